Source: an optimization exercise on an open RTL-to-GDS flow (aim: small area, a short achievable clock period and few clock cycles). Production flows keep margins and buffers that such runs may drop.
In this exercise RTL edits were held to simulation tests only and were not proved equivalent to the original.
Order is by start time. A run may have started before the one above it ended, and the first run may already hold edits.
Some runs may be left out. An edit can pass the tests and still lose a function that they never use.
No activity file was given, so power comes from the tool's default toggle rates.

[design/flow/run.sh]
#!/bin/bash
# synth_recipe.tcl (not shown) runs the flow's synth.tcl, then flattens the netlist and writes it again
# the make line also repeats each setting of config.mk as NAME=value (left out here)
make -C /OpenROAD-flow-scripts/flow DESIGN_CONFIG=/design/flow/config.mk WORK_HOME=/design/flow/orfs CLKGATE_MAP_FILE= SYNTH_SCRIPT=/design/flow/synth_recipe.tcl finish
[design/flow/config.mk]
export PLATFORM = sky130hd
export DESIGN_NAME = backend_top
export DESIGN_NICKNAME = backend_top
export VERILOG_FILES = /design/flow/design.v
export SDC_FILE = /design/flow/constraint.sdc
export NUM_CORES = 4
export LEC_CHECK = 0
export CAP_MARGIN = 20
export CORE_MARGIN = 2
export CORE_UTILIZATION = 30
export PLACE_DENSITY = 0.5
export SLEW_MARGIN = 20
[design/flow/design.v]
`timescale 1ns/1ps
`default_nettype none
module backend_top (
	input  logic        clk,
	input  logic        rst_n,
	input  logic        fetch_valid,
	input  logic [31:0] fetch_pc,
	input  logic [3:0]  fetch_opcode,
	input  logic [3:0]  fetch_dest,
	input  logic [3:0]  fetch_src1,
	input  logic [3:0]  fetch_src2,
	input  logic [15:0] fetch_imm,
	output logic        fetch_ready,
	output logic        retire_valid,
	output logic [31:0] retire_pc,
	output logic [3:0]  retire_dest,
	output logic [31:0] retire_result,
	output logic        retire_is_branch,
	output logic        retire_taken,
	output logic        retire_exc_flag,
	output logic        retire_br_misp,
	output logic [31:0] retire_redirect_pc,
	output logic        retire_exception
);
	logic halted;       
	logic d_valid;
	logic ex_valid;
	logic rt_valid;
	logic rt_misp;      
	logic rt_exc;       
	logic kill;         
	assign fetch_ready = !halted;
	assign kill        = rt_misp || rt_exc;
	logic [31:0] d_pc;
	logic [3:0]  d_rd;       
	logic        d_we;       
	logic [3:0]  d_rs1;
	logic [3:0]  d_rs2;
	logic [15:0] d_imm;
	logic        d_imm_b;    
	logic        d_sub;
	logic        d_arith;    
	logic        d_and;
	logic        d_or;
	logic        d_br;
	logic        d_bne;
	logic        d_ill;
	logic f_alu;
	assign f_alu = (fetch_opcode <= 4'd5);
	always_ff @(posedge clk) begin
		d_pc    <= fetch_pc;
		d_rd    <= f_alu ? fetch_dest : 4'd0;
		d_we    <= f_alu && (fetch_dest != 4'd0);
		d_rs1   <= fetch_src1;
		d_rs2   <= fetch_src2;
		d_imm   <= fetch_imm;
		d_imm_b <= (fetch_opcode == 4'd5);
		d_sub   <= (fetch_opcode == 4'd1);
		d_arith <= (fetch_opcode == 4'd0) || (fetch_opcode == 4'd1) || (fetch_opcode == 4'd5);
		d_and   <= (fetch_opcode == 4'd2);
		d_or    <= (fetch_opcode == 4'd3);
		d_br    <= (fetch_opcode == 4'd6) || (fetch_opcode == 4'd7);
		d_bne   <= (fetch_opcode == 4'd7);
		d_ill   <= fetch_opcode[3];
	end
	logic [15:1][31:0] rf;
	logic [15:1] rf_ok;
	logic [31:0] rt_result;
	logic [3:0]  rt_rd;
	logic        rt_we;
	always_ff @(posedge clk) begin
		for (int i = 1; i < 16; i++)
			if (rt_valid && rt_we && rt_rd == 4'(i))
				rf[i] <= rt_result;
	end
	always_ff @(posedge clk or negedge rst_n) begin
		if (!rst_n)
			rf_ok <= '0;
		else
			for (int i = 1; i < 16; i++)
				if (rt_valid && rt_we && rt_rd == 4'(i))
					rf_ok[i] <= 1'b1;
	end
	logic [31:0] rf_a;
	logic [31:0] rf_b;
	logic        ok_a;
	logic        ok_b;
	logic [15:0] ok_vec;
	assign ok_vec = {rf_ok, 1'b0};
	assign ok_a   = ok_vec[d_rs1];
	assign ok_b   = ok_vec[d_rs2];
	always_comb begin
		rf_a = 32'd0;
		if (ok_a)
			case (d_rs1)
				4'd1: rf_a = rf[1];
				4'd2: rf_a = rf[2];
				4'd3: rf_a = rf[3];
				4'd4: rf_a = rf[4];
				4'd5: rf_a = rf[5];
				4'd6: rf_a = rf[6];
				4'd7: rf_a = rf[7];
				4'd8: rf_a = rf[8];
				4'd9: rf_a = rf[9];
				4'd10: rf_a = rf[10];
				4'd11: rf_a = rf[11];
				4'd12: rf_a = rf[12];
				4'd13: rf_a = rf[13];
				4'd14: rf_a = rf[14];
				4'd15: rf_a = rf[15];
			default: rf_a = 32'd0;
			endcase
	end
	always_comb begin
		rf_b = 32'd0;
		if (ok_b)
			case (d_rs2)
				4'd1: rf_b = rf[1];
				4'd2: rf_b = rf[2];
				4'd3: rf_b = rf[3];
				4'd4: rf_b = rf[4];
				4'd5: rf_b = rf[5];
				4'd6: rf_b = rf[6];
				4'd7: rf_b = rf[7];
				4'd8: rf_b = rf[8];
				4'd9: rf_b = rf[9];
				4'd10: rf_b = rf[10];
				4'd11: rf_b = rf[11];
				4'd12: rf_b = rf[12];
				4'd13: rf_b = rf[13];
				4'd14: rf_b = rf[14];
				4'd15: rf_b = rf[15];
			default: rf_b = 32'd0;
			endcase
	end
	logic [31:0] ex_pc;
	logic [15:0] ex_imm;
	logic [31:0] ex_a;
	logic [31:0] ex_b;
	logic [3:0]  ex_rd;
	logic        ex_we;
	logic        ex_sub;
	logic        ex_arith;
	logic        ex_and;
	logic        ex_or;
	logic        ex_br;
	logic        ex_bne;
	logic        ex_ill;
	logic [31:0] alu;
	logic fwd_ex_a;
	logic fwd_ex_b;
	logic fwd_rt_a;
	logic fwd_rt_b;
	logic [31:0] opnd_a;
	logic [31:0] opnd_b;
	assign fwd_ex_a = ex_valid && ex_we && (ex_rd == d_rs1);
	assign fwd_ex_b = ex_valid && ex_we && (ex_rd == d_rs2);
	assign fwd_rt_a = rt_valid && rt_we && (rt_rd == d_rs1);
	assign fwd_rt_b = rt_valid && rt_we && (rt_rd == d_rs2);
	assign opnd_a = fwd_ex_a ? alu : fwd_rt_a ? rt_result : rf_a;
	assign opnd_b = d_imm_b ? {{16{d_imm[15]}}, d_imm} :
		fwd_ex_b ? alu : fwd_rt_b ? rt_result : rf_b;
	always_ff @(posedge clk) begin
		ex_pc    <= d_pc;
		ex_imm   <= d_imm;
		ex_a     <= opnd_a;
		ex_b     <= opnd_b;
		ex_rd    <= d_rd;
		ex_we    <= d_we;
		ex_sub   <= d_sub;
		ex_arith <= d_arith;
		ex_and   <= d_and;
		ex_or    <= d_or;
		ex_br    <= d_br;
		ex_bne   <= d_bne;
		ex_ill   <= d_ill;
	end
	logic [31:0] sum;
	logic [31:0] logic_res;
	logic        eq;
	logic        taken;
	logic [31:0] target;
	assign sum       = ex_a + (ex_sub ? ~ex_b : ex_b) + {31'd0, ex_sub};
	assign logic_res = ex_and ? (ex_a & ex_b) : ex_or ? (ex_a | ex_b) : (ex_a ^ ex_b);
	assign alu       = ex_arith ? sum : logic_res;
	assign eq        = (ex_a == ex_b);
	assign taken     = ex_br && (eq ^ ex_bne);
	assign target    = ex_pc + {{16{ex_imm[15]}}, ex_imm};
	logic [31:0] rt_pc;
	logic        rt_br;
	logic        rt_taken;
	always_ff @(posedge clk) begin
		rt_pc     <= ex_pc;
		rt_result <= ex_br ? target : alu;
		rt_rd     <= ex_rd;
		rt_we     <= ex_we;
		rt_br     <= ex_br;
		rt_taken  <= taken;
	end
	always_ff @(posedge clk or negedge rst_n) begin
		if (!rst_n) begin
			halted   <= 1'b0;
			d_valid  <= 1'b0;
			ex_valid <= 1'b0;
			rt_valid <= 1'b0;
			rt_misp  <= 1'b0;
			rt_exc   <= 1'b0;
		end else begin
			halted   <= halted || rt_exc;
			d_valid  <= fetch_valid && !halted && !kill;
			ex_valid <= d_valid && !kill;
			rt_valid <= ex_valid && !kill;
			rt_misp  <= ex_valid && !kill && taken;
			rt_exc   <= ex_valid && !kill && ex_ill;
		end
	end
	assign retire_valid       = rt_valid;
	assign retire_pc          = rt_pc;
	assign retire_dest        = rt_rd;
	assign retire_result      = rt_result;
	assign retire_is_branch   = rt_br;
	assign retire_taken       = rt_taken;
	assign retire_exc_flag    = rt_exc;
	assign retire_br_misp     = rt_misp;
	assign retire_redirect_pc = rt_result;
	assign retire_exception   = rt_exc;
endmodule
`default_nettype wire
[design/flow/constraint.sdc]
create_clock -name core_clock -period 10.0 [get_ports {clk}]
set_input_delay 2.0000 -clock core_clock [delete_from_list [all_inputs] [get_ports {clk}]]
set_output_delay 2.0000 -clock core_clock [all_outputs]
set_load 0.01 [all_outputs]
==> qor.yml, run 1 <==
clocking:
  post_cts_buffers: 0
  cts_buffer_depth: 3
  cts_tree: "done"
  holdBufCountCts: 0
  cts.sinks: 765
  clkLatencyLatePin_ps: 660
  cts_resized: 0
  htreeDepth: 3
  clk_pin_slew_ps: 60
  cts_root_buf: "clkbuf_16"
  cts_buffers: 83
detailed_routing:
  vias: 26700
  drt_iter0_drc: 4204
  wirelength_um: 138000
  drc: 0
  firstDrtPassIters: 8
  wire_per_inst_um: 30.5
  viasPerCell: 5.91
  ant_nets: 0
finish:
  final_common_cell: "edfxtp_1"
  drive_gt1_share_pct: 10.5
  final_util_pct: 35.9
  finalInstanceArea_um2: 40400
  final_cell_mix: "edfxtp_1, a22oi_1, dfxtp_1"
  area_growth_pct: 18.5
  final_cells: 4521
  nNetsFinal: 3150
timing:
  max_slew.worst_pin.slew_ps: 978
  fin_crit_ps: 4330
  max_freq_mhz: 231
  drv_slew: 0
  final.setup.tns_ps: 0
  relSlewSlack_pct: 34.1
  finalCritPeriodShare_pct: 43.3
  hold_viol: 0
  setup_viol: 0
  rsz0062_at_grt: "false"
  worst_slack_ps: 5670
  finalClockSkew_ps: 34.8
synth:
  ys.flop_type: "edfxtp_1"
  yosysTopAreaCell: "edfxtp_1"
  syn-cell-area_um2: 34100
  synth-simple-area-share_pct: 8.10
  yosysUniqueCellTypes: 86
  synth_edf_count: 480
  synth_cells: 2828
  synth_comb_area_leader: "compound AO/OA/AOI/OAI gates"
  ys_async_sr_fraction_pct: 2.75
  ys_seq_elements: 765
  synth-compound-area-share_pct: 20.2
  yosys.area_share.adder_pct: 4.81
  yosys.area.top_type_share_pct: 42.2
  syn_nets: 3025
  ys_seq_area_share_pct: 59.3
  synthTopCellsByArea: "edfxtp_1, dfxtp_1, a22oi_1, ha_1, a21oi_1"
  avgSynthCellArea_um2: 12.1
  synth_warnings: 1
  synth_mux_area_share_pct: 1.46
  synthXorXnorAreaFrac_pct: 2.08
worst_setup_path:
  crit_family: "flip-flops"
  crit_type: "flip-flop to output pin"
  crit_start: "rt_result[8]$_DFF_P_"
  required_ps: 8000
  path_cells: "clkdlybuf4s50_1"
  critical_path_arrival_ps: 2330
  crit_slowest_cell: "dfxtp_1"
  path_max_fanout: 19
  r2r_start: "d_rs2[0]$_DFF_P_"
  slowest_delay_ps: 960
  critPathCaptureType: "output pin"
  startpoint_type: "flip-flop"
  crit_buf_inv: 1
floorplanning:
  rows: 123
  dieWidth_um: 341
  die_h_um: 341
  boundaryPins: 174
  start_util_pct: 30.3
  dieArea_um2: 116000
  core_area_um2: 113000
status:
  status: "timing/DRC/antenna clean"
min_path:
  min_path_type: "flip-flop to flip-flop"
  hp-start: "d_pc[3]$_DFF_P_"
placed_design:
  dp_cells: 4368
  placed_cell_area_um2: 37600
  dp_hpwl_um: 80300
  gp_congestion: 0.872
  pre_cts_slack_ps: 6100
  port_buffers: 173
power:
  power_density_nw_per_um2: 189
  p_leak_nw: 14.3
  peakVddDrop_v: 0.000133
global_routing:
  grt_pass1_vias: 25600
  track_usage_pct: 22.9
  grt_max_degree: 50
  antenna_found_initial: 5
  grt.overflow.total: 0
  grt_pass1_wl_um: 192000
run:
  cap_violations: 0
cell families after synthesis:
group / count (synthesis)
AOI/OAI and AO/OA: 948
xor gates and xnor gates: 81
adders and majority gates: 130
buffers and inverters: 311
DFF: 765
muxes: 40
and+or+nand+nor: 553
Yosys cell counts, drive strengths merged, types with 15 or more instances:
| cell | n |
|---|---|
| a22oi | 260 |
| a221oi | 77 |
| edfxtp | 480 |
| a21o | 43 |
| or2 | 17 |
| ha | 128 |
| nor3 | 35 |
| clkbuf | 106 |
| buf | 101 |
| nand2 | 89 |
| a22o | 63 |
| xor2 | 50 |
| nor2 | 186 |
| a31oi | 38 |
| mux2i | 27 |
| nor4 | 16 |
| nand3 | 59 |
| o21a | 15 |
| inv | 104 |
| a211oi | 59 |
| xnor2 | 31 |
| and3 | 39 |
| nand4 | 35 |
| o21ai | 93 |
| nand2b | 22 |
| a21oi | 154 |
| dfxtp | 264 |
| dfrtp | 21 |
| a222oi | 65 |
registers in the layout, indices dropped and copies added (netlist names), 15 cells and up:
signal     count
rf           480
d_pc          32
ex_a          32
ex_b          32
ex_pc         32
rt_pc         32
rt_result     32
d_imm         16
ex_imm        16
rf_ok         15
path summary, 6_finish.rpt:
path / endpoint / slack, ps / cells after the start
setup reg to reg: ex_b[29]$_DFF_P_ / 5850 / 10
max in group asynchronous: rf_ok[2]$_DFFE_PN0P_ / 8290 / 1
hold reg to reg: ex_pc[3]$_DFF_P_ / 310 / 0
setup / recovery: retire_result[8] / 5670 / 1
hold / removal: ex_pc[3]$_DFF_P_ / 310 / 0
min in group asynchronous: rf_ok[6]$_DFFE_PN0P_ / 1330 / 1
power breakdown:
group	leakage (nW)	internal [W]	switching (W)	total (W)
Combinational	6.06	0.000315	0.000495	0.000810
Clock	1.35	0.00183	0.00135	0.00319
Sequential	6.87	0.00349	0.000150	0.00364
Total	14.3	0.00564	0.00200	0.00764
layer usage:
layer  vias up  global-route usage (%)  wire length, um
met5         -                       0               21
met4         4                    9.54             5980
met3       386                    5.39            14900
met2      1830                    36.2            62300
met1     13200                    30.0            54500
li1      11300                       -                -
worst reg2reg max path: cells and delay by family, from the launching register on:
family	cells	cell delay, ps
flip-flops	1	700
AO/OA/AOI/OAI	5	1640
buffers and inverters	2	930
AND/OR/NAND/NOR	3	800
through the flow:
| step | hold slack, ps | power, W |
|---|---|---|
| after CTS | 301 | 0.00767 |
| after global routing | 311 | 0.00788 |
| after detailed placement | 312 | 0.00451 |
| final | 311 | 0.00764 |
| after global placement | 311 | 0.00451 |
| after floorplan | 310 | 0.00408 |
area by class of cell:
| type | count | area (um^2) |
|---|---|---|
| Antenna cell | 1 | 2.50 |
| Timing Repair Buffer | 247 | 2280 |
| Inverter | 104 | 390 |
| Clock inverter | 51 | 608 |
| Fill cell | 11000 | 72200 |
| Tap cell | 1500 | 1880 |
| Multi-Input combinational cell | 1752 | 12800 |
| Clock buffer | 101 | 2210 |
| Sequential cell | 765 | 20200 |
Testbench counts, summed over its fixed seeds: cycles 29,094.
==> run 2: changes to the inputs <==
==> design/flow/flow/run.sh (new file) <==
#!/bin/bash
set -euo pipefail
cd "$(dirname "$0")/.."
MARGIN=$(cat flow/setup_margin)
bash standard.sh SETUP_SLACK_MARGIN="$MARGIN" finish > flow_make.log 2>&1
==> design/flow/flow/setup_margin (new file) <==
7.0
==> design/flow/standard.sh (new file) <==
#!/bin/bash
# synth_recipe.tcl (not shown) runs the flow's synth.tcl, then flattens the netlist and writes it again
# the make line also repeats each setting of config.mk as NAME=value (left out here)
make -C /OpenROAD-flow-scripts/flow DESIGN_CONFIG=/design/flow/config.mk WORK_HOME=/design/flow/orfs CLKGATE_MAP_FILE= SYNTH_SCRIPT=/design/flow/synth_recipe.tcl "${@:-finish}"
removed: design/flow/run.sh
==> qor.yml, run 2 <==
timing:
  max_freq_mhz: 303  # +31%
  final.setup.tns_ps: 0  # unchanged
  max_slew.worst_pin.slew_ps: 1120  # +143 ps
  rsz0062_at_grt: "true"
  relSlewSlack_pct: 25.3  # -8.8 points
  hold_viol: 0  # unchanged
  finalCritPeriodShare_pct: 33.0  # -10 points
  fin_crit_ps: 3300  # -1030 ps
  finalClockSkew_ps: 51.0  # +16.2 ps
  drv_slew: 0  # unchanged
  setup_viol: 0  # unchanged
finish:
  area_growth_pct: 26.9
  final_cell_mix: "edfxtp_1, a22oi_1, dfxtp_1"
  antennaDiodeCount: 0  # -1
  largest_register_ffs: 480  # unchanged
  largest_register: "rf"
  nNetsFinal: 3294  # +4.6%
  final_common_cell: "edfxtp_1"
  drive_gt1_share_pct: 24.3  # +14 points
worst_setup_path:
  endpoint: "retire_redirect_pc[29]"
  startpoint_type: "flip-flop"
  path_cells: "buf_12, buf_8"
  r2r_start: "ex_sub$_DFF_P_"
  critPathCaptureType: "output pin"
  crit_slowest_cell: "dfxtp_4"
  worstRegToRegCells: 14  # +4
  crit_start: "rt_result[29]$_DFF_P_"
  required_ps: 8000  # about the same
  crit_type: "flip-flop to output pin"
  slowest_delay_ps: 350  # -610 ps
  r2r_slack_ps: 6760  # +910 ps
  critical_path_arrival_ps: 1300  # -1030 ps
  path_max_fanout: 2  # -17
  rr_endpoint: "rt_result[24]$_DFF_P_"
synth:
  yosysUniqueCellTypes: 86  # unchanged
  ys_seq_elements: 765  # unchanged
  synthTopCellsByArea: "edfxtp_1, dfxtp_1, a22oi_1, ha_1, a21oi_1"
  synth_mux_area_share_pct: 1.46  # unchanged
  avgSynthCellArea_um2: 12.1  # unchanged
  synth_edf_count: 480  # unchanged
  syn-cell-area_um2: 34100  # unchanged
  yosys.area.top_type_share_pct: 42.2  # unchanged
  yosysTopAreaCell: "edfxtp_1"
  synth_warnings: 1  # unchanged
  synth-simple-area-share_pct: 8.10  # unchanged
  synthXorXnorAreaFrac_pct: 2.08  # unchanged
  synth-compound-area-share_pct: 20.2  # unchanged
  yosys.area_share.adder_pct: 4.81  # unchanged
  syn_nets: 3025  # unchanged
  synth_commonest_cells: "edfxtp_1, dfxtp_1, a22oi_1, nor2_1, a21oi_1"
  synth_most_common_cell: "edfxtp_1"
  ys.flop_type: "edfxtp_1"
  synth_cells: 2828  # unchanged
  ys_async_sr_fraction_pct: 2.75  # unchanged
  synth_comb_area_leader: "compound AO/OA/AOI/OAI gates"
  ys_seq_area_share_pct: 59.3  # unchanged
placed_design:
  gp_congestion: 0.893  # +2.5%
  dp_hpwl_um: 79000  # -1.6%
  port_buffers: 173  # unchanged
power:
  fin_total_pwr_w: 0.00780  # +2.1%
  power_switching_w: 0.00207  # +3.8%
  power_density_nw_per_um2: 180  # -4.7%
  p_leak_nw: 15.6  # +9.2%
  peakVddDrop_v: 0.000115  # -13%
  clkPwrFrac_pct: 39.9  # -1.8 points
  p_int_w: 0.00572  # +1.5%
  swShare_pct: 26.6  # +0.45 points
  seqPwrFrac_pct: 46.0  # -1.7 points
  combPwrFrac_pct: 14.1  # +3.5 points
floorplanning:
  dieWidth_um: 341  # unchanged
  rows: 123  # unchanged
  core_area_um2: 113000  # unchanged
  dieArea_um2: 116000  # unchanged
  start_util_pct: 30.3  # unchanged
  boundaryPins: 174  # unchanged
  die_h_um: 341  # unchanged
global_routing:
  track_usage_pct: 23.7  # +0.83 points
  grt_pass1_vias: 26400  # +3.3%
  antenna_found_initial: 6  # +1
  grt_max_degree: 77  # +54%
  grt.overflow.total: 0  # unchanged
  grt_pass1_wl_um: 198000  # +3.1%
clocking:
  htreeDepth: 3  # unchanged
  cts_tree: "done"
  cts.sinks: 765  # unchanged
  clk_pin_slew_ps: 60  # about the same
  cts_root_buf: "clkbuf_16"
  holdBufCountCts: 0  # unchanged
  cts_buffer_depth: 3  # unchanged
  clkLatencyLatePin_ps: 680  # +20 ps
  cts_buffers: 85  # +2.4%
detailed_routing:
  wirelength_um: 143000  # +3.6%
  ant_nets: 0  # unchanged
  drt_iter0_drc: 4335  # +3.1%
  drc: 0  # unchanged
  vias: 27500  # +2.7%
  viasPerCell: 5.89  # -0.34%
  firstDrtPassIters: 7  # -1
  wire_per_inst_um: 30.6  # +0.56%
status:
  status: "timing/DRC/antenna clean"
min_path:
  min_path_type: "flip-flop to flip-flop"
  min_path_cells: 0  # unchanged
run:
  cap_violations: 0  # unchanged
==> run 2: cell types whose count changed in the layout (fill, tap and decap cells not counted), sizes merged <==
cell	delta
buf	+246
clkdlybuf4s50	-106
clkbuf	+14
clkinvlp	-5
bufinv	-4
clkinv	-3
inv	-2
diode	-1
==> run 2: worst max-delay path: cells and delay by family (launching register included) <==
family,cells,cell delay [ps]
buffers and inverters,2,260
flip-flops,1,350
==> run 2: logic make-up after synthesis <==
kind of cell	after synthesis
AO/OA/AOI/OAI	948
adder cells (fa/ha/maj)	130
buffers and inverters	311
multiplexers	40
flip-flops	765
AND/OR/NAND/NOR	553
XOR/XNOR	81
==> run 2: cell type report <==
cell class                      count  area [um^2]
Fill cell                       10900        69300
Sequential cell                   765        20400
Multi-Input combinational cell   1752        14000
Timing Repair Buffer              389         3940
Clock buffer                      113         2340
Tap cell                         1500         1880
Clock inverter                     37          393
Inverter                          104          390
==> run 2: timing repair <==
action                                  4_1_cts  5_1_grt
endpoints found under the setup margin      199      182
gates resized for setup                     797      178
pin swaps                                    43       83
setup buffers                                95       39
cloned                                        1        0
==> run 2: worst min path at each step <==
stage / from / endpoint
after global routing: d_pc[2]$_DFF_P_ / ex_pc[2]$_DFF_P_
after detailed placement: d_pc[18]$_DFF_P_ / ex_pc[18]$_DFF_P_
after CTS: d_pc[2]$_DFF_P_ / ex_pc[2]$_DFF_P_
after global placement: d_pc[3]$_DFF_P_ / ex_pc[3]$_DFF_P_
after floorplan: d_and$_DFF_P_ / ex_and$_DFF_P_
final: d_pc[21]$_DFF_P_ / ex_pc[21]$_DFF_P_
==> run 2: power groups by stage <==
stage	registers, W	logic, W	clock network, W
final	0.00359	0.00110	0.00311
after CTS	0.00359	0.00102	0.00317
after global placement	0.00368	0.000831	0
after detailed placement	0.00368	0.000829	0
after global routing	0.00360	0.00116	0.00328
after floorplan	0.00366	0.000429	0
==> run 2: through the flow <==
step           hold WS, ps  utilization [%]  worst slack (ps)  std cells  cell area, um^2
5_1_grt                318             38.5              6670       4660            43300
6_report               308             38.5              6700       4660            43300
4_1_cts                307             37.5              6650       4620            42200
3_5_place_dp           312             33.5              6020       4374            37700
3_3_place_gp           310             33.5              6140       4373            37700
2_1_floorplan          310                -              6900       2828            34200
==> run 2: layer usage <==
layer | global-route usage, % | vias up | wire (um)
li1 | - | 11600 | -
met1 | 31.1 | 13600 | 55900
met2 | 36.4 | 1876 | 63300
met3 | 7.03 | 388 | 17300
met4 | 9.73 | 2 | 6280
met5 | 0.204 | - | 13
==> run 3: changes to the inputs <==
--- a/design/flow/design.v
+++ b/design/flow/design.v
@@ -24,7 +24,6 @@
 );
 	logic halted;       
 	logic d_valid;
-	logic ex_valid;
 	logic rt_valid;
 	logic rt_misp;      
 	logic rt_exc;       
@@ -65,20 +64,22 @@
 	end
 	logic [15:1][31:0] rf;
 	logic [15:1] rf_ok;
+	logic [31:0] alu;
 	logic [31:0] rt_result;
 	logic [3:0]  rt_rd;
-	logic        rt_we;
+	logic wr_en;
+	assign wr_en = d_valid && d_we && !kill;
 	always_ff @(posedge clk) begin
 		for (int i = 1; i < 16; i++)
-			if (rt_valid && rt_we && rt_rd == 4'(i))
-				rf[i] <= rt_result;
+			if (wr_en && d_rd == 4'(i))
+				rf[i] <= alu;
 	end
 	always_ff @(posedge clk or negedge rst_n) begin
 		if (!rst_n)
 			rf_ok <= '0;
 		else
 			for (int i = 1; i < 16; i++)
-				if (rt_valid && rt_we && rt_rd == 4'(i))
+				if (wr_en && d_rd == 4'(i))
 					rf_ok[i] <= 1'b1;
 	end
 	logic [31:0] rf_a;
@@ -133,85 +134,44 @@
 			default: rf_b = 32'd0;
 			endcase
 	end
-	logic [31:0] ex_pc;
-	logic [15:0] ex_imm;
-	logic [31:0] ex_a;
-	logic [31:0] ex_b;
-	logic [3:0]  ex_rd;
-	logic        ex_we;
-	logic        ex_sub;
-	logic        ex_arith;
-	logic        ex_and;
-	logic        ex_or;
-	logic        ex_br;
-	logic        ex_bne;
-	logic        ex_ill;
-	logic [31:0] alu;
-	logic fwd_ex_a;
-	logic fwd_ex_b;
-	logic fwd_rt_a;
-	logic fwd_rt_b;
 	logic [31:0] opnd_a;
 	logic [31:0] opnd_b;
-	assign fwd_ex_a = ex_valid && ex_we && (ex_rd == d_rs1);
-	assign fwd_ex_b = ex_valid && ex_we && (ex_rd == d_rs2);
-	assign fwd_rt_a = rt_valid && rt_we && (rt_rd == d_rs1);
-	assign fwd_rt_b = rt_valid && rt_we && (rt_rd == d_rs2);
-	assign opnd_a = fwd_ex_a ? alu : fwd_rt_a ? rt_result : rf_a;
-	assign opnd_b = d_imm_b ? {{16{d_imm[15]}}, d_imm} :
-		fwd_ex_b ? alu : fwd_rt_b ? rt_result : rf_b;
-	always_ff @(posedge clk) begin
-		ex_pc    <= d_pc;
-		ex_imm   <= d_imm;
-		ex_a     <= opnd_a;
-		ex_b     <= opnd_b;
-		ex_rd    <= d_rd;
-		ex_we    <= d_we;
-		ex_sub   <= d_sub;
-		ex_arith <= d_arith;
-		ex_and   <= d_and;
-		ex_or    <= d_or;
-		ex_br    <= d_br;
-		ex_bne   <= d_bne;
-		ex_ill   <= d_ill;
-	end
+	assign opnd_a = rf_a;
+	assign opnd_b = d_imm_b ? {{16{d_imm[15]}}, d_imm} : rf_b;
 	logic [31:0] sum;
 	logic [31:0] logic_res;
 	logic        eq;
 	logic        taken;
 	logic [31:0] target;
-	assign sum       = ex_a + (ex_sub ? ~ex_b : ex_b) + {31'd0, ex_sub};
-	assign logic_res = ex_and ? (ex_a & ex_b) : ex_or ? (ex_a | ex_b) : (ex_a ^ ex_b);
-	assign alu       = ex_arith ? sum : logic_res;
-	assign eq        = (ex_a == ex_b);
-	assign taken     = ex_br && (eq ^ ex_bne);
-	assign target    = ex_pc + {{16{ex_imm[15]}}, ex_imm};
+	assign sum       = opnd_a + (d_sub ? ~opnd_b : opnd_b) + {31'd0, d_sub};
+	assign logic_res = d_and ? (opnd_a & opnd_b) : d_or ? (opnd_a | opnd_b) : (opnd_a ^ opnd_b);
+	assign alu       = d_arith ? sum : logic_res;
+	assign eq        = (opnd_a == opnd_b);
+	assign taken     = d_br && (eq ^ d_bne);
+	assign target    = d_pc + {{16{d_imm[15]}}, d_imm};
 	logic [31:0] rt_pc;
 	logic        rt_br;
 	logic        rt_taken;
 	always_ff @(posedge clk) begin
-		rt_pc     <= ex_pc;
-		rt_result <= ex_br ? target : alu;
-		rt_rd     <= ex_rd;
-		rt_we     <= ex_we;
-		rt_br     <= ex_br;
+		rt_pc     <= d_pc;
+		rt_result <= d_br ? target : alu;
+		rt_rd     <= d_rd;
+		rt_br     <= d_br;
 		rt_taken  <= taken;
 	end
 	always_ff @(posedge clk or negedge rst_n) begin
 		if (!rst_n) begin
 			halted   <= 1'b0;
 			d_valid  <= 1'b0;
-			ex_valid <= 1'b0;
 			rt_valid <= 1'b0;
 			rt_misp  <= 1'b0;
 			rt_exc   <= 1'b0;
 		end else begin
 			halted   <= halted || rt_exc;
 			d_valid  <= fetch_valid && !halted && !kill;
-			ex_valid <= d_valid && !kill;
-			rt_valid <= ex_valid && !kill;
-			rt_misp  <= ex_valid && !kill && taken;
-			rt_exc   <= ex_valid && !kill && ex_ill;
+			rt_valid <= d_valid && !kill;
+			rt_misp  <= d_valid && !kill && taken;
+			rt_exc   <= d_valid && !kill && d_ill;
 		end
 	end
 	assign retire_valid       = rt_valid;
==> qor.yml, run 3 <==
floorplanning:
  dieWidth_um: 321  # -5.8%
  boundaryPins: 174  # unchanged
  dieArea_um2: 103000  # -11%
  core_area_um2: 100000  # -11%
  die_h_um: 321  # -5.8%
  start_util_pct: 30.2  # -0.087 points
  rows: 116  # -5.7%
clocking:
  holdBufCountCts: 0  # unchanged
  clkLatencyLatePin_ps: 660  # -20 ps
  cts_buffers: 69  # -19%
  cts_root_buf: "clkbuf_16"
  cts.sinks: 639  # -16%
  htreeDepth: 3  # unchanged
  clk_pin_slew_ps: 60  # about the same
  cts_tree: "done"
  cts_buffer_depth: 3  # unchanged
synth:
  ys_seq_area_share_pct: 58.6  # -0.68 points
  avgSynthCellArea_um2: 12.2  # +0.89%
  yosysUniqueCellTypes: 80  # -7.0%
  ys.flop_type: "edfxtp_1"
  synth_most_common_cell: "edfxtp_1"
  ys_async_sr_fraction_pct: 3.13  # +0.38 points
  synth_cells: 2481  # -12%
  synth_edf_count: 480  # unchanged
  synth_warnings: 1  # unchanged
  ys_seq_elements: 639  # -16%
  syn_nets: 2675  # -12%
  synth_commonest_cells: "edfxtp_1, a22oi_1, dfxtp_1, ha_1, nor2_1"
  synthTopCellsByArea: "edfxtp_1, dfxtp_1, a22oi_1, ha_1, a222oi_1"
  yosysTopAreaCell: "edfxtp_1"
  syn-cell-area_um2: 30200  # -11%
  yosys.area.top_type_share_pct: 47.7  # +5.5 points
finish:
  area_growth_pct: 33.5
  final_cell_mix: "edfxtp_1, a22oi_1, buf_6"
  num-fill-cells: 9229  # -15%
  final_common_cell: "edfxtp_1"
  nNetsFinal: 3002  # -8.9%
  final_cells: 4164  # -11%
  final_util_pct: 40.3  # +1.9 points
  drive_gt1_share_pct: 30.1  # +5.7 points
  largest_register: "rf"
  largest_register_ffs: 480  # unchanged
worst_setup_path:
  required_ps: 10530  # +2530 ps
  crit_type: "flip-flop to flip-flop"
  path_max_fanout: 8  # +6
  startpoint_type: "flip-flop"
  critPathCaptureType: "flip-flop"
  critical_path_arrival_ps: 5540  # +4240 ps
global_routing:
  grt_pass1_vias: 24600  # -7.0%
  antenna_found_initial: 1  # -5
  grt_pass1_wl_um: 177000  # -10%
  track_usage_pct: 24.0  # +0.27 points
  grt_max_degree: 59  # -23%
  grt.overflow.total: 0  # unchanged
status:
  status: "timing/DRC/antenna clean"
placed_design:
  port_buffers: 173  # unchanged
  dp_hpwl_um: 68700  # -13%
  gp_congestion: 0.898  # +0.48%
  dp_cells: 3831  # -12%
  pre_cts_slack_ps: 3710  # -2310 ps
power:
  peakVddDrop_v: 0.000114  # -1.3%
  power_density_nw_per_um2: 168  # -6.7%
  p_leak_nw: 14.9  # -4.3%
detailed_routing:
  viasPerCell: 6.08  # +3.2%
  wire_per_inst_um: 31.3  # +2.3%
  drt_iter0_drc: 4436  # +2.3%
  firstDrtPassIters: 9  # +2
  ant_nets: 0  # unchanged
  drc: 0  # unchanged
  vias: 25300  # -7.8%
  wirelength_um: 130000  # -8.6%
run:
  cap_violations: 0  # unchanged
timing:
  fin_crit_ps: 5010  # +1700 ps
  worst_slack_ps: 4990  # -1700 ps
  final.setup.tns_ps: 0  # unchanged
  setup_viol: 0  # unchanged
  finalClockSkew_ps: 36.4  # -14.6 ps
  drv_slew: 0  # unchanged
  hold_viol: 0  # unchanged
  rsz0062_at_grt: "true"
  max_freq_mhz: 200  # -34%
  max_slew.worst_pin.slew_ps: 1190  # +64.2 ps
  hold_slack_ps: 354  # +45.9 ps
  finalCritPeriodShare_pct: 50.1  # +17 points
  relSlewSlack_pct: 20.5  # -4.8 points
min_path:
  min_path_type: "flip-flop to flip-flop"
## run 3: changes by cell type in the layout (fill, tap and decap cells not counted), moves of 29 or more
cell	previous run	this run
nand3_1	55	84
a221oi_1	70	19
and3_1	38	8
nor2_1	152	76
a22oi_1	259	332
dfxtp_1	191	79
a22o_1	63	28
a21oi_1	120	68
## run 3: cells by family after synthesis
family / synth area share [%]
compound gates: 18.9
flops: 58.6
simple gates: 8.10
buf+inv: 4.10
fa+ha+maj: 5.31
xor+xnor: 2.46
mux: 2.57
## run 3: final timing paths
kind | endpoint | startpoint | cells after the start | slack [ps]
worst max-delay path | rt_result[12]$_DFF_P_ | d_rs2[0]$_DFF_P_ | 20 | 4990
worst min-delay path | rt_pc[30]$_DFF_P_ | d_pc[30]$_DFF_P_ | 0 | 350
worst max register to register | rt_result[12]$_DFF_P_ | d_rs2[0]$_DFF_P_ | 20 | 4990
worst min register to register | rt_pc[30]$_DFF_P_ | d_pc[30]$_DFF_P_ | 0 | 350
max in group asynchronous | rf_ok[6]$_DFFE_PN0P_ | rst_n | 1 | 7510
min in group asynchronous | halted$_DFF_PN0_ | rst_n | 1 | 1900
## run 3: metrics by stage
step	instance area, um^2	total power (W)
2_1_floorplan	30700	0.00359
3_3_place_gp	33900	0.00395
3_5_place_dp	33900	0.00396
4_1_cts	38500	0.00667
5_1_grt	40300	0.00698
6_report	40300	0.00677
## run 3: metal layers
layer  part of all wire, %  global-route usage, %  vias up  routed length [um]
met5                     0                      0        -                   0
met4                   6.7                   13.4        0                8790
met3                    12                   6.41      567               15700
met2                    44                   37.0     2008               57700
met1                    37                   30.4    12300               48200
li1                      -                      -    10400                   -
## run 3: final cells by class
class / instances / area (um^2) / share of cell area [%]
sequential: 639 / 17800 / 44.2
multi-input combinational: 1564 / 13600 / 33.8
timing repair buffer: 425 / 4660 / 11.6
clock buffer: 92 / 1870 / 4.64
tap: 1298 / 1620 / 4.03
inverter: 109 / 414 / 1.03
clock inverter: 36 / 318 / 0.788
antenna: 1 / 2.50 / 0.00621
## run 3: what timing repair did
action | 4_1_cts | 5_1_grt
endpoints found under the setup margin | 621 | 743
endpoints found under the hold margin | 0 | 0
resized for setup | 795 | 212
setup buffers | 115 | 69
cloned | 10 | 10
pin swaps | 56 | 93
## run 3: worst max-delay path, stage by stage (launching register included)
cell and delay [ps]:
dfxtp_4 430, mux2_4 320, mux4_2 530, o221a_4 360
buf_12 180, a22o_4 230, xor2_1 140, ha_1 370
a21o_1 250, a221oi_4 390, buf_4 180, buf_6 100
o21ai_4 50, a21o_1 210, a21oi_2 210, o21ai_2 110
xor2_1 170, nand2_1 130, o21ai_4 120, buf_6 170
mux2_4 250
## run 3: power by group
group | leakage (nW) | switching (W) | internal [W]
Clock | 1.08 | 0.00111 | 0.00141
Combinational | 7.99 | 0.000675 | 0.000544
Sequential | 5.84 | 0.0000594 | 0.00298
Testbench counts for the RTL of run 3, summed over its fixed seeds: cycles 27,396.
==> run 4: changes to the inputs <==
==> design/flow/design.v (replaced) <==
`timescale 1ns/1ps
`default_nettype none
module backend_top (
	input  logic        clk,
	input  logic        rst_n,
	input  logic        fetch_valid,
	input  logic [31:0] fetch_pc,
	input  logic [3:0]  fetch_opcode,
	input  logic [3:0]  fetch_dest,
	input  logic [3:0]  fetch_src1,
	input  logic [3:0]  fetch_src2,
	input  logic [15:0] fetch_imm,
	output logic        fetch_ready,
	output logic        retire_valid,
	output logic [31:0] retire_pc,
	output logic [3:0]  retire_dest,
	output logic [31:0] retire_result,
	output logic        retire_is_branch,
	output logic        retire_taken,
	output logic        retire_exc_flag,
	output logic        retire_br_misp,
	output logic [31:0] retire_redirect_pc,
	output logic        retire_exception
);
	logic halted;       
	logic ex_valid;
	logic rt_valid;
	logic rt_misp;      
	logic rt_exc;       
	logic kill;         
	assign fetch_ready = !halted;
	assign kill        = rt_misp || rt_exc;
	logic [15:1][31:0] rf;
	logic [15:1]       rf_ok;
	logic [31:0] alu;
	logic [3:0]  ex_rd;
	logic        ex_we;
	logic        wr_en;
	assign wr_en = ex_valid && ex_we && !kill;
	always_ff @(posedge clk) begin
		for (int i = 1; i < 16; i++)
			if (wr_en && ex_rd == 4'(i))
				rf[i] <= alu;
	end
	always_ff @(posedge clk or negedge rst_n) begin
		if (!rst_n)
			rf_ok <= '0;
		else
			for (int i = 1; i < 16; i++)
				if (wr_en && ex_rd == 4'(i))
					rf_ok[i] <= 1'b1;
	end
	logic [31:0] rf_a;
	logic [31:0] rf_b;
	logic        ok_a;
	logic        ok_b;
	logic [15:0] ok_vec;
	assign ok_vec = {rf_ok, 1'b0};
	assign ok_a   = ok_vec[fetch_src1];
	assign ok_b   = ok_vec[fetch_src2];
	always_comb begin
		rf_a = 32'd0;
		if (ok_a)
			case (fetch_src1)
				4'd1:  rf_a = rf[1];
				4'd2:  rf_a = rf[2];
				4'd3:  rf_a = rf[3];
				4'd4:  rf_a = rf[4];
				4'd5:  rf_a = rf[5];
				4'd6:  rf_a = rf[6];
				4'd7:  rf_a = rf[7];
				4'd8:  rf_a = rf[8];
				4'd9:  rf_a = rf[9];
				4'd10: rf_a = rf[10];
				4'd11: rf_a = rf[11];
				4'd12: rf_a = rf[12];
				4'd13: rf_a = rf[13];
				4'd14: rf_a = rf[14];
				4'd15: rf_a = rf[15];
				default: rf_a = 32'd0;
			endcase
	end
	always_comb begin
		rf_b = 32'd0;
		if (ok_b)
			case (fetch_src2)
				4'd1:  rf_b = rf[1];
				4'd2:  rf_b = rf[2];
				4'd3:  rf_b = rf[3];
				4'd4:  rf_b = rf[4];
				4'd5:  rf_b = rf[5];
				4'd6:  rf_b = rf[6];
				4'd7:  rf_b = rf[7];
				4'd8:  rf_b = rf[8];
				4'd9:  rf_b = rf[9];
				4'd10: rf_b = rf[10];
				4'd11: rf_b = rf[11];
				4'd12: rf_b = rf[12];
				4'd13: rf_b = rf[13];
				4'd14: rf_b = rf[14];
				4'd15: rf_b = rf[15];
				default: rf_b = 32'd0;
			endcase
	end
	logic        f_alu;
	logic        f_addi;
	logic        fwd_a;
	logic        fwd_b;
	logic [31:0] opnd_a;
	logic [31:0] opnd_b;
	assign f_alu  = (fetch_opcode <= 4'd5);
	assign f_addi = (fetch_opcode == 4'd5);
	assign fwd_a  = ex_valid && ex_we && (ex_rd == fetch_src1);
	assign fwd_b  = ex_valid && ex_we && (ex_rd == fetch_src2);
	assign opnd_a = fwd_a ? alu : rf_a;
	assign opnd_b = f_addi ? {{16{fetch_imm[15]}}, fetch_imm} : fwd_b ? alu : rf_b;
	logic [31:0] ex_pc;
	logic [15:0] ex_imm;
	logic [31:0] ex_a;
	logic [31:0] ex_b;
	logic        ex_sub;
	logic        ex_arith;   
	logic        ex_and;
	logic        ex_or;
	logic        ex_br;
	logic        ex_bne;
	logic        ex_ill;
	always_ff @(posedge clk) begin
		ex_pc    <= fetch_pc;
		ex_imm   <= fetch_imm;
		ex_a     <= opnd_a;
		ex_b     <= opnd_b;
		ex_rd    <= f_alu ? fetch_dest : 4'd0;
		ex_we    <= f_alu && (fetch_dest != 4'd0);
		ex_sub   <= (fetch_opcode == 4'd1);
		ex_arith <= (fetch_opcode == 4'd0) || (fetch_opcode == 4'd1) || f_addi;
		ex_and   <= (fetch_opcode == 4'd2);
		ex_or    <= (fetch_opcode == 4'd3);
		ex_br    <= (fetch_opcode == 4'd6) || (fetch_opcode == 4'd7);
		ex_bne   <= (fetch_opcode == 4'd7);
		ex_ill   <= fetch_opcode[3];
	end
	logic [31:0] sum;
	logic [31:0] logic_res;
	logic        eq;
	logic        taken;
	logic [31:0] target;
	assign sum       = ex_a + (ex_sub ? ~ex_b : ex_b) + {31'd0, ex_sub};
	assign logic_res = ex_and ? (ex_a & ex_b) : ex_or ? (ex_a | ex_b) : (ex_a ^ ex_b);
	assign alu       = ex_arith ? sum : logic_res;
	assign eq        = (ex_a == ex_b);
	assign taken     = ex_br && (eq ^ ex_bne);
	assign target    = ex_pc + {{16{ex_imm[15]}}, ex_imm};
	logic [31:0] rt_pc;
	logic [31:0] rt_result;
	logic [31:0] rt_target;
	logic [3:0]  rt_rd;
	logic        rt_br;
	logic        rt_taken;
	always_ff @(posedge clk) begin
		rt_pc     <= ex_pc;
		rt_result <= alu;
		rt_target <= target;
		rt_rd     <= ex_rd;
		rt_br     <= ex_br;
		rt_taken  <= taken;
	end
	always_ff @(posedge clk or negedge rst_n) begin
		if (!rst_n) begin
			halted   <= 1'b0;
			ex_valid <= 1'b0;
			rt_valid <= 1'b0;
			rt_misp  <= 1'b0;
			rt_exc   <= 1'b0;
		end else begin
			halted   <= halted || rt_exc;
			ex_valid <= fetch_valid && !halted && !kill;
			rt_valid <= ex_valid && !kill;
			rt_misp  <= ex_valid && !kill && taken;
			rt_exc   <= ex_valid && !kill && ex_ill;
		end
	end
	assign retire_valid       = rt_valid;
	assign retire_pc          = rt_pc;
	assign retire_dest        = rt_rd;
	assign retire_result      = rt_result;
	assign retire_is_branch   = rt_br;
	assign retire_taken       = rt_taken;
	assign retire_exc_flag    = rt_exc;
	assign retire_br_misp     = rt_misp;
	assign retire_redirect_pc = rt_target;
	assign retire_exception   = rt_exc;
endmodule
`default_nettype wire
--- a/design/flow/config.mk
+++ b/design/flow/config.mk
@@ -5,6 +5,7 @@
 export SDC_FILE = /design/flow/constraint.sdc
 export NUM_CORES = 4
 export LEC_CHECK = 0
+export ABC_CLOCK_PERIOD_IN_PS = 2500
 export CAP_MARGIN = 20
 export CORE_MARGIN = 2
 export CORE_UTILIZATION = 30
==> qor.yml, run 4 <==
status:
  status: "timing/DRC/antenna clean"
synth:
  synth_warnings: 1  # unchanged
  synth_cells: 2555  # +3.0%
  ys_async_sr_fraction_pct: 2.75  # -0.38 points
  syn_nets: 2752  # +2.9%
  yosysUniqueCellTypes: 68  # -15%
  ys_seq_elements: 726  # +14%
  yosysTopAreaCell: "edfxtp_1"
  ys.flop_type: "edfxtp_1"
  synth_edf_count: 480  # unchanged
  synth_commonest_cells: "edfxtp_1, a22oi_1, dfxtp_1, nor2_1, a21oi_1"
  synth_most_common_cell: "edfxtp_1"
  synthTopCellsByArea: "edfxtp_1, dfxtp_1, a22oi_1, ha_1, a21oi_1"
  avgSynthCellArea_um2: 12.4  # +2.0%
  syn-cell-area_um2: 31700  # +5.0%
  ys_seq_area_share_pct: 61.3  # +2.7 points
  yosys.area.top_type_share_pct: 45.4  # -2.3 points
detailed_routing:
  wire_per_inst_um: 31.3  # about the same
  vias: 26800  # +5.7%
  drc: 0  # unchanged
  firstDrtPassIters: 10  # +1
  ant_nets: 0  # unchanged
  wirelength_um: 140000  # +7.1%
  drt_iter0_drc: 4913  # +11%
  viasPerCell: 6.00  # -1.3%
worst_setup_path:
  critPathCaptureType: "flip-flop"
  critical_path_arrival_ps: 4040  # -1500 ps
  path_max_fanout: 4  # -4
  slowest_delay_ps: 410  # -120 ps
  required_ps: 10410  # -120 ps
  crit_type: "flip-flop to flip-flop"
  crit_slowest_cell: "a2111oi_4"
  startpoint_type: "flip-flop"
  path_cells: "buf_12, buf_16, buf_6, xor2_1, ha_1, o21ai_2, o21ai_2, a21oi_2, nand3_2, o21ai_4, buf_12, o21ai_4, buf_12, buf_6, buf_6, a2111oi_4, nor3_4, buf_12, buf_6, buf_16"
timing:
  finalCritPeriodShare_pct: 36.3  # -14 points
  fin_crit_ps: 3630  # -1370 ps
  max_slew.worst_pin.slew_ps: 993  # -193 ps
  final.setup.tns_ps: 0  # unchanged
  relSlewSlack_pct: 33.6  # +13 points
  max_freq_mhz: 275  # +38%
  finalClockSkew_ps: 33.6  # -2.77 ps
  hold_viol: 0  # unchanged
  hold_slack_ps: 348  # -5.83 ps
  worst_slack_ps: 6370  # +1370 ps
  setup_viol: 0  # unchanged
  drv_slew: 0  # unchanged
  rsz0062_at_grt: "true"
clocking:
  cts.sinks: 726  # +14%
  cts_buffer_depth: 3  # unchanged
  cts_buffers: 80  # +16%
  cts_tree: "done"
  holdBufCountCts: 0  # unchanged
  cts_root_buf: "clkbuf_16"
  clk_pin_slew_ps: 70  # about the same
  htreeDepth: 3  # unchanged
  clkLatencyLatePin_ps: 650  # about the same
finish:
  num-fill-cells: 9490  # +2.8%
  final_common_cell: "edfxtp_1"
  multi_input_area_um2: 13800  # +1.1%
  final_cell_mix: "edfxtp_1, a22oi_1, dfxtp_1"
  register_area_um2: 19500  # +9.7%
  finalInstanceArea_um2: 44600  # +10%
  largest_register: "rf"
  nNetsFinal: 3195  # +6.4%
  largest_register_ffs: 480  # unchanged
  drive_gt1_share_pct: 32.7  # +2.7 points
  area_growth_pct: 40.4
  final_util_pct: 42.4  # +2.1 points
power:
  swShare_pct: 26.6  # -0.61 points
  combPwrFrac_pct: 16.5  # -1.5 points
  clkPwrFrac_pct: 39.1  # +1.9 points
  seqPwrFrac_pct: 44.3  # -0.5 points
  power_density_nw_per_um2: 174  # +3.8%
  p_leak_nw: 16.2  # +8.5%
  p_int_w: 0.00570  # +16%
  power_switching_w: 0.00206  # +12%
  peakVddDrop_v: 0.000209  # +84%
global_routing:
  antenna_found_initial: 5  # +4
  grt_max_degree: 65  # +10%
  grt_pass1_wl_um: 192000  # +8.3%
  track_usage_pct: 24.8  # +0.82 points
  grt_pass1_vias: 26100  # +6.3%
  grt.overflow.total: 0  # unchanged
floorplanning:
  die_h_um: 329  # +2.5%
  dieArea_um2: 108000  # +5.0%
  rows: 119  # +2.6%
  core_area_um2: 105000  # +5.1%
  dieWidth_um: 329  # +2.5%
  boundaryPins: 174  # unchanged
  start_util_pct: 30.2  # about the same
min_path:
  min_path_type: "flip-flop to flip-flop"
placed_design:
  placed_cell_area_um2: 35700  # +5.3%
  pre_cts_slack_ps: 4350  # +645 ps
  dp_hpwl_um: 70800  # +3.2%
  port_buffers: 173  # unchanged
  gp_congestion: 0.885  # -1.4%
run:
  cap_violations: 0  # unchanged
## run 4: what timing repair did
item                        CTS  global route
hold endpoints to repair      0             0
gates cloned                 41             6
resized for setup          1004           206
setup endpoints to repair   771           659
pin swaps                   117            76
setup buffers               174            52
## run 4: kinds of logic after synthesis
kind of cell	share of synthesized area (%)
AO/OA/AOI/OAI	19.3
flip-flops	61.3
AND/OR/NAND/NOR	7.28
buffers and inverters	3.15
adder cells (fa/ha/maj)	5.17
XOR/XNOR	2.54
multiplexers	1.31
## run 4: power groups by stage
| stage | clock network (W) | logic [W] | registers, W |
|---|---|---|---|
| CTS | 0.00308 | 0.00114 | 0.00343 |
| global placement | 0 | 0.000834 | 0.00349 |
| global route | 0.00319 | 0.00135 | 0.00345 |
| detailed placement | 0 | 0.000848 | 0.00349 |
| finish | 0.00304 | 0.00128 | 0.00344 |
| floorplan | 0 | 0.000448 | 0.00348 |
## run 4: layout make-up
| type | count | area share (%) |
|---|---|---|
| clock buffers | 110 | 5.13 |
| diodes | 2 | 0.0112 |
| well taps | 1391 | 3.91 |
| flip-flops and latches | 726 | 43.8 |
| multi-input cells | 1571 | 30.9 |
| inverters | 111 | 1.05 |
| clock inverters | 39 | 0.972 |
| repair inverters | 6 | 0.101 |
| repair buffers | 502 | 14.0 |
## run 4: worst max-delay path: cells and delay by family (launching register included)
kind	cells	cell delay (ps)
compound gates	6	1020
xor+xnor	1	150
fa+ha+maj	1	360
buf+inv	10	1260
flops	1	360
simple gates	2	230
## run 4: final timing paths
| path | start | endpoint | slack, ps | cells past startpoint |
|---|---|---|---|---|
| worst max-delay path | ex_sub$_DFF_P_ | rf[217]$_DFFE_PP_ | 6370 | 20 |
| worst min-delay path | ex_pc[14]$_DFF_P_ | rt_pc[14]$_DFF_P_ | 350 | 0 |
| worst max register to register | ex_sub$_DFF_P_ | rf[217]$_DFFE_PP_ | 6370 | 20 |
| worst min register to register | ex_pc[14]$_DFF_P_ | rt_pc[14]$_DFF_P_ | 350 | 0 |
| max in group asynchronous | rst_n | rf_ok[10]$_DFFE_PN0P_ | 7500 | 1 |
| min in group asynchronous | rst_n | rf_ok[5]$_DFFE_PN0P_ | 1900 | 1 |
## run 4: layer usage
| metal | GRT usage, % | routed length (um) | up-vias |
|---|---|---|---|
| li1 | - | - | 11000 |
| met1 | 31.0 | 50000 | 13000 |
| met2 | 38.3 | 61100 | 2250 |
| met3 | 7.49 | 19400 | 550 |
| met4 | 13.7 | 9110 | 4 |
| met5 | 0 | 121 | - |
## run 4: per-stage QoR
step	cells	power [W]
after floorplan	2555	0.00393
after global placement	4034	0.00432
after detailed placement	4034	0.00434
after CTS	4398	0.00765
after global routing	4457	0.00799
final	4458	0.00776
Testbench counts for the RTL of run 4, summed over its fixed seeds: cycles 27,396.
==> run 5: changes to the inputs <==
==> design/flow/design.v: back to that of run 1 <==
==> design/flow/flow/setup_margin (replaced) <==
6.8
--- a/design/flow/config.mk
+++ b/design/flow/config.mk
@@ -8,6 +8,8 @@
 export ABC_CLOCK_PERIOD_IN_PS = 2500
 export CAP_MARGIN = 20
 export CORE_MARGIN = 2
-export CORE_UTILIZATION = 30
-export PLACE_DENSITY = 0.5
+export CORE_UTILIZATION = 45
+export CTS_CLUSTER_DIAMETER = 60
+export CTS_CLUSTER_SIZE = 22
+export PLACE_DENSITY = 0.65
 export SLEW_MARGIN = 20
==> qor.yml, run 5 <==
clocking:
  cts_buffer_depth: 3  # unchanged
  clkLatencyLatePin_ps: 680  # +30 ps
  clk_pin_slew_ps: 70  # about the same
  cts_tree: "done"
  holdBufCountCts: 0  # unchanged
  htreeDepth: 2  # -1
  cts.sinks: 765  # +5.4%
  cts_root_buf: "clkbuf_16"
  cts_buffers: 56  # -30%
detailed_routing:
  firstDrtPassIters: 9  # -1
  vias: 27700  # +3.5%
  drt_iter0_drc: 5207  # +6.0%
  viasPerCell: 6.89  # +15%
  drc: 0  # unchanged
  wire_per_inst_um: 32.5  # +3.6%
  ant_nets: 0  # unchanged
  wirelength_um: 131000  # -6.6%
synth:
  syn_nets: 3025  # +9.9%
  ys.flop_type: "edfxtp_1"
  yosysTopAreaCell: "edfxtp_1"
  synth_warnings: 1  # unchanged
  yosys.area.top_type_share_pct: 42.2  # -3.2 points
  synth_edf_count: 480  # unchanged
  synth_cells: 2828  # +11%
  synth_most_common_cell: "edfxtp_1"
  ys_seq_area_share_pct: 59.3  # -2.0 points
  synthTopCellsByArea: "edfxtp_1, dfxtp_1, a22oi_1, ha_1, a21oi_1"
  ys_async_sr_fraction_pct: 2.75  # -0.0097 points
  synth_commonest_cells: "edfxtp_1, dfxtp_1, a22oi_1, nor2_1, a21oi_1"
  yosysUniqueCellTypes: 86  # +26%
  ys_seq_elements: 765  # +5.4%
  syn-cell-area_um2: 34100  # +7.6%
  avgSynthCellArea_um2: 12.1  # -2.8%
floorplanning:
  boundaryPins: 174  # unchanged
  rows: 100  # -16%
  start_util_pct: 45.6  # +15 points
  core_area_um2: 74800  # -29%
  dieWidth_um: 279  # -15%
  dieArea_um2: 78100  # -28%
  die_h_um: 279  # -15%
timing:
  drv_slew: 0  # unchanged
  hold_slack_ps: 325  # -23.1 ps
  hold_viol: 0  # unchanged
  relSlewSlack_pct: 35.6  # +2.0 points
  worst_slack_ps: 6700  # +334 ps
  setup_viol: 0  # unchanged
  final.setup.tns_ps: 0  # unchanged
  fin_crit_ps: 3300  # -334 ps
  finalClockSkew_ps: 45.0  # +11.4 ps
  max_freq_mhz: 303  # +10%
  rsz0062_at_grt: "true"
  max_slew.worst_pin.slew_ps: 965  # -27.3 ps
  finalCritPeriodShare_pct: 33.0  # -3.3 points
placed_design:
  port_buffers: 173  # unchanged
  gp_congestion: 0.956  # +8.0%
  dp_hpwl_um: 72500  # +2.4%
  placed_cell_area_um2: 36900  # +3.3%
  pre_cts_slack_ps: 6300  # +1940 ps
global_routing:
  grt_pass1_wl_um: 186000  # -3.4%
  track_usage_pct: 32.6  # +7.8 points
  grt_pass1_vias: 27400  # +4.8%
  antenna_found_initial: 3  # -2
  grt_max_degree: 77  # +18%
  grt.overflow.total: 0  # unchanged
status:
  status: "timing/DRC/antenna clean"
worst_setup_path:
  crit_slowest_cell: "dfxtp_4"
  critical_path_arrival_ps: 1300  # -2740 ps
  path_max_fanout: 3  # -1
  crit_type: "flip-flop to output pin"
  path_cells: "buf_12, buf_6"
  required_ps: 8000  # -2410 ps
  crit_family: "flip-flops"
  slowest_delay_ps: 380  # -30 ps
  critPathCaptureType: "output pin"
  crit_buf_inv: 2  # -8
  startpoint_type: "flip-flop"
finish:
  largest_register_ffs: 480  # unchanged
  final_common_cell: "edfxtp_1"
  final_cell_mix: "edfxtp_1, a22oi_1, dfxtp_1"
  finalInstanceArea_um2: 40200  # -9.8%
  largest_register: "rf"
  antennaDiodeCount: 0  # -2
  nNetsFinal: 3206  # +0.34%
  drive_gt1_share_pct: 18.8  # -14 points
  area_growth_pct: 17.7
power:
  p_leak_nw: 14.6  # -9.7%
  peakVddDrop_v: 0.000194  # -7.2%
  power_density_nw_per_um2: 173  # -0.52%
  fin_total_pwr_w: 0.00696  # -10%
min_path:
  min_path_type: "flip-flop to flip-flop"
run:
  cap_violations: 0  # unchanged
run 5: final timing paths:
check	startpoint	end	slack [ps]	cells past startpoint
max in group asynchronous	rst_n	rf_ok[2]$_DFFE_PN0P_	8320	1
min in group asynchronous	rst_n	rt_exc$_DFF_PN0_	1300	1
hold / removal	d_pc[28]$_DFF_P_	ex_pc[28]$_DFF_P_	320	0
setup / recovery	rt_result[27]$_DFF_P_	retire_result[27]	6700	2
hold reg to reg	d_pc[28]$_DFF_P_	ex_pc[28]$_DFF_P_	320	0
setup reg to reg	d_rs2[3]$_DFF_P_	ex_b[27]$_DFF_P_	6740	8
run 5: repair_timing:
action                                  in CTS  in global routing
endpoints found under the setup margin     175                119
setup buffers                               60                 24
pin swaps                                    6                 36
resized for setup                          619                108
gates cloned                                 3                  0
run 5: per-layer routing:
| metal | part of all wire [%] | vias to the layer above | track usage, % | wire length (um) |
|---|---|---|---|---|
| li1 | - | 11400 | - | - |
| met1 | 35 | 13400 | 40.9 | 45500 |
| met2 | 44 | 2281 | 50.4 | 57800 |
| met3 | 13 | 625 | 8.02 | 16500 |
| met4 | 8.2 | 2 | 21.6 | 10800 |
| met5 | 0.011 | - | 0 | 14 |
run 5: cell type report:
type,instances,area [um^2]
fill,6282,34700
sequential,765,20400
inverter,104,390
multi-input combinational,1752,13200
tap,969,1210
clock buffer,61,1420
timing repair buffer,330,3060
clock inverter,41,509
run 5: logic make-up (layout without fill, tap and decap cells):
group / count (synthesis) / count (layout) / share of synthesized area [%]
adders and majority gates: 130 / 130 / 4.81
AOI/OAI and AO/OA: 948 / 948 / 20.2
muxes: 40 / 40 / 1.46
DFF: 765 / 765 / 59.3
and+or+nand+nor: 553 / 553 / 8.10
xor gates and xnor gates: 81 / 81 / 2.08
buffers and inverters: 311 / 536 / 4.05
run 5: report_power, final:
group / leakage (nW) / switching, W / internal [W]
logic: 6.78 / 0.000575 / 0.000387
clock network: 0.947 / 0.00126 / 0.00116
registers: 6.89 / 0.0000887 / 0.00349
total: 14.6 / 0.00193 / 0.00504
run 5: metrics by stage:
step / utilization (%) / instances
2_1_floorplan: - / 2828
4_1_cts: 52.9 / 3998
3_3_place_gp: 49.3 / 3833
3_5_place_dp: 49.3 / 3833
5_1_grt: 53.7 / 4022
6_report: 53.7 / 4022
Testbench counts for the RTL of run 5, summed over its fixed seeds: cycles 29,094.
==> run 6: changes to the inputs <==
--- a/design/flow/design.v
+++ b/design/flow/design.v
@@ -34,8 +34,12 @@
 	logic [31:0] d_pc;
 	logic [3:0]  d_rd;       
 	logic        d_we;       
-	logic [3:0]  d_rs1;
-	logic [3:0]  d_rs2;
+	logic [15:1] d_sel1;     
+	logic [15:1] d_sel2;     
+	logic        d_fex1;     
+	logic        d_fex2;
+	logic        d_frt1;     
+	logic        d_frt2;
 	logic [15:0] d_imm;
 	logic        d_imm_b;    
 	logic        d_sub;
@@ -45,14 +49,22 @@
 	logic        d_br;
 	logic        d_bne;
 	logic        d_ill;
+	logic [3:0]  ex_rd;
+	logic        ex_we;
 	logic f_alu;
 	assign f_alu = (fetch_opcode <= 4'd5);
 	always_ff @(posedge clk) begin
 		d_pc    <= fetch_pc;
 		d_rd    <= f_alu ? fetch_dest : 4'd0;
 		d_we    <= f_alu && (fetch_dest != 4'd0);
-		d_rs1   <= fetch_src1;
-		d_rs2   <= fetch_src2;
+		for (int i = 1; i < 16; i++) begin
+			d_sel1[i] <= (fetch_src1 == 4'(i));
+			d_sel2[i] <= (fetch_src2 == 4'(i));
+		end
+		d_fex1  <= d_valid && d_we && (d_rd == fetch_src1);
+		d_fex2  <= d_valid && d_we && (d_rd == fetch_src2);
+		d_frt1  <= ex_valid && ex_we && (ex_rd == fetch_src1);
+		d_frt2  <= ex_valid && ex_we && (ex_rd == fetch_src2);
 		d_imm   <= fetch_imm;
 		d_imm_b <= (fetch_opcode == 4'd5);
 		d_sub   <= (fetch_opcode == 4'd1);
@@ -64,14 +76,14 @@
 		d_ill   <= fetch_opcode[3];
 	end
 	logic [15:1][31:0] rf;
-	logic [15:1] rf_ok;
-	logic [31:0] rt_result;
+	logic [15:1]       rf_ok;
+	logic [31:0] rt_wb;      
 	logic [3:0]  rt_rd;
 	logic        rt_we;
 	always_ff @(posedge clk) begin
 		for (int i = 1; i < 16; i++)
 			if (rt_valid && rt_we && rt_rd == 4'(i))
-				rf[i] <= rt_result;
+				rf[i] <= rt_wb;
 	end
 	always_ff @(posedge clk or negedge rst_n) begin
 		if (!rst_n)
@@ -83,88 +95,36 @@
 	end
 	logic [31:0] rf_a;
 	logic [31:0] rf_b;
-	logic        ok_a;
-	logic        ok_b;
-	logic [15:0] ok_vec;
-	assign ok_vec = {rf_ok, 1'b0};
-	assign ok_a   = ok_vec[d_rs1];
-	assign ok_b   = ok_vec[d_rs2];
 	always_comb begin
 		rf_a = 32'd0;
-		if (ok_a)
-			case (d_rs1)
-				4'd1: rf_a = rf[1];
-				4'd2: rf_a = rf[2];
-				4'd3: rf_a = rf[3];
-				4'd4: rf_a = rf[4];
-				4'd5: rf_a = rf[5];
-				4'd6: rf_a = rf[6];
-				4'd7: rf_a = rf[7];
-				4'd8: rf_a = rf[8];
-				4'd9: rf_a = rf[9];
-				4'd10: rf_a = rf[10];
-				4'd11: rf_a = rf[11];
-				4'd12: rf_a = rf[12];
-				4'd13: rf_a = rf[13];
-				4'd14: rf_a = rf[14];
-				4'd15: rf_a = rf[15];
-			default: rf_a = 32'd0;
-			endcase
+		rf_b = 32'd0;
+		for (int i = 1; i < 16; i++) begin
+			rf_a = rf_a | (rf[i] & {32{d_sel1[i] && rf_ok[i]}});
+			rf_b = rf_b | (rf[i] & {32{d_sel2[i] && rf_ok[i]}});
+		end
 	end
-	always_comb begin
-		rf_b = 32'd0;
-		if (ok_b)
-			case (d_rs2)
-				4'd1: rf_b = rf[1];
-				4'd2: rf_b = rf[2];
-				4'd3: rf_b = rf[3];
-				4'd4: rf_b = rf[4];
-				4'd5: rf_b = rf[5];
-				4'd6: rf_b = rf[6];
-				4'd7: rf_b = rf[7];
-				4'd8: rf_b = rf[8];
-				4'd9: rf_b = rf[9];
-				4'd10: rf_b = rf[10];
-				4'd11: rf_b = rf[11];
-				4'd12: rf_b = rf[12];
-				4'd13: rf_b = rf[13];
-				4'd14: rf_b = rf[14];
-				4'd15: rf_b = rf[15];
-			default: rf_b = 32'd0;
-			endcase
-	end
+	logic [31:0] alu;
+	logic [31:0] opnd_a;
+	logic [31:0] opnd_b;
+	assign opnd_a = d_fex1 ? alu : d_frt1 ? rt_wb : rf_a;
+	assign opnd_b = d_imm_b ? {{16{d_imm[15]}}, d_imm} :
+		d_fex2 ? alu : d_frt2 ? rt_wb : rf_b;
 	logic [31:0] ex_pc;
 	logic [15:0] ex_imm;
 	logic [31:0] ex_a;
-	logic [31:0] ex_b;
-	logic [3:0]  ex_rd;
-	logic        ex_we;
-	logic        ex_sub;
+	logic [31:0] ex_b;       
+	logic        ex_sub;     
 	logic        ex_arith;
 	logic        ex_and;
 	logic        ex_or;
 	logic        ex_br;
 	logic        ex_bne;
 	logic        ex_ill;
-	logic [31:0] alu;
-	logic fwd_ex_a;
-	logic fwd_ex_b;
-	logic fwd_rt_a;
-	logic fwd_rt_b;
-	logic [31:0] opnd_a;
-	logic [31:0] opnd_b;
-	assign fwd_ex_a = ex_valid && ex_we && (ex_rd == d_rs1);
-	assign fwd_ex_b = ex_valid && ex_we && (ex_rd == d_rs2);
-	assign fwd_rt_a = rt_valid && rt_we && (rt_rd == d_rs1);
-	assign fwd_rt_b = rt_valid && rt_we && (rt_rd == d_rs2);
-	assign opnd_a = fwd_ex_a ? alu : fwd_rt_a ? rt_result : rf_a;
-	assign opnd_b = d_imm_b ? {{16{d_imm[15]}}, d_imm} :
-		fwd_ex_b ? alu : fwd_rt_b ? rt_result : rf_b;
 	always_ff @(posedge clk) begin
 		ex_pc    <= d_pc;
 		ex_imm   <= d_imm;
 		ex_a     <= opnd_a;
-		ex_b     <= opnd_b;
+		ex_b     <= d_sub ? ~opnd_b : opnd_b;
 		ex_rd    <= d_rd;
 		ex_we    <= d_we;
 		ex_sub   <= d_sub;
@@ -180,18 +140,20 @@
 	logic        eq;
 	logic        taken;
 	logic [31:0] target;
-	assign sum       = ex_a + (ex_sub ? ~ex_b : ex_b) + {31'd0, ex_sub};
+	assign sum       = ex_a + ex_b + {31'd0, ex_sub};
 	assign logic_res = ex_and ? (ex_a & ex_b) : ex_or ? (ex_a | ex_b) : (ex_a ^ ex_b);
 	assign alu       = ex_arith ? sum : logic_res;
-	assign eq        = (ex_a == ex_b);
+	assign eq        = ~|(ex_a ^ ex_b);
 	assign taken     = ex_br && (eq ^ ex_bne);
 	assign target    = ex_pc + {{16{ex_imm[15]}}, ex_imm};
 	logic [31:0] rt_pc;
+	logic [31:0] rt_result;
 	logic        rt_br;
 	logic        rt_taken;
 	always_ff @(posedge clk) begin
 		rt_pc     <= ex_pc;
 		rt_result <= ex_br ? target : alu;
+		rt_wb     <= alu;
 		rt_rd     <= ex_rd;
 		rt_we     <= ex_we;
 		rt_br     <= ex_br;
==> qor.yml, run 6 <==
status:
  status: "timing/DRC/antenna clean"
timing:
  hold_viol: 0  # unchanged
  setup_viol: 0  # unchanged
  relSlewSlack_pct: 21.5  # -14 points
  finalCritPeriodShare_pct: 32.3  # -0.75 points
  fin_crit_ps: 3230  # -74.5 ps
  drv_slew: 0  # unchanged
  rsz0062_at_grt: "true"
  max_slew.worst_pin.slew_ps: 1180  # +212 ps
  final.setup.tns_ps: 0  # unchanged
  finalClockSkew_ps: 38.7  # -6.24 ps
  worst_slack_ps: 6770  # +74.5 ps
  max_freq_mhz: 310  # +2.3%
worst_setup_path:
  slowest_delay_ps: 420  # +40 ps
  worstRegToRegCells: 12  # +4
  crit_buf_inv: 1  # -1
  crit_slowest_cell: "dfrtp_1"
  crit_type: "flip-flop to output pin"
  crit_family: "flip-flops"
  crit_start: "rt_exc$_DFF_PN0_"
  endpoint: "retire_exception"
  critical_path_arrival_ps: 1230  # -70 ps
  path_max_fanout: 3  # unchanged
  r2r_start: "ex_imm[0]$_DFF_P_"
  crit_cells: 1  # -1
  startpoint_type: "flip-flop"
  critPathCaptureType: "output pin"
  r2r_slack_ps: 6850  # +110 ps
  required_ps: 8000  # about the same
  rr_endpoint: "rt_result[26]$_DFF_P_"
  path_cells: "buf_2"
floorplanning:
  die_h_um: 282  # +0.80%
  dieArea_um2: 79300  # +1.6%
  dieWidth_um: 282  # +0.80%
  start_util_pct: 45.6  # about the same
  core_area_um2: 76100  # +1.7%
  rows: 101  # +1.0%
  boundaryPins: 174  # unchanged
detailed_routing:
  ant_nets: 0  # unchanged
  drt_iter0_drc: 3858  # -26%
  top_layer: "met5"
  wirelength_um: 119000  # -8.9%
  wl_met2_um: 52100  # -9.9%
  wl_met1_um: 42800  # -5.9%
  wl_met3_um: 16900  # +2.7%
  wire_per_inst_um: 29.4  # -9.5%
  viasPerCell: 6.65  # -3.5%
  drc: 0  # unchanged
  firstDrtPassIters: 9  # unchanged
  vias: 26900  # -2.8%
synth:
  synth_warnings: 1  # unchanged
  syn_nets: 3070  # +1.5%
  synth_commonest_cells: "edfxtp_1, a22oi_1, dfxtp_1, clkbuf_1, a21oi_1"
  synth_most_common_cell: "edfxtp_1"
  yosysUniqueCellTypes: 74  # -14%
  ys_seq_elements: 823  # +7.6%
  synth-simple-area-share_pct: 8.46  # +0.36 points
  synthXorXnorAreaFrac_pct: 2.17  # +0.093 points
  yosys.area.top_type_share_pct: 41.6  # -0.67 points
  ys_seq_area_share_pct: 61.7  # +2.4 points
  ys_async_sr_fraction_pct: 2.55  # -0.19 points
  synth_edf_count: 480  # unchanged
  yosys.area_share.adder_pct: 3.60  # -1.2 points
  synth_mux_area_share_pct: 1.01  # -0.45 points
  synthTopCellsByArea: "edfxtp_1, dfxtp_1, a22oi_1, ha_1, a21oi_1"
  syn-cell-area_um2: 34700  # +1.6%
  avgSynthCellArea_um2: 11.9  # -1.1%
  synth_cells: 2905  # +2.7%
  yosysTopAreaCell: "edfxtp_1"
  synth_comb_area_leader: "compound AO/OA/AOI/OAI gates"
  ys.flop_type: "edfxtp_1"
  synth-compound-area-share_pct: 19.0  # -1.3 points
clocking:
  clkLatencyLatePin_ps: 660  # -20 ps
  cts_buffer_depth: 3  # unchanged
  cts.sinks: 823  # +7.6%
  cts_root_buf: "clkbuf_16"
  htreeDepth: 2  # unchanged
  cts_buffers: 56  # unchanged
  holdBufCountCts: 0  # unchanged
  clk_pin_slew_ps: 80  # about the same
  cts_tree: "done"
finish:
  finalInstanceArea_um2: 39200  # -2.4%
  antennaDiodeCount: 0  # unchanged
  final_cells: 4048  # +0.65%
  final_cell_mix: "edfxtp_1, a22oi_1, dfxtp_1"
  nNetsFinal: 3136  # -2.2%
  final_common_cell: "edfxtp_1"
  largest_register: "rf"
  drive_gt1_share_pct: 14.3  # -4.5 points
  area_growth_pct: 13.0
  num-fill-cells: 6522  # +3.8%
  largest_register_ffs: 480  # unchanged
  final_util_pct: 51.5  # -2.1 points
global_routing:
  grt_max_degree: 65  # -16%
  grt.overflow.total: 0  # unchanged
  track_usage_pct: 29.2  # -3.4 points
  grt_pass1_vias: 26200  # -4.4%
  grt_pass1_wl_um: 171000  # -7.9%
  antenna_found_initial: 2  # -1
placed_design:
  placed_cell_area_um2: 37200  # +0.98%
  gp_congestion: 0.956  # about the same
  dp_hpwl_um: 65500  # -9.7%
  pre_cts_slack_ps: 6260  # -38.9 ps
  dp_cells: 3924  # +2.4%
  port_buffers: 173  # unchanged
power:
  power_density_nw_per_um2: 180  # +3.6%
  peakVddDrop_v: 0.000128  # -34%
  p_leak_nw: 13.9  # -4.9%
run:
  cap_violations: 0  # unchanged
min_path:
  min_path_type: "flip-flop to flip-flop"
-- run 6: changes by cell type in the layout (fill, tap and decap cells not counted), moves of 46 or more --
cell      before  now
a22oi_1      259  339
dfxtp_1      207  275
a222oi_1      65    2
buf_6         81    1
buf_2         45  105
nand4_1       35   81
-- run 6: cell type report --
cell class	count	area (um^2)	share of cell area [%]
sequential	823	21500	54.7
clock inverter	37	483	1.23
tap	1030	1290	3.29
clock buffer	68	1500	3.82
inverter	105	394	1.01
timing repair buffer	251	1790	4.56
multi-input combinational	1734	12300	31.3
-- run 6: power breakdown --
| group | switching, W | internal (W) |
|---|---|---|
| sequential | 0.000148 | 0.00375 |
| combinational | 0.000376 | 0.000248 |
| clock | 0.00129 | 0.00123 |
| total | 0.00181 | 0.00523 |
-- run 6: worst min path at each step --
stage / cells after the start / to / from / slack, ps
floorplan: 0 / ex_and$_DFF_P_ / d_and$_DFF_P_ / 310
global placement: 0 / ex_br$_DFF_P_ / d_br$_DFF_P_ / 310
detailed placement: 0 / ex_pc[14]$_DFF_P_ / d_pc[14]$_DFF_P_ / 310
CTS: 0 / ex_pc[14]$_DFF_P_ / d_pc[14]$_DFF_P_ / 330
global route: 0 / ex_pc[14]$_DFF_P_ / d_pc[14]$_DFF_P_ / 340
finish: 0 / ex_pc[14]$_DFF_P_ / d_pc[14]$_DFF_P_ / 330
-- run 6: logic make-up after synthesis --
family | count (synthesis)
buf+inv | 348
compound gates | 938
mux | 34
simple gates | 578
fa+ha+maj | 98
xor+xnor | 86
flops | 823
-- run 6: worst reg2reg max path, cell delays in order (launching register included) --
cell and delay (ps):
dfxtp_2 350, ha_4 140, inv_2 40, fa_2 360
nand2b_4 170, a21oi_4 170, o221ai_4 150, o211ai_4 270
a2111oi_4 130, o41a_1 500, o31ai_2 320, xor2_1 160
mux2_4 280
-- run 6: metrics by stage --
| stage | hold slack (ps) | power [W] |
|---|---|---|
| after CTS | 330 | 0.00703 |
| after global routing | 337 | 0.00726 |
| final | 330 | 0.00704 |
| after detailed placement | 312 | 0.00460 |
| after floorplan | 310 | 0.00430 |
| after global placement | 311 | 0.00458 |
-- run 6: metal layers --
layer | up-vias | GRT usage, %
met5 | - | 0
met4 | 4 | 15.0
met3 | 508 | 8.52
met2 | 2218 | 45.3
met1 | 13000 | 37.3
li1 | 11200 | -
-- run 6: repair_timing --
item | 4_1_cts | 5_1_grt
setup endpoints to repair | 163 | 63
pin swaps | 14 | 18
resized for setup | 481 | 58
setup buffers | 11 | 8
Testbench counts for the RTL of run 6, summed over its fixed seeds: cycles 29,094.
==> run 7: changes to the inputs <==
--- a/design/flow/design.v
+++ b/design/flow/design.v
@@ -145,7 +145,16 @@
 	assign alu       = ex_arith ? sum : logic_res;
 	assign eq        = ~|(ex_a ^ ex_b);
 	assign taken     = ex_br && (eq ^ ex_bne);
-	assign target    = ex_pc + {{16{ex_imm[15]}}, ex_imm};
+	logic [16:0] tgt_lo;
+	logic [15:0] tgt_hi;
+	logic        tgt_c;
+	logic        tgt_s;
+	assign tgt_lo = {1'b0, ex_pc[15:0]} + {1'b0, ex_imm};
+	assign tgt_c  = tgt_lo[16];
+	assign tgt_s  = ex_imm[15];
+	assign tgt_hi = (tgt_c && !tgt_s) ? ex_pc[31:16] + 16'd1 :
+		(!tgt_c && tgt_s) ? ex_pc[31:16] - 16'd1 : ex_pc[31:16];
+	assign target = {tgt_hi, tgt_lo[15:0]};
 	logic [31:0] rt_pc;
 	logic [31:0] rt_result;
 	logic        rt_br;
==> qor.yml, run 7 <==
power:
  peakVddDrop_v: 0.000153  # +19%
  p_leak_nw: 13.8  # -0.73%
  power_density_nw_per_um2: 175  # -2.6%
  fin_total_pwr_w: 0.00682  # -3.1%
worst_setup_path:
  crit_family: "flip-flops"
  crit_type: "flip-flop to output pin"
  startpoint_type: "flip-flop"
  crit_buf_inv: 1  # unchanged
  required_ps: 8000  # about the same
  critPathCaptureType: "output pin"
  slowest_delay_ps: 420  # about the same
  crit_slowest_cell: "dfrtp_1"
  path_cells: "buf_2"
  critical_path_arrival_ps: 1230  # about the same
  path_max_fanout: 4  # +1
finish:
  antennaDiodeCount: 0  # unchanged
  drive_gt1_share_pct: 14.1  # -0.20 points
  largest_register_ffs: 480  # unchanged
  final_cell_mix: "edfxtp_1, a22oi_1, dfxtp_1"
  nNetsFinal: 3108  # -0.89%
  largest_register: "rf"
  final_util_pct: 51.2  # -0.29 points
  area_growth_pct: 12.5
  final_common_cell: "edfxtp_1"
timing:
  max_slew.worst_pin.slew_ps: 1100  # -76.9 ps
  finalClockSkew_ps: 46.8  # +8.10 ps
  hold_viol: 0  # unchanged
  setup_viol: 0  # unchanged
  rsz0062_at_grt: "true"
  max_freq_mhz: 310  # about the same
  relSlewSlack_pct: 26.5  # +5.0 points
  drv_slew: 0  # unchanged
  finalCritPeriodShare_pct: 32.3  # about the same
  worst_slack_ps: 6770  # -1.78 ps
  fin_crit_ps: 3230  # +1.78 ps
  final.setup.tns_ps: 0  # unchanged
synth:
  synth_cells: 2903  # -0.069%
  ys_seq_elements: 823  # unchanged
  synth_commonest_cells: "edfxtp_1, a22oi_1, dfxtp_1, clkbuf_1, a21oi_1"
  synth-compound-area-share_pct: 18.7  # -0.24 points
  synth_comb_area_leader: "compound AO/OA/AOI/OAI gates"
  synth_warnings: 1  # unchanged
  ys.flop_type: "edfxtp_1"
  avgSynthCellArea_um2: 11.9  # about the same
  synth_edf_count: 480  # unchanged
  syn-cell-area_um2: 34700  # about the same
  synthTopCellsByArea: "edfxtp_1, dfxtp_1, a22oi_1, ha_1, a21oi_1"
  ys_async_sr_fraction_pct: 2.55  # unchanged
  syn_nets: 3055  # -0.49%
  synth-simple-area-share_pct: 8.86  # +0.40 points
  yosys.area.top_type_share_pct: 41.6  # about the same
  ys_seq_area_share_pct: 61.7  # about the same
  yosysUniqueCellTypes: 79  # +6.8%
  yosys.area_share.adder_pct: 3.13  # -0.47 points
  yosysTopAreaCell: "edfxtp_1"
  synth_most_common_cell: "edfxtp_1"
  synth_mux_area_share_pct: 1.15  # +0.13 points
  synthXorXnorAreaFrac_pct: 2.07  # -0.099 points
clocking:
  cts_buffer_depth: 3  # unchanged
  clk_pin_slew_ps: 80  # about the same
  cts_buffers: 51  # -8.9%
  cts_tree: "done"
  cts_root_buf: "clkbuf_16"
  clkLatencyLatePin_ps: 660  # about the same
  cts.sinks: 823  # unchanged
  htreeDepth: 2  # unchanged
  holdBufCountCts: 0  # unchanged
detailed_routing:
  viasPerCell: 6.65  # about the same
  wirelength_um: 120000  # +0.93%
  drc: 0  # unchanged
  vias: 26800  # -0.51%
  wire_per_inst_um: 29.8  # +1.4%
  ant_nets: 0  # unchanged
  firstDrtPassIters: 9  # unchanged
  drt_iter0_drc: 4228  # +9.6%
placed_design:
  gp_congestion: 0.971  # +1.5%
  port_buffers: 173  # unchanged
  pre_cts_slack_ps: 6570  # +311 ps
  dp_hpwl_um: 66600  # +1.6%
status:
  status: "timing/DRC/antenna clean"
floorplanning:
  start_util_pct: 45.6  # about the same
  die_h_um: 282  # about the same
  rows: 101  # unchanged
  dieWidth_um: 282  # about the same
  dieArea_um2: 79200  # about the same
  boundaryPins: 174  # unchanged
  core_area_um2: 76100  # unchanged
global_routing:
  grt_pass1_vias: 26000  # -0.39%
  antenna_found_initial: 2  # unchanged
  grt_max_degree: 65  # unchanged
  track_usage_pct: 29.5  # +0.27 points
  grt.overflow.total: 0  # unchanged
  grt_pass1_wl_um: 171000  # +0.11%
run:
  cap_violations: 0  # unchanged
min_path:
  min_path_type: "flip-flop to flip-flop"
==> run 7: cell types whose count changed after synthesis, sizes merged, moves of 8 or more <==
cell | previous run | this run
xnor2 | 51 | 43
nand4b | 10 | 2
o21a | 17 | 8
ha | 95 | 82
o211ai | 9 | 20
a21oi | 171 | 159
nand4 | 81 | 93
buf | 57 | 68
mux2i | 25 | 33
a21o | 27 | 18
==> run 7: path summary, 6_finish.rpt <==
check                                 start                     to  slack (ps)  depth (start not counted)
max                        rt_exc$_DFF_PN0_       retire_exception        6770                          1
min                        d_pc[19]$_DFF_P_      ex_pc[19]$_DFF_P_         330                          0
max reg2reg                  ex_sub$_DFF_P_  rt_result[22]$_DFF_P_        6850                         12
min reg2reg                d_pc[19]$_DFF_P_      ex_pc[19]$_DFF_P_         330                          0
max in group asynchronous             rst_n       halted$_DFF_PN0_        8260                          1
min in group asynchronous             rst_n  rf_ok[14]$_DFFE_PN0P_        1330                          1
==> run 7: cell families (layout without fill, tap and decap cells) <==
logic type / after synthesis / after routing
adders and majority gates: 85 / 85
DFF: 823 / 823
buffers and inverters: 360 / 455
AOI/OAI and AO/OA: 923 / 923
and+or+nand+nor: 591 / 591
xor gates and xnor gates: 82 / 82
muxes: 39 / 39
==> run 7: what timing repair did <==
item	CTS	global route
cloned	1	0
pin swaps	4	14
resized for setup	415	95
setup endpoints to repair	128	88
setup buffers	10	4
==> run 7: through the flow <==
stage / hold slack, ps / instance area, um^2 / instances
CTS: 328 / 38900 / 4024
floorplan: 310 / 34700 / 2903
global route: 334 / 39000 / 4028
global placement: 313 / 37200 / 3918
detailed placement: 312 / 37200 / 3918
finish: 328 / 39000 / 4028
==> run 7: routing by layer <==
| layer | share of wire, % | wire, um | up-vias | global-route usage (%) |
|---|---|---|---|---|
| met5 | 0 | 0 | - | 0 |
| met4 | 6.2 | 7470 | 0 | 15.3 |
| met3 | 14 | 17300 | 557 | 8.13 |
| met2 | 45 | 53600 | 2299 | 47.1 |
| met1 | 35 | 41600 | 12700 | 36.7 |
| li1 | - | - | 11200 | - |
==> run 7: where the power goes <==
group / switching (W) / internal [W] / leakage [nW] / total, W
clock: 0.00120 / 0.00114 / 0.882 / 0.00234
combinational: 0.000348 / 0.000229 / 5.56 / 0.000577
sequential: 0.000150 / 0.00375 / 7.36 / 0.00390
==> run 7: cell type report <==
cell class / instances / area (um^2)
clock inverters: 28 / 332
multi-input cells: 1720 / 12100
inverters: 112 / 420
repair buffers: 248 / 1890
fillers: 6460 / 37100
flip-flops and latches: 823 / 21500
clock buffers: 67 / 1450
well taps: 1030 / 1290
Testbench counts for the RTL of run 7, summed over its fixed seeds: cycles 29,094.
==> run 8: changes to the inputs <==
==> design/flow/flow/setup_margin (replaced) <==
7.0
==> qor.yml, run 8 <==
status:
  status: "timing/DRC/antenna clean"
synth:
  syn_nets: 3055  # unchanged
  yosysTopAreaCell: "edfxtp_1"
  synth_warnings: 1  # unchanged
  yosys.area.top_type_share_pct: 41.6  # unchanged
  syn-cell-area_um2: 34700  # unchanged
  yosysUniqueCellTypes: 79  # unchanged
  synth_cells: 2903  # unchanged
  ys_seq_area_share_pct: 61.7  # unchanged
  ys_seq_elements: 823  # unchanged
  avgSynthCellArea_um2: 11.9  # unchanged
  ys.flop_type: "edfxtp_1"
  synthTopCellsByArea: "edfxtp_1, dfxtp_1, a22oi_1, ha_1, a21oi_1"
  synth_edf_count: 480  # unchanged
  synth_commonest_cells: "edfxtp_1, a22oi_1, dfxtp_1, clkbuf_1, a21oi_1"
  ys_async_sr_fraction_pct: 2.55  # unchanged
  synth_most_common_cell: "edfxtp_1"
power:
  clkPwrFrac_pct: 33.8  # -0.6 points
  fin_total_pwr_w: 0.00695  # +1.9%
  swShare_pct: 25.1  # +0.13 points
  power_switching_w: 0.00174  # +2.5%
  p_int_w: 0.00521  # +1.8%
  peakVddDrop_v: 0.000163  # +6.5%
  power_density_nw_per_um2: 172  # -1.5%
  p_leak_nw: 14.3  # +3.3%
  seqPwrFrac_pct: 56.3  # -0.9 points
  combPwrFrac_pct: 9.9  # +1.4 points
timing:
  rsz0062_at_grt: "true"
  relSlewSlack_pct: 34.3  # +7.8 points
  finalClockSkew_ps: 49.4  # +2.61 ps
  max_slew.worst_pin.slew_ps: 985  # -116 ps
  setup_viol: 0  # unchanged
  hold_viol: 0  # unchanged
  finalCritPeriodShare_pct: 32.2  # -0.10 points
  fin_crit_ps: 3220  # -10.3 ps
  max_freq_mhz: 311  # +0.32%
  drv_slew: 0  # unchanged
  final.setup.tns_ps: 0  # unchanged
global_routing:
  antenna_found_initial: 3  # +1
  grt_pass1_vias: 26100  # +0.32%
  grt_max_degree: 65  # unchanged
  grt_pass1_wl_um: 172000  # +0.60%
  grt.overflow.total: 0  # unchanged
  track_usage_pct: 29.7  # +0.21 points
detailed_routing:
  wire_per_inst_um: 29.9  # +0.42%
  vias: 27000  # +0.93%
  viasPerCell: 6.64  # -0.12%
  drt_iter0_drc: 4414  # +4.4%
  firstDrtPassIters: 15  # +6
  wirelength_um: 122000  # +1.5%
  ant_nets: 0  # unchanged
  drc: 0  # unchanged
min_path:
  min_path_type: "flip-flop to flip-flop"
  hp-start: "d_pc[19]$_DFF_P_"
  holdPathEnd: "ex_pc[19]$_DFF_P_"
  min_path_cells: 0  # unchanged
worst_setup_path:
  crit_start: "rt_exc$_DFF_PN0_"
  rr_endpoint: "ex_b[30]$_DFF_P_"
  required_ps: 8000  # about the same
  path_max_fanout: 4  # unchanged
  r2r_start: "ex_a[0]$_DFF_P_"
  startpoint_type: "flip-flop"
  crit_type: "flip-flop to output pin"
  worstRegToRegCells: 14  # +2
  crit_slowest_cell: "dfrtp_1"
  r2r_slack_ps: 6850  # about the same
  crit_buf_inv: 1  # unchanged
  path_cells: "buf_2"
  critPathCaptureType: "output pin"
  critical_path_arrival_ps: 1220  # about the same
  crit_family: "flip-flops"
  slowest_delay_ps: 410  # about the same
finish:
  largest_register: "rf"
  area_growth_pct: 16.3
  final_cell_mix: "edfxtp_1, a22oi_1, dfxtp_1"
  final_common_cell: "edfxtp_1"
  drive_gt1_share_pct: 18.0  # +3.9 points
  final_util_pct: 53.0  # +1.8 points
  largest_register_ffs: 480  # unchanged
  nNetsFinal: 3149  # +1.3%
clocking:
  cts_root_buf: "clkbuf_16"
  cts_tree: "done"
  clk_pin_slew_ps: 90  # about the same
  htreeDepth: 2  # unchanged
  cts_buffers: 51  # unchanged
  cts_buffer_depth: 3  # unchanged
  cts.sinks: 823  # unchanged
  holdBufCountCts: 0  # unchanged
  clkLatencyLatePin_ps: 660  # about the same
placed_design:
  gp_congestion: 0.971  # unchanged
  dp_hpwl_um: 66600  # unchanged
  port_buffers: 173  # unchanged
floorplanning:
  rows: 101  # unchanged
  dieArea_um2: 79200  # unchanged
  die_h_um: 282  # unchanged
  dieWidth_um: 282  # unchanged
  boundaryPins: 174  # unchanged
  core_area_um2: 76100  # unchanged
  start_util_pct: 45.6  # unchanged
run:
  cap_violations: 0  # unchanged
## run 8: kinds of logic after synthesis
kind of cell	count (synthesis)	synth area share, %
AOI/OAI and AO/OA	923	18.7
DFF	823	61.7
adders and majority gates	85	3.13
and+or+nand+nor	591	8.86
buffers and inverters	360	4.34
muxes	39	1.15
xor gates and xnor gates	82	2.07
## run 8: how the worst max path moves through the flow
stage	to	slack, ps	cells past startpoint
finish	retire_exc_flag	6780	1
detailed placement	rt_result[31]$_DFF_P_	6570	13
global route	retire_exc_flag	6760	1
floorplan	rt_result[24]$_DFF_P_	7140	14
CTS	retire_exc_flag	6760	1
global placement	rt_result[31]$_DFF_P_	6610	13
## run 8: through the flow
step	setup slack, ps	cells	instance area [um^2]	hold WS (ps)
2_1_floorplan	7140	2903	34700	310
3_3_place_gp	6610	3918	37200	313
3_5_place_dp	6570	3918	37200	312
4_1_cts	6760	4035	39300	328
5_1_grt	6760	4070	40300	334
6_report	6780	4070	40300	321
## run 8: cell type report
type,count,area [um^2]
fill,6265,35800
multi-input combinational,1720,12600
timing repair inverter,1,5.00
tap,1030,1290
clock inverter,28,332
clock buffer,67,1450
timing repair buffer,288,2670
sequential,823,21500
antenna,1,2.50
inverter,112,424
## run 8: per-layer routing
layer	up-vias	GRT usage (%)	share of wire (%)
met4	0	15.9	6.3
met1	12900	37.0	35
met5	-	0	0
met2	2317	47.3	45
met3	561	7.96	14
li1	11300	-	-
## run 8: power groups by stage
stage | registers [W] | logic (W) | clock network (W)
2_1_floorplan | 0.00392 | 0.000339 | 0
3_3_place_gp | 0.00396 | 0.000568 | 0
3_5_place_dp | 0.00397 | 0.000576 | 0
4_1_cts | 0.00390 | 0.000606 | 0.00237
5_1_grt | 0.00393 | 0.000737 | 0.00248
6_report | 0.00391 | 0.000689 | 0.00235
## run 8: timing repair
item,4_1_cts,5_1_grt
pin swaps,20,61
gates resized for setup,611,156
setup buffers,20,34
cloned,2,0
endpoints found under the setup margin,153,164
==> run 9: changes to the inputs <==
--- a/design/flow/design.v
+++ b/design/flow/design.v
@@ -22,15 +22,16 @@
 	output logic [31:0] retire_redirect_pc,
 	output logic        retire_exception
 );
-	logic halted;       
 	logic d_valid;
 	logic ex_valid;
 	logic rt_valid;
 	logic rt_misp;      
 	logic rt_exc;       
+	logic rt_kill;      
 	logic kill;         
-	assign fetch_ready = !halted;
-	assign kill        = rt_misp || rt_exc;
+	logic ready;        
+	assign fetch_ready = ready;
+	assign kill        = rt_kill;
 	logic [31:0] d_pc;
 	logic [3:0]  d_rd;       
 	logic        d_we;       
@@ -79,10 +80,10 @@
 	logic [15:1]       rf_ok;
 	logic [31:0] rt_wb;      
 	logic [3:0]  rt_rd;
-	logic        rt_we;
+	logic        rt_wr;      
 	always_ff @(posedge clk) begin
 		for (int i = 1; i < 16; i++)
-			if (rt_valid && rt_we && rt_rd == 4'(i))
+			if (rt_wr && rt_rd == 4'(i))
 				rf[i] <= rt_wb;
 	end
 	always_ff @(posedge clk or negedge rst_n) begin
@@ -90,7 +91,7 @@
 			rf_ok <= '0;
 		else
 			for (int i = 1; i < 16; i++)
-				if (rt_valid && rt_we && rt_rd == 4'(i))
+				if (rt_wr && rt_rd == 4'(i))
 					rf_ok[i] <= 1'b1;
 	end
 	logic [31:0] rf_a;
@@ -159,30 +160,35 @@
 	logic [31:0] rt_result;
 	logic        rt_br;
 	logic        rt_taken;
+	logic        rt_ill;     
 	always_ff @(posedge clk) begin
 		rt_pc     <= ex_pc;
 		rt_result <= ex_br ? target : alu;
 		rt_wb     <= alu;
 		rt_rd     <= ex_rd;
-		rt_we     <= ex_we;
 		rt_br     <= ex_br;
+		rt_ill    <= ex_ill;
 		rt_taken  <= taken;
 	end
 	always_ff @(posedge clk or negedge rst_n) begin
 		if (!rst_n) begin
-			halted   <= 1'b0;
+			ready    <= 1'b1;
 			d_valid  <= 1'b0;
 			ex_valid <= 1'b0;
 			rt_valid <= 1'b0;
+			rt_wr    <= 1'b0;
 			rt_misp  <= 1'b0;
 			rt_exc   <= 1'b0;
+			rt_kill  <= 1'b0;
 		end else begin
-			halted   <= halted || rt_exc;
-			d_valid  <= fetch_valid && !halted && !kill;
+			ready    <= ready && !rt_exc;
+			d_valid  <= fetch_valid && ready && !kill;
 			ex_valid <= d_valid && !kill;
 			rt_valid <= ex_valid && !kill;
+			rt_wr    <= ex_valid && !kill && ex_we;
 			rt_misp  <= ex_valid && !kill && taken;
 			rt_exc   <= ex_valid && !kill && ex_ill;
+			rt_kill  <= ex_valid && !kill && (taken || ex_ill);
 		end
 	end
 	assign retire_valid       = rt_valid;
@@ -191,7 +197,7 @@
 	assign retire_result      = rt_result;
 	assign retire_is_branch   = rt_br;
 	assign retire_taken       = rt_taken;
-	assign retire_exc_flag    = rt_exc;
+	assign retire_exc_flag    = rt_ill;
 	assign retire_br_misp     = rt_misp;
 	assign retire_redirect_pc = rt_result;
 	assign retire_exception   = rt_exc;
==> design/flow/flow/setup_margin (replaced) <==
6.8
==> qor.yml, run 9 <==
detailed_routing:
  ant_nets: 0  # unchanged
  wirelength_um: 118000  # -3.4%
  drc: 0  # unchanged
  firstDrtPassIters: 14  # -1
  drt_iter0_drc: 4033  # -8.6%
  viasPerCell: 6.56  # -1.2%
  vias: 26800  # -0.87%
  wire_per_inst_um: 28.8  # -3.7%
synth:
  synth_cells: 2931  # +0.96%
  ys_seq_elements: 825  # +0.24%
  synthTopCellsByArea: "edfxtp_1, dfxtp_1, a22oi_1, ha_1, a21oi_1"
  synth_commonest_cells: "edfxtp_1, a22oi_1, dfxtp_1, clkbuf_1, a21oi_1"
  avgSynthCellArea_um2: 11.9  # -0.28%
  yosysTopAreaCell: "edfxtp_1"
  synth_warnings: 1  # unchanged
  syn-cell-area_um2: 34900  # +0.68%
  yosys.area.top_type_share_pct: 41.3  # -0.28 points
  ys_async_sr_fraction_pct: 2.79  # +0.24 points
  ys_seq_area_share_pct: 61.4  # -0.27 points
  synth_edf_count: 480  # unchanged
  yosysUniqueCellTypes: 88  # +11%
  synth_most_common_cell: "edfxtp_1"
  syn_nets: 3083  # +0.92%
  ys.flop_type: "edfxtp_1"
timing:
  rsz0062_at_grt: "true"
  max_slew.worst_pin.slew_ps: 1100  # +113 ps
  worst_slack_ps: 6710  # -77.3 ps
  drv_slew: 0  # unchanged
  max_freq_mhz: 304  # -2.3%
  finalCritPeriodShare_pct: 32.9  # +0.77 points
  hold_slack_ps: 331  # +10.4 ps
  setup_viol: 0  # unchanged
  relSlewSlack_pct: 26.0  # -8.3 points
  final.setup.tns_ps: 0  # unchanged
  finalClockSkew_ps: 49.8  # +0.361 ps
  fin_crit_ps: 3290  # +77.3 ps
  hold_viol: 0  # unchanged
finish:
  final_common_cell: "edfxtp_1"
  largest_register: "rf"
  final_cell_mix: "edfxtp_1, a22oi_1, dfxtp_1"
  finalInstanceArea_um2: 39300  # -2.6%
  area_growth_pct: 12.6
  nNetsFinal: 3158  # +0.29%
  drive_gt1_share_pct: 14.1  # -3.9 points
  largest_register_ffs: 480  # unchanged
  antennaDiodeCount: 0  # -1
worst_setup_path:
  crit_slowest_cell: "dfstp_2"
  crit_type: "flip-flop to output pin"
  path_cells: "buf_6"
  required_ps: 8000  # about the same
  path_max_fanout: 2  # -2
  critPathCaptureType: "output pin"
  startpoint_type: "flip-flop"
  crit_family: "flip-flops"
  crit_buf_inv: 1  # unchanged
  slowest_delay_ps: 550  # +140 ps
  critical_path_arrival_ps: 1290  # +70 ps
clocking:
  cts_root_buf: "clkbuf_16"
  holdBufCountCts: 0  # unchanged
  cts_tree: "done"
  htreeDepth: 2  # unchanged
  clkLatencyLatePin_ps: 660  # about the same
  cts_buffers: 51  # unchanged
  cts_buffer_depth: 3  # unchanged
  cts.sinks: 825  # +0.24%
  clk_pin_slew_ps: 80  # about the same
placed_design:
  dp_hpwl_um: 64800  # -2.7%
  pre_cts_slack_ps: 6420  # -155 ps
  gp_congestion: 0.923  # -4.9%
  port_buffers: 173  # unchanged
  placed_cell_area_um2: 37500  # +0.80%
global_routing:
  grt_max_degree: 65  # unchanged
  track_usage_pct: 28.6  # -1.1 points
  grt_pass1_vias: 26000  # -0.42%
  antenna_found_initial: 3  # unchanged
  grt_pass1_wl_um: 168000  # -2.7%
  grt.overflow.total: 0  # unchanged
floorplanning:
  dieArea_um2: 79800  # +0.67%
  boundaryPins: 174  # unchanged
  rows: 102  # +0.99%
  core_area_um2: 77100  # +1.3%
  start_util_pct: 45.3  # -0.29 points
  die_h_um: 282  # +0.34%
  dieWidth_um: 282  # +0.34%
power:
  peakVddDrop_v: 0.000138  # -15%
  power_density_nw_per_um2: 163  # -5.6%
  p_leak_nw: 14.1  # -0.97%
run:
  cap_violations: 0  # unchanged
status:
  status: "timing/DRC/antenna clean"
min_path:
  min_path_type: "flip-flop to flip-flop"
## run 9: changes by cell type after synthesis, sizes merged, moves of 8 or more
cell	before	now
nand2	104	120
nor2	127	140
mux2i	33	45
nand4	93	82
and2	49	41
## run 9: cell families (layout without fill, tap and decap cells)
| kind of cell | count (synthesis) | after routing | synth area share, % |
|---|---|---|---|
| buf+inv | 356 | 469 | 4.22 |
| fa+ha+maj | 85 | 85 | 3.11 |
| simple gates | 614 | 614 | 8.98 |
| xor+xnor | 77 | 77 | 1.93 |
| flops | 825 | 825 | 61.4 |
| mux | 55 | 55 | 1.61 |
| compound gates | 919 | 920 | 18.7 |
## run 9: layout make-up
cell class | instances | area, um^2
fillers | 6615 | 37800
flip-flops and latches | 825 | 21500
multi-input cells | 1751 | 12300
repair buffers | 266 | 2020
clock buffers | 70 | 1460
well taps | 1040 | 1300
inverters | 111 | 420
clock inverters | 22 | 264
## run 9: final timing paths
check / startpoint / endpoint / slack [ps] / depth (start not counted)
min reg2reg: d_pc[16]$_DFF_P_ / ex_pc[16]$_DFF_P_ / 330 / 0
max: ready$_DFF_PN1_ / fetch_ready / 6710 / 1
min in group asynchronous: rst_n / d_valid$_DFF_PN0_ / 1310 / 1
max reg2reg: ex_a[0]$_DFF_P_ / ex_b[28]$_DFF_P_ / 6830 / 12
max in group asynchronous: rst_n / ready$_DFF_PN1_ / 8320 / 1
min: d_pc[16]$_DFF_P_ / ex_pc[16]$_DFF_P_ / 330 / 0
## run 9: repair_timing
item | in CTS | in global routing
resized for setup | 423 | 61
pin swaps | 5 | 17
gates cloned | 1 | 0
setup buffers | 15 | 14
endpoints found under the setup margin | 141 | 75
## run 9: power by group
part | switching (W) | internal (W)
clock | 0.00119 | 0.00111
sequential | 0.0000892 | 0.00368
combinational | 0.000185 | 0.000141
## run 9: layer usage
metal | global-route usage, % | routed length [um] | vias up
li1 | - | - | 11300
met5 | 0 | 21 | -
met2 | 44.3 | 51500 | 2182
met4 | 15.3 | 7120 | 4
met3 | 8.71 | 16600 | 582
met1 | 35.9 | 42400 | 12700
## run 9: per-stage QoR
stage               total power, W  cells  utilization, %
floorplan                  0.00400   2931               -
global placement           0.00416   3963            48.6
detailed placement         0.00417   3963            48.6
CTS                        0.00640   4071            50.8
global route               0.00657   4085            51.0
finish                     0.00639   4085            51.0
Testbench counts for the RTL of run 9, summed over its fixed seeds: cycles 29,094.
==> run 10: changes to the inputs <==
--- a/design/flow/design.v
+++ b/design/flow/design.v
@@ -113,9 +113,9 @@
 	logic [31:0] ex_pc;
 	logic [15:0] ex_imm;
 	logic [31:0] ex_a;
-	logic [31:0] ex_b;       
-	logic        ex_sub;     
-	logic        ex_arith;
+	logic [31:0] ex_b;
+	logic        ex_sub;
+	logic        ex_add;     
 	logic        ex_and;
 	logic        ex_or;
 	logic        ex_br;
@@ -125,11 +125,11 @@
 		ex_pc    <= d_pc;
 		ex_imm   <= d_imm;
 		ex_a     <= opnd_a;
-		ex_b     <= d_sub ? ~opnd_b : opnd_b;
+		ex_b     <= opnd_b;
 		ex_rd    <= d_rd;
 		ex_we    <= d_we;
 		ex_sub   <= d_sub;
-		ex_arith <= d_arith;
+		ex_add   <= d_arith && !d_sub;
 		ex_and   <= d_and;
 		ex_or    <= d_or;
 		ex_br    <= d_br;
@@ -137,13 +137,15 @@
 		ex_ill   <= d_ill;
 	end
 	logic [31:0] sum;
+	logic [31:0] diff;
 	logic [31:0] logic_res;
 	logic        eq;
 	logic        taken;
 	logic [31:0] target;
-	assign sum       = ex_a + ex_b + {31'd0, ex_sub};
+	assign sum       = ex_a + ex_b;
+	assign diff      = ex_a - ex_b;
 	assign logic_res = ex_and ? (ex_a & ex_b) : ex_or ? (ex_a | ex_b) : (ex_a ^ ex_b);
-	assign alu       = ex_arith ? sum : logic_res;
+	assign alu       = ex_add ? sum : ex_sub ? diff : logic_res;
 	assign eq        = ~|(ex_a ^ ex_b);
 	assign taken     = ex_br && (eq ^ ex_bne);
 	logic [16:0] tgt_lo;
==> qor.yml, run 10 <==
status:
  status: "timing/DRC/antenna clean"
synth:
  synthXorXnorAreaFrac_pct: 1.10  # -0.83 points
  ys_async_sr_fraction_pct: 2.79  # unchanged
  yosys.area.top_type_share_pct: 40.2  # -1.2 points
  yosysTopAreaCell: "edfxtp_1"
  avgSynthCellArea_um2: 11.6  # -2.9%
  syn_nets: 3287  # +6.6%
  ys.flop_type: "edfxtp_1"
  synth_comb_area_leader: "compound AO/OA/AOI/OAI gates"
  synthTopCellsByArea: "edfxtp_1, dfxtp_1, a22oi_1, ha_1, a21oi_1"
  yosys.area_share.adder_pct: 4.11  # +0.99 points
  synth_edf_count: 480  # unchanged
  synth_commonest_cells: "edfxtp_1, a22oi_1, dfxtp_1, a21oi_1, clkbuf_1"
  synth-simple-area-share_pct: 9.01  # +0.032 points
  synth-compound-area-share_pct: 20.5  # +1.8 points
  syn-cell-area_um2: 35900  # +2.9%
  yosysUniqueCellTypes: 87  # -1.1%
  synth_warnings: 1  # unchanged
  ys_seq_elements: 825  # unchanged
  synth_mux_area_share_pct: 1.17  # -0.44 points
  synth_most_common_cell: "edfxtp_1"
  ys_seq_area_share_pct: 59.7  # -1.7 points
  synth_cells: 3104  # +5.9%
detailed_routing:
  ant_nets: 0  # unchanged
  wirelength_um: 134000  # +14%
  wire_per_inst_um: 30.9  # +7.4%
  firstDrtPassIters: 8  # -6
  drc: 0  # unchanged
  drt_iter0_drc: 4875  # +21%
  viasPerCell: 6.76  # +3.0%
  vias: 29300  # +9.2%
power:
  peakVddDrop_v: 0.000124  # -10%
  power_density_nw_per_um2: 159  # -2.5%
  swShare_pct: 24.2  # +1.3 points
  seqPwrFrac_pct: 56.7  # -2.2 points
  combPwrFrac_pct: 6.2  # +1.1 points
  fin_total_pwr_w: 0.00663  # +3.6%
  clkPwrFrac_pct: 37.1  # +1.1 points
  power_switching_w: 0.00161  # +9.7%
  p_leak_nw: 14.6  # +3.6%
  p_int_w: 0.00502  # +1.8%
placed_design:
  dp_hpwl_um: 78800  # +22%
  gp_congestion: 1.00  # +8.8%
  pre_cts_slack_ps: 5500  # -918 ps
  port_buffers: 173  # unchanged
  placed_cell_area_um2: 38500  # +2.6%
clocking:
  cts_buffer_depth: 3  # unchanged
  htreeDepth: 2  # unchanged
  clk_pin_slew_ps: 90  # about the same
  cts_root_buf: "clkbuf_16"
  cts.sinks: 825  # unchanged
  cts_buffers: 56  # +9.8%
  clkLatencyLatePin_ps: 680  # +20 ps
  cts_tree: "done"
worst_setup_path:
  crit_slowest_cell: "dfstp_2"
  path_max_fanout: 3  # +1
  crit_family: "flip-flops"
  rr_endpoint: "rt_result[25]$_DFF_P_"
  crit_buf_inv: 1  # unchanged
  r2r_slack_ps: 6740  # -90 ps
  path_cells: "buf_6"
  required_ps: 8000  # about the same
  slowest_delay_ps: 560  # about the same
  critPathCaptureType: "output pin"
  startpoint_type: "flip-flop"
  crit_type: "flip-flop to output pin"
  endpoint: "fetch_ready"
  critical_path_arrival_ps: 1330  # +40 ps
  worstRegToRegCells: 15  # +3
  r2r_start: "ex_b[15]$_DFF_P_"
  crit_start: "ready$_DFF_PN1_"
  crit_cells: 1  # unchanged
finish:
  register_area_um2: 21500  # +0.20%
  finalInstanceArea_um2: 41700  # +6.3%
  largest_register_ffs: 480  # unchanged
  final_cell_mix: "edfxtp_1, a22oi_1, dfxtp_1"
  nNetsFinal: 3419  # +8.3%
  num-fill-cells: 6706  # +1.4%
  antennaDiodeCount: 0  # unchanged
  area_growth_pct: 16.3
  final_common_cell: "edfxtp_1"
  multi_input_area_um2: 14000  # +14%
  drive_gt1_share_pct: 19.6  # +5.5 points
  largest_register: "rf"
floorplanning:
  die_h_um: 286  # +1.4%
  rows: 103  # +0.98%
  core_area_um2: 79000  # +2.5%
  dieWidth_um: 286  # +1.4%
  boundaryPins: 174  # unchanged
  start_util_pct: 45.4  # +0.17 points
  dieArea_um2: 82000  # +2.8%
timing:
  setup_viol: 0  # unchanged
  worst_slack_ps: 6670  # -37.6 ps
  fin_crit_ps: 3330  # +37.6 ps
  finalCritPeriodShare_pct: 33.3  # +0.38 points
  finalClockSkew_ps: 44.5  # -5.33 ps
  drv_slew: 0  # unchanged
  rsz0062_at_grt: "true"
  hold_viol: 0  # unchanged
  max_slew.worst_pin.slew_ps: 1130  # +29.2 ps
  relSlewSlack_pct: 24.7  # -1.3 points
  final.setup.tns_ps: 0  # unchanged
  max_freq_mhz: 300  # -1.1%
global_routing:
  grt_max_degree: 67  # +3.1%
  antenna_found_initial: 3  # unchanged
  grt_pass1_vias: 28300  # +8.7%
  grt_use_met2_pct: 48.5  # +4.2 points
  grt_busiest_layer: "met2"
  grtUsageMet3_pct: 8.04  # -0.68 points
  grt_pass1_wl_um: 190000  # +13%
  grt.overflow.total: 0  # unchanged
  track_usage_pct: 31.4  # +2.8 points
  met1_usage_pct: 41.0  # +5.1 points
min_path:
  min_path_type: "flip-flop to flip-flop"
run:
  cap_violations: 0  # unchanged
[run 10: cell types whose count changed after synthesis, sizes merged, moves of 21 or more]
cell    previous run  this run
ha                82       113
inv              111       132
o22ai             51        84
nor2             140       173
mux2i             45        23
a21oi            152       208
a221oi            54        77
[run 10: layout make-up]
type	count	share of cell area (%)
well taps	1050	3.15
multi-input cells	1896	33.6
repair buffers	325	5.81
flip-flops and latches	825	51.6
clock inverters	35	0.908
inverters	132	1.20
clock buffers	67	3.68
[run 10: worst min-delay path by stage]
stage	to	cells past startpoint	startpoint	slack, ps
2_1_floorplan	ex_and$_DFF_P_	0	d_and$_DFF_P_	310
3_3_place_gp	ex_br$_DFF_P_	0	d_br$_DFF_P_	310
3_5_place_dp	ex_pc[1]$_DFF_P_	0	d_pc[1]$_DFF_P_	310
4_1_cts	ex_pc[28]$_DFF_P_	0	d_pc[28]$_DFF_P_	330
5_1_grt	ex_br$_DFF_P_	0	d_br$_DFF_P_	320
6_report	ex_pc[28]$_DFF_P_	0	d_pc[28]$_DFF_P_	330
[run 10: cells by family after synthesis]
kind of cell,after synthesis
AOI/OAI and AO/OA,1047
DFF,825
and+or+nand+nor,648
buffers and inverters,383
adders and majority gates,116
xor gates and xnor gates,45
muxes,40
[run 10: power groups by stage]
stage / clock network [W] / registers [W] / logic, W
4_1_cts: 0.00247 / 0.00375 / 0.000383
3_3_place_gp: 0 / 0.00383 / 0.000367
3_5_place_dp: 0 / 0.00383 / 0.000370
6_report: 0.00246 / 0.00376 / 0.000410
2_1_floorplan: 0 / 0.00380 / 0.000200
5_1_grt: 0.00260 / 0.00377 / 0.000437
[run 10: repair_timing]
item                       4_1_cts  5_1_grt
setup buffers                   45       43
resized for setup              606      123
pin swaps                       40       65
hold endpoints to repair         0        0
hold buffers                     0        0
setup endpoints to repair      208       70
[run 10: routing by layer]
metal	wire, um	part of all wire, %
met5	34	0.025
met4	8020	6.0
met3	18600	14
met2	59400	44
met1	47900	36
[run 10: through the flow]
step                      std cells  util [%]  hold slack [ps]
after detailed placement       4140      48.7              312
after global placement         4140      48.7              312
after global routing           4330      52.8              319
after CTS                      4287      51.8              330
after floorplan                3104         -              310
final                          4330      52.8              327
Testbench counts for the RTL of run 10, summed over its fixed seeds: cycles 29,094.
==> run 11: changes to the inputs <==
--- a/design/flow/design.v
+++ b/design/flow/design.v
@@ -29,8 +29,8 @@
 	logic rt_exc;       
 	logic rt_kill;      
 	logic kill;         
-	logic ready;        
-	assign fetch_ready = ready;
+	logic halted;       
+	assign fetch_ready = !halted;
 	assign kill        = rt_kill;
 	logic [31:0] d_pc;
 	logic [3:0]  d_rd;       
@@ -113,9 +113,9 @@
 	logic [31:0] ex_pc;
 	logic [15:0] ex_imm;
 	logic [31:0] ex_a;
-	logic [31:0] ex_b;
-	logic        ex_sub;
-	logic        ex_add;     
+	logic [31:0] ex_b;       
+	logic        ex_sub;     
+	logic        ex_arith;
 	logic        ex_and;
 	logic        ex_or;
 	logic        ex_br;
@@ -125,11 +125,11 @@
 		ex_pc    <= d_pc;
 		ex_imm   <= d_imm;
 		ex_a     <= opnd_a;
-		ex_b     <= opnd_b;
+		ex_b     <= d_sub ? ~opnd_b : opnd_b;
 		ex_rd    <= d_rd;
 		ex_we    <= d_we;
 		ex_sub   <= d_sub;
-		ex_add   <= d_arith && !d_sub;
+		ex_arith <= d_arith;
 		ex_and   <= d_and;
 		ex_or    <= d_or;
 		ex_br    <= d_br;
@@ -137,15 +137,13 @@
 		ex_ill   <= d_ill;
 	end
 	logic [31:0] sum;
-	logic [31:0] diff;
 	logic [31:0] logic_res;
 	logic        eq;
 	logic        taken;
 	logic [31:0] target;
-	assign sum       = ex_a + ex_b;
-	assign diff      = ex_a - ex_b;
+	assign sum       = ex_a + ex_b + {31'd0, ex_sub};
 	assign logic_res = ex_and ? (ex_a & ex_b) : ex_or ? (ex_a | ex_b) : (ex_a ^ ex_b);
-	assign alu       = ex_add ? sum : ex_sub ? diff : logic_res;
+	assign alu       = ex_arith ? sum : logic_res;
 	assign eq        = ~|(ex_a ^ ex_b);
 	assign taken     = ex_br && (eq ^ ex_bne);
 	logic [16:0] tgt_lo;
@@ -174,7 +172,7 @@
 	end
 	always_ff @(posedge clk or negedge rst_n) begin
 		if (!rst_n) begin
-			ready    <= 1'b1;
+			halted   <= 1'b0;
 			d_valid  <= 1'b0;
 			ex_valid <= 1'b0;
 			rt_valid <= 1'b0;
@@ -183,8 +181,8 @@
 			rt_exc   <= 1'b0;
 			rt_kill  <= 1'b0;
 		end else begin
-			ready    <= ready && !rt_exc;
-			d_valid  <= fetch_valid && ready && !kill;
+			halted   <= halted || rt_exc;
+			d_valid  <= fetch_valid && !halted && !kill;
 			ex_valid <= d_valid && !kill;
 			rt_valid <= ex_valid && !kill;
 			rt_wr    <= ex_valid && !kill && ex_we;
==> qor.yml, run 11 <==
global_routing:
  grt_use_met2_pct: 45.3  # -3.3 points
  grt_busiest_layer: "met2"
  grt_pass1_wl_um: 178000  # -6.1%
  grtUsageMet3_pct: 8.43  # +0.40 points
  grt_max_degree: 63  # -6.0%
  antenna_found_initial: 3  # unchanged
  track_usage_pct: 29.3  # -2.1 points
  met1_usage_pct: 38.6  # -2.4 points
  grt.overflow.total: 0  # unchanged
  grt_pass1_vias: 27200  # -3.7%
placed_design:
  dp_cells: 4022  # -2.9%
  gp_congestion: 0.994  # -1.1%
  pre_cts_slack_ps: 6430  # +934 ps
  port_buffers: 173  # unchanged
  dp_hpwl_um: 69700  # -12%
finish:
  largest_register_ffs: 480  # unchanged
  final_common_cell: "edfxtp_1"
  area_growth_pct: 12.3
  final_cells: 4139  # -4.4%
  num-fill-cells: 6795  # +1.3%
  final_cell_mix: "edfxtp_1, a22oi_1, dfxtp_1"
  drive_gt1_share_pct: 13.3  # -6.3 points
  nNetsFinal: 3203  # -6.3%
  largest_register: "rf"
  final_util_pct: 51.1  # -1.7 points
floorplanning:
  dieArea_um2: 80700  # -1.6%
  dieWidth_um: 284  # -0.80%
  core_area_um2: 77600  # -1.8%
  start_util_pct: 45.5  # +0.073 points
  boundaryPins: 174  # unchanged
  die_h_um: 284  # -0.80%
  rows: 102  # -0.97%
synth:
  avgSynthCellArea_um2: 11.8  # +2.1%
  ys.flop_type: "edfxtp_1"
  synth_cells: 2991  # -3.6%
  synth_edf_count: 480  # unchanged
  yosysUniqueCellTypes: 87  # unchanged
  ys_seq_area_share_pct: 60.7  # +0.98 points
  ys_async_sr_fraction_pct: 2.79  # unchanged
  syn_nets: 3143  # -4.4%
  synthTopCellsByArea: "edfxtp_1, dfxtp_1, a22oi_1, ha_1, a21oi_1"
  ys_seq_elements: 825  # unchanged
  synth_warnings: 1  # unchanged
  synth_commonest_cells: "edfxtp_1, a22oi_1, dfxtp_1, clkbuf_1, a21oi_1"
  yosys.area.top_type_share_pct: 40.8  # +0.66 points
  synth_most_common_cell: "edfxtp_1"
  syn-cell-area_um2: 35300  # -1.6%
  yosysTopAreaCell: "edfxtp_1"
power:
  p_leak_nw: 14.1  # -3.3%
  clkPwrFrac_pct: 35.9  # -1.2 points
  power_density_nw_per_um2: 178  # +12%
  swShare_pct: 26.3  # +2.1 points
  power_switching_w: 0.00186  # +16%
  p_int_w: 0.00520  # +3.6%
  peakVddDrop_v: 0.000132  # +6.9%
  combPwrFrac_pct: 8.6  # +2.4 points
  seqPwrFrac_pct: 55.4  # -1.3 points
detailed_routing:
  drt_iter0_drc: 4408  # -9.6%
  viasPerCell: 6.72  # -0.62%
  wirelength_um: 123000  # -8.2%
  ant_nets: 0  # unchanged
  vias: 27800  # -5.0%
  drc: 0  # unchanged
  firstDrtPassIters: 12  # +4
  wire_per_inst_um: 29.7  # -4.0%
worst_setup_path:
  worstRegToRegCells: 11  # -4
  r2r_slack_ps: 6820  # +80 ps
  r2r_start: "ex_b[0]$_DFF_P_"
  critPathCaptureType: "output pin"
  required_ps: 8000  # about the same
  path_max_fanout: 2  # -1
  startpoint_type: "flip-flop"
  crit_buf_inv: 2  # +1
  crit_type: "flip-flop to output pin"
  slowest_delay_ps: 380  # -180 ps
  crit_start: "halted$_DFF_PN0_"
  crit_slowest_cell: "dfrtp_1"
  rr_endpoint: "ex_a[26]$_DFF_P_"
  crit_family: "flip-flops"
  path_cells: "inv_1, buf_2"
  critical_path_arrival_ps: 1210  # -120 ps
timing:
  final.setup.tns_ps: 0  # unchanged
  setup_viol: 0  # unchanged
  fin_crit_ps: 3210  # -121 ps
  finalClockSkew_ps: 47.4  # +2.92 ps
  hold_viol: 0  # unchanged
  finalCritPeriodShare_pct: 32.1  # -1.2 points
  drv_slew: 0  # unchanged
  relSlewSlack_pct: 28.3  # +3.6 points
  worst_slack_ps: 6790  # +121 ps
  max_freq_mhz: 311  # +3.8%
  max_slew.worst_pin.slew_ps: 1070  # -53.3 ps
  rsz0062_at_grt: "true"
  hold_slack_ps: 330  # +2.94 ps
min_path:
  holdPathEnd: "ex_or$_DFF_P_"
  min_path_cells: 0  # unchanged
  hp-start: "d_or$_DFF_P_"
  min_path_type: "flip-flop to flip-flop"
clocking:
  cts_buffer_depth: 3  # unchanged
  htreeDepth: 2  # unchanged
  holdBufCountCts: 0  # unchanged
  clkLatencyLatePin_ps: 660  # -20 ps
  cts.sinks: 825  # unchanged
  cts_tree: "done"
  cts_buffers: 58  # +3.6%
  clk_pin_slew_ps: 80  # about the same
  cts_root_buf: "clkbuf_16"
run:
  cap_violations: 0  # unchanged
status:
  status: "timing/DRC/antenna clean"
run 11: repair_timing:
item | CTS | global route
setup endpoints to repair | 120 | 47
setup buffers | 6 | 3
gates resized for setup | 467 | 28
pin swaps | 2 | 5
cloned | 0 | 0
run 11: worst register-to-register path: cells and delay by family, from the launching register on:
family	cells	cell delay [ps]
AO/OA/AOI/OAI	3	780
XOR/XNOR	1	170
adder cells (fa/ha/maj)	2	630
buffers and inverters	1	60
flip-flops	1	390
multiplexers	2	700
AND/OR/NAND/NOR	2	310
run 11: cells by family after synthesis:
logic type,count (synthesis),synth area share (%)
DFF,825,60.7
adders and majority gates,85,3.08
xor gates and xnor gates,67,1.66
buffers and inverters,352,4.13
and+or+nand+nor,650,9.39
AOI/OAI and AO/OA,972,19.9
muxes,40,1.14
run 11: stage by stage:
stage / area (um^2) / power, W
after floorplan: 35300 / 0.00430
after global placement: 37900 / 0.00458
after detailed placement: 37900 / 0.00461
after CTS: 39600 / 0.00706
after global routing: 39700 / 0.00727
final: 39700 / 0.00706
run 11: final cells by class:
| class | count | area (um^2) | share of cell area (%) |
|---|---|---|---|
| diodes | 1 | 2.50 | 0.00631 |
| clock buffers | 69 | 1510 | 3.81 |
| clock inverters | 38 | 488 | 1.23 |
| inverters | 106 | 398 | 1.00 |
| multi-input cells | 1814 | 12700 | 32.0 |
| flip-flops and latches | 825 | 21500 | 54.2 |
| well taps | 1040 | 1300 | 3.28 |
| repair buffers | 246 | 1750 | 4.42 |
run 11: power groups by stage:
stage / clock network, W / logic, W / registers, W
global route: 0.00269 / 0.000657 / 0.00393
global placement: 0 / 0.000611 / 0.00397
finish: 0.00254 / 0.000609 / 0.00391
detailed placement: 0 / 0.000624 / 0.00398
floorplan: 0 / 0.000369 / 0.00393
CTS: 0.00256 / 0.000592 / 0.00390
run 11: routing by layer:
metal  part of all wire (%)  vias to the layer above  wire length [um]
li1                       -                    11600                 -
met5                  0.011                        -                13
met3                     15                      475             18200
met1                     36                    13400             44400
met4                    4.7                        2              5740
met2                     44                     2322             54600
run 11: how the worst max path moves through the flow:
stage | cells past startpoint | slack [ps] | end
5_1_grt | 2 | 6750 | fetch_ready
3_5_place_dp | 3 | 6430 | d_we$_DFF_P_
3_3_place_gp | 3 | 6490 | d_we$_DFF_P_
2_1_floorplan | 11 | 7160 | ex_b[30]$_DFF_P_
4_1_cts | 1 | 6740 | retire_dest[0]
6_report | 2 | 6790 | fetch_ready
Testbench counts for the RTL of run 11, summed over its fixed seeds: cycles 29,094.
==> run 12: changes to the inputs <==
--- a/design/flow/design.v
+++ b/design/flow/design.v
@@ -35,8 +35,8 @@
 	logic [31:0] d_pc;
 	logic [3:0]  d_rd;       
 	logic        d_we;       
-	logic [15:1] d_sel1;     
-	logic [15:1] d_sel2;     
+	logic [15:1] d_sel1;
+	logic [15:1] d_sel2;
 	logic        d_fex1;     
 	logic        d_fex2;
 	logic        d_frt1;     
@@ -52,22 +52,39 @@
 	logic        d_ill;
 	logic [3:0]  ex_rd;
 	logic        ex_we;
-	logic f_alu;
-	assign f_alu = (fetch_opcode <= 4'd5);
+	logic [15:1] rf_ok;
+	logic [15:1] ok_nxt;     
+	logic [3:0]  rt_rd;
+	logic        rt_wr;      
+	logic        f_alu;
+	logic        f_addi;
+	logic        f_ex1;
+	logic        f_ex2;
+	logic        f_rt1;
+	logic        f_rt2;
+	assign f_alu  = (fetch_opcode <= 4'd5);
+	assign f_addi = (fetch_opcode == 4'd5);
+	assign f_ex1  = d_valid && d_we && (d_rd == fetch_src1);
+	assign f_ex2  = d_valid && d_we && (d_rd == fetch_src2);
+	assign f_rt1  = ex_valid && ex_we && (ex_rd == fetch_src1);
+	assign f_rt2  = ex_valid && ex_we && (ex_rd == fetch_src2);
+	always_comb
+		for (int i = 1; i < 16; i++)
+			ok_nxt[i] = rf_ok[i] || (rt_wr && rt_rd == 4'(i));
 	always_ff @(posedge clk) begin
 		d_pc    <= fetch_pc;
 		d_rd    <= f_alu ? fetch_dest : 4'd0;
 		d_we    <= f_alu && (fetch_dest != 4'd0);
 		for (int i = 1; i < 16; i++) begin
-			d_sel1[i] <= (fetch_src1 == 4'(i));
-			d_sel2[i] <= (fetch_src2 == 4'(i));
+			d_sel1[i] <= (fetch_src1 == 4'(i)) && ok_nxt[i] && !f_ex1 && !f_rt1;
+			d_sel2[i] <= (fetch_src2 == 4'(i)) && ok_nxt[i] && !f_ex2 && !f_rt2 && !f_addi;
 		end
-		d_fex1  <= d_valid && d_we && (d_rd == fetch_src1);
-		d_fex2  <= d_valid && d_we && (d_rd == fetch_src2);
-		d_frt1  <= ex_valid && ex_we && (ex_rd == fetch_src1);
-		d_frt2  <= ex_valid && ex_we && (ex_rd == fetch_src2);
+		d_fex1  <= f_ex1;
+		d_fex2  <= f_ex2 && !f_addi;
+		d_frt1  <= f_rt1 && !f_ex1;
+		d_frt2  <= f_rt2 && !f_ex2 && !f_addi;
 		d_imm   <= fetch_imm;
-		d_imm_b <= (fetch_opcode == 4'd5);
+		d_imm_b <= f_addi;
 		d_sub   <= (fetch_opcode == 4'd1);
 		d_arith <= (fetch_opcode == 4'd0) || (fetch_opcode == 4'd1) || (fetch_opcode == 4'd5);
 		d_and   <= (fetch_opcode == 4'd2);
@@ -77,10 +94,7 @@
 		d_ill   <= fetch_opcode[3];
 	end
 	logic [15:1][31:0] rf;
-	logic [15:1]       rf_ok;
 	logic [31:0] rt_wb;      
-	logic [3:0]  rt_rd;
-	logic        rt_wr;      
 	always_ff @(posedge clk) begin
 		for (int i = 1; i < 16; i++)
 			if (rt_wr && rt_rd == 4'(i))
@@ -100,16 +114,16 @@
 		rf_a = 32'd0;
 		rf_b = 32'd0;
 		for (int i = 1; i < 16; i++) begin
-			rf_a = rf_a | (rf[i] & {32{d_sel1[i] && rf_ok[i]}});
-			rf_b = rf_b | (rf[i] & {32{d_sel2[i] && rf_ok[i]}});
+			rf_a = rf_a | (rf[i] & {32{d_sel1[i]}});
+			rf_b = rf_b | (rf[i] & {32{d_sel2[i]}});
 		end
 	end
 	logic [31:0] alu;
 	logic [31:0] opnd_a;
 	logic [31:0] opnd_b;
-	assign opnd_a = d_fex1 ? alu : d_frt1 ? rt_wb : rf_a;
-	assign opnd_b = d_imm_b ? {{16{d_imm[15]}}, d_imm} :
-		d_fex2 ? alu : d_frt2 ? rt_wb : rf_b;
+	assign opnd_a = rf_a | (alu & {32{d_fex1}}) | (rt_wb & {32{d_frt1}});
+	assign opnd_b = rf_b | (alu & {32{d_fex2}}) | (rt_wb & {32{d_frt2}}) |
+		({{16{d_imm[15]}}, d_imm} & {32{d_imm_b}});
 	logic [31:0] ex_pc;
 	logic [15:0] ex_imm;
 	logic [31:0] ex_a;
==> qor.yml, run 12 <==
status:
  status: "timing/DRC/antenna clean"
synth:
  yosysTopAreaCell: "edfxtp_1"
  synth_mux_area_share_pct: 0.419  # -0.73 points
  yosys.area_share.adder_pct: 3.22  # +0.15 points
  ys.flop_type: "edfxtp_1"
  synth_cells: 2661  # -11%
  ys_seq_elements: 825  # unchanged
  syn_nets: 2813  # -10%
  synth_most_common_cell: "edfxtp_1"
  yosys.area.top_type_share_pct: 42.8  # +1.9 points
  ys_async_sr_fraction_pct: 2.79  # unchanged
  synthTopCellsByArea: "edfxtp_1, dfxtp_1, a22oi_1, ha_1, nand4_1"
  syn-cell-area_um2: 33700  # -4.5%
  synth_edf_count: 480  # unchanged
  synth_commonest_cells: "edfxtp_1, a22oi_1, dfxtp_1, clkbuf_1, nor2_1"
  yosysUniqueCellTypes: 95  # +9.2%
  avgSynthCellArea_um2: 12.7  # +7.3%
  synth_warnings: 1  # unchanged
  synth-simple-area-share_pct: 7.69  # -1.7 points
  synth-compound-area-share_pct: 18.6  # -1.3 points
  ys_seq_area_share_pct: 63.6  # +2.9 points
  synthXorXnorAreaFrac_pct: 2.52  # +0.86 points
  synth_comb_area_leader: "compound AO/OA/AOI/OAI gates"
global_routing:
  grt_max_degree: 65  # +3.2%
  grt.overflow.total: 0  # unchanged
  track_usage_pct: 29.2  # -0.15 points
  grt_pass1_wl_um: 166000  # -6.9%
  grt_pass1_vias: 24600  # -9.6%
  grt_use_met2_pct: 42.7  # -2.6 points
  grtUsageMet3_pct: 9.54  # +1.1 points
  grt_busiest_layer: "met2"
  antenna_found_initial: 1  # -2
  met1_usage_pct: 39.5  # +0.89 points
worst_setup_path:
  r2r_slack_ps: 6860  # +40 ps
  startpoint_type: "flip-flop"
  crit_type: "flip-flop to output pin"
  critPathCaptureType: "output pin"
  crit_family: "flip-flops"
  worstRegToRegCells: 11  # unchanged
  slowest_delay_ps: 380  # about the same
  r2r_start: "ex_b[24]$_DFF_P_"
  path_max_fanout: 2  # unchanged
  crit_slowest_cell: "dfrtp_1"
  critical_path_arrival_ps: 1190  # -20 ps
  crit_buf_inv: 2  # unchanged
  path_cells: "inv_1, buf_2"
  rr_endpoint: "ex_b[29]$_DFF_P_"
  required_ps: 8000  # about the same
floorplanning:
  boundaryPins: 174  # unchanged
  start_util_pct: 45.4  # -0.15 points
  rows: 100  # -2.0%
  core_area_um2: 74300  # -4.2%
  dieArea_um2: 77100  # -4.5%
  dieWidth_um: 278  # -2.3%
  die_h_um: 278  # -2.3%
clocking:
  holdBufCountCts: 0  # unchanged
  cts_root_buf: "clkbuf_16"
  clk_pin_slew_ps: 90  # about the same
  cts.sinks: 825  # unchanged
  clkLatencyLatePin_ps: 660  # about the same
  cts_buffers: 56  # -3.4%
  htreeDepth: 2  # unchanged
  cts_tree: "done"
  cts_buffer_depth: 3  # unchanged
finish:
  largest_register_ffs: 480  # unchanged
  num-fill-cells: 6353  # -6.5%
  multi_input_area_um2: 11300  # -11%
  largest_register: "rf"
  area_growth_pct: 13.1
  final_cell_mix: "edfxtp_1, a22oi_1, dfxtp_1"
  register_area_um2: 21500  # unchanged
  nNetsFinal: 2923  # -8.7%
  drive_gt1_share_pct: 15.1  # +1.8 points
  final_cells: 3790  # -8.4%
  final_common_cell: "edfxtp_1"
  final_util_pct: 51.3  # +0.19 points
power:
  fin_total_pwr_w: 0.00686  # -2.8%
  power_density_nw_per_um2: 180  # +1.1%
  peakVddDrop_v: 0.000157  # +19%
  p_leak_nw: 13.7  # -3.4%
detailed_routing:
  viasPerCell: 6.72  # about the same
  wirelength_um: 116000  # -5.6%
  vias: 25500  # -8.3%
  drc: 0  # unchanged
  wire_per_inst_um: 30.6  # +3.1%
  ant_nets: 0  # unchanged
  firstDrtPassIters: 10  # -2
  drt_iter0_drc: 4945  # +12%
timing:
  final.setup.tns_ps: 0  # unchanged
  drv_slew: 0  # unchanged
  finalCritPeriodShare_pct: 31.9  # -0.22 points
  finalClockSkew_ps: 40.9  # -6.48 ps
  setup_viol: 0  # unchanged
  max_freq_mhz: 313  # +0.67%
  hold_viol: 0  # unchanged
  relSlewSlack_pct: 35.6  # +7.3 points
  rsz0062_at_grt: "true"
  fin_crit_ps: 3190  # -21.5 ps
  max_slew.worst_pin.slew_ps: 964  # -110 ps
placed_design:
  port_buffers: 173  # unchanged
  dp_hpwl_um: 62400  # -10%
  dp_cells: 3668  # -8.8%
  gp_congestion: 0.926  # -6.8%
run:
  cap_violations: 0  # unchanged
min_path:
  hp-start: "d_br$_DFF_P_"
  min_path_type: "flip-flop to flip-flop"
  min_path_cells: 0  # unchanged
  holdPathEnd: "ex_br$_DFF_P_"
-- run 12: how the worst max path moves through the flow --
stage                                start                 end  slack [ps]  cells after the start
after floorplan              fetch_src1[0]   d_sel1[1]$_DFF_P_        6740                      7
after global placement     fetch_opcode[3]  d_sel2[15]$_DFF_P_        5730                      6
after detailed placement   fetch_opcode[3]  d_sel2[15]$_DFF_P_        5700                      6
after CTS                 rt_rd[0]$_DFF_P_      retire_dest[0]        6610                      1
after global routing      halted$_DFF_PN0_         fetch_ready        6760                      2
final                     halted$_DFF_PN0_         fetch_ready        6810                      2
-- run 12: final cells by class --
type | instances | area share (%)
multi-input combinational | 1531 | 29.6
antenna | 3 | 0.0197
sequential | 825 | 56.4
timing repair buffer | 249 | 4.72
inverter | 108 | 1.07
clock buffer | 68 | 3.99
clock inverter | 37 | 1.02
tap | 969 | 3.18
-- run 12: report_power, final --
part           internal [W]  leakage (nW)  switching, W
Clock               0.00116         0.946       0.00127
Sequential          0.00375          7.38      0.000135
Combinational      0.000212          5.34      0.000339
-- run 12: logic make-up after synthesis --
kind of cell	count (synthesis)
simple gates	506
buf+inv	305
flops	825
xor+xnor	97
mux	13
compound gates	830
fa+ha+maj	85
-- run 12: routing by layer --
| metal | part of all wire [%] | wire (um) |
|---|---|---|
| met1 | 37 | 42500 |
| met3 | 16 | 18800 |
| met2 | 42 | 49100 |
| met5 | 0 | 0 |
| met4 | 4.8 | 5590 |
-- run 12: repair_timing --
item,4_1_cts,5_1_grt
endpoints found under the setup margin,174,80
gates resized for setup,473,52
setup buffers,5,9
pin swaps,5,10
-- run 12: worst register-to-register path, delay by kind of cell, from the launching register on --
family	cells	cell delay [ps]
adder cells (fa/ha/maj)	1	410
flip-flops	1	370
AO/OA/AOI/OAI	6	1420
buffers and inverters	1	60
XOR/XNOR	2	350
multiplexers	1	390
-- run 12: through the flow --
| step | hold WS, ps | setup slack (ps) | instance area, um^2 |
|---|---|---|---|
| floorplan | 310 | 6740 | 33800 |
| global route | 327 | 6760 | 38100 |
| detailed placement | 313 | 5700 | 36300 |
| finish | 326 | 6810 | 38100 |
| global placement | 312 | 5730 | 36300 |
| CTS | 328 | 6610 | 37900 |
Testbench counts for the RTL of run 12, summed over its fixed seeds: cycles 29,094.
==> run 13: changes to the inputs <==
==> design/flow/flow/setup_margin (replaced) <==
6.75
==> qor.yml, run 13 <==
run:
  cap_violations: 0  # unchanged
synth:
  ys_seq_area_share_pct: 63.6  # unchanged
  synth_cells: 2661  # unchanged
  ys_seq_elements: 825  # unchanged
  synth_most_common_cell: "edfxtp_1"
  ys_async_sr_fraction_pct: 2.79  # unchanged
  yosysUniqueCellTypes: 95  # unchanged
  synth_warnings: 1  # unchanged
  yosys.area.top_type_share_pct: 42.8  # unchanged
  avgSynthCellArea_um2: 12.7  # unchanged
  yosysTopAreaCell: "edfxtp_1"
  syn_nets: 2813  # unchanged
  synthTopCellsByArea: "edfxtp_1, dfxtp_1, a22oi_1, ha_1, nand4_1"
  synth_commonest_cells: "edfxtp_1, a22oi_1, dfxtp_1, clkbuf_1, nor2_1"
  synth_edf_count: 480  # unchanged
  ys.flop_type: "edfxtp_1"
  syn-cell-area_um2: 33700  # unchanged
finish:
  drive_gt1_share_pct: 12.9  # -2.2 points
  largest_register: "rf"
  nNetsFinal: 2918  # -0.17%
  final_util_pct: 51.7  # +0.44 points
  final_cell_mix: "edfxtp_1, a22oi_1, dfxtp_1"
  largest_register_ffs: 480  # unchanged
  area_growth_pct: 14.1
  num-fill-cells: 6297  # -0.88%
  final_common_cell: "edfxtp_1"
clocking:
  cts.sinks: 825  # unchanged
  cts_buffer_depth: 3  # unchanged
  htreeDepth: 2  # unchanged
  cts_tree: "done"
  clkLatencyLatePin_ps: 660  # about the same
  cts_buffers: 56  # unchanged
  clk_pin_slew_ps: 80  # about the same
  cts_root_buf: "clkbuf_16"
detailed_routing:
  firstDrtPassIters: 8  # -2
  ant_nets: 0  # unchanged
  vias: 25500  # +0.039%
  wire_per_inst_um: 30.6  # about the same
  wl_met1_um: 42500  # about the same
  viasPerCell: 6.74  # +0.20%
  wl_met2_um: 48800  # -0.73%
  wl_met3_um: 18600  # -1.1%
  wirelength_um: 116000  # -0.20%
  drc: 0  # unchanged
  drt_iter0_drc: 4878  # -1.4%
  top_layer: "met4"
timing:
  worst_slack_ps: 6770  # -35.4 ps
  hold_viol: 0  # unchanged
  rsz0062_at_grt: "true"
  setup_viol: 0  # unchanged
  fin_crit_ps: 3230  # +35.4 ps
  relSlewSlack_pct: 36.7  # +1.1 points
  max_freq_mhz: 310  # -1.1%
  drv_slew: 0  # unchanged
  hold_slack_ps: 328  # +2.09 ps
  finalClockSkew_ps: 42.4  # +1.52 ps
  finalCritPeriodShare_pct: 32.3  # +0.35 points
  max_slew.worst_pin.slew_ps: 948  # -16.2 ps
  final.setup.tns_ps: 0  # unchanged
floorplanning:
  dieWidth_um: 278  # unchanged
  boundaryPins: 174  # unchanged
  rows: 100  # unchanged
  dieArea_um2: 77100  # unchanged
  start_util_pct: 45.4  # unchanged
  core_area_um2: 74300  # unchanged
  die_h_um: 278  # unchanged
worst_setup_path:
  r2r_slack_ps: 6780  # -80 ps
  rr_endpoint: "ex_b[19]$_DFF_P_"
  critical_path_arrival_ps: 1230  # +40 ps
  path_max_fanout: 2  # unchanged
  crit_type: "flip-flop to output pin"
  crit_cells: 1  # -1
  worstRegToRegCells: 10  # -1
  startpoint_type: "flip-flop"
  critPathCaptureType: "output pin"
  r2r_start: "ex_a[15]$_DFF_P_"
  required_ps: 8000  # about the same
  crit_family: "flip-flops"
  crit_slowest_cell: "dfxtp_2"
  crit_buf_inv: 1  # -1
  endpoint: "retire_result[30]"
  path_cells: "clkdlybuf4s15_2"
  slowest_delay_ps: 350  # -30 ps
  crit_start: "rt_result[30]$_DFF_P_"
power:
  peakVddDrop_v: 0.000156  # -0.61%
  p_leak_nw: 13.7  # -0.12%
  power_density_nw_per_um2: 179  # -0.54%
global_routing:
  track_usage_pct: 29.1  # -0.063 points
  antenna_found_initial: 1  # unchanged
  grt_pass1_vias: 24600  # -0.18%
  grt.overflow.total: 0  # unchanged
  grt_max_degree: 65  # unchanged
  grt_pass1_wl_um: 166000  # -0.27%
placed_design:
  pre_cts_slack_ps: 5700  # unchanged
  dp_hpwl_um: 62400  # unchanged
  port_buffers: 173  # unchanged
  gp_congestion: 0.926  # unchanged
min_path:
  min_path_cells: 0  # unchanged
  min_path_type: "flip-flop to flip-flop"
status:
  status: "timing/DRC/antenna clean"
-- run 13: worst register-to-register path, stage by stage (launching register included) --
cell and delay [ps]:
dfxtp_1 480, inv_1 80, ha_1 520, nand3_2 180, or3_1 410, o21ai_1 270
o31ai_1 140, mux2i_1 180, a311oi_4 480, a21oi_1 160, xnor2_1 160
-- run 13: repair_timing --
item                                    CTS  global route
setup buffers                             5             4
endpoints found under the setup margin  159            99
resized for setup                       294            76
pin swaps                                 3             8
endpoints found under the hold margin     0             0
hold buffers                              0             0
-- run 13: logic make-up after synthesis --
logic type               count (synthesis)  synth area share (%)
AND/OR/NAND/NOR                        506                  7.69
AO/OA/AOI/OAI                          830                  18.6
XOR/XNOR                                97                  2.52
buffers and inverters                  305                  3.98
multiplexers                            13                 0.419
adder cells (fa/ha/maj)                 85                  3.22
flip-flops                             825                  63.6
-- run 13: metal layers --
metal | track usage [%] | vias up
met1 | 39.4 | 12200
met5 | 0 | -
met4 | 13.1 | 0
met3 | 9.43 | 495
li1 | - | 10600
met2 | 42.7 | 2250
-- run 13: worst min path at each step --
stage | from | end | slack (ps)
after floorplan | d_and$_DFF_P_ | ex_and$_DFF_P_ | 310
after global placement | d_pc[0]$_DFF_P_ | ex_pc[0]$_DFF_P_ | 310
after detailed placement | d_pc[22]$_DFF_P_ | ex_pc[22]$_DFF_P_ | 310
after CTS | d_br$_DFF_P_ | ex_br$_DFF_P_ | 330
after global routing | d_pc[17]$_DFF_P_ | ex_pc[17]$_DFF_P_ | 330
final | d_pc[17]$_DFF_P_ | ex_pc[17]$_DFF_P_ | 330
-- run 13: stage by stage --
| step | cell area (um^2) | std cells | total power [W] |
|---|---|---|---|
| global placement | 36300 | 3668 | 0.00450 |
| global route | 38500 | 3783 | 0.00709 |
| finish | 38500 | 3784 | 0.00688 |
| floorplan | 33800 | 2661 | 0.00424 |
| CTS | 38400 | 3778 | 0.00689 |
| detailed placement | 36300 | 3668 | 0.00452 |
-- run 13: where the power goes --
group | internal, W | switching [W] | total, W
clock | 0.00116 | 0.00127 | 0.00243
sequential | 0.00375 | 0.000137 | 0.00388
combinational | 0.000228 | 0.000337 | 0.000565
total | 0.00513 | 0.00175 | 0.00688
-- run 13: layout make-up --
cell class	instances	area [um^2]	share of cell area (%)
Antenna cell	2	5.00	0.0130
Clock buffer	68	1520	3.95
Clock inverter	37	389	1.01
Inverter	108	409	1.06
Multi-Input combinational cell	1531	11300	29.3
Sequential cell	825	21500	55.9
Tap cell	969	1210	3.15
Timing Repair Buffer	244	2170	5.65
==> run 14: changes to the inputs <==
==> design/flow/flow/setup_margin (replaced) <==
6.8
--- a/design/flow/config.mk
+++ b/design/flow/config.mk
@@ -10,6 +10,6 @@
 export CORE_MARGIN = 2
 export CORE_UTILIZATION = 45
 export CTS_CLUSTER_DIAMETER = 60
-export CTS_CLUSTER_SIZE = 22
+export CTS_CLUSTER_SIZE = 26
 export PLACE_DENSITY = 0.65
 export SLEW_MARGIN = 20
==> qor.yml, run 14 <==
status:
  status: "timing/DRC/antenna clean"
finish:
  finalInstanceArea_um2: 38200  # -0.59%
  drive_gt1_share_pct: 15.4  # +2.5 points
  area_growth_pct: 13.4
  final_util_pct: 51.4  # -0.30 points
  largest_register_ffs: 480  # unchanged
  final_common_cell: "edfxtp_1"
  final_cell_mix: "edfxtp_1, a22oi_1, dfxtp_1"
  num-fill-cells: 6340  # +0.68%
  largest_register: "rf"
  nNetsFinal: 2923  # +0.17%
detailed_routing:
  drt_iter0_drc: 4914  # +0.74%
  firstDrtPassIters: 10  # +2
  wirelength_um: 116000  # about the same
  drc: 0  # unchanged
  viasPerCell: 6.72  # -0.26%
  ant_nets: 0  # unchanged
  wire_per_inst_um: 30.6  # about the same
  vias: 25400  # -0.15%
synth:
  syn-cell-area_um2: 33700  # unchanged
  synth-simple-area-share_pct: 7.69  # unchanged
  synth_edf_count: 480  # unchanged
  synth_commonest_cells: "edfxtp_1, a22oi_1, dfxtp_1, clkbuf_1, nor2_1"
  synth-compound-area-share_pct: 18.6  # unchanged
  syn_nets: 2813  # unchanged
  yosys.area.top_type_share_pct: 42.8  # unchanged
  avgSynthCellArea_um2: 12.7  # unchanged
  synth_warnings: 1  # unchanged
  yosys.area_share.adder_pct: 3.22  # unchanged
  yosysTopAreaCell: "edfxtp_1"
  ys_seq_elements: 825  # unchanged
  ys.flop_type: "edfxtp_1"
  synth_most_common_cell: "edfxtp_1"
  synth_cells: 2661  # unchanged
  synthXorXnorAreaFrac_pct: 2.52  # unchanged
  ys_seq_area_share_pct: 63.6  # unchanged
  yosysUniqueCellTypes: 95  # unchanged
  ys_async_sr_fraction_pct: 2.79  # unchanged
  synth_comb_area_leader: "compound AO/OA/AOI/OAI gates"
  synthTopCellsByArea: "edfxtp_1, dfxtp_1, a22oi_1, ha_1, nand4_1"
  synth_mux_area_share_pct: 0.419  # unchanged
placed_design:
  port_buffers: 173  # unchanged
  placed_cell_area_um2: 36300  # unchanged
  gp_congestion: 0.926  # unchanged
  dp_hpwl_um: 62400  # unchanged
global_routing:
  grt_pass1_vias: 24700  # +0.36%
  grt_pass1_wl_um: 166000  # +0.26%
  track_usage_pct: 29.2  # +0.049 points
  antenna_found_initial: 7  # +6
  grt.overflow.total: 0  # unchanged
  grt_max_degree: 65  # unchanged
power:
  power_density_nw_per_um2: 182  # +1.5%
  p_leak_nw: 13.7  # +0.41%
  peakVddDrop_v: 0.000157  # +0.52%
clocking:
  cts.sinks: 825  # unchanged
  cts_root_buf: "clkbuf_16"
  htreeDepth: 2  # unchanged
  clk_pin_slew_ps: 90  # about the same
  cts_tree: "done"
  cts_buffer_depth: 3  # unchanged
  cts_buffers: 54  # -3.6%
  clkLatencyLatePin_ps: 660  # about the same
  holdBufCountCts: 0  # unchanged
timing:
  hold_viol: 0  # unchanged
  hold_slack_ps: 330  # +2.28 ps
  finalClockSkew_ps: 32.6  # -9.81 ps
  relSlewSlack_pct: 37.1  # +0.40 points
  drv_slew: 0  # unchanged
  max_freq_mhz: 314  # +1.2%
  final.setup.tns_ps: 0  # unchanged
  setup_viol: 0  # unchanged
  rsz0062_at_grt: "true"
  max_slew.worst_pin.slew_ps: 942  # -5.98 ps
  fin_crit_ps: 3190  # -37.7 ps
  finalCritPeriodShare_pct: 31.9  # -0.38 points
floorplanning:
  start_util_pct: 45.4  # unchanged
  dieArea_um2: 77100  # unchanged
  core_area_um2: 74300  # unchanged
  die_h_um: 278  # unchanged
  boundaryPins: 174  # unchanged
  rows: 100  # unchanged
  dieWidth_um: 278  # unchanged
worst_setup_path:
  critPathCaptureType: "output pin"
  crit_type: "flip-flop to output pin"
  startpoint_type: "flip-flop"
  path_max_fanout: 2  # unchanged
  required_ps: 8000  # about the same
  critical_path_arrival_ps: 1190  # -40 ps
min_path:
  min_path_type: "flip-flop to flip-flop"
run:
  cap_violations: 0  # unchanged
[run 14: per-stage QoR]
| stage | total power (W) | worst slack (ps) | instances |
|---|---|---|---|
| final | 0.00695 | 6810 | 3788 |
| after global routing | 0.00716 | 6750 | 3787 |
| after CTS | 0.00695 | 6590 | 3775 |
| after detailed placement | 0.00452 | 5700 | 3668 |
| after global placement | 0.00450 | 5730 | 3668 |
| after floorplan | 0.00424 | 6740 | 2661 |
[run 14: worst paths after layout]
| path | startpoint | to | slack [ps] | cells after the start |
|---|---|---|---|---|
| worst min register to register | d_and$_DFF_P_ | ex_and$_DFF_P_ | 330 | 0 |
| min in group asynchronous | rst_n | rf_ok[2]$_DFFE_PN0P_ | 1330 | 1 |
| worst min-delay path | d_and$_DFF_P_ | ex_and$_DFF_P_ | 330 | 0 |
| worst max-delay path | halted$_DFF_PN0_ | fetch_ready | 6810 | 2 |
| worst max register to register | ex_b[23]$_DFF_P_ | ex_b[29]$_DFF_P_ | 6850 | 11 |
| max in group asynchronous | rst_n | ex_valid$_DFF_PN0_ | 8280 | 1 |
[run 14: layer usage]
layer	up-vias	track usage (%)	wire length, um
met5	-	0	12
met4	2	13.2	5890
met3	506	9.26	18600
met2	2322	42.8	49000
met1	12000	39.5	42300
li1	10600	-	-
[run 14: cell families after synthesis]
| family | after synthesis |
|---|---|
| buffers and inverters | 305 |
| XOR/XNOR | 97 |
| adder cells (fa/ha/maj) | 85 |
| multiplexers | 13 |
| AND/OR/NAND/NOR | 506 |
| AO/OA/AOI/OAI | 830 |
| flip-flops | 825 |
[run 14: area by class of cell]
type                    count  area, um^2  share of cell area [%]
diodes                      2        5.00                  0.0131
well taps                 969        1210                    3.17
clock inverters            41         562                    1.47
multi-input cells        1531       11300                    29.6
inverters                 108         409                    1.07
repair buffers            251        1810                    4.73
flip-flops and latches    825       21500                    56.2
clock buffers              61        1430                    3.74
[run 14: critical path: stages, from the launching register on]
cell	delay [ps]
dfrtp_1	380
inv_1	50
buf_2	110
[run 14: repair_timing]
action,4_1_cts,5_1_grt
setup buffers,5,11
gates resized for setup,478,55
setup endpoints to repair,174,74
gates cloned,0,0
pin swaps,4,16
[run 14: power by group]
| part | total (W) | switching (W) | leakage [nW] | internal (W) |
|---|---|---|---|---|
| Clock | 0.00251 | 0.00132 | 0.974 | 0.00120 |
| Sequential | 0.00388 | 0.000135 | 7.38 | 0.00375 |
| Combinational | 0.000551 | 0.000340 | 5.36 | 0.000212 |

[afterwards: timing with drivers on the ports]
In the flow no input, the clock included, has a driving cell. The finished layouts below were timed again as built, in two steps.
Step 1 assumes that a clkbuf_16 drives the clock port and a buf_2 every other input.
Step 2, shift: input delay + t, output delay - t, t = (earliest + latest rising clock arrival at the registers) / 2. This alone moves slack from input paths to output paths.
Three values: no drivers, after step 1, after step 2; two values: the first two.
run | t, ns | setup WS [ns] | hold slack, ns | worst setup path at the end | worst slew at a driven data input, ns
run 1 | 0.715 | 5.669 / 5.600 / 5.845 | 0.311 / 0.311 / 0.311 | register to register | 0.06
run 2 | 0.728 | 6.698 / 6.627 / 6.757 | 0.308 / 0.308 / 0.308 | register to register | 0.06
run 3 | 0.715 | 4.994 / 4.994 / 4.994 | 0.354 / 0.354 / 0.354 | register to register | 0.06
run 4 | 0.704 | 6.365 / 6.365 / 5.919 | 0.348 / 0.348 / 0.348 | input to register | 0.08
run 5 | 0.721 | 6.699 / 6.635 / 6.743 | 0.325 / 0.325 / 0.325 | register to register | 0.07
run 6 | 0.714 | 6.774 / 6.701 / 6.443 | 0.330 / 0.330 / 0.330 | input to register | 0.08
run 7 | 0.710 | 6.772 / 6.698 / 6.719 | 0.328 / 0.328 / 0.328 | input to register | 0.08
run 8 | 0.707 | 6.782 / 6.708 / 6.726 | 0.321 / 0.321 / 0.321 | input to register | 0.07
run 9 | 0.703 | 6.705 / 6.634 / 6.493 | 0.331 / 0.331 / 0.331 | input to register | 0.07
run 10 | 0.728 | 6.667 / 6.598 / 6.307 | 0.327 / 0.327 / 0.327 | input to register | 0.11
run 11 | 0.714 | 6.788 / 6.716 / 6.357 | 0.330 / 0.330 / 0.330 | input to register | 0.05
run 12 | 0.706 | 6.810 / 6.742 / 6.230 | 0.326 / 0.326 / 0.326 | input to register | 0.08
run 13 | 0.707 | 6.774 / 6.706 / 6.223 | 0.328 / 0.328 / 0.328 | input to register | 0.08
run 14 | 0.708 | 6.812 / 6.748 / 6.236 | 0.330 / 0.330 / 0.330 | input to register | 0.08
After both steps every run listed still meets setup and hold. The setup slack of run 12, which loses most, moves by -0.068 ns with the drivers and by -0.580 ns with both steps.
